Source: an optimization exercise on an open RTL-to-GDS flow (aim: small area). Production flows keep margins and buffers that such runs may drop. At most, simulation tests tie the RTL to the original design; equivalence was not proved. Runs are listed by start time; runs that overlapped did not see each other's results, and the first one shown may already differ from the original design. Some runs may be left out. An edit can pass the tests and still lose a function that they never use. No functional check of the RTL was part of runs 2 to 9, 11 and 13. Power figures rest on the tool's default switching activity, not on a simulated workload.

==> flow/design.v <==
package firPkg;
    typedef logic signed [17:0] sampleT;    
    localparam logic [107:0] InitCoef0 = {
        18'h01111, 18'h03333, 18'h0999a, 18'h26667, 18'h19999, 18'h06666
    };
    localparam logic [89:0] InitCoef1 = {
        18'h3c000, 18'h10000, 18'h09999, 18'h06666, 18'h03333
    };
endpackage
`timescale 1ns/10ps
module firChannel #(
    parameter int          N        = 6,
    parameter int          Base     = 0,
    parameter logic [18*N-1:0] InitCoef = '0
) (
    input  logic        iClk,
    input  logic        iRst,
    input  logic        iChanged,
    input  logic [17:0] iData,
    input  logic        iCoefWrEn,
    input  logic [3:0]  iCoefWrAddr,
    input  logic [17:0] iCoefWrData,
    output logic        oChanged,
    output logic [17:0] oData
);
    localparam int PW = 3;           
    function automatic int tapOf(input int p);
        tapOf = (p == 0) ? 0 : N - p;
    endfunction
    logic [PW-1:0] ph;           
    logic [17:0]   coefQ [N];
    logic [17:0]   sampQ [N];
    logic          togQ;         
    logic          busy;         
    logic          act;          
    logic [3:0]    rnd;          
    logic          fin;          
    logic [2:0]    vcnt;         
    logic [21:0]   acc;          
    logic [1:0]    lo;           
    logic          newS;
    logic          go;
    logic          endRnd;
    logic          lastPh;
    assign newS   = iChanged ^ togQ;
    assign lastPh = (ph == PW'(N - 1));
    assign go     = busy & (act | (ph == '0));
    assign endRnd = go & lastPh;
    logic [17:0] wdHi;
    logic [17:0] wdLo;
    assign wdHi = iCoefWrData | {18{iRst}};
    assign wdLo = iCoefWrData & ~{18{iRst}};
    always_ff @(posedge iClk or posedge iRst) begin
        if (iRst)
            ph <= '0;
        else
            ph <= lastPh ? '0 : ph + 1'b1;
    end
    for (genvar i = 0; i < N; i++) begin : gCoef
        logic        we;
        logic [17:0] wd;
        logic [17:0] initV;
        assign initV = InitCoef[18*tapOf(i) +: 18];
        assign wd = (initV & wdHi) | (~initV & wdLo);
        always_comb begin
            we = iRst;
            for (int p = 0; p < N; p++)
                if (ph == PW'(p) && iCoefWrEn && iCoefWrAddr == 4'(Base + tapOf((i + p + 1) % N)))
                    we = 1'b1;
        end
        always_ff @(posedge iClk)
            coefQ[i] <= we ? wd : coefQ[(i + 1) % N];
    end
    always_ff @(posedge iClk) begin
        if (newS)
            sampQ[0] <= iData;
        else if (go)
            sampQ[0] <= {sampQ[N-1][1:0], sampQ[N-1][17:2]};
        for (int i = 1; i < N; i++)
            if (newS | go)
                sampQ[i] <= sampQ[i-1];
    end
    logic [2:0]  dig;
    logic        valid;
    logic        bOne;
    logic        bTwo;
    logic        bNeg;
    logic [3:0]  tapK;
    always_comb begin
        if (ph == '0)
            dig = {sampQ[0][1:0], sampQ[0][17]};
        else
            dig = {sampQ[0][17:16], sampQ[0][15]};
        if (rnd == 4'd0)
            dig[0] = 1'b0;
        tapK = 4'(tapOf(0));
        for (int p = 1; p < N; p++)
            if (ph == PW'(p))
                tapK = 4'(tapOf(p));
        valid = ({1'b0, vcnt} > tapK);
        bOne = valid & (dig[1] ^ dig[0]);
        bTwo = valid & ((dig[2] & ~dig[1] & ~dig[0]) | (~dig[2] & dig[1] & dig[0]));
        bNeg = valid & dig[2];
    end
    logic [21:0] mag;
    logic [21:0] accIn;
    logic [22:0] sumX;
    logic [21:0] sum;
    logic [21:0] sumSh;
    always_comb begin
        mag = '0;
        if (bOne)
            mag = {{4{coefQ[0][17]}}, coefQ[0]};
        else if (bTwo)
            mag = {{3{coefQ[0][17]}}, coefQ[0], 1'b0};
        accIn = act ? acc : '0;
        sumX = {accIn, 1'b1} + {mag ^ {22{bNeg}}, bNeg};
        sum = sumX[22:1];
        sumSh = {{2{sum[21]}}, sum[21:2]};
    end
    always_ff @(posedge iClk)
        acc[21:16] <= endRnd ? sumSh[21:16] : sum[21:16];
    always_ff @(posedge iClk or posedge iRst) begin
        if (iRst) begin
            acc[15:0] <= '0;
            lo <= '0;
        end else if (go) begin
            if (endRnd) begin
                acc[15:0] <= sumSh[15:0];
                lo <= sum[1:0];
            end else begin
                acc[15:0] <= sum[15:0];
            end
        end
    end
    always_ff @(posedge iClk or posedge iRst) begin
        if (iRst) begin
            togQ <= 1'b0;
            busy <= 1'b0;
            act <= 1'b0;
            rnd <= '0;
            fin <= 1'b0;
            oChanged <= 1'b0;
            vcnt <= '0;
        end else begin
            togQ <= iChanged;
            fin <= 1'b0;
            if (newS) begin
                busy <= 1'b1;
                if (vcnt != 3'(N))
                    vcnt <= vcnt + 1'b1;
            end
            if (go)
                act <= 1'b1;
            if (endRnd) begin
                rnd <= rnd + 1'b1;
                if (rnd == 4'd8) begin
                    busy <= 1'b0;
                    act <= 1'b0;
                    rnd <= '0;
                    fin <= 1'b1;
                end
            end
            if (fin)
                oChanged <= ~oChanged;
        end
    end
    assign oData = {acc[15:0], lo};
endmodule
`timescale 1ns/10ps
module firEngine (
    input  logic           iClk,
    input  logic           iRst,
    input  logic           iData0Changed,    
    input  firPkg::sampleT iData0,
    input  logic           iData1Changed,
    input  firPkg::sampleT iData1,
    input  logic           iCoefWrEn,
    input  logic [3:0]     iCoefWrAddr,
    input  firPkg::sampleT iCoefWrData,
    output logic           oData0Changed,    
    output firPkg::sampleT oData0,
    output logic           oData1Changed,
    output firPkg::sampleT oData1
);
    firChannel #(.N(6), .Base(0), .InitCoef(firPkg::InitCoef0)) uCh0 (
        .iClk, .iRst, .iChanged(iData0Changed), .iData(iData0),
        .iCoefWrEn, .iCoefWrAddr, .iCoefWrData,
        .oChanged(oData0Changed), .oData(oData0)
    );
    firChannel #(.N(5), .Base(8), .InitCoef(firPkg::InitCoef1)) uCh1 (
        .iClk, .iRst, .iChanged(iData1Changed), .iData(iData1),
        .iCoefWrEn, .iCoefWrAddr, .iCoefWrData,
        .oChanged(oData1Changed), .oData(oData1)
    );
endmodule
==> flow/run.sh <==
#!/bin/bash
# synth_recipe.tcl (not shown) runs the flow's synth.tcl, then flattens the netlist and writes it again
# the make line also repeats each setting of config.mk as NAME=value (left out here)
make -C /OpenROAD-flow-scripts/flow DESIGN_CONFIG=/design/flow/config.mk WORK_HOME=/design/flow/orfs CLKGATE_MAP_FILE= SYNTH_SCRIPT=/design/flow/synth_recipe.tcl finish
==> flow/config.mk <==
export PLATFORM = sky130hd
export DESIGN_NAME = firEngine
export DESIGN_NICKNAME = firEngine
export VERILOG_FILES = /design/flow/design.v
export SDC_FILE = /design/flow/constraint.sdc
export NUM_CORES = 4
export LEC_CHECK = 0
export CAP_MARGIN = 20
export CORE_MARGIN = 2
export CORE_UTILIZATION = 40
export SLEW_MARGIN = 20
==> flow/constraint.sdc <==
create_clock -name core_clock -period 8.0 [get_ports {iClk}]
set_input_delay 1.6000 -clock core_clock [delete_from_list [all_inputs] [get_ports {iClk}]]
set_output_delay 1.6000 -clock core_clock [all_outputs]
set_load 0.01 [all_outputs]
==> summary.md, run 1 <==
| Metric | Value |
|---|---|
| Core area | `roughly 0.05 mm^2` |
| Area delta synth->final | `15.71%` |
| WL final | `42550 um` |
| Post-synth top area share | `28.50%` |
| Final #Nets | `1963` |
| Vias in the first global route | `13140` |
| Total global-route track usage | `15.79%` |
| Starting Density | `40.58%` |
| Critical Path RT | `8.46 ns` |
| Synthesized Nets | `1896` |
| Async SR Flop Fraction | `13.92%` |
| Post-CTS Resized | `0` |
| RSZ-0062 raised after global routing | `no` |
| Initial antenna violation count | `2` |
| Crit Path Class | `reg2reg` |
| Endpoint type of the worst setup path | `flip-flop` |
| Cells after Synth | `1769` |
| Startpoint Class | `flip-flop` |
| CTS sink cnt | `474` |
| Post-route ant nets | `0` |
| HP Class | `reg2reg` |
| Chip Width | `232.4 um` |
| Mux share of post-synthesis cell area | `12.91%` |
| Switching power | `2.786 mW` |
| Compound-Gate Fraction of Synth Area | `9.650%` |
| Xor-xnor portion of the synthesized cell area | `4.030%` |
| Vias post-DR | `13130` |
| Final worst path period need | `5.876 ns` |
| Max VDD drop | `0.1587 mV` |
| Synth area leader | `edfxtp_1` |
| Seq pwr share | `36.7%` |
| Cts hold-fix bufs | `0` |
| Worst flop-to-flop path startpoint | `uCh0.ph[1]$_DFF_PP0_` |
| Crit path arrival time | `6.34 ns` |
| Cell internal pwr | `5.803 mW` |
| Status | `no timing/DRC/antenna violations` |
| Lkg Pwr | `9.722 nW` |
| Avg Inst Size Synth | `11.79 um^2` |
| CTS tree | `done` |
| Count of final hold-check violations | `0` |
| Power Density | `between 300 and 400 mW/mm^2` |
| Fillcell total | `4597` |
| Post-Syn Area | `0.02086 mm^2` |
| Antenna diodes | `0` |
| Final Skew | `0.01895 ns` |
| Register area share after synthesis | `56.57%` |
| Total power | `8.589 mW` |
| Worst-margin pin slew | `0.9898 ns` |
| Fmax | `around 170 MHz` |
| DRC viols | `0` |
| Pre-antenna DRT Iters | `9` |
| Comb power frac | `35.3%` |
| Synth Register Bits | `474` |
| Crit path from | `uCh0.ph[1]$_DFF_PP0_` |
| Max Cap Viol | `0` |
| Post-synthesis cell type count | `70` |
| Sw Ratio | `32.44%` |
| Max_slew headroom | `34.01%` |
| Clock latency on the worst-skew pair | `0.58 ns` |
| Top FF cell, synth | `dfxtp_1` |
| First-pass GRT wire length | `68260 um` |
| Largest family of logic cells by synthesized area | `multiplexers` |
| Die height | `232.4 um` |
| Fin crit share | `73.45%` |
| Overflow after GRT | `0` |
| Clock buffer depth | `3` |
| Post-synth EDFFs | `198` |
| Share of layout cells above drive strength 1 | `about a fifth` |
| # rows | `83` |
| Largest net degree at the start of global routing | `just over 90` |
| GP Congestion | `between 0.8 and 0.9` |
| IO buf count | `100` |
| Max Slew Vio Count | `0` |
| Yosys warning count | `6` |
| H-Tree Depth | `2` |
| Hold Crit Start | `uCh0.sampQ[4][7]$_DFFE_PP_` |
| Simple-Gate Fraction of Synth Area | `a little under a tenth` |
| TNS Setup | `0 ns` |
| Clock network fraction of total power | `~28%` |
| I/O pins | `101` |
| Average wire per standard cell | `between 15 and 20 um` |
| Final setup viols | `0` |
| Vias per cell | `5.143` |
| Post-synthesis adder-cell area fraction | `3.839%` |
| CTS buffer count | `50` |
| Die Area | `0.05400 mm^2` |
| Number of post-CTS setup repair buffers | `0` |
| DR iter-0 viols | `964` |
| Crit-path max FO | `18` |
| Clk pin slew, worst setup/hold paths | `0.06 ns` |
| HPWL after DPL | `29040 um` |
| Area contributors post-synth | `edfxtp_1 29%, dfxtp_1 20%, mux2_2 12%` |
| CTS Root Cell | `clkbuf_16` |
-- per-layer routing --
| metal | routed length (um) | vias to the layer above | global-route usage (%) |
|---|---|---|---|
| met5 | 27 | - | 0 |
| met4 | 1096 | 4 | 5.749 |
| met3 | 1786 | 77 | 2.672 |
| met2 | 19670 | 256 | 25.30 |
| met1 | 19970 | 6373 | 21.49 |
| li1 | - | 6424 | - |
-- sequential cells by signal, summed over array words and instances, names as in the netlist, 2 cells and up --
signal and flops:
uCh1.acc 22, uCh0.sampQ 108, uCh1.vcnt 3, uCh1.ph 3, uCh1.lo 2, uCh0.lo 2
uCh1.sampQ 90, uCh1.rnd 4, uCh0.coefQ 108, uCh0.acc 22, uCh0.vcnt 3, uCh0.rnd 4
uCh0.ph 3, uCh1.coefQ 90
-- Yosys cell counts, types with 4 or more instances --
| master | count |
|---|---|
| mux2_2 | 217 |
| dfxtp_1 | 210 |
| edfxtp_1 | 198 |
| nand2_1 | 134 |
| a21oi_1 | 122 |
| nor2_1 | 122 |
| dfrtp_1 | 66 |
| ha_1 | 64 |
| clkbuf_1 | 61 |
| o21ai_0 | 61 |
| xnor2_1 | 51 |
| inv_1 | 46 |
| and2_1 | 45 |
| xor2_1 | 45 |
| buf_4 | 33 |
| nor2b_1 | 28 |
| mux2i_1 | 25 |
| nand3_1 | 19 |
| a31oi_1 | 18 |
| a21o_1 | 17 |
| or2_2 | 17 |
| nor3_1 | 16 |
| nor3b_1 | 10 |
| a22oi_1 | 9 |
| buf_1 | 9 |
| a22o_1 | 8 |
| buf_2 | 7 |
| o21a_1 | 6 |
| o21ai_1 | 6 |
| o21bai_1 | 6 |
| o221ai_1 | 6 |
| and3_1 | 5 |
| nand4_1 | 5 |
| or3_1 | 5 |
| a2111oi_0 | 4 |
| a221o_1 | 4 |
| a221oi_2 | 4 |
| nand2b_1 | 4 |
| o22ai_1 | 4 |
-- critical path: stages, from the launching register on --
cell	delay [ns]
dfrtp_1	0.51
and2_1	0.24
ha_1	0.29
a211o_1	0.27
ha_1	0.31
o21a_1	0.13
o21ai_0	0.26
or2_2	0.51
mux2i_1	0.24
nor2_1	0.06
xor2_1	0.16
ha_1	0.36
a21o_1	0.18
a21oi_1	0.14
o21bai_1	0.09
a2111oi_0	0.80
o21ai_0	0.26
a2111oi_0	0.46
a21oi_1	0.10
xor2_1	0.17
o21ai_0	0.15
nand2_1	0.07
-- stage by stage --
| stage | setup slack (ns) | util, % | area [um^2] | instances | hold WS [ns] |
|---|---|---|---|---|---|
| 3_5_place_dp | 2.234 | 43.60 | 22410 | 2464 | 0.4045 |
| 4_1_cts | 2.209 | 46.94 | 24130 | 2554 | 0.4174 |
| 3_3_place_gp | 2.366 | 43.60 | 22410 | 2464 | 0.4011 |
| 5_1_grt | 1.600 | 46.96 | 24140 | 2554 | 0.4186 |
| 2_1_floorplan | 2.562 | - | 20860 | 1769 | 0.4003 |
| 6_report | 2.124 | 46.96 | 24140 | 2554 | 0.4134 |
-- final cells by class --
type	instances	area (um^2)	area share, %
Multi-Input combinational cell	1139	8406	34.82
Clock inverter	26	311.5	1.291
Clock buffer	64	1409	5.836
Tap cell	680	850.8	3.525
Timing Repair Buffer	125	1187	4.919
Inverter	46	173.9	0.7205
Sequential cell	474	11800	48.89
-- power groups by stage --
stage | logic [mW] | registers (mW) | clock network [mW]
6_report | 3.03 | 3.16 | 2.40
5_1_grt | 3.40 | 3.20 | 2.57
4_1_cts | 3.06 | 3.16 | 2.48
3_5_place_dp | 3.04 | 3.21 | 0
3_3_place_gp | 3.00 | 3.20 | 0
2_1_floorplan | 2.44 | 3.14 | 0
-- worst paths after layout --
| check | to | slack [ns] | depth (start not counted) |
|---|---|---|---|
| setup / recovery | uCh0.acc[12]$_DFFE_PP0P_ | 2.12 | 21 |
| hold / removal | uCh0.sampQ[5][7]$_DFFE_PP_ | 0.41 | 0 |
| setup reg to reg | uCh0.acc[12]$_DFFE_PP0P_ | 2.12 | 21 |
| hold reg to reg | uCh0.sampQ[5][7]$_DFFE_PP_ | 0.41 | 0 |
| max in group asynchronous | uCh1.acc[3]$_DFFE_PP0P_ | 5.50 | 3 |
| min in group asynchronous | uCh0.ph[1]$_DFF_PP0_ | 1.57 | 2 |
-- cells in the final DEF (no fill, tap or decap), types with 49 or more instances in the layout --
| master | Yosys | routed |
|---|---|---|
| a21oi_1 | 122 | 122 |
| clkbuf_16 | 0 | 54 |
| clkdlybuf4s50_1 | 0 | 99 |
| dfrtp_1 | 66 | 66 |
| dfxtp_1 | 210 | 210 |
| edfxtp_1 | 198 | 198 |
| ha_1 | 64 | 64 |
| mux2_2 | 217 | 217 |
| nand2_1 | 134 | 132 |
| nor2_1 | 122 | 122 |
| o21ai_0 | 61 | 60 |
| xnor2_1 | 51 | 49 |
-- cells by family after synthesis --
kind of cell / Yosys count
AND/OR/NAND/NOR: 421
AO/OA/AOI/OAI: 316
flip-flops: 474
XOR/XNOR: 96
multiplexers: 242
adder cells (fa/ha/maj): 64
buffers and inverters: 156
==> run 2: changes to the inputs <==
--- a/flow/design.v
+++ b/flow/design.v
@@ -39,3 +39,2 @@
     logic [21:0]   acc;          
-    logic [1:0]    lo;           
     logic          newS;
@@ -105,6 +104,6 @@
     logic [21:0] mag;
+    logic [21:0] bx;
     logic [21:0] accIn;
-    logic [22:0] sumX;
     logic [21:0] sum;
-    logic [21:0] sumSh;
+    logic        cy;
     always_comb begin
@@ -115,21 +114,22 @@
             mag = {{3{coefQ[0][17]}}, coefQ[0], 1'b0};
-        accIn = act ? acc : '0;
-        sumX = {accIn, 1'b1} + {mag ^ {22{bNeg}}, bNeg};
-        sum = sumX[22:1];
-        sumSh = {{2{sum[21]}}, sum[21:2]};
+        bx = mag ^ {22{bNeg}};
+        if (ph != '0)
+            accIn = acc;
+        else if (act)
+            accIn = {{2{acc[21]}}, acc[21:2]};
+        else
+            accIn = '0;
+        cy = bNeg;
+        for (int i = 0; i < 22; i++) begin
+            sum[i] = accIn[i] ^ bx[i] ^ cy;
+            cy = (accIn[i] & bx[i]) | (accIn[i] & cy) | (bx[i] & cy);
+        end
     end
     always_ff @(posedge iClk)
-        acc[21:16] <= endRnd ? sumSh[21:16] : sum[21:16];
+        acc[21:18] <= sum[21:18];
     always_ff @(posedge iClk or posedge iRst) begin
-        if (iRst) begin
-            acc[15:0] <= '0;
-            lo <= '0;
-        end else if (go) begin
-            if (endRnd) begin
-                acc[15:0] <= sumSh[15:0];
-                lo <= sum[1:0];
-            end else begin
-                acc[15:0] <= sum[15:0];
-            end
-        end
+        if (iRst)
+            acc[17:0] <= '0;
+        else if (go)
+            acc[17:0] <= sum[17:0];
     end
@@ -167,3 +167,3 @@
     end
-    assign oData = {acc[15:0], lo};
+    assign oData = acc[17:0];
 endmodule
==> run 2 against run 1 <==
  * Now fails the layout checks on negative setup slack
  * Hold slack improved by 0.0028 ns
  * Via count decreased by 2.6%
  * Critical endpoint is now uCh1.acc[21]$_DFF_P_
  * Final cell count decreased by 3.0%
  * Register-to-register slack got worse by 3.5 ns
  * Maximum frequency decreased by 37%
  * Power decreased by 15%
==> summary.md, run 2 <==
| Metric | Value |
|---|---|
| Total power | `7.308 mW (was 8.589 mW)` |
| Register area share after synthesis | `56.99% (was 56.57%)` |
| Top FF cell, synth | `dfxtp_1 (unchanged)` |
| Crit-path max FO | `3 (was 18)` |
| Die Area | `0.05325 mm^2 (was 0.05400 mm^2)` |
| Fmax | `106.4 MHz (was 170.2 MHz)` |
| Layout violations | `negative setup slack` |
| Commonest non-fill, non-tap cell in the layout | `mux2_2 (unchanged)` |
| FF-to-FF path depth | `33 (was 21)` |
| Vias in the first global route | `12960 (was 13140)` |
| RSZ-0062 raised after global routing | `yes (was no)` |
| Synth area leader | `edfxtp_1 (unchanged)` |
| Worst-margin pin slew | `1.014 ns (was 0.9898 ns)` |
| Post-Syn Area | `0.02057 mm^2 (was 0.02086 mm^2)` |
| CTS buffer count | `51 (was 50)` |
| Max VDD drop | `0.1543 mV (was 0.1587 mV)` |
| Slowest CP cell | `dfrtp_1 (was a2111oi_0)` |
| Max_slew headroom | `32.38% (was 34.01%)` |
| Largest net degree at the start of global routing | `91 (unchanged)` |
| Share of layout cells above drive strength 1 | `31.03% (was 19.48%)` |
| Clock buffer depth | `3 (unchanged)` |
| Crit path arrival time | `9.83 ns (was 6.34 ns)` |
| DRC viols | `0 (unchanged)` |
| Top cell by count, worst path | `fa_2` |
| Yosys warning count | `6 (unchanged)` |
| Max Slew Vio Count | `0 (unchanged)` |
| Final worst path period need | `9.396 ns (was 5.876 ns)` |
| Die height | `230.8 um (was 232.4 um)` |
| Hold WS | `0.4163 ns (was 0.4134 ns)` |
| Area delta synth->final | `20.06% (was 15.71%)` |
| Average wire per standard cell | `17.51 um (was 16.66 um)` |
| Critical Path Max Stage Delay | `0.40 ns (was 0.80 ns)` |
| HPWL after DPL | `28760 um (was 29040 um)` |
| Synthesized Nets | `1722 (was 1896)` |
| Worst flop-to-flop path startpoint | `uCh1.ph[0]$_DFF_PP0_ (was uCh0.ph[1]$_DFF_PP0_)` |
| Status | `finished with violations (was no timing/DRC/antenna violations)` |
| Crit path from | `uCh1.ph[0]$_DFF_PP0_ (was uCh0.ph[1]$_DFF_PP0_)` |
| DR iter-0 viols | `838 (was 964)` |
| Top Registers | `uCh0.coefQ (108), uCh0.sampQ (108) (unchanged)` |
| GP Congestion | `0.8373 (was 0.8643)` |
| First-pass GRT wire length | `69910 um (was 68260 um)` |
| Worst r2r dst | `uCh1.acc[21]$_DFF_P_ (was uCh0.acc[12]$_DFFE_PP0P_)` |
| Hold Crit Start | `uCh0.sampQ[4][3]$_DFFE_PP_ (was uCh0.sampQ[4][7]$_DFFE_PP_)` |
| Fillcell total | `4468 (was 4597)` |
| Clk pin slew, worst setup/hold paths | `0.06 ns (about the same)` |
| Fin crit share | `117.4% (was 73.45%)` |
| Chip Width | `230.8 um (was 232.4 um)` |
| Crit Path Class | `reg2reg (unchanged)` |
| Avg Inst Size Synth | `12.86 um^2 (was 11.79 um^2)` |
| Count of final hold-check violations | `0 (unchanged)` |
| Initial antenna violation count | `0 (was 2)` |
| Overflow after GRT | `0 (unchanged)` |
| Clock latency on the worst-skew pair | `0.58 ns (about the same)` |
| Non-Filler Instances | `2478 (was 2554)` |
| Endpoint type of the worst setup path | `flip-flop (unchanged)` |
| HP Class | `reg2reg (unchanged)` |
| Area contributors post-synth | `edfxtp_1 29%, dfxtp_1 20%, mux2_2 11% (was edfxtp_1 29%, dfxtp_1 20%, mux2_2 12%)` |
| CTS sink cnt | `470 (was 474)` |
| Top cells by count, synth | `209 x mux2_2, 206 x dfxtp_1, 198 x edfxtp_1 (was 217 x mux2_2, 210 x dfxtp_1, 198 x edfxtp_1)` |
| Vias per cell | `5.161 (was 5.143)` |
| Synth Register Bits | `470 (was 474)` |
| Fin worst setup slack | `-1.396 ns (was 2.124 ns)` |
| Total global-route track usage | `16.32% (was 15.79%)` |
| Final Skew | `0.01278 ns (was 0.01895 ns)` |
| TNS Setup | `-8.140 ns (was 0 ns)` |
| CTS tree | `done (unchanged)` |
| Max Cap Viol | `0 (unchanged)` |
| CTS Root Cell | `clkbuf_16 (unchanged)` |
| Post-route ant nets | `0 (unchanged)` |
| Post-synthesis cell type count | `77 (was 70)` |
| Antenna diodes | `0 (unchanged)` |
| Hold Crit Depth | `0 (unchanged)` |
| Flop2flop setup slack | `-1.40 ns (was 2.12 ns)` |
| # rows | `83 (unchanged)` |
| Most frequent cells in the layout | `209 x mux2_2, 206 x dfxtp_1, 198 x edfxtp_1, 141 x buf_4, 109 x a21oi_1 (was 217 x mux2_2, 210 x dfxtp_1, 198 x edfxtp_1, 132 x nand2_1)` |
| Starting Density | `40.26% (was 40.58%)` |
| Final Util | `48.33% (was 46.96%)` |
| Async SR Flop Fraction | `14.04% (was 13.92%)` |
| Post-synth top area share | `28.91% (was 28.50%)` |
| Critical Path RT | `8.43 ns (was 8.46 ns)` |
| Most common cell in the netlist | `mux2_2 (unchanged)` |
| Cells after Synth | `1599 (was 1769)` |
| IO buf count | `100 (unchanged)` |
| Power Density | `295.9 mW/mm^2 (was 355.8 mW/mm^2)` |
| Vias post-DR | `12790 (was 13130)` |
| Lkg Pwr | `9.660 nW (was 9.722 nW)` |
| H-Tree Depth | `2 (unchanged)` |
| Placed cells | `2384 (was 2464)` |
| Final #Nets | `1887 (was 1963)` |
| Hold endpoint | `uCh0.sampQ[5][3]$_DFFE_PP_ (was uCh0.sampQ[5][7]$_DFFE_PP_)` |
| WL final | `43390 um (was 42550 um)` |
| Pre-antenna DRT Iters | `5 (was 9)` |
| Startpoint Class | `flip-flop (unchanged)` |
| I/O pins | `101 (unchanged)` |
| Core area | `0.05109 mm^2 (was 0.05141 mm^2)` |
| Post-synth EDFFs | `198 (unchanged)` |
| Final setup viols | `10 (was 0)` |
-- run 2: metrics by stage --
| step | area (um^2) | worst slack [ns] |
|---|---|---|
| floorplan | 20770 | -1.271 |
| global placement | 22910 | -1.303 |
| detailed placement | 22910 | -1.413 |
| CTS | 24610 | -1.381 |
| global route | 24690 | -1.660 |
| finish | 24690 | -1.396 |
-- run 2: report_power, final --
group / total, mW / internal, mW / switching, mW
registers: 3.16 / 2.94 / 0.218
logic: 1.84 / 0.947 / 0.892
clock network: 2.31 / 1.37 / 0.939
-- run 2: worst max-delay path, delay by kind of cell, from the launching register on --
kind,cells,cell delay [ns]
and+or+nand+nor,4,0.56
DFF,1,0.40
xor gates and xnor gates,2,0.30
buffers and inverters,2,0.18
adders and majority gates,22,7.36
AOI/OAI and AO/OA,3,0.46
-- run 2: worst max path at each step --
stage,to,slack [ns],cells past startpoint
after global placement,uCh1.acc[21]$_DFF_P_,-1.30,33
after detailed placement,uCh1.acc[21]$_DFF_P_,-1.41,33
after floorplan,uCh1.acc[21]$_DFF_P_,-1.27,36
after global routing,uCh1.acc[21]$_DFF_P_,-1.66,33
final,uCh1.acc[21]$_DFF_P_,-1.40,33
after CTS,uCh1.acc[21]$_DFF_P_,-1.38,33
-- run 2: repair_timing --
item,CTS,global route
setup endpoints to repair,11,12
setup buffers,5,0
gates resized for setup,7,17
hold buffers,0,0
pin swaps,6,5
-- run 2: final cells by class --
| type | instances | area, um^2 | area share, % |
|---|---|---|---|
| Clock buffer | 64 | 1406 | 5.695 |
| Tap cell | 680 | 850.8 | 3.445 |
| Timing Repair Buffer | 244 | 2097 | 8.492 |
| Sequential cell | 470 | 11720 | 47.47 |
| Inverter | 36 | 135.1 | 0.5472 |
| Clock inverter | 23 | 242.7 | 0.9829 |
| Multi-Input combinational cell | 961 | 8240 | 33.37 |
-- run 2: kinds of logic after synthesis --
group,Yosys count,synth area share (%)
mux,283,15.28
xor+xnor,16,0.6813
flops,470,56.99
simple gates,312,8.024
fa+ha+maj,60,5.110
compound gates,290,9.599
buf+inv,168,4.319
-- run 2: layer usage --
metal | global-route usage [%] | routed length, um | up-vias
li1 | - | - | 6153
met1 | 22.63 | 20520 | 6323
met2 | 26.29 | 20370 | 251
met3 | 2.977 | 1682 | 62
met4 | 4.315 | 814 | 0
met5 | 0 | 0 | -
==> run 3: changes to the inputs <==
--- a/flow/config.mk
+++ b/flow/config.mk
@@ -7,5 +7,7 @@
 export LEC_CHECK = 0
+export ABC_AREA = 1
 export CAP_MARGIN = 20
 export CORE_MARGIN = 2
-export CORE_UTILIZATION = 40
+export CORE_UTILIZATION = 60
+export CTS_BUF_LIST = sky130_fd_sc_hd__clkbuf_2 sky130_fd_sc_hd__clkbuf_4
 export SLEW_MARGIN = 20
==> run 3 against run 2 <==
  * The layout still fails its checks (negative setup slack)
  * Critical path depth up 4
  * Synthesized area down 2.9%
  * Count of clock-buffer cells in the layout up 101
  * Core utilization up 23 points
  * Setup slack worse by 0.10 ns
  * Largest cell class unchanged
==> summary.md, run 3 <==
| Metric | Value |
|---|---|
| Status | `finished with violations (unchanged)` |
| Layout violations | `negative setup slack (unchanged)` |
| Final #Nets | `2430 (was 1887)` |
| Area delta synth->final | `16.52% (was 20.06%)` |
| HPWL after DPL | `27170 um (was 28760 um)` |
| HP Class | `reg2reg (unchanged)` |
| Max Cap Viol | `0 (unchanged)` |
| Flop2flop setup slack | `-1.50 ns (was -1.40 ns)` |
| Vias post-DR | `14500 (was 12790)` |
| H-Tree Depth | `3 (was 2)` |
| Crit Path Class | `reg2reg (unchanged)` |
| RSZ-0062 raised after global routing | `yes (unchanged)` |
| Pre-antenna DRT Iters | `7 (was 5)` |
| Slowest CP cell | `dfrtp_1 (unchanged)` |
| Die Area | `0.03476 mm^2 (was 0.05325 mm^2)` |
| # rows | `66 (was 83)` |
| Largest net degree at the start of global routing | `97 (was 91)` |
| Max VDD drop | `0.2882 mV (was 0.1543 mV)` |
| Cell internal pwr | `5.200 mW (was 5.259 mW)` |
| Vias in the first global route | `14120 (was 12960)` |
| DR iter-0 viols | `1182 (was 838)` |
| Final Skew | `0.05259 ns (was 0.01278 ns)` |
| Non-Filler Instances | `2839 (was 2478)` |
| Most common cell in the netlist | `nand2_1 (was mux2_2)` |
| First-pass GRT wire length | `68080 um (was 69910 um)` |
| Comb power frac | `33.2% (was 25.2%)` |
| Switching power | `2.538 mW (was 2.049 mW)` |
| Post-route ant nets | `0 (unchanged)` |
| Top cell by count, worst path | `fa_2 (unchanged)` |
| Sw Ratio | `32.80% (was 28.04%)` |
| Startpoint Class | `flip-flop (unchanged)` |
| Average wire per standard cell | `14.49 um (was 17.51 um)` |
| Hold Crit Start | `uCh1.sampQ[1][6]$_DFFE_PP_ (was uCh0.sampQ[4][3]$_DFFE_PP_)` |
| Core area | `0.03262 mm^2 (was 0.05109 mm^2)` |
| Chip Width | `186.4 um (was 230.8 um)` |
| FF-to-FF path depth | `37 (was 33)` |
| CTS buffer count | `113 (was 51)` |
| DRC viols | `0 (unchanged)` |
| Final worst path period need | `9.499 ns (was 9.396 ns)` |
| WL final | `41140 um (was 43390 um)` |
| Cell Area, Placed | `0.02169 mm^2 (was 0.02291 mm^2)` |
| CTS tree | `done (unchanged)` |
| Post-Place Setup Slack | `-1.676 ns (was -1.413 ns)` |
| Power Density | `332.5 mW/mm^2 (was 295.9 mW/mm^2)` |
| Hold Crit Depth | `0 (unchanged)` |
| Die height | `186.4 um (was 230.8 um)` |
| Top cells by count, synth | `633 x nand2_1, 274 x inv_1, 206 x dfxtp_1 (was 209 x mux2_2, 206 x dfxtp_1, 198 x edfxtp_1)` |
| IO buf count | `100 (unchanged)` |
| Fin worst setup slack | `-1.499 ns (was -1.396 ns)` |
| Clk pin slew, worst setup/hold paths | `0.07 ns (was 0.06 ns)` |
| Endpoint type of the worst setup path | `flip-flop (unchanged)` |
| Avg Inst Size Synth | `9.443 um^2 (was 12.86 um^2)` |
| Synthesized Nets | `2238 (was 1722)` |
| Async SR Flop Fraction | `14.04% (unchanged)` |
| Synth area leader | `edfxtp_1 (unchanged)` |
| Overflow after GRT | `0 (unchanged)` |
| Worst-margin pin slew | `1.041 ns (was 1.014 ns)` |
| Hold endpoint | `uCh1.sampQ[2][6]$_DFFE_PP_ (was uCh0.sampQ[5][3]$_DFFE_PP_)` |
| CTS Root Cell | `clkbuf_4 (was clkbuf_16)` |
| Final setup viols | `11 (was 10)` |
| Synth Register Bits | `470 (unchanged)` |
| Cts hold-fix bufs | `0 (unchanged)` |
| Cells after Synth | `2115 (was 1599)` |
| Most frequent cells in the layout | `622 x nand2_1, 263 x inv_1, 206 x dfxtp_1, 198 x edfxtp_1, 165 x clkbuf_4 (was 209 x mux2_2, 206 x dfxtp_1, 198 x edfxtp_1, 141 x buf_4, 109 x a21oi_1)` |
| Placed cells | `2628 (was 2384)` |
| Yosys warning count | `6 (unchanged)` |
| Total global-route track usage | `24.16% (was 16.32%)` |
| Worst flop-to-flop path startpoint | `uCh1.ph[0]$_DFF_PP0_ (unchanged)` |
| Post-synthesis cell type count | `46 (was 77)` |
| Initial antenna violation count | `2 (was 0)` |
| Max Slew Vio Count | `0 (unchanged)` |
| Hold WS | `0.3961 ns (was 0.4163 ns)` |
| Clock network fraction of total power | `24.7% (was 31.6%)` |
| Starting Density | `61.23% (was 40.26%)` |
| Final Instance Area | `0.02327 mm^2 (was 0.02469 mm^2)` |
| Total power | `7.738 mW (was 7.308 mW)` |
| Post-synth top area share | `29.77% (was 28.91%)` |
| I/O pins | `101 (unchanged)` |
| Post-Syn Area | `0.01997 mm^2 (was 0.02057 mm^2)` |
| Commonest non-fill, non-tap cell in the layout | `nand2_1 (was mux2_2)` |
| Register area share after synthesis | `58.69% (was 56.99%)` |
| Fin crit share | `118.7% (was 117.4%)` |
| CTS sink cnt | `470 (unchanged)` |
| Clock latency on the worst-skew pair | `0.81 ns (was 0.58 ns)` |
| Worst r2r dst | `uCh1.acc[21]$_DFF_P_ (unchanged)` |
| Top Registers | `uCh0.coefQ (108), uCh0.sampQ (108) (unchanged)` |
| Count of final hold-check violations | `0 (unchanged)` |
| Critical Path Max Stage Delay | `0.40 ns (about the same)` |
| Top FF cell, synth | `dfxtp_1 (unchanged)` |
| Max_slew headroom | `30.30% (was 32.38%)` |
| Lkg Pwr | `10.66 nW (was 9.660 nW)` |
| Clock buffer depth | `3 (unchanged)` |
| Crit-path max FO | `5 (was 3)` |
| Fmax | `105.3 MHz (was 106.4 MHz)` |
| Seq pwr share | `42.1% (was 43.2%)` |
| Crit path arrival time | `10.22 ns (was 9.83 ns)` |
| Post-synth EDFFs | `198 (unchanged)` |
| Share of layout cells above drive strength 1 | `16.83% (was 31.03%)` |
| GP Congestion | `0.8709 (was 0.8373)` |
| Critical Path RT | `8.72 ns (was 8.43 ns)` |
| Vias per cell | `5.107 (was 5.161)` |
| Area contributors post-synth | `edfxtp_1 30%, dfxtp_1 21%, nand2_1 12% (was edfxtp_1 29%, dfxtp_1 20%, mux2_2 11%)` |
run 3: changes by cell type after synthesis, moves of 36 or more:
cell | previous run | this run
nand2_1 | 77 | 633
inv_1 | 35 | 274
mux2_2 | 209 | 0
a21oi_1 | 110 | 12
o21ai_1 | 3 | 85
o21ai_0 | 50 | 124
nor2_1 | 27 | 79
and3_1 | 41 | 0
nand4_1 | 4 | 42
mux2i_1 | 37 | 0
mux2_1 | 36 | 0
run 3: power by group through the flow:
| stage | Sequential (mW) | Clock (mW) | Combinational, mW |
|---|---|---|---|
| 5_1_grt | 3.31 | 2.09 | 2.99 |
| 6_report | 3.26 | 1.91 | 2.57 |
| 3_3_place_gp | 3.29 | 0 | 2.44 |
| 2_1_floorplan | 3.25 | 0 | 1.89 |
| 3_5_place_dp | 3.30 | 0 | 2.52 |
| 4_1_cts | 3.26 | 1.97 | 2.58 |
run 3: area by class of cell:
cell class	instances	area [um^2]
flip-flops and latches	470	11720
clock buffers	165	1239
diodes	3	7.507
well taps	442	553.0
repair buffers	195	1725
multi-input cells	1245	6778
fillers	2540	9348
inverters	282	1061
clock inverters	37	186.4
run 3: how the worst max path moves through the flow:
| stage | start | end | slack (ns) | cells past startpoint |
|---|---|---|---|---|
| final | uCh1.ph[0]$_DFF_PP0_ | uCh1.acc[21]$_DFF_P_ | -1.50 | 37 |
| after global routing | uCh1.ph[0]$_DFF_PP0_ | uCh1.acc[21]$_DFF_P_ | -1.77 | 38 |
| after CTS | uCh1.ph[0]$_DFF_PP0_ | uCh1.acc[21]$_DFF_P_ | -1.52 | 38 |
| after detailed placement | uCh1.ph[0]$_DFF_PP0_ | uCh1.acc[21]$_DFF_P_ | -1.68 | 38 |
| after global placement | uCh1.ph[0]$_DFF_PP0_ | uCh1.acc[21]$_DFF_P_ | -1.34 | 38 |
| after floorplan | uCh0.ph[0]$_DFF_PP0_ | uCh0.acc[21]$_DFF_P_ | -1.44 | 47 |
run 3: metrics by stage:
stage / util (%) / TNS (ns)
final: 71.34 / -8.788
after global routing: 71.33 / -12.00
after CTS: 71.08 / -8.910
after detailed placement: 66.49 / -10.38
after global placement: 66.49 / -8.057
after floorplan: - / -8.702
run 3: kinds of logic after synthesis:
logic type	Yosys count	share of synthesized area, %
flops	470	58.69
fa+ha+maj	60	5.263
xor+xnor	8	0.3508
simple gates	882	18.65
buf+inv	400	8.765
compound gates	295	8.282
run 3: critical path: cells and delay by family (launching register included):
kind            cells  cell delay, ns
compound gates      1            0.25
xor+xnor            1            0.14
fa+ha+maj          23            7.50
buf+inv             2            0.09
flops               1            0.40
simple gates       10            1.03
run 3: layer usage:
metal	part of all wire, %	global-route usage (%)	up-vias
met5	0	0	-
met4	2.4	9.969	0
met3	5.3	4.702	72
met2	46	37.77	371
met1	47	33.38	6797
li1	-	-	7259
run 3: repair_timing:
action | CTS | global route
gates resized for setup | 15 | 13
setup buffers | 4 | 2
endpoints found under the setup margin | 12 | 12
pin swaps | 8 | 6
==> run 4: changes to the inputs <==
--- a/flow/design.v
+++ b/flow/design.v
@@ -108,2 +108,6 @@
     logic        cy;
+    logic        cy0;
+    logic        cy1;
+    logic [10:0] hi0;
+    logic [10:0] hi1;
     always_comb begin
@@ -122,3 +126,3 @@
         cy = bNeg;
-        for (int i = 0; i < 22; i++) begin
+        for (int i = 0; i < 11; i++) begin
             sum[i] = accIn[i] ^ bx[i] ^ cy;
@@ -126,2 +130,11 @@
         end
+        cy0 = 1'b0;
+        cy1 = 1'b1;
+        for (int i = 11; i < 22; i++) begin
+            hi0[i-11] = accIn[i] ^ bx[i] ^ cy0;
+            cy0 = (accIn[i] & bx[i]) | (accIn[i] & cy0) | (bx[i] & cy0);
+            hi1[i-11] = accIn[i] ^ bx[i] ^ cy1;
+            cy1 = (accIn[i] & bx[i]) | (accIn[i] & cy1) | (bx[i] & cy1);
+        end
+        sum[21:11] = cy ? hi1 : hi0;
     end
--- a/flow/config.mk
+++ b/flow/config.mk
@@ -7,7 +7,5 @@
 export LEC_CHECK = 0
-export ABC_AREA = 1
 export CAP_MARGIN = 20
 export CORE_MARGIN = 2
-export CORE_UTILIZATION = 60
-export CTS_BUF_LIST = sky130_fd_sc_hd__clkbuf_2 sky130_fd_sc_hd__clkbuf_4
+export CORE_UTILIZATION = 40
 export SLEW_MARGIN = 20
==> run 4 against run 3 <==
  * Now clean on timing, DRC and antenna
  * Combinational power increased by 16%
  * Count of clock-buffer cells in the layout decreased by 98
  * Synthesized cell count decreased by 18%
  * Sequential cell count unchanged
  * First-iteration DRC count decreased by 31%
  * Largest cell class unchanged
  * Highest routed layer is now met5
==> summary.md, run 4 <==
| Metric | Value |
|---|---|
| Status | `no timing/DRC/antenna violations (was finished with violations)` |
| Top cell by count, worst path | `fa_2 (unchanged)` |
| Clk pin slew, worst setup/hold paths | `0.07 ns (about the same)` |
| HPWL after DPL | `29400 um (was 27170 um)` |
| Compound-Gate Fraction of Synth Area | `9.221% (was 8.282%)` |
| Final worst path period need | `7.807 ns (was 9.499 ns)` |
| Clock latency on the worst-skew pair | `0.59 ns (was 0.81 ns)` |
| CTS Root Cell | `clkbuf_16 (was clkbuf_4)` |
| CTS sink cnt | `470 (unchanged)` |
| Crit Path Class | `reg2reg (unchanged)` |
| Post-synth EDFFs | `198 (unchanged)` |
| Final #Nets | `1975 (was 2430)` |
| Count of final hold-check violations | `0 (unchanged)` |
| Avg Inst Size Synth | `11.72 um^2 (was 9.443 um^2)` |
| Worst-margin pin slew | `0.9547 ns (was 1.041 ns)` |
| Core area | `0.05017 mm^2 (was 0.03262 mm^2)` |
| Largest net degree at the start of global routing | `91 (was 97)` |
| Max Slew Vio Count | `0 (unchanged)` |
| HP Class | `reg2reg (unchanged)` |
| Synth Register Bits | `470 (unchanged)` |
| Cells after Synth | `1732 (was 2115)` |
| Average wire per standard cell | `17.42 um (was 14.49 um)` |
| Die height | `229.3 um (was 186.4 um)` |
| Vias in the first global route | `13010 (was 14120)` |
| Max_slew headroom | `36.21% (was 30.30%)` |
| Critical Path RT | `8.46 ns (was 8.72 ns)` |
| Crit-path max FO | `4 (was 5)` |
| Clock buffer depth | `3 (unchanged)` |
| Pre-antenna DRT Iters | `5 (was 7)` |
| Vias per cell | `5.139 (was 5.107)` |
| Final Skew | `0.01666 ns (was 0.05259 ns)` |
| Chip Width | `229.3 um (was 186.4 um)` |
| Xor-xnor portion of the synthesized cell area | `2.891% (was 0.3508%)` |
| Max VDD drop | `0.1658 mV (was 0.2882 mV)` |
| CTS buffer count | `50 (was 113)` |
| Share of layout cells above drive strength 1 | `23.23% (was 16.83%)` |
| TNS Setup | `0 ns (was -8.788 ns)` |
| Fin crit share | `97.59% (was 118.7%)` |
| Post-Syn Area | `0.02030 mm^2 (was 0.01997 mm^2)` |
| Fillcell total | `4474 (was 2540)` |
| Post-synth top area share | `29.29% (was 29.77%)` |
| Non-Filler Instances | `2562 (was 2839)` |
| Reg area | `0.01172 mm^2 (about the same)` |
| Most common cell in the netlist | `dfxtp_1 (was nand2_1)` |
| Mux share of post-synthesis cell area | `10.98% (was 0%)` |
| Starting Density | `40.46% (was 61.23%)` |
| Hold WS | `0.4113 ns (was 0.3961 ns)` |
| Worst Path Buf+Inv | `2 (unchanged)` |
| Slowest CP cell | `dfrtp_1 (unchanged)` |
| Max Cap Viol | `0 (unchanged)` |
| Final setup viols | `0 (was 11)` |
| Yosys warning count | `6 (unchanged)` |
| I/O pins | `101 (unchanged)` |
| Crit path arrival time | `8.27 ns (was 10.22 ns)` |
| Overflow after GRT | `0 (unchanged)` |
| Vias post-DR | `13170 (was 14500)` |
| Cts hold-fix bufs | `0 (unchanged)` |
| Async SR Flop Fraction | `14.04% (unchanged)` |
| IO buf count | `100 (unchanged)` |
| Crit path max-delay family | `adder cells (unchanged)` |
| Post-route ant nets | `0 (unchanged)` |
| Lkg Pwr | `9.512 nW (was 10.66 nW)` |
| Synthesized Nets | `1857 (was 2238)` |
| Total global-route track usage | `16.86% (was 24.16%)` |
| Power Density | `354.8 mW/mm^2 (was 332.5 mW/mm^2)` |
| Multi-input gate area | `0.008059 mm^2 (was 0.006778 mm^2)` |
| H-Tree Depth | `2 (was 3)` |
| CTS tree | `done (unchanged)` |
| DRC viols | `0 (unchanged)` |
| Most frequent cells in the layout | `206 x dfxtp_1, 198 x edfxtp_1, 184 x mux2_2, 155 x nand2_1, 146 x a21oi_1 (was 622 x nand2_1, 263 x inv_1, 206 x dfxtp_1, 198 x edfxtp_1, 165 x clkbuf_4)` |
| Antenna diodes | `0 (was 3)` |
| Top FF cell, synth | `dfxtp_1 (unchanged)` |
| Post-synthesis adder-cell area fraction | `4.561% (was 5.262%)` |
| Largest family of logic cells by synthesized area | `multiplexers (was simple AND/OR/NAND/NOR gates)` |
| Top cells by count, synth | `206 x dfxtp_1, 198 x edfxtp_1, 184 x mux2_2 (was 633 x nand2_1, 274 x inv_1, 206 x dfxtp_1)` |
| Synth area leader | `edfxtp_1 (unchanged)` |
| WL final | `44630 um (was 41140 um)` |
| Critical Path Max Stage Delay | `0.42 ns (was 0.40 ns)` |
| GP Congestion | `0.8215 (was 0.8709)` |
| Post-synthesis cell type count | `82 (was 46)` |
| Commonest non-fill, non-tap cell in the layout | `dfxtp_1 (was nand2_1)` |
| Register area share after synthesis | `57.75% (was 58.69%)` |
| Top Registers | `uCh0.coefQ (108), uCh0.sampQ (108) (unchanged)` |
| Simple-Gate Fraction of Synth Area | `10.63% (was 18.65%)` |
| Cell Area, Placed | `0.02218 mm^2 (was 0.02169 mm^2)` |
| Initial antenna violation count | `1 (was 2)` |
| Placed cells | `2455 (was 2628)` |
| Final Instance Area | `0.02415 mm^2 (was 0.02327 mm^2)` |
| Endpoint type of the worst setup path | `flip-flop (unchanged)` |
| DR iter-0 viols | `816 (was 1182)` |
| Die Area | `0.05256 mm^2 (was 0.03476 mm^2)` |
| Fmax | `128.1 MHz (was 105.3 MHz)` |
| # rows | `82 (was 66)` |
| First-pass GRT wire length | `70730 um (was 68080 um)` |
| Area delta synth->final | `18.98% (was 16.52%)` |
| Area contributors post-synth | `edfxtp_1 29%, dfxtp_1 20%, mux2_2 10% (was edfxtp_1 30%, dfxtp_1 21%, nand2_1 12%)` |
| Startpoint Class | `flip-flop (unchanged)` |
run 4: worst paths after layout:
check	depth (start not counted)	slack [ns]	from	to
worst max register to register	33	0.19	uCh1.ph[1]$_DFF_PP0_	uCh1.acc[20]$_DFF_P_
min in group asynchronous	3	1.51	iRst	uCh1.vcnt[2]$_DFFE_PP0P_
worst min-delay path	0	0.41	uCh0.sampQ[0][9]$_DFFE_PP_	uCh0.sampQ[1][9]$_DFFE_PP_
worst max-delay path	33	0.19	uCh1.ph[1]$_DFF_PP0_	uCh1.acc[20]$_DFF_P_
max in group asynchronous	4	5.55	iRst	uCh0.ph[1]$_DFF_PP0_
worst min register to register	0	0.41	uCh0.sampQ[0][9]$_DFFE_PP_	uCh0.sampQ[1][9]$_DFFE_PP_
run 4: worst register-to-register path, delay by kind of cell, from the launching register on:
kind            cells  cell delay (ns)
fa+ha+maj          13             4.03
compound gates     12             2.11
simple gates        4             0.62
flops               1             0.42
mux                 1             0.21
buf+inv             2             0.19
xor+xnor            1             0.12
run 4: per-layer routing:
| metal | routed length, um | track usage (%) | part of all wire (%) |
|---|---|---|---|
| met1 | 21550 | 23.67 | 48 |
| met4 | 838 | 4.830 | 1.9 |
| met5 | 10 | 0 | 0.022 |
| met3 | 1712 | 2.751 | 3.8 |
| met2 | 20510 | 26.92 | 46 |
run 4: power by group:
| part | switching, mW | internal (mW) |
|---|---|---|
| Combinational | 1.51 | 1.47 |
| Clock | 0.960 | 1.44 |
| Sequential | 0.247 | 2.95 |
| Total | 2.71 | 5.85 |
run 4: layout make-up:
cell class,instances,share of cell area (%)
clock inverter,25,1.238
tap,672,3.481
inverter,51,0.7978
sequential,470,48.54
multi-input combinational,1093,33.37
timing repair buffer,184,6.735
clock buffer,67,5.834
run 4: logic make-up after synthesis:
group | Yosys count
fa+ha+maj | 62
buf+inv | 169
xor+xnor | 67
compound gates | 308
simple gates | 458
mux | 198
flops | 470
run 4: repair_timing:
item | 4_1_cts | 5_1_grt
setup buffers | 2 | 13
endpoints found under the setup margin | 5 | 12
gates resized for setup | 10 | 32
pin swaps | 4 | 10
run 4: through the flow:
stage / setup WS (ns) / util (%) / power (mW)
detailed placement: -0.2077 / 44.22 / 6.054
global route: -0.07424 / 48.14 / 9.139
finish: 0.1930 / 48.14 / 8.569
floorplan: 0.001083 / - / 5.251
CTS: 0.007374 / 47.73 / 8.572
global placement: 0.02194 / 44.22 / 5.996
==> run 5: changes to the inputs <==
==> flow/flow/run.sh (new file) <==
#!/bin/bash
# Standard ORFS layout with two changes: ports are buffered with the smallest
# buffer, and clock tree synthesis adds no dummy loads. Each tool's full log is
# under orfs/logs/; the make output is in standard.log.
set -euo pipefail
export BUFFER_PORTS_ARGS="-buffer_cell sky130_fd_sc_hd__buf_1"
export CTS_ARGS="-sink_clustering_enable -repair_clock_nets -dont_use_dummy_load"
bash standard.sh > standard.log 2>&1
==> flow/standard.sh (new file) <==
#!/bin/bash
# synth_recipe.tcl (not shown) runs the flow's synth.tcl, then flattens the netlist and writes it again
# the make line also repeats each setting of config.mk as NAME=value (left out here)
make -C /OpenROAD-flow-scripts/flow DESIGN_CONFIG=/design/flow/config.mk WORK_HOME=/design/flow/orfs CLKGATE_MAP_FILE= SYNTH_SCRIPT=/design/flow/synth_recipe.tcl "${@:-finish}"
--- a/flow/config.mk
+++ b/flow/config.mk
@@ -7,2 +7,3 @@
 export LEC_CHECK = 0
+export ABC_AREA = 1
 export CAP_MARGIN = 20
removed: flow/run.sh
==> run 5 against run 4 <==
  * Still clean on timing, DRC and antenna
  * Synthesized cell count is 12% higher
  * Critical path depth is 4 lower
  * First-iteration DRC count is 10% higher
  * Global-route usage is 0.26 points lower
  * Sequential power is 4% higher
  * Final cell count is 3.9% higher
  * Hold slack worse by 0.011 ns
  * Die area is 1.3% lower
  * Critical path type unchanged
  * Critical endpoint is now uCh0.acc[13]$_DFFE_PP0P_
==> summary.md, run 5 <==
| Metric | Value |
|---|---|
| Vias in the first global route | `13140 (was 13010)` |
| Max Cap Viol | `0 (unchanged)` |
| Met2 WL | `20060 um (was 20510 um)` |
| Power Density | `374.1 mW/mm^2 (was 354.8 mW/mm^2)` |
| Overflow after GRT | `0 (unchanged)` |
| DRC viols | `0 (unchanged)` |
| Average wire per standard cell | `16.27 um (was 17.42 um)` |
| HP Class | `reg2reg (unchanged)` |
| Max_slew headroom | `33.17% (was 36.21%)` |
| GP Congestion | `0.8308 (was 0.8215)` |
| Final worst path period need | `7.408 ns (was 7.807 ns)` |
| Synth Register Bits | `470 (unchanged)` |
| Cts hold-fix bufs | `0 (unchanged)` |
| Share of layout cells above drive strength 1 | `11.31% (was 23.23%)` |
| Final #Nets | `2126 (was 1975)` |
| Worst-margin pin slew | `1.002 ns (was 0.9547 ns)` |
| Final Util | `44.95% (was 48.14%)` |
| Largest net degree at the start of global routing | `91 (unchanged)` |
| Die height | `227.7 um (was 229.3 um)` |
| Most common cell in the netlist | `nand2_1 (was dfxtp_1)` |
| Total global-route track usage | `16.59% (was 16.86%)` |
| TNS Setup | `0 ns (unchanged)` |
| Slowest CP cell | `fa_1 (was dfrtp_1)` |
| Chip Width | `227.7 um (was 229.3 um)` |
| Top FF cell, synth | `dfxtp_1 (unchanged)` |
| Area delta synth->final | `10.33% (was 18.98%)` |
| Crit Path Class | `reg2reg (unchanged)` |
| Final Skew | `0.03037 ns (was 0.01666 ns)` |
| Post-Syn Area | `0.02002 mm^2 (was 0.02030 mm^2)` |
| Fillcell total | `4585 (was 4474)` |
| Antenna diodes | `0 (unchanged)` |
| Yosys warning count | `6 (unchanged)` |
| Final setup viols | `0 (unchanged)` |
| Max Used Layer | `met5 (unchanged)` |
| Max Slew Vio Count | `0 (unchanged)` |
| Count of final hold-check violations | `0 (unchanged)` |
| Post-synth top area share | `29.69% (was 29.29%)` |
| Fin crit share | `92.61% (was 97.59%)` |
| Crit-path max FO | `14 (was 4)` |
| Commonest non-fill, non-tap cell in the layout | `nand2_1 (was dfxtp_1)` |
| Met3 routed WL | `1701 um (was 1712 um)` |
| H-Tree Depth | `2 (unchanged)` |
| Fmax | `135.0 MHz (was 128.1 MHz)` |
| Initial antenna violation count | `1 (unchanged)` |
| Routed met1 length | `20500 um (was 21550 um)` |
| CTS sink cnt | `470 (unchanged)` |
| Status | `no timing/DRC/antenna violations (unchanged)` |
| Clock latency on the worst-skew pair | `0.57 ns (was 0.59 ns)` |
| Area contributors post-synth | `edfxtp_1 30%, dfxtp_1 21%, dfrtp_1 8.2% (was edfxtp_1 29%, dfxtp_1 20%, mux2_2 10%)` |
| First-pass GRT wire length | `69550 um (was 70730 um)` |
| Post-synth EDFFs | `198 (unchanged)` |
| I/O pins | `101 (unchanged)` |
| Startpoint Class | `flip-flop (unchanged)` |
| WL final | `43330 um (was 44630 um)` |
| IO buf count | `100 (unchanged)` |
| Clock buffer depth | `3 (unchanged)` |
| Critical Path RT | `8.48 ns (was 8.46 ns)` |
| Cells after Synth | `1946 (was 1732)` |
| Die Area | `0.05187 mm^2 (was 0.05256 mm^2)` |
| Register area share after synthesis | `58.54% (was 57.75%)` |
| Clk pin slew, worst setup/hold paths | `0.06 ns (was 0.07 ns)` |
| Avg Inst Size Synth | `10.29 um^2 (was 11.72 um^2)` |
| CTS buffer count | `48 (was 50)` |
| Post-synthesis cell type count | `46 (was 82)` |
| DR iter-0 viols | `898 (was 816)` |
| Crit path arrival time | `7.89 ns (was 8.27 ns)` |
| CTS tree | `done (unchanged)` |
| RSZ-0062 raised after global routing | `no` |
| Max VDD drop | `0.1427 mV (was 0.1658 mV)` |
| Top cells by count, synth | `376 x nand2_1, 206 x dfxtp_1, 198 x edfxtp_1 (was 206 x dfxtp_1, 198 x edfxtp_1, 184 x mux2_2)` |
| Lkg Pwr | `9.402 nW (was 9.512 nW)` |
| Most frequent cells in the layout | `374 x nand2_1, 206 x dfxtp_1, 198 x edfxtp_1, 196 x o21ai_0, 185 x inv_1 (was 206 x dfxtp_1, 198 x edfxtp_1, 184 x mux2_2, 155 x nand2_1, 146 x a21oi_1)` |
| HPWL after DPL | `28880 um (was 29400 um)` |
| Core area | `0.04915 mm^2 (was 0.05017 mm^2)` |
| # rows | `81 (was 82)` |
| Synth area leader | `edfxtp_1 (unchanged)` |
| Starting Density | `40.74% (was 40.46%)` |
| Critical Path Max Stage Delay | `0.49 ns (was 0.42 ns)` |
| Synthesized Nets | `2071 (was 1857)` |
| Pre-antenna DRT Iters | `5 (unchanged)` |
| CTS Root Cell | `clkbuf_16 (unchanged)` |
| Total power | `8.265 mW (was 8.569 mW)` |
| Top cell by count, worst path | `fa_1 (was fa_2)` |
| Vias post-DR | `13270 (was 13170)` |
| Number of post-CTS setup repair buffers | `0 (was 2)` |
| Top Registers | `uCh0.coefQ (108), uCh0.sampQ (108) (unchanged)` |
| Async SR Flop Fraction | `14.04% (unchanged)` |
| Vias per cell | `4.983 (was 5.139)` |
| Post-route ant nets | `0 (unchanged)` |
| Endpoint type of the worst setup path | `flip-flop (unchanged)` |
run 5: worst paths after layout:
path / startpoint / to / slack, ns / cells past startpoint
max in group asynchronous: iRst / uCh1.acc[6]$_DFFE_PP0P_ / 5.92 / 4
worst min register to register: uCh0.sampQ[3][14]$_DFFE_PP_ / uCh0.sampQ[4][14]$_DFFE_PP_ / 0.40 / 0
min in group asynchronous: iRst / uCh1.togQ$_DFF_PP0_ / 1.55 / 4
worst max register to register: uCh0.ph[0]$_DFF_PP0_ / uCh0.acc[13]$_DFFE_PP0P_ / 0.59 / 29
worst min-delay path: uCh0.sampQ[3][14]$_DFFE_PP_ / uCh0.sampQ[4][14]$_DFFE_PP_ / 0.40 / 0
worst max-delay path: uCh0.ph[0]$_DFF_PP0_ / uCh0.acc[13]$_DFFE_PP0P_ / 0.59 / 29
run 5: cell type report:
class | instances | area (um^2) | area share [%]
sequential | 470 | 11720 | 53.06
multi-input combinational | 1168 | 7087 | 32.08
timing repair buffer | 118 | 514.2 | 2.328
tap | 664 | 830.8 | 3.761
inverter | 195 | 738.2 | 3.341
clock buffer | 48 | 1201 | 5.437
run 5: routing by layer:
metal  track usage (%)  up-vias
met1             22.45     6419
met2             27.13      233
met5                 0        -
li1                  -     6541
met4             4.975        2
met3             3.047       75
run 5: kinds of logic (layout without fill, tap and decap cells):
logic type,Yosys count,after routing,share of synthesized area [%]
fa+ha+maj,62,62,4.624
buf+inv,308,361,6.655
compound gates,321,321,9.104
mux,91,91,5.117
simple gates,635,635,13.38
flops,470,470,58.54
xor+xnor,59,59,2.581
run 5: stage by stage:
stage / std cells / setup WS, ns / hold WS (ns) / cell area, um^2
2_1_floorplan: 1946 / 0.8134 / 0.4003 / 20020
3_3_place_gp: 2615 / 0.7709 / 0.4019 / 20880
3_5_place_dp: 2615 / 0.4820 / 0.4045 / 20880
4_1_cts: 2663 / 0.4515 / 0.4045 / 22080
5_1_grt: 2663 / 0.08821 / 0.4143 / 22090
6_report: 2663 / 0.5916 / 0.4002 / 22090
run 5: what timing repair did:
action	4_1_cts	5_1_grt
setup endpoints to repair	0	4
hold endpoints to repair	0	0
gates resized for setup	0	1
run 5: report_power, final:
part           switching (mW)  total [mW]  internal, mW
sequential              0.234        3.32          3.09
clock                   0.835        1.88          1.05
combinational            1.84        3.06          1.22
total                    2.91        8.26          5.36
run 5: critical path, delay by kind of cell (launching register included):
kind,cells,cell delay [ns]
xor+xnor,2,0.34
fa+ha+maj,12,4.16
buf+inv,5,0.58
compound gates,5,0.85
flops,1,0.44
simple gates,5,0.95
==> run 6: changes to the inputs <==
==> flow/design.v (replaced) <==
package firPkg;
    typedef logic signed [17:0] sampleT;    
    localparam logic [107:0] InitCoef0 = {
        18'h01111, 18'h03333, 18'h0999a, 18'h26667, 18'h19999, 18'h06666
    };
    localparam logic [89:0] InitCoef1 = {
        18'h3c000, 18'h10000, 18'h09999, 18'h06666, 18'h03333
    };
endpackage
`timescale 1ns/10ps
module firChannel #(
    parameter int              N        = 6,
    parameter int              Base     = 0,
    parameter logic [18*N-1:0] InitCoef = '0
) (
    input  logic        iClk,
    input  logic        iRst,
    input  logic        iChanged,
    input  logic [17:0] iData,
    input  logic        iCoefWrEn,
    input  logic [3:0]  iCoefWrAddr,
    input  logic [17:0] iCoefWrData,
    output logic        oChanged,
    output logic [17:0] oData
);
    logic [2:0]  ph;           
    logic        togQ;         
    logic        busy;         
    logic        act;          
    logic [3:0]  rnd;          
    logic        fin;          
    logic [2:0]  vcnt;         
    logic        newS;
    logic        lastPh;
    logic        first;
    logic        go;
    logic        nValid;
    logic        lastGo;
    logic        busyNext;
    logic        actNext;
    logic        goNext;
    logic        bOne;
    logic        bTwo;
    logic        bNeg;
    logic [17:0] coef;
    assign newS   = iChanged ^ togQ;
    assign lastPh = (ph == 3'(N - 1));
    assign first  = (ph == 3'd0);
    assign go     = busy & (act | first);
    assign lastGo   = go & lastPh & (rnd == 4'd8);
    assign busyNext = newS | (busy & ~lastGo);
    assign actNext  = (act | go) & ~lastGo;
    assign goNext   = busyNext & (actNext | lastPh);
    assign nValid   = goNext & (lastPh | ({1'b0, vcnt} + {1'b0, ph} >= 4'(N)));
    always_ff @(posedge iClk or posedge iRst) begin
        if (iRst) begin
            ph <= '0;
            togQ <= 1'b0;
            busy <= 1'b0;
            act <= 1'b0;
            rnd <= '0;
            fin <= 1'b0;
            oChanged <= 1'b0;
            vcnt <= '0;
        end else begin
            ph <= lastPh ? '0 : ph + 1'b1;
            togQ <= iChanged;
            fin <= 1'b0;
            if (newS) begin
                busy <= 1'b1;
                if (vcnt != 3'(N))
                    vcnt <= vcnt + 1'b1;
            end
            if (go)
                act <= 1'b1;
            if (go & lastPh) begin
                rnd <= rnd + 1'b1;
                if (rnd == 4'd8) begin
                    busy <= 1'b0;
                    act <= 1'b0;
                    rnd <= '0;
                    fin <= 1'b1;
                end
            end
            if (fin)
                oChanged <= ~oChanged;
        end
    end
    coefRing #(.N(N), .Base(Base), .InitCoef(InitCoef)) uCoef (
        .iClk, .iRst, .ph, .iCoefWrEn, .iCoefWrAddr, .iCoefWrData, .head(coef)
    );
    sampleRing #(.N(N)) uSamp (
        .iClk, .newS, .iData, .go, .lastPh, .rndZero(rnd == 4'd0), .nValid,
        .bOne, .bTwo, .bNeg
    );
    macUnit uMac (
        .iClk, .iRst, .shiftIn(busy & first & act), .zeroIn(busy & first & ~act),
        .bOne, .bTwo, .bNeg, .coef, .result(oData)
    );
endmodule
`timescale 1ns/10ps
module sampleRing #(
    parameter int N = 6
) (
    input  logic        iClk,
    input  logic        newS,       
    input  logic [17:0] iData,
    input  logic        go,         
    input  logic        lastPh,     
    input  logic        rndZero,    
    input  logic        nValid,     
    output logic        bOne,       
    output logic        bTwo,       
    output logic        bNeg        
);
    logic [17:0] sampQ [N];
    logic [17:0] w;
    logic [2:0]  nd;                
    always_ff @(posedge iClk) begin
        if (newS)
            sampQ[0] <= iData;
        else if (go)
            sampQ[0] <= {sampQ[N-1][1:0], sampQ[N-1][17:2]};
        for (int i = 1; i < N; i++)
            if (newS | go)
                sampQ[i] <= sampQ[i-1];
    end
    always_comb begin
        w = sampQ[N-1];
        if (!go)
            nd = {(newS ? iData[1:0] : sampQ[0][1:0]), 1'b0};    
        else if (lastPh)
            nd = {w[3:2], w[1]};                                  
        else
            nd = {w[1:0], rndZero ? 1'b0 : w[17]};
    end
    always_ff @(posedge iClk) begin
        bOne <= nValid & (nd[1] ^ nd[0]);
        bTwo <= nValid & ((nd[2] & ~nd[1] & ~nd[0]) | (~nd[2] & nd[1] & nd[0]));
        bNeg <= nValid & nd[2];
    end
endmodule
`timescale 1ns/10ps
module coefRing #(
    parameter int              N        = 6,
    parameter int              Base     = 0,
    parameter logic [18*N-1:0] InitCoef = '0
) (
    input  logic        iClk,
    input  logic        iRst,
    input  logic [2:0]  ph,
    input  logic        iCoefWrEn,
    input  logic [3:0]  iCoefWrAddr,
    input  logic [17:0] iCoefWrData,
    output logic [17:0] head
);
    function automatic int tapOf(input int p);
        tapOf = (p == 0) ? 0 : N - p;
    endfunction
    logic [17:0] coefQ [N];
    logic [17:0] wdHi;
    logic [17:0] wdLo;
    assign wdHi = iCoefWrData | {18{iRst}};
    assign wdLo = iCoefWrData & ~{18{iRst}};
    for (genvar i = 0; i < N; i++) begin : gCoef
        logic        we;
        logic [17:0] wd;
        logic [17:0] initV;
        assign initV = InitCoef[18*tapOf(i) +: 18];
        assign wd = (initV & wdHi) | (~initV & wdLo);
        always_comb begin
            we = iRst;
            for (int p = 0; p < N; p++)
                if (ph == 3'(p) && iCoefWrEn && iCoefWrAddr == 4'(Base + tapOf((i + p + 1) % N)))
                    we = 1'b1;
        end
        always_ff @(posedge iClk)
            coefQ[i] <= we ? wd : coefQ[(i + 1) % N];
    end
    assign head = coefQ[0];
endmodule
`timescale 1ns/10ps
module macUnit (
    input  logic        iClk,
    input  logic        iRst,
    input  logic        shiftIn,    
    input  logic        zeroIn,     
    input  logic        bOne,
    input  logic        bTwo,
    input  logic        bNeg,
    input  logic [17:0] coef,
    output logic [17:0] result
);
    logic [21:0] acc;
    logic [21:0] mag;
    logic [21:0] bx;
    logic [21:0] accIn;
    logic [21:0] sum;
    logic        cy;
    logic        cy0;
    logic        cy1;
    logic [10:0] hi0;
    logic [10:0] hi1;
    always_comb begin
        mag = '0;
        if (bOne)
            mag = {{4{coef[17]}}, coef};
        else if (bTwo)
            mag = {{3{coef[17]}}, coef, 1'b0};
        bx = mag ^ {22{bNeg}};
        if (shiftIn)
            accIn = {{2{acc[21]}}, acc[21:2]};
        else if (zeroIn)
            accIn = '0;
        else
            accIn = acc;
        cy = bNeg;
        for (int i = 0; i < 11; i++) begin
            sum[i] = accIn[i] ^ bx[i] ^ cy;
            cy = (accIn[i] & bx[i]) | (accIn[i] & cy) | (bx[i] & cy);
        end
        cy0 = 1'b0;
        cy1 = 1'b1;
        for (int i = 11; i < 22; i++) begin
            hi0[i-11] = accIn[i] ^ bx[i] ^ cy0;
            cy0 = (accIn[i] & bx[i]) | (accIn[i] & cy0) | (bx[i] & cy0);
            hi1[i-11] = accIn[i] ^ bx[i] ^ cy1;
            cy1 = (accIn[i] & bx[i]) | (accIn[i] & cy1) | (bx[i] & cy1);
        end
        sum[21:11] = cy ? hi1 : hi0;
    end
    always_ff @(posedge iClk)
        acc[21:18] <= sum[21:18];
    always_ff @(posedge iClk or posedge iRst) begin
        if (iRst)
            acc[17:0] <= '0;
        else
            acc[17:0] <= sum[17:0];
    end
    assign result = acc[17:0];
endmodule
`timescale 1ns/10ps
module firEngine (
    input  logic           iClk,
    input  logic           iRst,
    input  logic           iData0Changed,    
    input  firPkg::sampleT iData0,
    input  logic           iData1Changed,
    input  firPkg::sampleT iData1,
    input  logic           iCoefWrEn,
    input  logic [3:0]     iCoefWrAddr,
    input  firPkg::sampleT iCoefWrData,
    output logic           oData0Changed,    
    output firPkg::sampleT oData0,
    output logic           oData1Changed,
    output firPkg::sampleT oData1
);
    firChannel #(.N(6), .Base(0), .InitCoef(firPkg::InitCoef0)) uCh0 (
        .iClk, .iRst, .iChanged(iData0Changed), .iData(iData0),
        .iCoefWrEn, .iCoefWrAddr, .iCoefWrData,
        .oChanged(oData0Changed), .oData(oData0)
    );
    firChannel #(.N(5), .Base(8), .InitCoef(firPkg::InitCoef1)) uCh1 (
        .iClk, .iRst, .iChanged(iData1Changed), .iData(iData1),
        .iCoefWrEn, .iCoefWrAddr, .iCoefWrData,
        .oChanged(oData1Changed), .oData(oData1)
    );
endmodule
==> flow/flow/run.sh (replaced) <==
#!/bin/bash
# Standard ORFS layout with three changes: ports are buffered with the smallest
# buffer, clock tree synthesis adds no dummy loads, and it uses smaller clock
# buffers. Each tool's full log is under orfs/logs/; make's output is in
# standard.log.
set -euo pipefail
export BUFFER_PORTS_ARGS="-buffer_cell sky130_fd_sc_hd__buf_1"
export CTS_ARGS="-sink_clustering_enable -repair_clock_nets -dont_use_dummy_load -buf_list {sky130_fd_sc_hd__clkbuf_4 sky130_fd_sc_hd__clkbuf_8}"
bash standard.sh > standard.log 2>&1
--- a/flow/config.mk
+++ b/flow/config.mk
@@ -10,3 +10,3 @@
 export CORE_MARGIN = 2
-export CORE_UTILIZATION = 40
+export CORE_UTILIZATION = 65
 export SLEW_MARGIN = 20
==> run 6 against run 5 <==
  * Largest cell class unchanged
  * Global-route usage increased by 7.9 points
  * Highest routed layer unchanged
  * Register-to-register slack improved by 0.43 ns
  * Hold slack got worse by 0.035 ns
  * Clock skew increased by 0.042 ns
==> summary.md, run 6 <==
| Metric | Value |
|---|---|
| Status | `no timing/DRC/antenna violations (unchanged)` |
| Vias post-DR | `12570 (was 13270)` |
| Starting Density | `66.25% (was 40.74%)` |
| Max Slew Vio Count | `0 (unchanged)` |
| Met3 Usage GRT | `4.518% (was 3.047%)` |
| Hold Crit Start | `uCh0.uSamp.sampQ[1][10]$_DFFE_PP_ (was uCh0.sampQ[3][14]$_DFFE_PP_)` |
| Area contributors post-synth | `edfxtp_1 30%, dfxtp_1 22%, dfrtp_1 8.4% (was edfxtp_1 30%, dfxtp_1 21%, dfrtp_1 8.2%)` |
| Flop2flop setup slack | `1.02 ns (was 0.59 ns)` |
| Placed cells | `2226 (was 2615)` |
| Largest family of logic cells by synthesized area | `simple AND/OR/NAND/NOR gates (unchanged)` |
| Vias per cell | `5.456 (was 4.983)` |
| Initial antenna violation count | `5 (was 1)` |
| Final #Nets | `2042 (was 2126)` |
| CTS buffer count | `77 (was 48)` |
| Hold WS | `0.3649 ns (was 0.4002 ns)` |
| Final Util | `71.45% (was 44.95%)` |
| Yosys warning count | `11 (was 6)` |
| Register area share after synthesis | `60.15% (was 58.54%)` |
| FF-to-FF path depth | `31 (was 29)` |
| Post-Syn Area | `0.01969 mm^2 (was 0.02002 mm^2)` |
| Worst r2r dst | `uCh0.uMac.acc[21]$_DFF_P_ (was uCh0.acc[13]$_DFFE_PP0P_)` |
| Power Density | `288.9 mW/mm^2 (was 374.1 mW/mm^2)` |
| Total global-route track usage | `24.48% (was 16.59%)` |
| Met1 usage | `32.89% (was 22.45%)` |
| Overflow after GRT | `0 (unchanged)` |
| Synth Register Bits | `476 (was 470)` |
| Endpoint type of the worst setup path | `flip-flop (unchanged)` |
| Most common cell in the netlist | `nand2_1 (unchanged)` |
| Non-Filler Instances | `2304 (was 2663)` |
| Vias in the first global route | `12280 (was 13140)` |
| Crit-path max FO | `20 (was 14)` |
| Max Cap Viol | `0 (unchanged)` |
| Total power | `6.133 mW (was 8.265 mW)` |
| First-pass GRT wire length | `60870 um (was 69550 um)` |
| Fin crit share | `87.22% (was 92.61%)` |
| Clk pin slew, worst setup/hold paths | `0.06 ns (about the same)` |
| Final worst path period need | `6.978 ns (was 7.408 ns)` |
| Fin worst setup slack | `1.022 ns (was 0.5916 ns)` |
| Max VDD drop | `0.1513 mV (was 0.1427 mV)` |
| GP Congestion | `0.8503 (was 0.8308)` |
| Xor-xnor portion of the synthesized cell area | `2.803% (was 2.581%)` |
| Synth area leader | `edfxtp_1 (unchanged)` |
| Share of layout cells above drive strength 1 | `12.70% (was 11.31%)` |
| Post-synth EDFFs | `198 (unchanged)` |
| Top cells by count, synth | `295 x nand2_1, 212 x dfxtp_1, 211 x inv_1 (was 376 x nand2_1, 206 x dfxtp_1, 198 x edfxtp_1)` |
| Critical Path RT | `8.53 ns (was 8.48 ns)` |
| Mux share of post-synthesis cell area | `5.364% (was 5.117%)` |
| Post-synthesis adder-cell area fraction | `4.906% (was 4.624%)` |
| Worst flop-to-flop path startpoint | `uCh0.ph[1]$_DFF_PP0_ (was uCh0.ph[0]$_DFF_PP0_)` |
| Count of final hold-check violations | `0 (unchanged)` |
| DRC viols | `0 (unchanged)` |
| Max_slew headroom | `33.21% (was 33.17%)` |
| HPWL after DPL | `25030 um (was 28880 um)` |
| Pre-antenna DRT Iters | `5 (unchanged)` |
| RSZ-0062 raised after global routing | `no (unchanged)` |
| Top cell by count, worst path | `fa_1 (unchanged)` |
| GR peak layer | `met2 (unchanged)` |
| Synthesized Nets | `1944 (was 2071)` |
| Largest net degree at the start of global routing | `91 (unchanged)` |
| Final Instance Area | `0.02123 mm^2 (was 0.02209 mm^2)` |
| Commonest non-fill, non-tap cell in the layout | `nand2_1 (unchanged)` |
| DR iter-0 viols | `765 (was 898)` |
| Crit path arrival time | `7.51 ns (was 7.89 ns)` |
| TNS Setup | `0 ns (unchanged)` |
| I/O pins | `101 (unchanged)` |
| IO buf count | `100 (unchanged)` |
| Final Skew | `0.07232 ns (was 0.03037 ns)` |
| Number of post-CTS setup repair buffers | `0 (unchanged)` |
| Post-route ant nets | `0 (unchanged)` |
| Area delta synth->final | `7.849% (was 10.33%)` |
| Startpoint Class | `flip-flop (unchanged)` |
| Slowest CP cell | `fa_1 (unchanged)` |
| Clock latency on the worst-skew pair | `0.60 ns (was 0.57 ns)` |
| Core area | `0.02972 mm^2 (was 0.04915 mm^2)` |
| Die Area | `0.03170 mm^2 (was 0.05187 mm^2)` |
| Final setup viols | `0 (unchanged)` |
| Async SR Flop Fraction | `13.87% (was 14.04%)` |
| Lkg Pwr | `9.265 nW (was 9.402 nW)` |
| WL final | `37980 um (was 43330 um)` |
| Post-CTS Resized | `0 (unchanged)` |
| Cell Area, Placed | `0.02016 mm^2 (was 0.02088 mm^2)` |
| Top Registers | `uCh0.uCoef.coefQ (108), uCh0.uSamp.sampQ (108) (was uCh0.coefQ (108), uCh0.sampQ (108))` |
| Fmax | `143.3 MHz (was 135.0 MHz)` |
| Die height | `178.0 um (was 227.7 um)` |
| Hold Crit Depth | `0 (unchanged)` |
| # rows | `63 (was 81)` |
| Simple-Gate Fraction of Synth Area | `10.58% (was 13.38%)` |
| Crit Path Class | `reg2reg (unchanged)` |
| Average wire per standard cell | `16.49 um (was 16.27 um)` |
| Post-synth top area share | `30.20% (was 29.69%)` |
| Met2 usage | `40.54% (was 27.13%)` |
| Worst-margin pin slew | `0.9980 ns (was 1.002 ns)` |
| CTS sink cnt | `476 (was 470)` |
| H-Tree Depth | `3 (was 2)` |
| Cts hold-fix bufs | `0 (unchanged)` |
| Most frequent cells in the layout | `294 x nand2_1, 212 x dfxtp_1, 211 x inv_1, 198 x edfxtp_1, 137 x o21ai_0 (was 374 x nand2_1, 206 x dfxtp_1, 198 x edfxtp_1, 196 x o21ai_0, 185 x inv_1)` |
| Hold endpoint | `uCh0.uSamp.sampQ[2][10]$_DFFE_PP_ (was uCh0.sampQ[4][14]$_DFFE_PP_)` |
| CTS Root Cell | `clkbuf_8 (was clkbuf_16)` |
| Clock buffer depth | `3 (unchanged)` |
| Critical Path Max Stage Delay | `0.48 ns (was 0.49 ns)` |
| Top FF cell, synth | `dfxtp_1 (unchanged)` |
| Avg Inst Size Synth | `10.84 um^2 (was 10.29 um^2)` |
| Compound-Gate Fraction of Synth Area | `9.228% (was 9.104%)` |
| Chip Width | `178.0 um (was 227.7 um)` |
| Post-Place Setup Slack | `1.070 ns (was 0.4820 ns)` |
| Cells after Synth | `1817 (was 1946)` |
| Post-synthesis cell type count | `55 (was 46)` |
| CTS tree | `done (unchanged)` |
| HP Class | `reg2reg (unchanged)` |
run 6: cells by family (layout without fill, tap and decap cells):
| logic type | Yosys count | count (layout) |
|---|---|---|
| xor gates and xnor gates | 63 | 63 |
| DFF | 476 | 476 |
| buffers and inverters | 319 | 415 |
| and+or+nand+nor | 499 | 499 |
| AOI/OAI and AO/OA | 302 | 302 |
| other | 0 | 1 |
| adders and majority gates | 64 | 64 |
| muxes | 94 | 94 |
run 6: layout make-up:
type / instances / area (um^2)
fill: 2196 / 8484
sequential: 476 / 11840
tap: 390 / 488.0
inverter: 222 / 838.3
timing repair buffer: 116 / 496.7
antenna: 1 / 2.502
multi-input combinational: 1022 / 6506
clock buffer: 77 / 1060
run 6: worst max-delay path, delay by kind of cell (launching register included):
kind                     cells  cell delay (ns)
AO/OA/AOI/OAI                2             0.48
buffers and inverters        2             0.41
adder cells (fa/ha/maj)     10             4.10
AND/OR/NAND/NOR             17             1.45
flip-flops                   1             0.46
run 6: report_power, final:
group	switching (mW)	internal, mW
Sequential	0.175	2.93
Clock	0.817	0.848
Combinational	0.803	0.558
Total	1.80	4.34
run 6: how the worst max path moves through the flow:
stage | from | end | slack (ns)
6_report | uCh0.ph[1]$_DFF_PP0_ | uCh0.uMac.acc[21]$_DFF_P_ | 1.02
5_1_grt | uCh0.ph[1]$_DFF_PP0_ | uCh0.uMac.acc[21]$_DFF_P_ | 0.57
4_1_cts | uCh0.ph[1]$_DFF_PP0_ | uCh0.uMac.acc[21]$_DFF_P_ | 1.02
3_5_place_dp | uCh0.ph[1]$_DFF_PP0_ | uCh0.uMac.acc[21]$_DFF_P_ | 1.07
3_3_place_gp | uCh1.ph[1]$_DFF_PP0_ | uCh1.uMac.acc[21]$_DFF_P_ | 1.27
2_1_floorplan | uCh0.ph[1]$_DFF_PP0_ | uCh0.uSamp.bTwo$_DFF_P_ | 1.23
run 6: metal layers:
layer	up-vias	routed length (um)
met3	77	2014
met5	-	41
met2	289	18050
li1	6186	-
met1	6013	17160
met4	6	718
==> run 7: changes to the inputs <==
--- a/flow/config.mk
+++ b/flow/config.mk
@@ -10,3 +10,3 @@
 export CORE_MARGIN = 2
-export CORE_UTILIZATION = 65
+export CORE_UTILIZATION = 40
 export SLEW_MARGIN = 20
==> run 7 against run 6 <==
  * Still clean on timing, DRC and antenna
  * Clock power rose by 3%
  * Final cell count increased by 12%
  * Design area is 1.8% higher
  * Combinational power hardly changed
  * Power rose by 1.2%
  * Count of clock-buffer cells in the layout grew 2
  * Die area increased by 61%
  * Clock skew is 0.030 ns lower
  * Core utilization is 27 points lower
  * Register-to-register slack improved by 0.098 ns
  * Critical endpoint is now uCh1.uMac.acc[21]$_DFF_P_
==> summary.md, run 7 <==
| Metric | Value |
|---|---|
| Number of post-CTS setup repair buffers | `0 (unchanged)` |
| # rows | `81 (was 63)` |
| Synth Register Bits | `476 (unchanged)` |
| TNS Setup | `0 ns (unchanged)` |
| Antenna diodes | `0 (was 1)` |
| Crit path arrival time | `7.39 ns (was 7.51 ns)` |
| GP Congestion | `0.7866 (was 0.8503)` |
| Total power | `6.207 mW (was 6.133 mW)` |
| Average wire per standard cell | `15.85 um (was 16.49 um)` |
| Flop2flop setup slack | `1.12 ns (was 1.02 ns)` |
| Commonest non-fill, non-tap cell in the layout | `nand2_1 (unchanged)` |
| Endpoint type of the worst setup path | `flip-flop (unchanged)` |
| Most common cell in the netlist | `nand2_1 (unchanged)` |
| Critical Path RT | `8.51 ns (was 8.53 ns)` |
| Clock buffer depth | `3 (unchanged)` |
| HP Class | `reg2reg (unchanged)` |
| Final setup viols | `0 (unchanged)` |
| Die Area | `0.05101 mm^2 (was 0.03170 mm^2)` |
| Chip Width | `225.9 um (was 178.0 um)` |
| Comb power frac | `22.2% (about the same)` |
| CTS sink cnt | `476 (unchanged)` |
| Overflow after GRT | `0 (unchanged)` |
| Avg Inst Size Synth | `10.84 um^2 (unchanged)` |
| Register area share after synthesis | `60.15% (unchanged)` |
| Top cell by count, worst path | `fa_1 (unchanged)` |
| Sw Ratio | `29.79% (was 29.28%)` |
| Share of layout cells above drive strength 1 | `12.88% (was 12.70%)` |
| Final Skew | `0.04275 ns (was 0.07232 ns)` |
| Max Slew Vio Count | `0 (unchanged)` |
| Critical Path Max Stage Delay | `0.48 ns (about the same)` |
| Power Density | `287.2 mW/mm^2 (was 288.9 mW/mm^2)` |
| Starting Density | `40.39% (was 66.25%)` |
| CTS tree | `done (unchanged)` |
| Fmax | `145.4 MHz (was 143.3 MHz)` |
| Async SR Flop Fraction | `13.87% (unchanged)` |
| Final #Nets | `2046 (was 2042)` |
| Slowest CP cell | `fa_1 (unchanged)` |
| Die height | `225.9 um (was 178.0 um)` |
| Status | `no timing/DRC/antenna violations (unchanged)` |
| RSZ-0062 raised after global routing | `no (unchanged)` |
| Vias in the first global route | `12630 (was 12280)` |
| Vias per cell | `4.898 (was 5.456)` |
| Clock latency on the worst-skew pair | `0.62 ns (was 0.60 ns)` |
| Pre-antenna DRT Iters | `5 (unchanged)` |
| Crit Path Class | `reg2reg (unchanged)` |
| Initial antenna violation count | `0 (was 5)` |
| Top cells by count, synth | `295 x nand2_1, 212 x dfxtp_1, 211 x inv_1 (unchanged)` |
| I/O pins | `101 (unchanged)` |
| H-Tree Depth | `3 (unchanged)` |
| Seq pwr share | `50.1% (was 50.7%)` |
| Clock network fraction of total power | `27.7% (was 27.1%)` |
| Yosys warning count | `11 (unchanged)` |
| Post-CTS Resized | `0 (unchanged)` |
| Max VDD drop | `0.1036 mV (was 0.1513 mV)` |
| Fin crit share | `85.99% (was 87.22%)` |
| Count of final hold-check violations | `0 (unchanged)` |
| Top Registers | `uCh0.uCoef.coefQ (108), uCh0.uSamp.sampQ (108) (unchanged)` |
| Post-synth EDFFs | `198 (unchanged)` |
| Max_slew headroom | `40.64% (was 33.21%)` |
| Cells after Synth | `1817 (unchanged)` |
| Vias post-DR | `12640 (was 12570)` |
| Top FF cell, synth | `dfxtp_1 (unchanged)` |
| First-pass GRT wire length | `66170 um (was 60870 um)` |
| Area contributors post-synth | `edfxtp_1 30%, dfxtp_1 22%, dfrtp_1 8.4% (unchanged)` |
| Post-Syn Area | `0.01969 mm^2 (unchanged)` |
| Core area | `0.04875 mm^2 (was 0.02972 mm^2)` |
| HPWL after DPL | `27120 um (was 25030 um)` |
| Crit-path max FO | `24 (was 20)` |
| Lkg Pwr | `9.288 nW (was 9.265 nW)` |
| Cts hold-fix bufs | `0 (unchanged)` |
| Post-route ant nets | `0 (unchanged)` |
| Largest net degree at the start of global routing | `91 (unchanged)` |
| CTS buffer count | `79 (was 77)` |
| Startpoint Class | `flip-flop (unchanged)` |
| Most frequent cells in the layout | `294 x nand2_1, 212 x dfxtp_1, 211 x inv_1, 198 x edfxtp_1, 137 x o21ai_0 (unchanged)` |
| Cell internal pwr | `4.358 mW (was 4.338 mW)` |
| Total global-route track usage | `16.45% (was 24.48%)` |
| Max Cap Viol | `0 (unchanged)` |
| DR iter-0 viols | `1003 (was 765)` |
| Synthesized Nets | `1944 (unchanged)` |
| DRC viols | `0 (unchanged)` |
| Worst-margin pin slew | `0.8891 ns (was 0.9980 ns)` |
| Final worst path period need | `6.879 ns (was 6.978 ns)` |
| Clk pin slew, worst setup/hold paths | `0.06 ns (about the same)` |
| CTS Root Cell | `clkbuf_8 (unchanged)` |
| Switching power | `1.849 mW (was 1.796 mW)` |
| Synth area leader | `edfxtp_1 (unchanged)` |
| Area delta synth->final | `9.793% (was 7.849%)` |
| WL final | `40920 um (was 37980 um)` |
| IO buf count | `100 (unchanged)` |
| Post-synth top area share | `30.20% (unchanged)` |
| Post-synthesis cell type count | `55 (unchanged)` |
==> run 7: cell counts after synthesis <==
No cell type changed its count.
==> run 7: cells by family (layout without fill, tap and decap cells) <==
| group | after synthesis | count (layout) | share of synthesized area, % |
|---|---|---|---|
| adder cells (fa/ha/maj) | 64 | 64 | 4.906 |
| multiplexers | 94 | 94 | 5.364 |
| AO/OA/AOI/OAI | 302 | 302 | 9.228 |
| flip-flops | 476 | 476 | 60.15 |
| XOR/XNOR | 63 | 63 | 2.803 |
| AND/OR/NAND/NOR | 499 | 499 | 10.58 |
| buffers and inverters | 319 | 419 | 6.978 |
==> run 7: cell type report <==
type	count	area [um^2]
Inverter	222	838.3
Clock buffer	79	1087
Tap cell	664	830.8
Timing Repair Buffer	118	511.7
Fill cell	4620	27130
Multi-Input combinational cell	1022	6506
Sequential cell	476	11840
==> run 7: worst paths after layout <==
check                                                 start                          endpoint  cells past startpoint
max                                    uCh1.ph[0]$_DFF_PP0_         uCh1.uMac.acc[21]$_DFF_P_                     32
min                        uCh1.uSamp.sampQ[0][2]$_DFFE_PP_  uCh1.uSamp.sampQ[1][2]$_DFFE_PP_                      0
max reg2reg                            uCh1.ph[0]$_DFF_PP0_         uCh1.uMac.acc[21]$_DFF_P_                     32
min reg2reg                uCh1.uSamp.sampQ[0][2]$_DFFE_PP_  uCh1.uSamp.sampQ[1][2]$_DFFE_PP_                      0
max in group asynchronous                              iRst        uCh1.uMac.acc[7]$_DFF_PP0_                      4
min in group asynchronous                              iRst               uCh1.togQ$_DFF_PP0_                      3
==> run 7: worst max-delay path: cells and delay by family, from the launching register on <==
kind / cells / cell delay [ns]
simple gates: 16 / 1.49
buf+inv: 3 / 0.37
flops: 1 / 0.43
fa+ha+maj: 11 / 4.19
compound gates: 2 / 0.30
==> run 7: routing by layer <==
metal / GRT usage (%) / part of all wire (%)
met1: 22.51 / 47
met2: 25.54 / 45
met3: 3.604 / 5.5
met4: 6.259 / 2.2
met5: 0 / 0
==> run 7: metrics by stage <==
stage | area, um^2 | hold WS [ns] | std cells | utilization [%] | setup slack (ns)
2_1_floorplan | 19690 | 0.4003 | 1817 | - | 1.228
3_3_place_gp | 20520 | 0.4009 | 2502 | 42.09 | 1.296
3_5_place_dp | 20520 | 0.4045 | 2502 | 42.09 | 1.075
4_1_cts | 21610 | 0.3757 | 2581 | 44.32 | 1.112
5_1_grt | 21620 | 0.3877 | 2581 | 44.34 | 0.6829
6_report | 21620 | 0.3834 | 2581 | 44.34 | 1.121
==> run 7: power by group through the flow <==
stage	Combinational [mW]	Sequential [mW]	Clock, mW
2_1_floorplan	1.18	3.09	0
3_3_place_gp	1.35	3.15	0
3_5_place_dp	1.40	3.16	0
4_1_cts	1.41	3.11	1.79
5_1_grt	1.60	3.15	1.88
6_report	1.38	3.11	1.72
==> run 8: changes to the inputs <==
==> flow/flow/run.sh (replaced) <==
#!/bin/bash
# Standard ORFS layout with these changes: ports are buffered with the smallest
# buffer, and clock tree synthesis adds no dummy loads and clusters up to 18
# flip-flops on each leaf buffer. Each tool's full log is under orfs/logs/;
# make's output is in standard.log.
set -euo pipefail
export BUFFER_PORTS_ARGS="-buffer_cell sky130_fd_sc_hd__buf_1"
export CTS_ARGS="-sink_clustering_enable -repair_clock_nets -dont_use_dummy_load -buf_list {sky130_fd_sc_hd__clkbuf_4 sky130_fd_sc_hd__clkbuf_8} -sink_clustering_size 18 -sink_clustering_max_diameter 70"
bash standard.sh > standard.log 2>&1
--- a/flow/config.mk
+++ b/flow/config.mk
@@ -10,3 +10,3 @@
 export CORE_MARGIN = 2
-export CORE_UTILIZATION = 40
+export CORE_UTILIZATION = 65
 export SLEW_MARGIN = 20
==> run 8 against run 7 <==
  * Still clean on timing, DRC and antenna
  * Design area decreased by 4.5%
  * Final cell count fell by 12%
  * Count of clock-buffer cells in the layout decreased by 45
  * Combinational power barely moved
  * Setup slack got worse by 0.13 ns
  * Critical path depth down 1
  * Routed wire length decreased by 9.0%
  * Sequential power about the same
  * Critical path type unchanged
  * Highest routed layer is now met5
==> summary.md, run 8 <==
| Metric | Value |
|---|---|
| Hold Crit Depth | `0 (unchanged)` |
| Post-route ant nets | `0 (unchanged)` |
| # rows | `63 (was 81)` |
| Top cells by count, synth | `295 x nand2_1, 212 x dfxtp_1, 211 x inv_1 (unchanged)` |
| TNS Setup | `0 ns (unchanged)` |
| Fin crit share | `87.66% (was 85.99%)` |
| Post-synthesis cell type count | `55 (unchanged)` |
| Register area share after synthesis | `60.15% (unchanged)` |
| Worst-margin pin slew | `1.023 ns (was 0.8891 ns)` |
| Die height | `178.0 um (was 225.9 um)` |
| IO buf count | `100 (unchanged)` |
| Hold endpoint | `uCh0.uSamp.sampQ[5][7]$_DFFE_PP_ (was uCh1.uSamp.sampQ[1][2]$_DFFE_PP_)` |
| Post-CTS Resized | `0 (unchanged)` |
| Top Registers | `uCh0.uCoef.coefQ (108), uCh0.uSamp.sampQ (108) (unchanged)` |
| Largest net degree at the start of global routing | `91 (unchanged)` |
| HPWL after DPL | `25030 um (was 27120 um)` |
| Post-synth EDFFs | `198 (unchanged)` |
| Clock buffer depth | `3 (unchanged)` |
| Endpoint type of the worst setup path | `flip-flop (unchanged)` |
| Clk pin slew, worst setup/hold paths | `0.11 ns (was 0.06 ns)` |
| Synth area leader | `edfxtp_1 (unchanged)` |
| Cts hold-fix bufs | `0 (unchanged)` |
| Max Cap Viol | `0 (unchanged)` |
| Critical Path Max Stage Delay | `0.49 ns (was 0.48 ns)` |
| Vias post-DR | `12430 (was 12640)` |
| CTS Root Cell | `clkbuf_8 (unchanged)` |
| Final setup viols | `0 (unchanged)` |
| Synthesized Nets | `1944 (unchanged)` |
| First-pass GRT wire length | `59510 um (was 66170 um)` |
| Total global-route track usage | `23.85% (was 16.45%)` |
| Worst Path Buf+Inv | `2 (was 3)` |
| Average wire per standard cell | `16.48 um (was 15.85 um)` |
| Max Slew Vio Count | `0 (unchanged)` |
| FF-to-FF path depth | `31 (was 32)` |
| Async SR Flop Fraction | `13.87% (unchanged)` |
| Slowest CP cell | `dfrtp_1 (was fa_1)` |
| Cells after Synth | `1817 (unchanged)` |
| Vias in the first global route | `11920 (was 12630)` |
| Startpoint Class | `flip-flop (unchanged)` |
| DR iter-0 viols | `806 (was 1003)` |
| Top cell by count, worst path | `fa_1 (unchanged)` |
| GP Congestion | `0.8503 (was 0.7866)` |
| Most frequent cells in the layout | `294 x nand2_1, 212 x dfxtp_1, 211 x inv_1, 198 x edfxtp_1, 137 x o21ai_0 (unchanged)` |
| Area contributors post-synth | `edfxtp_1 30%, dfxtp_1 22%, dfrtp_1 8.4% (unchanged)` |
| Chip Width | `178.0 um (was 225.9 um)` |
| Most common cell in the netlist | `nand2_1 (unchanged)` |
| CTS sink cnt | `476 (unchanged)` |
| Crit path arrival time | `7.49 ns (was 7.39 ns)` |
| Clock latency on the worst-skew pair | `0.56 ns (was 0.62 ns)` |
| Final #Nets | `1999 (was 2046)` |
| I/O pins | `101 (unchanged)` |
| Status | `no timing/DRC/antenna violations (unchanged)` |
| Max VDD drop | `0.2441 mV (was 0.1036 mV)` |
| Worst r2r dst | `uCh0.uMac.acc[21]$_DFF_P_ (was uCh1.uMac.acc[21]$_DFF_P_)` |
| Number of post-CTS setup repair buffers | `0 (unchanged)` |
| Avg Inst Size Synth | `10.84 um^2 (unchanged)` |
| HP Class | `reg2reg (unchanged)` |
| Hold Crit Start | `uCh0.uSamp.sampQ[4][7]$_DFFE_PP_ (was uCh1.uSamp.sampQ[0][2]$_DFFE_PP_)` |
| Final worst path period need | `7.013 ns (was 6.879 ns)` |
| Crit path max-delay family | `adder cells (unchanged)` |
| Share of layout cells above drive strength 1 | `10.70% (was 12.88%)` |
| Final Skew | `0.04228 ns (was 0.04275 ns)` |
| Starting Density | `66.25% (was 40.39%)` |
| Critical Path RT | `8.48 ns (was 8.51 ns)` |
| Max_slew headroom | `31.82% (was 40.64%)` |
| Flop2flop setup slack | `0.99 ns (was 1.12 ns)` |
| Area delta synth->final | `4.842% (was 9.793%)` |
| Synth Register Bits | `476 (unchanged)` |
| Crit-path max FO | `20 (was 24)` |
| Fmax | `142.6 MHz (was 145.4 MHz)` |
| Final Util | `69.46% (was 44.34%)` |
| Worst flop-to-flop path startpoint | `uCh0.ph[1]$_DFF_PP0_ (was uCh1.ph[0]$_DFF_PP0_)` |
| Lkg Pwr | `8.956 nW (was 9.288 nW)` |
| CTS tree | `done (unchanged)` |
| Pre-antenna DRT Iters | `5 (unchanged)` |
| Power Density | `268.5 mW/mm^2 (was 287.2 mW/mm^2)` |
| Post-synth top area share | `30.20% (unchanged)` |
| Overflow after GRT | `0 (unchanged)` |
| WL final | `37250 um (was 40920 um)` |
| Core area | `0.02972 mm^2 (was 0.04875 mm^2)` |
| Vias per cell | `5.498 (was 4.898)` |
| H-Tree Depth | `2 (was 3)` |
| Commonest non-fill, non-tap cell in the layout | `nand2_1 (unchanged)` |
| DRC viols | `0 (unchanged)` |
| Crit Path Class | `reg2reg (unchanged)` |
| Die Area | `0.03170 mm^2 (was 0.05101 mm^2)` |
| RSZ-0062 raised after global routing | `no (unchanged)` |
| Top FF cell, synth | `dfxtp_1 (unchanged)` |
| Post-Syn Area | `0.01969 mm^2 (unchanged)` |
| CTS buffer count | `34 (was 79)` |
| Count of final hold-check violations | `0 (unchanged)` |
| Yosys warning count | `11 (unchanged)` |
| Initial antenna violation count | `5 (was 0)` |
-- run 8: layout make-up --
type / count / area, um^2
inverters: 222 / 838.3
well taps: 390 / 488.0
diodes: 1 / 2.502
repair buffers: 116 / 496.7
flip-flops and latches: 476 / 11840
clock buffers: 34 / 467.9
multi-input cells: 1022 / 6506
fillers: 2248 / 9076
-- run 8: logic make-up after synthesis --
kind of cell               synth area share (%)
AOI/OAI and AO/OA                         9.228
xor gates and xnor gates                  2.803
adders and majority gates                 4.906
buffers and inverters                     6.978
DFF                                       60.15
muxes                                     5.364
and+or+nand+nor                           10.58
-- run 8: power by group --
part	internal (mW)	switching, mW
logic	0.558	0.803
registers	2.92	0.174
clock network	0.385	0.698
total	3.87	1.67
-- run 8: routing by layer --
metal	GRT usage, %	wire (um)
met5	0	34
met4	6.250	743
met3	3.666	1625
met2	40.05	17730
met1	32.66	17120
-- run 8: worst max path at each step --
stage,from,endpoint,slack [ns],depth (start not counted)
after floorplan,uCh0.ph[1]$_DFF_PP0_,uCh0.uSamp.bTwo$_DFF_P_,1.23,10
after global placement,uCh1.ph[1]$_DFF_PP0_,uCh1.uMac.acc[21]$_DFF_P_,1.27,32
after detailed placement,uCh0.ph[1]$_DFF_PP0_,uCh0.uMac.acc[21]$_DFF_P_,1.07,30
after CTS,uCh0.ph[1]$_DFF_PP0_,uCh0.uMac.acc[21]$_DFF_P_,1.01,30
after global routing,uCh0.ph[1]$_DFF_PP0_,uCh0.uMac.acc[21]$_DFF_P_,0.54,30
final,uCh0.ph[1]$_DFF_PP0_,uCh0.uMac.acc[21]$_DFF_P_,0.99,31
-- run 8: worst register-to-register path: cells and delay by family, from the launching register on --
kind / cells / cell delay [ns]
AO/OA/AOI/OAI: 2 / 0.48
adder cells (fa/ha/maj): 10 / 4.11
buffers and inverters: 2 / 0.41
flip-flops: 1 / 0.49
AND/OR/NAND/NOR: 17 / 1.45
-- run 8: through the flow --
stage | instance area [um^2] | power, mW | std cells | hold slack, ns | setup WS, ns
floorplan | 19690 | 4.272 | 1817 | 0.4003 | 1.228
global placement | 20160 | 4.472 | 2226 | 0.4006 | 1.273
detailed placement | 20160 | 4.518 | 2226 | 0.4045 | 1.070
CTS | 20630 | 5.600 | 2260 | 0.4089 | 1.009
global route | 20640 | 5.904 | 2261 | 0.4177 | 0.5410
finish | 20640 | 5.542 | 2261 | 0.4103 | 0.9872
==> run 9: changes to the inputs <==
==> flow/flow/run.sh (replaced) <==
#!/bin/bash
# Standard ORFS layout with these changes: ports are buffered with the smallest
# buffer, and clock tree synthesis adds no dummy loads and clusters up to 16
# flip-flops on each leaf buffer. Each tool's full log is under orfs/logs/;
# make's output is in standard.log.
set -euo pipefail
export BUFFER_PORTS_ARGS="-buffer_cell sky130_fd_sc_hd__buf_1"
export CTS_ARGS="-sink_clustering_enable -repair_clock_nets -dont_use_dummy_load -buf_list {sky130_fd_sc_hd__clkbuf_4 sky130_fd_sc_hd__clkbuf_8} -sink_clustering_size 16 -sink_clustering_max_diameter 60"
bash standard.sh > standard.log 2>&1
==> run 9 against run 8 <==
  * Still clean on timing, DRC and antenna
  * Synthesized area unchanged
  * Non-clock buffer count unchanged
  * Setup slack improved by 0.019 ns
  * Hold slack got worse by 0.014 ns
  * Clock skew increased by 0.015 ns
  * Design area increased by 0.33%
  * Die area unchanged
  * Critical path type unchanged
==> summary.md, run 9 <==
| Metric | Value |
|---|---|
| TNS Setup | `0 ns (unchanged)` |
| Top cell by count, worst path | `fa_1 (unchanged)` |
| Lkg Pwr | `8.992 nW (was 8.956 nW)` |
| Average wire per standard cell | `16.40 um (was 16.48 um)` |
| Async SR Flop Fraction | `13.87% (unchanged)` |
| Startpoint Class | `flip-flop (unchanged)` |
| Initial antenna violation count | `5 (unchanged)` |
| Share of layout cells above drive strength 1 | `10.93% (was 10.70%)` |
| Power Density | `270.6 mW/mm^2 (was 268.5 mW/mm^2)` |
| Cells after Synth | `1817 (unchanged)` |
| Top FF cell, synth | `dfxtp_1 (unchanged)` |
| CTS tree | `done (unchanged)` |
| Post-Syn Area | `0.01969 mm^2 (unchanged)` |
| Post-route ant nets | `0 (unchanged)` |
| Avg Inst Size Synth | `10.84 um^2 (unchanged)` |
| Core area | `0.02972 mm^2 (unchanged)` |
| Max Slew Vio Count | `0 (unchanged)` |
| DRC viols | `0 (unchanged)` |
| Clk pin slew, worst setup/hold paths | `0.09 ns (was 0.11 ns)` |
| Number of post-CTS setup repair buffers | `0 (unchanged)` |
| Final Skew | `0.05752 ns (was 0.04228 ns)` |
| Vias in the first global route | `11860 (was 11920)` |
| Fmax | `143.0 MHz (was 142.6 MHz)` |
| Cts hold-fix bufs | `0 (unchanged)` |
| Final setup viols | `0 (unchanged)` |
| Top cells by count, synth | `295 x nand2_1, 212 x dfxtp_1, 211 x inv_1 (unchanged)` |
| Fin crit share | `87.43% (was 87.66%)` |
| Slowest CP cell | `fa_1 (was dfrtp_1)` |
| Worst-margin pin slew | `1.008 ns (was 1.023 ns)` |
| CTS sink cnt | `476 (unchanged)` |
| Max_slew headroom | `32.83% (was 31.82%)` |
| Post-synth top area share | `30.20% (unchanged)` |
| I/O pins | `101 (unchanged)` |
| Crit path arrival time | `7.42 ns (was 7.49 ns)` |
| Endpoint type of the worst setup path | `flip-flop (unchanged)` |
| Largest net degree at the start of global routing | `91 (unchanged)` |
| Crit Path Class | `reg2reg (unchanged)` |
| CTS buffer count | `39 (was 34)` |
| HPWL after DPL | `25030 um (unchanged)` |
| Cell Area, Placed | `0.02016 mm^2 (unchanged)` |
| Post-synth EDFFs | `198 (unchanged)` |
| Most frequent cells in the layout | `294 x nand2_1, 212 x dfxtp_1, 211 x inv_1, 198 x edfxtp_1, 137 x o21ai_0 (unchanged)` |
| H-Tree Depth | `2 (unchanged)` |
| IO buf count | `100 (unchanged)` |
| Top Registers | `uCh0.uCoef.coefQ (108), uCh0.uSamp.sampQ (108) (unchanged)` |
| Final worst path period need | `6.994 ns (was 7.013 ns)` |
| Clock buffer depth | `3 (unchanged)` |
| GP Congestion | `0.8503 (unchanged)` |
| WL final | `37150 um (was 37250 um)` |
| Worst Path Buf+Inv | `2 (unchanged)` |
| Placed cells | `2226 (unchanged)` |
| Chip Width | `178.0 um (unchanged)` |
| Commonest non-fill, non-tap cell in the layout | `nand2_1 (unchanged)` |
| DR iter-0 viols | `829 (was 806)` |
| HP Class | `reg2reg (unchanged)` |
| Post-synthesis cell type count | `55 (unchanged)` |
| Clock latency on the worst-skew pair | `0.57 ns (was 0.56 ns)` |
| RSZ-0062 raised after global routing | `no (unchanged)` |
| Crit path max-delay family | `adder cells (unchanged)` |
| First-pass GRT wire length | `59460 um (was 59510 um)` |
| Die height | `178.0 um (unchanged)` |
| Die Area | `0.03170 mm^2 (unchanged)` |
| Synth Register Bits | `476 (unchanged)` |
| Count of final hold-check violations | `0 (unchanged)` |
| Post-CTS Resized | `0 (unchanged)` |
| Pre-antenna DRT Iters | `7 (was 5)` |
| Status | `no timing/DRC/antenna violations (unchanged)` |
| Vias per cell | `5.465 (was 5.498)` |
| Overflow after GRT | `0 (unchanged)` |
| Most common cell in the netlist | `nand2_1 (unchanged)` |
| Area contributors post-synth | `edfxtp_1 30%, dfxtp_1 22%, dfrtp_1 8.4% (unchanged)` |
| Non-Filler Instances | `2266 (was 2261)` |
| Area delta synth->final | `5.192% (was 4.842%)` |
| Yosys warning count | `11 (unchanged)` |
| Max Cap Viol | `0 (unchanged)` |
| Final Instance Area | `0.02071 mm^2 (was 0.02064 mm^2)` |
| Starting Density | `66.25% (unchanged)` |
| Vias post-DR | `12380 (was 12430)` |
| Crit-path max FO | `20 (unchanged)` |
| Synthesized Nets | `1944 (unchanged)` |
| Critical Path RT | `8.42 ns (was 8.48 ns)` |
| Synth area leader | `edfxtp_1 (unchanged)` |
| Final Util | `69.69% (was 69.46%)` |
| # rows | `63 (unchanged)` |
| Max VDD drop | `0.1662 mV (was 0.2441 mV)` |
| Register area share after synthesis | `60.15% (unchanged)` |
| Total global-route track usage | `23.81% (was 23.85%)` |
| CTS Root Cell | `clkbuf_8 (unchanged)` |
| Final #Nets | `2004 (was 1999)` |
| Critical Path Max Stage Delay | `0.48 ns (was 0.49 ns)` |
[run 9: cell counts after synthesis]
No cell type changed its count.
[run 9: stage by stage]
| stage | setup slack [ns] | hold slack [ns] | total power, mW |
|---|---|---|---|
| after floorplan | 1.228 | 0.4003 | 4.272 |
| after global placement | 1.273 | 0.4006 | 4.472 |
| after detailed placement | 1.070 | 0.4045 | 4.518 |
| after CTS | 1.014 | 0.3992 | 5.660 |
| after global routing | 0.5669 | 0.4092 | 5.969 |
| final | 1.006 | 0.3961 | 5.605 |
[run 9: layout make-up]
cell class / count / area, um^2
diodes: 1 / 2.502
inverters: 222 / 838.3
fillers: 2263 / 9007
clock buffers: 39 / 536.8
flip-flops and latches: 476 / 11840
repair buffers: 116 / 496.7
multi-input cells: 1022 / 6506
well taps: 390 / 488.0
[run 9: cell families after synthesis]
logic type	Yosys count	synth area share [%]
buffers and inverters	319	6.978
multiplexers	94	5.364
AO/OA/AOI/OAI	302	9.228
AND/OR/NAND/NOR	499	10.58
adder cells (fa/ha/maj)	64	4.906
XOR/XNOR	63	2.803
flip-flops	476	60.15
[run 9: final timing paths]
path                                                         from                                end  slack (ns)  cells after the start
worst max register to register               uCh0.ph[1]$_DFF_PP0_          uCh0.uMac.acc[21]$_DFF_P_        1.01                     30
min in group asynchronous                                    iRst            uCh0.rnd[3]$_DFFE_PP0P_        1.94                      2
worst min-delay path            uCh0.uSamp.sampQ[4][13]$_DFFE_PP_  uCh0.uSamp.sampQ[5][13]$_DFFE_PP_        0.40                      0
worst max-delay path                         uCh0.ph[1]$_DFF_PP0_          uCh0.uMac.acc[21]$_DFF_P_        1.01                     30
worst min register to register  uCh0.uSamp.sampQ[4][13]$_DFFE_PP_  uCh0.uSamp.sampQ[5][13]$_DFFE_PP_        0.40                      0
max in group asynchronous                                    iRst         uCh0.uMac.acc[1]$_DFF_PP0_        4.70                      3
[run 9: worst reg2reg max path, delay by kind of cell (launching register included)]
kind	cells	cell delay, ns
buffers and inverters	2	0.41
adder cells (fa/ha/maj)	10	4.10
AND/OR/NAND/NOR	16	1.40
flip-flops	1	0.47
AO/OA/AOI/OAI	2	0.48
[run 9: power by group]
group / switching, mW / internal, mW
clock: 0.709 / 0.438
combinational: 0.801 / 0.557
sequential: 0.174 / 2.92
total: 1.68 / 3.92
[run 9: per-layer routing]
layer	GRT usage [%]	routed length, um	part of all wire [%]
met4	5.260	601	1.6
met3	3.794	1657	4.5
met2	40.21	17720	48
met5	0	41	0.11
met1	32.72	17130	46
==> run 10: changes to the inputs <==
--- a/flow/design.v
+++ b/flow/design.v
@@ -96,3 +96,3 @@
     macUnit uMac (
-        .iClk, .iRst, .shiftIn(busy & first & act), .zeroIn(busy & first & ~act),
+        .iClk, .shiftIn(busy & first & act), .zeroIn(iRst | (busy & first & ~act)),
         .bOne, .bTwo, .bNeg, .coef, .result(oData)
@@ -164,2 +164,13 @@
     assign wdLo = iCoefWrData & ~{18{iRst}};
+    logic [3:0] tap;
+    logic [3:0] pos;
+    logic       hit;
+    always_comb begin
+        tap = iCoefWrAddr - 4'(Base);
+        hit = iCoefWrEn && (tap < 4'(N));
+        pos = tap + {1'b0, ph};
+        if (pos >= 4'(N))
+            pos = pos - 4'(N);
+        pos = 4'(N - 1) - pos;
+    end
     for (genvar i = 0; i < N; i++) begin : gCoef
@@ -170,8 +181,3 @@
         assign wd = (initV & wdHi) | (~initV & wdLo);
-        always_comb begin
-            we = iRst;
-            for (int p = 0; p < N; p++)
-                if (ph == 3'(p) && iCoefWrEn && iCoefWrAddr == 4'(Base + tapOf((i + p + 1) % N)))
-                    we = 1'b1;
-        end
+        assign we = iRst | (hit && pos == 4'(i));
         always_ff @(posedge iClk)
@@ -184,3 +190,2 @@
     input  logic        iClk,
-    input  logic        iRst,
     input  logic        shiftIn,    
@@ -232,9 +237,3 @@
     always_ff @(posedge iClk)
-        acc[21:18] <= sum[21:18];
-    always_ff @(posedge iClk or posedge iRst) begin
-        if (iRst)
-            acc[17:0] <= '0;
-        else
-            acc[17:0] <= sum[17:0];
-    end
+        acc <= sum;
     assign result = acc[17:0];
==> flow/flow/run.sh (replaced) <==
#!/bin/bash
# Standard ORFS layout with these changes: ports are buffered with the smallest
# buffer, and clock tree synthesis adds no dummy loads and clusters up to 18
# flip-flops on each leaf buffer. Each tool's full log is under orfs/logs/;
# make's output is in standard.log.
set -euo pipefail
export BUFFER_PORTS_ARGS="-buffer_cell sky130_fd_sc_hd__buf_1"
export CTS_ARGS="-sink_clustering_enable -repair_clock_nets -dont_use_dummy_load -buf_list {sky130_fd_sc_hd__clkbuf_4 sky130_fd_sc_hd__clkbuf_8} -sink_clustering_size 18 -sink_clustering_max_diameter 70"
bash standard.sh > standard.log 2>&1
==> run 10 against run 9 <==
  * Still clean
  * Final cell count rose by 3.7%
  * Hold slack better by 0.0070 ns
  * Non-clock buffer count fell by 5
  * Routed wire length grew 3.6%
  * Register-to-register slack improved by 0.27 ns
  * First-iteration DRC count up 2.2%
  * Clock skew down 0.011 ns
  * Design area decreased by 2.5%
  * Critical endpoint is now uCh1.uMac.acc[21]$_DFF_P_
  * Largest power group unchanged
==> summary.md, run 10 <==
| Metric | Value |
|---|---|
| Avg Inst Size Synth | `10.09 um^2 (was 10.84 um^2)` |
| Area contributors post-synth | `edfxtp_1 31%, dfxtp_1 26%, nand2_1 8.4% (was edfxtp_1 30%, dfxtp_1 22%, dfrtp_1 8.4%)` |
| Register area share after synthesis | `60.18% (was 60.15%)` |
| Count of final hold-check violations | `0 (unchanged)` |
| H-Tree Depth | `1 (was 2)` |
| Average wire per standard cell | `16.38 um (was 16.40 um)` |
| Vias per cell | `5.372 (was 5.465)` |
| Power Density | `246.8 mW/mm^2 (was 270.6 mW/mm^2)` |
| Critical Path Max Stage Delay | `0.48 ns (about the same)` |
| Post-CTS Resized | `0 (unchanged)` |
| Share of layout cells above drive strength 1 | `5.969% (was 10.93%)` |
| Max_slew headroom | `30.02% (was 32.83%)` |
| Commonest non-fill, non-tap cell in the layout | `nand2_1 (unchanged)` |
| Post-route ant nets | `0 (unchanged)` |
| GP Congestion | `0.8533 (was 0.8503)` |
| Crit path arrival time | `7.57 ns (was 7.42 ns)` |
| Die Area | `0.03121 mm^2 (was 0.03170 mm^2)` |
| Crit Path Class | `in2reg (was reg2reg)` |
| Top Registers | `uCh0.uCoef.coefQ (108), uCh0.uSamp.sampQ (108) (unchanged)` |
| Cts hold-fix bufs | `0 (unchanged)` |
| DR iter-0 viols | `847 (was 829)` |
| Area delta synth->final | `4.191% (was 5.192%)` |
| Async SR Flop Fraction | `6.303% (was 13.87%)` |
| Final worst path period need | `7.034 ns (was 6.994 ns)` |
| Yosys warning count | `11 (unchanged)` |
| Crit path from | `iRst (was uCh0.ph[1]$_DFF_PP0_)` |
| Fin crit share | `87.92% (was 87.43%)` |
| HP Class | `reg2reg (unchanged)` |
| CTS Root Cell | `clkbuf_8 (unchanged)` |
| Post-synthesis cell type count | `57 (was 55)` |
| DRC viols | `0 (unchanged)` |
| Pre-antenna DRT Iters | `5 (was 7)` |
| Post-synth EDFFs | `198 (unchanged)` |
| Cells after Synth | `1920 (was 1817)` |
| Endpoint type of the worst setup path | `flip-flop (unchanged)` |
| Critical Path RT | `8.54 ns (was 8.42 ns)` |
| Synthesized Nets | `2055 (was 1944)` |
| # rows | `63 (unchanged)` |
| Vias post-DR | `12620 (was 12380)` |
| Clock buffer depth | `3 (unchanged)` |
| Max Cap Viol | `0 (unchanged)` |
| Top cell by count, worst path | `fa_1 (unchanged)` |
| Crit path max-delay family | `adder cells (unchanged)` |
| Synth area leader | `edfxtp_1 (unchanged)` |
| Number of post-CTS setup repair buffers | `0 (unchanged)` |
| CTS tree | `done (unchanged)` |
| Met2 usage | `41.47% (was 40.21%)` |
| Total global-route track usage | `25.05% (was 23.81%)` |
| Starting Density | `65.73% (was 66.25%)` |
| Vias in the first global route | `11840 (was 11860)` |
| Core area | `0.02948 mm^2 (was 0.02972 mm^2)` |
| TNS Setup | `0 ns (unchanged)` |
| Antenna diodes | `0 (was 1)` |
| CTS sink cnt | `476 (unchanged)` |
| Most frequent cells in the layout | `434 x nand2_1, 248 x dfxtp_1, 210 x o21ai_0, 203 x inv_1, 198 x edfxtp_1 (was 294 x nand2_1, 212 x dfxtp_1, 211 x inv_1, 198 x edfxtp_1, 137 x o21ai_0)` |
| Top cells by count, synth | `435 x nand2_1, 248 x dfxtp_1, 211 x o21ai_0 (was 295 x nand2_1, 212 x dfxtp_1, 211 x inv_1)` |
| CTS buffer count | `31 (was 39)` |
| Worst Path Buf+Inv | `4 (was 2)` |
| Synth Register Bits | `476 (unchanged)` |
| WL final | `38490 um (was 37150 um)` |
| Final Util | `68.48% (was 69.69%)` |
| Final #Nets | `2097 (was 2004)` |
| Largest net degree at the start of global routing | `91 (unchanged)` |
| Worst flop-to-flop path startpoint | `uCh1.ph[1]$_DFF_PP0_ (was uCh0.ph[1]$_DFF_PP0_)` |
| Met3 Usage GRT | `3.522% (was 3.794%)` |
| Max VDD drop | `0.1775 mV (was 0.1662 mV)` |
| HPWL after DPL | `26170 um (was 25030 um)` |
| Post-Syn Area | `0.01938 mm^2 (was 0.01969 mm^2)` |
| GR peak layer | `met2 (unchanged)` |
| Hold Crit Start | `uCh1.uSamp.sampQ[3][14]$_DFFE_PP_ (was uCh0.uSamp.sampQ[4][13]$_DFFE_PP_)` |
| Met1 usage | `35.32% (was 32.72%)` |
| Startpoint Class | `input port (was flip-flop)` |
| Slowest CP cell | `fa_1 (unchanged)` |
| Status | `no timing/DRC/antenna violations (unchanged)` |
| Chip Width | `176.7 um (was 178.0 um)` |
| Clock latency on the worst-skew pair | `0.63 ns (was 0.57 ns)` |
| Clk pin slew, worst setup/hold paths | `0.12 ns (was 0.09 ns)` |
| Lkg Pwr | `8.833 nW (was 8.992 nW)` |
| Top FF cell, synth | `dfxtp_1 (unchanged)` |
| Most common cell in the netlist | `nand2_1 (unchanged)` |
| Final setup viols | `0 (unchanged)` |
| Fillcell total | `2390 (was 2263)` |
| RSZ-0062 raised after global routing | `no (unchanged)` |
| First-pass GRT wire length | `61170 um (was 59460 um)` |
| Post-synth top area share | `30.68% (was 30.20%)` |
| Max Slew Vio Count | `0 (unchanged)` |
| Die height | `176.7 um (was 178.0 um)` |
| I/O pins | `101 (unchanged)` |
| Crit-path max FO | `17 (was 20)` |
| Overflow after GRT | `0 (unchanged)` |
| Initial antenna violation count | `0 (was 5)` |
| Final Skew | `0.04621 ns (was 0.05752 ns)` |
| Worst-margin pin slew | `1.047 ns (was 1.008 ns)` |
| Fmax | `142.2 MHz (was 143.0 MHz)` |
| IO buf count | `100 (unchanged)` |
[run 10: cell count changes in the layout (fill, tap and decap cells not counted), moves of 46 or more]
| cell | delta |
|---|---|
| nand2_1 | +140 |
| mux2_2 | -92 |
| o21ai_0 | +73 |
| a31oi_1 | -51 |
| o21ai_1 | +47 |
| nor2_1 | -46 |
[run 10: kinds of logic (layout without fill, tap and decap cells)]
family | Yosys count | count (layout) | share of synthesized area [%]
AOI/OAI and AO/OA | 360 | 360 | 10.18
xor gates and xnor gates | 69 | 69 | 3.158
buffers and inverters | 323 | 363 | 7.426
DFF | 476 | 476 | 60.18
muxes | 2 | 2 | 0.1033
adders and majority gates | 72 | 72 | 5.579
and+or+nand+nor | 618 | 618 | 13.37
[run 10: worst reg2reg max path: cells and delay by family (launching register included)]
family / cells / cell delay [ns]
fa+ha+maj: 11 / 4.27
flops: 1 / 0.49
simple gates: 16 / 1.24
compound gates: 2 / 0.19
buf+inv: 3 / 0.44
[run 10: path summary, 6_finish.rpt]
check	to	slack (ns)	cells past startpoint
setup / recovery	uCh1.uMac.acc[21]$_DFF_P_	0.97	31
hold / removal	uCh1.uSamp.sampQ[4][14]$_DFFE_PP_	0.40	0
setup reg to reg	uCh1.uMac.acc[21]$_DFF_P_	1.28	32
hold reg to reg	uCh1.uSamp.sampQ[4][14]$_DFFE_PP_	0.40	0
max in group asynchronous	uCh0.act$_DFF_PP0_	6.03	3
min in group asynchronous	uCh1.ph[2]$_DFF_PP0_	1.40	3
[run 10: cell type report]
type / count / area (um^2) / share of cell area, %
Clock buffer: 31 / 426.7 / 2.113
Inverter: 221 / 842.1 / 4.171
Multi-Input combinational cell: 1121 / 6305 / 31.23
Sequential cell: 476 / 11660 / 57.76
Tap cell: 390 / 488.0 / 2.417
Timing Repair Buffer: 111 / 466.7 / 2.312
[run 10: report_power, final]
group          internal, mW  switching (mW)  leakage, nW
registers              2.86           0.167         4.52
logic                 0.334           0.573         4.09
clock network         0.346           0.700        0.223
total                  3.54            1.44         8.83
[run 10: through the flow]
stage	std cells	worst slack (ns)	total power [mW]	hold slack [ns]	cell area [um^2]
2_1_floorplan	1920	0.7012	3.767	0.4003	19380
3_3_place_gp	2318	0.5105	3.957	0.4008	19740
3_5_place_dp	2319	0.3079	3.988	0.4045	19750
4_1_cts	2350	0.9898	5.018	0.4020	20180
5_1_grt	2350	0.5707	5.256	0.4208	20190
6_report	2350	0.9661	4.983	0.4031	20190
[run 10: layer usage]
metal  vias to the layer above  part of all wire [%]
met5                         -                     0
met4                         0                   2.5
met3                        55                   5.2
met2                       282                    46
met1                      5993                    46
li1                       6294                     -
==> run 11: changes to the inputs <==
--- a/flow/design.v
+++ b/flow/design.v
@@ -30,3 +30,3 @@
     logic [3:0]  rnd;          
-    logic        fin;          
+    logic [1:0]  fin;          
     logic [2:0]  vcnt;         
@@ -61,3 +61,3 @@
             rnd <= '0;
-            fin <= 1'b0;
+            fin <= '0;
             oChanged <= 1'b0;
@@ -67,3 +67,3 @@
             togQ <= iChanged;
-            fin <= 1'b0;
+            fin <= {1'b0, fin[1]};
             if (newS) begin
@@ -81,6 +81,6 @@
                     rnd <= '0;
-                    fin <= 1'b1;
+                    fin[1] <= 1'b1;
                 end
             end
-            if (fin)
+            if (fin[0])
                 oChanged <= ~oChanged;
@@ -199,2 +199,4 @@
     logic [21:0] acc;
+    logic        pc;         
+    logic        pcNext;
     logic [21:0] mag;
@@ -202,8 +204,6 @@
     logic [21:0] accIn;
+    logic [1:0]  midIn;      
+    logic        hiCin;
     logic [21:0] sum;
     logic        cy;
-    logic        cy0;
-    logic        cy1;
-    logic [10:0] hi0;
-    logic [10:0] hi1;
     always_comb begin
@@ -221,4 +221,19 @@
             accIn = acc;
+        if (shiftIn) begin
+            midIn = acc[12:11] + {1'b0, pc};
+            hiCin = acc[12] & acc[11] & pc;
+        end else begin
+            midIn = accIn[10:9];
+            hiCin = pc & ~zeroIn;
+        end
         cy = bNeg;
         for (int i = 0; i < 11; i++) begin
+            logic a;
+            a = (i >= 9) ? midIn[i-9] : accIn[i];
+            sum[i] = a ^ bx[i] ^ cy;
+            cy = (a & bx[i]) | (a & cy) | (bx[i] & cy);
+        end
+        pcNext = cy;
+        cy = hiCin;
+        for (int i = 11; i < 22; i++) begin
             sum[i] = accIn[i] ^ bx[i] ^ cy;
@@ -226,14 +241,7 @@
         end
-        cy0 = 1'b0;
-        cy1 = 1'b1;
-        for (int i = 11; i < 22; i++) begin
-            hi0[i-11] = accIn[i] ^ bx[i] ^ cy0;
-            cy0 = (accIn[i] & bx[i]) | (accIn[i] & cy0) | (bx[i] & cy0);
-            hi1[i-11] = accIn[i] ^ bx[i] ^ cy1;
-            cy1 = (accIn[i] & bx[i]) | (accIn[i] & cy1) | (bx[i] & cy1);
-        end
-        sum[21:11] = cy ? hi1 : hi0;
-    end
-    always_ff @(posedge iClk)
+    end
+    always_ff @(posedge iClk) begin
         acc <= sum;
+        pc <= pcNext;
+    end
     assign result = acc[17:0];
==> run 11 against run 10 <==
  * Still clean on timing, DRC and antenna
  * First-iteration DRC count rose by 17%
  * Die area grew 1.2%
  * Sequential power is essentially flat
  * Synthesized cell count rose by 3.5%
  * Sequential cell count grew 4
  * Core utilization is 0.36 points higher
  * Clock skew decreased by 0.0019 ns
  * Via count up 3.4%
  * Critical path type unchanged
==> summary.md, run 11 <==
| Metric | Value |
|---|---|
| Status | `no timing/DRC/antenna violations (unchanged)` |
| Clk pin slew, worst setup/hold paths | `0.11 ns (was 0.12 ns)` |
| Number of post-CTS setup repair buffers | `0 (unchanged)` |
| Area delta synth->final | `4.252% (was 4.191%)` |
| Synth Register Bits | `480 (was 476)` |
| Most frequent cells in the layout | `547 x nand2_1, 250 x dfxtp_1, 198 x edfxtp_1, 191 x nand3_1, 184 x inv_1 (was 434 x nand2_1, 248 x dfxtp_1, 210 x o21ai_0, 203 x inv_1, 198 x edfxtp_1)` |
| Initial antenna violation count | `0 (unchanged)` |
| Post-synthesis cell type count | `45 (was 57)` |
| Core area | `0.02972 mm^2 (was 0.02948 mm^2)` |
| CTS Root Cell | `clkbuf_8 (unchanged)` |
| Max Slew Vio Count | `0 (unchanged)` |
| Post-Place Setup Slack | `1.032 ns (was 0.3079 ns)` |
| Crit-path cells | `buf_1, inv_6, nand2_1, inv_1, buf_4, a22oi_1, fa_1, fa_1, fa_1, fa_1, fa_1, fa_1, fa_1, fa_1, fa_1, fa_1, xor2_1, xnor2_1` |
| Worst flop-to-flop path startpoint | `uCh1.ph[1]$_DFF_PP0_ (unchanged)` |
| Max_slew headroom | `30.40% (was 30.02%)` |
| Post-CTS Resized | `0 (unchanged)` |
| Average wire per standard cell | `17.14 um (was 16.38 um)` |
| Cts hold-fix bufs | `0 (unchanged)` |
| Endpoint type of the worst setup path | `flip-flop (unchanged)` |
| CTS buffer count | `34 (was 31)` |
| Final Util | `68.85% (was 68.48%)` |
| Final worst path period need | `6.364 ns (was 7.034 ns)` |
| Yosys warning count | `11 (unchanged)` |
| WL final | `41370 um (was 38490 um)` |
| Top cell by count, worst path | `fa_1 (unchanged)` |
| Critical Path RT | `8.44 ns (was 8.54 ns)` |
| Crit-path max FO | `24 (was 17)` |
| CTS tree | `done (unchanged)` |
| Startpoint Class | `input port (unchanged)` |
| Crit path arrival time | `6.80 ns (was 7.57 ns)` |
| Register area share after synthesis | `59.88% (was 60.18%)` |
| Post-route ant nets | `0 (unchanged)` |
| Chip Width | `177.8 um (was 176.7 um)` |
| Antenna diodes | `0 (unchanged)` |
| Starting Density | `66.04% (was 65.73%)` |
| I/O pins | `101 (unchanged)` |
| Hold endpoint | `uCh1.fin[0]$_DFF_PP0_ (was uCh1.uSamp.sampQ[4][14]$_DFFE_PP_)` |
| Clock latency on the worst-skew pair | `0.55 ns (was 0.63 ns)` |
| GP Congestion | `0.8628 (was 0.8533)` |
| Final setup viols | `0 (unchanged)` |
| Overflow after GRT | `0 (unchanged)` |
| Clock buffer depth | `3 (unchanged)` |
| H-Tree Depth | `2 (was 1)` |
| Count of final hold-check violations | `0 (unchanged)` |
| Post-synth top area share | `30.30% (was 30.68%)` |
| Most common cell in the netlist | `nand2_1 (unchanged)` |
| Die Area | `0.03160 mm^2 (was 0.03121 mm^2)` |
| Critical Path Max Stage Delay | `0.48 ns (about the same)` |
| Top cells by count, synth | `549 x nand2_1, 250 x dfxtp_1, 198 x edfxtp_1 (was 435 x nand2_1, 248 x dfxtp_1, 211 x o21ai_0)` |
| Hold Crit Depth | `0 (unchanged)` |
| Top FF cell, synth | `dfxtp_1 (unchanged)` |
| FF-to-FF path depth | `19 (was 32)` |
| First-pass GRT wire length | `64460 um (was 61170 um)` |
| Share of layout cells above drive strength 1 | `4.595% (was 5.969%)` |
| Async SR Flop Fraction | `6.667% (was 6.303%)` |
| Area contributors post-synth | `edfxtp_1 30%, dfxtp_1 26%, nand2_1 11% (was edfxtp_1 31%, dfxtp_1 26%, nand2_1 8.4%)` |
| Vias post-DR | `13060 (was 12620)` |
| Worst-margin pin slew | `1.044 ns (was 1.047 ns)` |
| Final Skew | `0.04434 ns (was 0.04621 ns)` |
| Crit Path Class | `in2reg (unchanged)` |
| Pre-antenna DRT Iters | `7 (was 5)` |
| Die height | `177.8 um (was 176.7 um)` |
| Final #Nets | `2161 (was 2097)` |
| Fin crit share | `79.55% (was 87.92%)` |
| Vias per cell | `5.408 (was 5.372)` |
| HP Class | `reg2reg (unchanged)` |
| Avg Inst Size Synth | `9.872 um^2 (was 10.09 um^2)` |
| Vias in the first global route | `12300 (was 11840)` |
| TNS Setup | `0 ns (unchanged)` |
| Hold Crit Start | `uCh1.fin[1]$_DFF_PP0_ (was uCh1.uSamp.sampQ[3][14]$_DFFE_PP_)` |
| Max VDD drop | `0.2188 mV (was 0.1775 mV)` |
| DRC viols | `0 (unchanged)` |
| Cells after Synth | `1988 (was 1920)` |
| Synthesized Nets | `2123 (was 2055)` |
| Total global-route track usage | `26.43% (was 25.05%)` |
| CTS sink cnt | `480 (was 476)` |
| Hold WS | `0.3744 ns (was 0.4031 ns)` |
| Largest net degree at the start of global routing | `91 (unchanged)` |
| RSZ-0062 raised after global routing | `no (unchanged)` |
| Flop2flop setup slack | `1.68 ns (was 1.28 ns)` |
| Fin worst setup slack | `1.636 ns (was 0.9661 ns)` |
| Synth area leader | `edfxtp_1 (unchanged)` |
| HPWL after DPL | `28080 um (was 26170 um)` |
| Commonest non-fill, non-tap cell in the layout | `nand2_1 (unchanged)` |
| # rows | `63 (unchanged)` |
| Power Density | `241.0 mW/mm^2 (was 246.8 mW/mm^2)` |
| Post-Syn Area | `0.01963 mm^2 (was 0.01938 mm^2)` |
| Post-synth EDFFs | `198 (unchanged)` |
| Worst r2r dst | `uCh1.uMac.acc[21]$_DFF_P_ (unchanged)` |
| Max Cap Viol | `0 (unchanged)` |
| Slowest CP cell | `fa_1 (unchanged)` |
| Top Registers | `uCh0.uCoef.coefQ (108), uCh0.uSamp.sampQ (108) (unchanged)` |
| Fmax | `157.1 MHz (was 142.2 MHz)` |
| Lkg Pwr | `9.248 nW (was 8.833 nW)` |
| DR iter-0 viols | `991 (was 847)` |
| IO buf count | `100 (unchanged)` |
run 11: changes by cell type after synthesis, moves of 10 or more:
cell / change
a21oi_1: -11
buf_1: +10
buf_2: -14
clkbuf_1: +13
fa_1: +20
ha_1: -20
inv_1: -18
nand2_1: +114
nand2_2: -14
nand3_1: +147
nor2_1: +36
o21ai_0: -109
o21ai_1: -45
run 11: final cells by class:
cell class | instances | area (um^2)
Timing Repair Buffer | 113 | 473.0
Tap cell | 390 | 488.0
Clock buffer | 34 | 467.9
Sequential cell | 480 | 11750
Fill cell | 2348 | 9258
Multi-Input combinational cell | 1203 | 6545
Inverter | 194 | 734.5
run 11: worst max-delay path, delay by kind of cell:
kind | cells | cell delay [ns]
fa+ha+maj | 10 | 3.96
buf+inv | 4 | 0.65
xor+xnor | 2 | 0.33
simple gates | 1 | 0.12
compound gates | 1 | 0.12
run 11: worst max-delay path by stage:
stage                         start                         to  cells after the start
3_3_place_gp                   iRst  uCh1.uMac.acc[21]$_DFF_P_                     18
5_1_grt        uCh1.ph[1]$_DFF_PP0_  uCh1.uMac.acc[21]$_DFF_P_                     19
6_report                       iRst  uCh1.uMac.acc[21]$_DFF_P_                     18
2_1_floorplan                  iRst  uCh0.uMac.acc[21]$_DFF_P_                     19
3_5_place_dp                   iRst  uCh1.uMac.acc[21]$_DFF_P_                     18
4_1_cts        uCh1.ph[1]$_DFF_PP0_  uCh1.uMac.acc[21]$_DFF_P_                     19
run 11: per-layer routing:
| layer | share of wire (%) | wire [um] | GRT usage, % | vias to the layer above |
|---|---|---|---|---|
| li1 | - | - | - | 6428 |
| met2 | 46 | 19080 | 42.26 | 376 |
| met3 | 6.6 | 2733 | 4.841 | 64 |
| met1 | 44 | 18360 | 36.98 | 6188 |
| met4 | 2.9 | 1188 | 8.060 | 0 |
| met5 | 0 | 0 | 0 | - |
run 11: cells by family (layout without fill, tap and decap cells):
| logic type | after synthesis | in the layout | share of synthesized area (%) |
|---|---|---|---|
| multiplexers | 2 | 2 | 0.1084 |
| adder cells (fa/ha/maj) | 72 | 72 | 6.274 |
| AND/OR/NAND/NOR | 901 | 901 | 19.56 |
| AO/OA/AOI/OAI | 176 | 176 | 4.954 |
| XOR/XNOR | 52 | 52 | 2.321 |
| flip-flops | 480 | 480 | 59.88 |
| buffers and inverters | 305 | 341 | 6.905 |
run 11: stage by stage:
step                      power (mW)  area [um^2]  std cells
after global placement         3.859        19980       2380
after CTS                      4.971        20450       2414
after floorplan                3.673        19630       1988
after detailed placement       3.892        19980       2380
after global routing           5.196        20460       2414
final                          4.930        20460       2414
run 11: report_power, final:
group,leakage (nW),switching [mW],internal (mW)
sequential,4.56,0.168,2.87
clock,0.244,0.707,0.386
combinational,4.44,0.521,0.281
total,9.25,1.40,3.53
==> run 12: changes to the inputs <==
--- a/flow/design.v
+++ b/flow/design.v
@@ -30,3 +30,3 @@
     logic [3:0]  rnd;          
-    logic [1:0]  fin;          
+    logic        fin;          
     logic [2:0]  vcnt;         
@@ -61,3 +61,3 @@
             rnd <= '0;
-            fin <= '0;
+            fin <= 1'b0;
             oChanged <= 1'b0;
@@ -67,3 +67,3 @@
             togQ <= iChanged;
-            fin <= {1'b0, fin[1]};
+            fin <= 1'b0;
             if (newS) begin
@@ -81,6 +81,6 @@
                     rnd <= '0;
-                    fin[1] <= 1'b1;
+                    fin <= 1'b1;
                 end
             end
-            if (fin[0])
+            if (fin)
                 oChanged <= ~oChanged;
@@ -199,4 +199,2 @@
     logic [21:0] acc;
-    logic        pc;         
-    logic        pcNext;
     logic [21:0] mag;
@@ -204,6 +202,8 @@
     logic [21:0] accIn;
-    logic [1:0]  midIn;      
-    logic        hiCin;
     logic [21:0] sum;
     logic        cy;
+    logic        cy0;
+    logic        cy1;
+    logic [10:0] hi0;
+    logic [10:0] hi1;
     always_comb begin
@@ -221,19 +221,4 @@
             accIn = acc;
-        if (shiftIn) begin
-            midIn = acc[12:11] + {1'b0, pc};
-            hiCin = acc[12] & acc[11] & pc;
-        end else begin
-            midIn = accIn[10:9];
-            hiCin = pc & ~zeroIn;
-        end
         cy = bNeg;
         for (int i = 0; i < 11; i++) begin
-            logic a;
-            a = (i >= 9) ? midIn[i-9] : accIn[i];
-            sum[i] = a ^ bx[i] ^ cy;
-            cy = (a & bx[i]) | (a & cy) | (bx[i] & cy);
-        end
-        pcNext = cy;
-        cy = hiCin;
-        for (int i = 11; i < 22; i++) begin
             sum[i] = accIn[i] ^ bx[i] ^ cy;
@@ -241,7 +226,14 @@
         end
-    end
-    always_ff @(posedge iClk) begin
+        cy0 = 1'b0;
+        cy1 = 1'b1;
+        for (int i = 11; i < 22; i++) begin
+            hi0[i-11] = accIn[i] ^ bx[i] ^ cy0;
+            cy0 = (accIn[i] & bx[i]) | (accIn[i] & cy0) | (bx[i] & cy0);
+            hi1[i-11] = accIn[i] ^ bx[i] ^ cy1;
+            cy1 = (accIn[i] & bx[i]) | (accIn[i] & cy1) | (bx[i] & cy1);
+        end
+        sum[21:11] = cy ? hi1 : hi0;
+    end
+    always_ff @(posedge iClk)
         acc <= sum;
-        pc <= pcNext;
-    end
     assign result = acc[17:0];
--- a/flow/flow/run.sh
+++ b/flow/flow/run.sh
@@ -3,4 +3,4 @@
 # buffer, and clock tree synthesis adds no dummy loads and clusters up to 18
-# flip-flops on each leaf buffer. Each tool's full log is under orfs/logs/;
-# make's output is in standard.log.
+# flip-flops (within 70 um) on each leaf buffer. Each tool's full log is under
+# orfs/logs/; make's output is in standard.log.
 set -euo pipefail
--- a/flow/config.mk
+++ b/flow/config.mk
@@ -10,3 +10,3 @@
 export CORE_MARGIN = 2
-export CORE_UTILIZATION = 65
+export CORE_UTILIZATION = 80
 export SLEW_MARGIN = 20
==> run 12 against run 11 <==
  * Final cell count shrank 5.6%
  * First-iteration DRC count grew 39%
  * Global-route usage grew 5.4 points
  * Clock skew grew 0.0033 ns
  * Critical endpoint unchanged
==> summary.md, run 12 <==
| Metric | Value |
|---|---|
| Status | `no timing/DRC/antenna violations (unchanged)` |
| Reg area | `0.01166 mm^2 (was 0.01175 mm^2)` |
| Top cell by count, worst path | `fa_1 (unchanged)` |
| Register area share after synthesis | `60.18% (was 59.88%)` |
| Post-synth EDFFs | `198 (unchanged)` |
| Post-CTS Resized | `0 (unchanged)` |
| Max VDD drop | `0.2081 mV (was 0.2188 mV)` |
| Post-synthesis cell type count | `57 (was 45)` |
| Max_slew headroom | `31.25% (was 30.40%)` |
| CTS Root Cell | `clkbuf_8 (unchanged)` |
| Pre-antenna DRT Iters | `6 (was 7)` |
| Chip Width | `159.6 um (was 177.8 um)` |
| Total power | `4.998 mW (was 4.930 mW)` |
| CTS buffer count | `30 (was 34)` |
| Post-route ant nets | `0 (unchanged)` |
| Die Area | `0.02548 mm^2 (was 0.03160 mm^2)` |
| Critical Path Max Stage Delay | `0.46 ns (was 0.48 ns)` |
| Final worst path period need | `7.071 ns (was 6.364 ns)` |
| DRC viols | `0 (unchanged)` |
| H-Tree Depth | `1 (was 2)` |
| Commonest non-fill, non-tap cell in the layout | `nand2_1 (unchanged)` |
| Power Density | `248.7 mW/mm^2 (was 241.0 mW/mm^2)` |
| Fin crit share | `88.39% (was 79.55%)` |
| Clock latency on the worst-skew pair | `0.63 ns (was 0.55 ns)` |
| Final Util | `85.12% (was 68.85%)` |
| Initial antenna violation count | `0 (unchanged)` |
| Final setup viols | `0 (unchanged)` |
| Max Slew Vio Count | `0 (unchanged)` |
| Startpoint Class | `input port (unchanged)` |
| CTS sink cnt | `476 (was 480)` |
| # rows | `56 (was 63)` |
| Top Registers | `uCh0.uCoef.coefQ (108), uCh0.uSamp.sampQ (108) (unchanged)` |
| HP Class | `reg2reg (unchanged)` |
| Largest net degree at the start of global routing | `91 (unchanged)` |
| GP Congestion | `0.8880 (was 0.8628)` |
| WL final | `40940 um (was 41370 um)` |
| Most common cell in the netlist | `nand2_1 (unchanged)` |
| Synth area leader | `edfxtp_1 (unchanged)` |
| Average wire per standard cell | `17.97 um (was 17.14 um)` |
| First-pass GRT wire length | `64400 um (was 64460 um)` |
| Async SR Flop Fraction | `6.303% (was 6.667%)` |
| Cells after Synth | `1920 (was 1988)` |
| Core area | `0.02361 mm^2 (was 0.02972 mm^2)` |
| Synth Register Bits | `476 (was 480)` |
| Slowest CP cell | `fa_1 (unchanged)` |
| Top FF cell, synth | `dfxtp_1 (unchanged)` |
| DR iter-0 viols | `1377 (was 991)` |
| Vias post-DR | `13220 (was 13060)` |
| Synthesized Nets | `2055 (was 2123)` |
| Yosys warning count | `11 (unchanged)` |
| IO buf count | `100 (unchanged)` |
| Non-Filler Instances | `2278 (was 2414)` |
| RSZ-0062 raised after global routing | `no (unchanged)` |
| Die height | `159.6 um (was 177.8 um)` |
| Worst-margin pin slew | `1.027 ns (was 1.044 ns)` |
| Cts hold-fix bufs | `0 (unchanged)` |
| Crit-path max FO | `17 (was 24)` |
| Share of layout cells above drive strength 1 | `5.921% (was 4.595%)` |
| Vias in the first global route | `12790 (was 12300)` |
| Multi-input gate area | `0.006305 mm^2 (was 0.006545 mm^2)` |
| Endpoint type of the worst setup path | `flip-flop (unchanged)` |
| Count of final hold-check violations | `0 (unchanged)` |
| Antenna diodes | `0 (unchanged)` |
| HPWL after DPL | `27810 um (was 28080 um)` |
| Clock buffer depth | `3 (unchanged)` |
| Clk pin slew, worst setup/hold paths | `0.11 ns (about the same)` |
| Avg Inst Size Synth | `10.09 um^2 (was 9.872 um^2)` |
| Number of post-CTS setup repair buffers | `0 (unchanged)` |
| Post-Place Setup Slack | `0.3143 ns (was 1.032 ns)` |
| Fmax | `141.4 MHz (was 157.1 MHz)` |
| Total global-route track usage | `31.87% (was 26.43%)` |
| Final #Nets | `2096 (was 2161)` |
| Starting Density | `82.06% (was 66.04%)` |
| CTS tree | `done (unchanged)` |
| TNS Setup | `0 ns (unchanged)` |
| Fin worst setup slack | `0.9291 ns (was 1.636 ns)` |
| Area contributors post-synth | `edfxtp_1 31%, dfxtp_1 26%, nand2_1 8.4% (was edfxtp_1 30%, dfxtp_1 26%, nand2_1 11%)` |
| Critical Path RT | `8.50 ns (was 8.44 ns)` |
| Post-Syn Area | `0.01938 mm^2 (was 0.01963 mm^2)` |
| Final Skew | `0.04764 ns (was 0.04434 ns)` |
| Top cells by count, synth | `435 x nand2_1, 248 x dfxtp_1, 211 x o21ai_0 (was 549 x nand2_1, 250 x dfxtp_1, 198 x edfxtp_1)` |
| Placed cells | `2247 (was 2380)` |
| Max Cap Viol | `0 (unchanged)` |
| I/O pins | `101 (unchanged)` |
| Crit Path Class | `in2reg (unchanged)` |
| Fillcell total | `1323 (was 2348)` |
| Area delta synth->final | `3.726% (was 4.252%)` |
| Post-synth top area share | `30.68% (was 30.30%)` |
| Most frequent cells in the layout | `434 x nand2_1, 248 x dfxtp_1, 210 x o21ai_0, 202 x inv_1, 198 x edfxtp_1 (was 547 x nand2_1, 250 x dfxtp_1, 198 x edfxtp_1, 191 x nand3_1, 184 x inv_1)` |
| Crit path arrival time | `7.57 ns (was 6.80 ns)` |
| Overflow after GRT | `0 (unchanged)` |
| Lkg Pwr | `8.827 nW (was 9.248 nW)` |
| Vias per cell | `5.803 (was 5.408)` |
==> run 12: changes by cell type after synthesis, moves of 20 or more <==
cell     before  now
ha_1         28   48
nand2_1     549  435
fa_1         44   24
nor2_1      115   79
nand3_1     191   44
o21ai_1      12   57
o21ai_0     102  211
==> run 12: kinds of logic (layout without fill, tap and decap cells) <==
kind of cell / count (synthesis) / in the layout / synth area share (%)
mux: 2 / 2 / 0.1033
compound gates: 360 / 360 / 10.18
fa+ha+maj: 72 / 72 / 5.579
buf+inv: 323 / 362 / 7.426
flops: 476 / 476 / 60.18
simple gates: 618 / 618 / 13.37
xor+xnor: 69 / 69 / 3.158
==> run 12: layer usage <==
layer / part of all wire, % / wire length [um] / up-vias / track usage (%)
met5: 0 / 0 / - / 0
met1: 41 / 16870 / 6286 / 42.95
met2: 49 / 20030 / 561 / 55.02
met4: 3.0 / 1216 / 0 / 9.050
met3: 6.9 / 2823 / 89 / 4.182
li1: - / - / 6283 / -
==> run 12: report_power, final <==
group	leakage (nW)	total (mW)	internal [mW]	switching [mW]
clock network	0.216	1.02	0.336	0.688
registers	4.52	3.03	2.86	0.168
logic	4.09	0.943	0.335	0.608
total	8.83	5.00	3.53	1.46
==> run 12: area by class of cell <==
class / count / share of cell area, %
Clock buffer: 30 / 2.054
Inverter: 221 / 4.189
Multi-Input combinational cell: 1121 / 31.37
Sequential cell: 476 / 58.02
Tap cell: 319 / 1.986
Timing Repair Buffer: 111 / 2.384
==> run 12: through the flow <==
step / instance area [um^2] / hold slack, ns
floorplan: 19380 / 0.4003
global placement: 19650 / 0.4007
detailed placement: 19650 / 0.4045
CTS: 20060 / 0.3863
global route: 20100 / 0.3904
finish: 20100 / 0.3833
==> run 12: worst max-delay path: cells and delay by family <==
| kind | cells | cell delay, ns |
|---|---|---|
| AOI/OAI and AO/OA | 2 | 0.18 |
| and+or+nand+nor | 15 | 1.15 |
| buffers and inverters | 4 | 0.60 |
| adders and majority gates | 10 | 4.06 |
==> run 12: worst paths after layout <==
path	start	end	depth (start not counted)	slack [ns]
setup / recovery	iRst	uCh1.uMac.acc[21]$_DFF_P_	31	0.93
hold / removal	uCh1.uSamp.sampQ[3][10]$_DFFE_PP_	uCh1.uSamp.sampQ[4][10]$_DFFE_PP_	0	0.38
setup reg to reg	uCh1.ph[1]$_DFF_PP0_	uCh1.uMac.acc[21]$_DFF_P_	32	1.24
hold reg to reg	uCh1.uSamp.sampQ[3][10]$_DFFE_PP_	uCh1.uSamp.sampQ[4][10]$_DFFE_PP_	0	0.38
max in group asynchronous	iRst	uCh0.togQ$_DFF_PP0_	3	6.30
min in group asynchronous	iRst	uCh1.togQ$_DFF_PP0_	2	0.88
==> run 13: changes to the inputs <==
--- a/flow/design.v
+++ b/flow/design.v
@@ -25,8 +25,9 @@
 );
+    localparam logic [3:0] StF1   = 4'd9;     
+    localparam logic [3:0] StF0   = 4'd10;    
+    localparam logic [3:0] StWait = 4'd14;    
+    localparam logic [3:0] StIdle = 4'd15;
     logic [2:0]  ph;           
     logic        togQ;         
-    logic        busy;         
-    logic        act;          
-    logic [3:0]  rnd;          
-    logic        fin;          
+    logic [3:0]  st;           
     logic [2:0]  vcnt;         
@@ -35,8 +36,7 @@
     logic        first;
+    logic        act;
+    logic        wait0;
     logic        go;
-    logic        nValid;
     logic        lastGo;
-    logic        busyNext;
-    logic        actNext;
-    logic        goNext;
+    logic        valid;
     logic        bOne;
@@ -48,8 +48,7 @@
     assign first  = (ph == 3'd0);
-    assign go     = busy & (act | first);
-    assign lastGo   = go & lastPh & (rnd == 4'd8);
-    assign busyNext = newS | (busy & ~lastGo);
-    assign actNext  = (act | go) & ~lastGo;
-    assign goNext   = busyNext & (actNext | lastPh);
-    assign nValid   = goNext & (lastPh | ({1'b0, vcnt} + {1'b0, ph} >= 4'(N)));
+    assign act    = (st <= 4'd8);
+    assign wait0  = (st == StWait);
+    assign go     = act | (wait0 & first);
+    assign lastGo = (st == 4'd8) & lastPh;
+    assign valid  = go & (first | ({1'b0, vcnt} + {1'b0, ph} > 4'(N)));
     always_ff @(posedge iClk or posedge iRst) begin
@@ -58,6 +57,3 @@
             togQ <= 1'b0;
-            busy <= 1'b0;
-            act <= 1'b0;
-            rnd <= '0;
-            fin <= 1'b0;
+            st <= StIdle;
             oChanged <= 1'b0;
@@ -67,21 +63,14 @@
             togQ <= iChanged;
-            fin <= 1'b0;
             if (newS) begin
-                busy <= 1'b1;
+                st <= StWait;
                 if (vcnt != 3'(N))
                     vcnt <= vcnt + 1'b1;
+            end else if (wait0 & first) begin
+                st <= 4'd0;
+            end else if ((act & lastPh) | (st == StF1)) begin
+                st <= st + 1'b1;
+            end else if (st == StF0) begin
+                st <= StIdle;
+                oChanged <= ~oChanged;
             end
-            if (go)
-                act <= 1'b1;
-            if (go & lastPh) begin
-                rnd <= rnd + 1'b1;
-                if (rnd == 4'd8) begin
-                    busy <= 1'b0;
-                    act <= 1'b0;
-                    rnd <= '0;
-                    fin <= 1'b1;
-                end
-            end
-            if (fin)
-                oChanged <= ~oChanged;
         end
@@ -92,3 +81,3 @@
     sampleRing #(.N(N)) uSamp (
-        .iClk, .newS, .iData, .go, .lastPh, .rndZero(rnd == 4'd0), .nValid,
+        .iClk, .newS, .iData, .go, .first, .rndZero(st == 4'd0 || wait0), .valid,
         .bOne, .bTwo, .bNeg
@@ -96,3 +85,3 @@
     macUnit uMac (
-        .iClk, .shiftIn(busy & first & act), .zeroIn(iRst | (busy & first & ~act)),
+        .iClk, .shiftIn(act & first), .zeroIn(iRst | (wait0 & first)),
         .bOne, .bTwo, .bNeg, .coef, .result(oData)
@@ -108,5 +97,5 @@
     input  logic        go,         
-    input  logic        lastPh,     
+    input  logic        first,      
     input  logic        rndZero,    
-    input  logic        nValid,     
+    input  logic        valid,      
     output logic        bOne,       
@@ -116,4 +105,3 @@
     logic [17:0] sampQ [N];
-    logic [17:0] w;
-    logic [2:0]  nd;                
+    logic [2:0]  dig;               
     always_ff @(posedge iClk) begin
@@ -128,14 +116,11 @@
     always_comb begin
-        w = sampQ[N-1];
-        if (!go)
-            nd = {(newS ? iData[1:0] : sampQ[0][1:0]), 1'b0};    
-        else if (lastPh)
-            nd = {w[3:2], w[1]};                                  
+        if (first)
+            dig = {sampQ[0][1:0], sampQ[0][17]};
         else
-            nd = {w[1:0], rndZero ? 1'b0 : w[17]};
-    end
-    always_ff @(posedge iClk) begin
-        bOne <= nValid & (nd[1] ^ nd[0]);
-        bTwo <= nValid & ((nd[2] & ~nd[1] & ~nd[0]) | (~nd[2] & nd[1] & nd[0]));
-        bNeg <= nValid & nd[2];
+            dig = {sampQ[0][17:16], sampQ[0][15]};
+        if (rndZero)
+            dig[0] = 1'b0;
+        bOne = valid & (dig[1] ^ dig[0]);
+        bTwo = valid & ((dig[2] & ~dig[1] & ~dig[0]) | (~dig[2] & dig[1] & dig[0]));
+        bNeg = valid & dig[2];
     end
@@ -199,2 +184,4 @@
     logic [21:0] acc;
+    logic        pc;         
+    logic        pcNext;
     logic [21:0] mag;
@@ -202,8 +189,6 @@
     logic [21:0] accIn;
+    logic [1:0]  midIn;      
+    logic        hiCin;
     logic [21:0] sum;
     logic        cy;
-    logic        cy0;
-    logic        cy1;
-    logic [10:0] hi0;
-    logic [10:0] hi1;
     always_comb begin
@@ -221,4 +206,19 @@
             accIn = acc;
+        if (shiftIn) begin
+            midIn = acc[12:11] + {1'b0, pc};
+            hiCin = acc[12] & acc[11] & pc;
+        end else begin
+            midIn = accIn[10:9];
+            hiCin = pc & ~zeroIn;
+        end
         cy = bNeg;
         for (int i = 0; i < 11; i++) begin
+            logic a;
+            a = (i >= 9) ? midIn[i-9] : accIn[i];
+            sum[i] = a ^ bx[i] ^ cy;
+            cy = (a & bx[i]) | (a & cy) | (bx[i] & cy);
+        end
+        pcNext = cy;
+        cy = hiCin;
+        for (int i = 11; i < 22; i++) begin
             sum[i] = accIn[i] ^ bx[i] ^ cy;
@@ -226,14 +226,7 @@
         end
-        cy0 = 1'b0;
-        cy1 = 1'b1;
-        for (int i = 11; i < 22; i++) begin
-            hi0[i-11] = accIn[i] ^ bx[i] ^ cy0;
-            cy0 = (accIn[i] & bx[i]) | (accIn[i] & cy0) | (bx[i] & cy0);
-            hi1[i-11] = accIn[i] ^ bx[i] ^ cy1;
-            cy1 = (accIn[i] & bx[i]) | (accIn[i] & cy1) | (bx[i] & cy1);
-        end
-        sum[21:11] = cy ? hi1 : hi0;
-    end
-    always_ff @(posedge iClk)
+    end
+    always_ff @(posedge iClk) begin
         acc <= sum;
+        pc <= pcNext;
+    end
     assign result = acc[17:0];
==> flow/flow/run.sh (replaced) <==
#!/bin/bash
# Standard ORFS layout with these changes:
#  - ports are buffered with the smallest buffer
#  - clock tree synthesis adds no dummy loads and clusters up to 18 flip-flops
#    (within 70 um) on each leaf buffer
# Each tool's full log is under orfs/logs/; make's output is in standard.log.
set -euo pipefail
rm -rf scripts
cp -r "$FLOW_HOME/scripts" scripts
cat > scripts/abc_area.script <<'A'
strash
&get -n
&synch2
&nf -R 1000
&put
topo
A
export SCRIPTS_DIR="$PWD/scripts"
export BUFFER_PORTS_ARGS="-buffer_cell sky130_fd_sc_hd__buf_1"
export CTS_ARGS="-sink_clustering_enable -repair_clock_nets -dont_use_dummy_load -buf_list {sky130_fd_sc_hd__clkbuf_4 sky130_fd_sc_hd__clkbuf_8} -sink_clustering_size 18 -sink_clustering_max_diameter 70"
bash standard.sh > standard.log 2>&1
--- a/flow/config.mk
+++ b/flow/config.mk
@@ -10,3 +10,3 @@
 export CORE_MARGIN = 2
-export CORE_UTILIZATION = 80
+export CORE_UTILIZATION = 65
 export SLEW_MARGIN = 20
==> run 13 against run 12 <==
  * Via count decreased by 18%
  * Sequential cell count decreased by 10
  * Clock power about the same
  * Largest power group unchanged
  * Routed wire length decreased by 20%
  * Critical path type is now reg2reg
  * Non-clock buffer count increased by 13
  * Sequential share of layout area increased by 2.2 points
  * Count of clock-buffer cells in the layout unchanged
==> summary.md, run 13 <==
| Metric | Value |
|---|---|
| Critical Path RT | `8.47 ns (was 8.50 ns)` |
| Status | `no timing/DRC/antenna violations (unchanged)` |
| Crit-path max FO | `18 (was 17)` |
| Startpoint Class | `flip-flop (was input port)` |
| CTS sink cnt | `466 (was 476)` |
| Area delta synth->final | `7.029% (was 3.726%)` |
| Vias post-DR | `10840 (was 13220)` |
| Crit-path cells | `nor3_1, mux2i_1, a311oi_1, nand3b_1, a21oi_1, buf_4, nand2_1, nand2_1, xor2_1, fa_1, clkinv_1, fa_1, fa_1, fa_1, fa_1, fa_1, fa_1, fa_1, fa_1, fa_1, xor2_1, xnor2_1` |
| Clock latency on the worst-skew pair | `0.61 ns (was 0.63 ns)` |
| WL final | `32930 um (was 40940 um)` |
| TNS Setup | `0 ns (unchanged)` |
| Post-Place Setup Slack | `1.049 ns (was 0.3143 ns)` |
| Async SR Flop Fraction | `5.150% (was 6.303%)` |
| Largest family of logic cells by synthesized area | `simple AND/OR/NAND/NOR gates (unchanged)` |
| Post-route ant nets | `0 (unchanged)` |
| Area contributors post-synth | `edfxtp_1 33%, dfxtp_1 27%, nand2_1 7.4% (was edfxtp_1 31%, dfxtp_1 26%, nand2_1 8.4%)` |
| Max VDD drop | `0.1760 mV (was 0.2081 mV)` |
| I/O pins | `101 (unchanged)` |
| HP Class | `reg2reg (unchanged)` |
| Max Cap Viol | `0 (unchanged)` |
| DRC viols | `0 (unchanged)` |
| Final worst path period need | `7.042 ns (was 7.071 ns)` |
| Mux share of post-synthesis cell area | `1.542% (was 0.1033%)` |
| Crit. path cell count | `22 (was 31)` |
| Pre-antenna DRT Iters | `7 (was 6)` |
| Top cell by count, worst path | `fa_1 (unchanged)` |
| # rows | `60 (was 56)` |
| FF-to-FF path depth | `22 (was 32)` |
| Worst-margin pin slew | `1.034 ns (was 1.027 ns)` |
| Count of final hold-check violations | `0 (unchanged)` |
| CTS buffer count | `30 (unchanged)` |
| Average wire per standard cell | `16.64 um (was 17.97 um)` |
| Chip Width | `169.3 um (was 159.6 um)` |
| Vias in the first global route | `10340 (was 12790)` |
| Total global-route track usage | `23.08% (was 31.87%)` |
| Hold endpoint | `uCh1.uCoef.coefQ[0][6]$_DFF_P_ (was uCh1.uSamp.sampQ[4][10]$_DFFE_PP_)` |
| Crit path max-delay family | `adder cells (unchanged)` |
| Fmax | `142.0 MHz (was 141.4 MHz)` |
| CTS Root Cell | `clkbuf_8 (unchanged)` |
| Hold Crit Depth | `2 (was 0)` |
| Synth Register Bits | `466 (was 476)` |
| Compound-Gate Fraction of Synth Area | `9.854% (was 10.18%)` |
| Die height | `169.3 um (was 159.6 um)` |
| Fin worst setup slack | `0.9579 ns (was 0.9291 ns)` |
| Hold Crit Start | `uCh1.uCoef.coefQ[1][6]$_DFF_P_ (was uCh1.uSamp.sampQ[3][10]$_DFFE_PP_)` |
| Cts hold-fix bufs | `0 (unchanged)` |
| Avg Inst Size Synth | `11.69 um^2 (was 10.09 um^2)` |
| Flop2flop setup slack | `0.96 ns (was 1.24 ns)` |
| Top FF cell, synth | `dfxtp_1 (unchanged)` |
| Worst r2r dst | `uCh0.uMac.acc[21]$_DFF_P_ (was uCh1.uMac.acc[21]$_DFF_P_)` |
| Die Area | `0.02867 mm^2 (was 0.02548 mm^2)` |
| Crit path arrival time | `7.51 ns (was 7.57 ns)` |
| Critical Path Max Stage Delay | `0.83 ns (was 0.46 ns)` |
| RSZ-0062 raised after global routing | `no (unchanged)` |
| Cells after Synth | `1520 (was 1920)` |
| Overflow after GRT | `0 (unchanged)` |
| Clk pin slew, worst setup/hold paths | `0.11 ns (about the same)` |
| Synthesized Nets | `1659 (was 2055)` |
| DR iter-0 viols | `753 (was 1377)` |
| Register area share after synthesis | `64.40% (was 60.18%)` |
| Yosys warning count | `11 (unchanged)` |
| Max_slew headroom | `30.98% (was 31.25%)` |
| Post-synthesis cell type count | `48 (was 57)` |
| Largest net degree at the start of global routing | `91 (unchanged)` |
| Clock buffer depth | `3 (unchanged)` |
| Synth area leader | `edfxtp_1 (unchanged)` |
| Final #Nets | `1779 (was 2096)` |
| Lkg Pwr | `7.170 nW (was 8.827 nW)` |
| Starting Density | `66.10% (was 82.06%)` |
| Commonest non-fill, non-tap cell in the layout | `nand2_1 (unchanged)` |
| Slowest CP cell | `nor3_1 (was fa_1)` |
| Most common cell in the netlist | `nand2_1 (unchanged)` |
| GP Congestion | `0.8074 (was 0.8880)` |
| Crit Path Class | `reg2reg (was in2reg)` |
| Endpoint type of the worst setup path | `flip-flop (unchanged)` |
| CTS tree | `done (unchanged)` |
| Power Density | `266.3 mW/mm^2 (was 248.7 mW/mm^2)` |
| Top cells by count, synth | `350 x nand2_1, 244 x dfxtp_1, 223 x o21ai_0 (was 435 x nand2_1, 248 x dfxtp_1, 211 x o21ai_0)` |
| Max Slew Vio Count | `0 (unchanged)` |
| Most frequent cells in the layout | `350 x nand2_1, 244 x dfxtp_1, 223 x o21ai_0, 198 x edfxtp_1, 99 x buf_1 (was 434 x nand2_1, 248 x dfxtp_1, 210 x o21ai_0, 202 x inv_1, 198 x edfxtp_1)` |
| First-pass GRT wire length | `52830 um (was 64400 um)` |
| HPWL after DPL | `21790 um (was 27810 um)` |
| Final Util | `70.74% (was 85.12%)` |
| IO buf count | `100 (unchanged)` |
| H-Tree Depth | `1 (unchanged)` |
| Total power | `5.064 mW (was 4.998 mW)` |
| Xor-xnor portion of the synthesized cell area | `3.303% (was 3.157%)` |
| Number of post-CTS setup repair buffers | `0 (unchanged)` |
| Post-synthesis adder-cell area fraction | `7.212% (was 5.579%)` |
| Fin crit share | `88.03% (was 88.39%)` |
| Final Skew | `0.05537 ns (was 0.04764 ns)` |
| Vias per cell | `5.477 (was 5.803)` |
| Top Registers | `uCh0.uCoef.coefQ (108), uCh0.uSamp.sampQ (108) (unchanged)` |
| Core area | `0.02688 mm^2 (was 0.02361 mm^2)` |
| Post-synth EDFFs | `198 (unchanged)` |
| Worst Path Buf+Inv | `2 (was 4)` |
| Simple-Gate Fraction of Synth Area | `10.87% (was 13.37%)` |
| Post-synth top area share | `33.47% (was 30.68%)` |
| Share of layout cells above drive strength 1 | `4.945% (was 5.921%)` |
| Post-CTS Resized | `0 (unchanged)` |
| Initial antenna violation count | `0 (unchanged)` |
| Hold WS | `0.3835 ns (was 0.3833 ns)` |
| Antenna diodes | `0 (unchanged)` |
| Final setup viols | `0 (unchanged)` |
| Worst flop-to-flop path startpoint | `uCh0.ph[1]$_DFF_PP0_ (was uCh1.ph[1]$_DFF_PP0_)` |
| Post-Syn Area | `0.01776 mm^2 (was 0.01938 mm^2)` |
## run 13: cell types whose count changed after synthesis, moves of 22 or more
cell and delta:
clkinv_1 +60, o21ai_1 -57, nand2_1 -85, buf_2 -31
and3_1 +31, clkbuf_1 -23, nand3_1 -30, inv_1 -203
nor2_1 -41, nand2_2 -22
## run 13: cell type report
cell class	count	area, um^2
clock buffers	30	412.9
fillers	2033	7863
inverters	61	230.2
multi-input cells	957	5926
flip-flops and latches	466	11440
well taps	341	426.7
repair buffers	124	576.8
## run 13: cell families (layout without fill, tap and decap cells)
group                      count (synthesis)  in the layout
buffers and inverters                     97            215
and+or+nand+nor                          467            467
muxes                                     25             25
DFF                                      466            466
AOI/OAI and AO/OA                        322            322
adders and majority gates                 76             76
xor gates and xnor gates                  67             67
## run 13: worst max path at each step
stage                         start                        end
2_1_floorplan  uCh1.ph[0]$_DFF_PP0_  uCh1.uMac.acc[21]$_DFF_P_
3_3_place_gp   uCh0.ph[1]$_DFF_PP0_  uCh0.uMac.acc[21]$_DFF_P_
3_5_place_dp   uCh0.ph[1]$_DFF_PP0_  uCh0.uMac.acc[21]$_DFF_P_
4_1_cts        uCh0.ph[1]$_DFF_PP0_  uCh0.uMac.acc[21]$_DFF_P_
5_1_grt        uCh0.ph[1]$_DFF_PP0_  uCh0.uMac.acc[21]$_DFF_P_
6_report       uCh0.ph[1]$_DFF_PP0_  uCh0.uMac.acc[21]$_DFF_P_
## run 13: worst min-delay path: stages, from the launching register on
cell and delay, ns:
dfxtp_1 0.30, nand2_1 0.04, o21ai_0 0.05
## run 13: where the power goes
part / leakage, nW / internal [mW] / switching (mW)
registers: 4.31 / 2.98 / 0.206
logic: 2.64 / 0.334 / 0.547
clock network: 0.216 / 0.336 / 0.657
## run 13: metrics by stage
| stage | instances | area [um^2] |
|---|---|---|
| floorplan | 1520 | 17760 |
| global placement | 1948 | 18560 |
| detailed placement | 1948 | 18560 |
| CTS | 1978 | 18980 |
| global route | 1979 | 19010 |
| finish | 1979 | 19010 |
## run 13: routing by layer
| layer | global-route usage [%] | part of all wire, % | vias up |
|---|---|---|---|
| met5 | 0 | 0 | - |
| met4 | 5.983 | 2.5 | 0 |
| met3 | 2.659 | 3.5 | 47 |
| met2 | 37.62 | 47 | 181 |
| met1 | 33.53 | 47 | 5183 |
| li1 | - | - | 5428 |
==> run 14: changes to the inputs <==
--- a/flow/design.v
+++ b/flow/design.v
@@ -144,10 +144,11 @@
     endfunction
-    logic [17:0] coefQ [N];
-    logic [17:0] wdHi;
-    logic [17:0] wdLo;
+    logic [N-1:0][17:0] coefQ;
+    logic [17:0]  wdHi;
+    logic [17:0]  wdLo;
+    logic [3:0]   tap;
+    logic [3:0]   pos;
+    logic         hit;
+    logic [N-1:0] we;
     assign wdHi = iCoefWrData | {18{iRst}};
     assign wdLo = iCoefWrData & ~{18{iRst}};
-    logic [3:0] tap;
-    logic [3:0] pos;
-    logic       hit;
     always_comb begin
@@ -159,12 +160,12 @@
         pos = 4'(N - 1) - pos;
-    end
-    for (genvar i = 0; i < N; i++) begin : gCoef
-        logic        we;
-        logic [17:0] wd;
-        logic [17:0] initV;
-        assign initV = InitCoef[18*tapOf(i) +: 18];
-        assign wd = (initV & wdHi) | (~initV & wdLo);
-        assign we = iRst | (hit && pos == 4'(i));
-        always_ff @(posedge iClk)
-            coefQ[i] <= we ? wd : coefQ[(i + 1) % N];
+        for (int i = 0; i < N; i++)
+            we[i] = iRst | (hit && pos == 4'(i));
+    end
+    always_ff @(posedge iClk) begin
+        for (int i = 0; i < N; i++) begin
+            if (we[i])
+                coefQ[i] <= (InitCoef[18*tapOf(i) +: 18] & wdHi) | (~InitCoef[18*tapOf(i) +: 18] & wdLo);
+            else
+                coefQ[i] <= coefQ[(i + 1) % N];
+        end
     end
@@ -190,2 +191,3 @@
     logic [1:0]  midIn;      
+    logic [10:0] loIn;
     logic        hiCin;
@@ -213,8 +215,7 @@
         end
+        loIn = {midIn, accIn[8:0]};
         cy = bNeg;
         for (int i = 0; i < 11; i++) begin
-            logic a;
-            a = (i >= 9) ? midIn[i-9] : accIn[i];
-            sum[i] = a ^ bx[i] ^ cy;
-            cy = (a & bx[i]) | (a & cy) | (bx[i] & cy);
+            sum[i] = loIn[i] ^ bx[i] ^ cy;
+            cy = (loIn[i] & bx[i]) | (loIn[i] & cy) | (bx[i] & cy);
         end
==> run 14 against run 13 <==
  * Setup slack improved by 0.12 ns
  * Sequential cell count unchanged
  * Global-route usage about the same
  * Clock skew decreased by 0.030 ns
  * Synthesized cell count decreased by 0.26%
  * Critical path depth unchanged
  * Sequential share of layout area decreased by 0.052 points
  * First-iteration DRC count decreased by 1.6%
  * Synthesized area about the same
  * Critical endpoint unchanged
==> summary.md, run 14 <==
| Metric | Value |
|---|---|
| Post-Syn Area | `0.01776 mm^2 (about the same)` |
| Max_slew headroom | `29.74% (was 30.98%)` |
| Synth Register Bits | `466 (unchanged)` |
| Status | `no timing/DRC/antenna violations (unchanged)` |
| Cell internal pwr | `3.661 mW (was 3.655 mW)` |
| Avg Inst Size Synth | `11.72 um^2 (was 11.69 um^2)` |
| Die height | `169.3 um (about the same)` |
| Chip Width | `169.3 um (about the same)` |
| Post-CTS Resized | `0 (unchanged)` |
| Top Registers | `uCh0.uCoef.coefQ (108), uCh0.uSamp.sampQ (108) (unchanged)` |
| Comb power frac | `17.4% (about the same)` |
| First-pass GRT wire length | `52770 um (was 52830 um)` |
| Overflow after GRT | `0 (unchanged)` |
| Async SR Flop Fraction | `5.150% (unchanged)` |
| Met2 usage | `37.07% (was 37.62%)` |
| Final Util | `70.81% (was 70.74%)` |
| Power Density | `266.8 mW/mm^2 (was 266.3 mW/mm^2)` |
| Total global-route track usage | `23.05% (was 23.08%)` |
| Fin crit share | `86.48% (was 88.03%)` |
| Synthesized Nets | `1655 (was 1659)` |
| TNS Setup | `0 ns (unchanged)` |
| GR peak layer | `met2 (unchanged)` |
| Cts hold-fix bufs | `0 (unchanged)` |
| Final Skew | `0.02491 ns (was 0.05537 ns)` |
| Vias post-DR | `10920 (was 10840)` |
| Max Slew Vio Count | `0 (unchanged)` |
| Number of post-CTS setup repair buffers | `0 (unchanged)` |
| Synth area leader | `edfxtp_1 (unchanged)` |
| Antenna diodes | `0 (unchanged)` |
| CTS Root Cell | `clkbuf_8 (unchanged)` |
| I/O pins | `101 (unchanged)` |
| Area contributors post-synth | `edfxtp_1 33%, dfxtp_1 28%, nand2_1 7.3% (was edfxtp_1 33%, dfxtp_1 27%, nand2_1 7.4%)` |
| Crit Path Class | `reg2reg (unchanged)` |
| HPWL after DPL | `21570 um (was 21790 um)` |
| Most common cell in the netlist | `nand2_1 (unchanged)` |
| Met3 Usage GRT | `2.449% (was 2.659%)` |
| Endpoint type of the worst setup path | `flip-flop (unchanged)` |
| Average wire per standard cell | `16.59 um (was 16.64 um)` |
| Top FF cell, synth | `dfxtp_1 (unchanged)` |
| Die Area | `0.02866 mm^2 (was 0.02867 mm^2)` |
| Met1 usage | `34.15% (was 33.53%)` |
| Startpoint Class | `flip-flop (unchanged)` |
| Sw Ratio | `27.88% (was 27.83%)` |
| Clk pin slew, worst setup/hold paths | `0.11 ns (about the same)` |
| Core area | `0.02688 mm^2 (unchanged)` |
| RSZ-0062 raised after global routing | `no (unchanged)` |
| Yosys warning count | `9 (was 11)` |
| WL final | `32790 um (was 32930 um)` |
| Lkg Pwr | `7.186 nW (was 7.170 nW)` |
| Vias per cell | `5.525 (was 5.477)` |
| Commonest non-fill, non-tap cell in the layout | `nand2_1 (unchanged)` |
| Max Cap Viol | `0 (unchanged)` |
| Multi-input gate area | `0.005936 mm^2 (was 0.005926 mm^2)` |
| Initial antenna violation count | `0 (unchanged)` |
| Worst-margin pin slew | `1.051 ns (was 1.034 ns)` |
| Final setup viols | `0 (unchanged)` |
| # rows | `60 (unchanged)` |
| Clock network fraction of total power | `19.6% (about the same)` |
| Count of final hold-check violations | `0 (unchanged)` |
| Switching power | `1.415 mW (was 1.409 mW)` |
| Seq pwr share | `62.9% (was 63.0%)` |
| IO buf count | `100 (unchanged)` |
| Pre-antenna DRT Iters | `5 (was 7)` |
| Reg area | `0.01144 mm^2 (unchanged)` |
| Post-synth top area share | `33.47% (about the same)` |
| Post-route ant nets | `0 (unchanged)` |
| Post-synthesis cell type count | `46 (was 48)` |
| CTS sink cnt | `466 (unchanged)` |
| CTS tree | `done (unchanged)` |
| Register area share after synthesis | `64.41% (was 64.40%)` |
| Top cells by count, synth | `345 x nand2_1, 244 x dfxtp_1, 221 x o21ai_0 (was 350 x nand2_1, 244 x dfxtp_1, 223 x o21ai_0)` |
| Critical Path RT | `8.48 ns (was 8.47 ns)` |
| HP Class | `reg2reg (unchanged)` |
| H-Tree Depth | `1 (unchanged)` |
| Fmax | `144.5 MHz (was 142.0 MHz)` |
| Starting Density | `66.09% (was 66.10%)` |
| Cells after Synth | `1516 (was 1520)` |
| CTS buffer count | `30 (unchanged)` |
| Area delta synth->final | `7.136% (was 7.029%)` |
| Fillcell total | `2003 (was 2033)` |
| Largest net degree at the start of global routing | `91 (unchanged)` |
| Max VDD drop | `0.2241 mV (was 0.1760 mV)` |
| GP Congestion | `0.7919 (was 0.8074)` |
| Crit path arrival time | `7.40 ns (was 7.51 ns)` |
| Clock buffer depth | `3 (unchanged)` |
| Clock latency on the worst-skew pair | `0.60 ns (was 0.61 ns)` |
| Post-synth EDFFs | `198 (unchanged)` |
| Final #Nets | `1776 (was 1779)` |
| DR iter-0 viols | `741 (was 753)` |
| Crit-path max FO | `18 (unchanged)` |
| Most frequent cells in the layout | `345 x nand2_1, 244 x dfxtp_1, 221 x o21ai_0, 198 x edfxtp_1, 99 x buf_1 (was 350 x nand2_1, 244 x dfxtp_1, 223 x o21ai_0, 198 x edfxtp_1, 99 x buf_1)` |
| DRC viols | `0 (unchanged)` |
| Share of layout cells above drive strength 1 | `4.954% (was 4.945%)` |
| Vias in the first global route | `10270 (was 10340)` |
| Final worst path period need | `6.918 ns (was 7.042 ns)` |
run 14: cell count changes in the layout (fill, tap and decap cells not counted), moves of 2 or more:
| cell | delta |
|---|---|
| nand2_1 | -5 |
| o21ai_0 | -2 |
| xnor2_1 | -2 |
| xor2_1 | +2 |
| nor2_2 | -3 |
run 14: power groups by stage:
stage	clock network (mW)	registers [mW]	logic [mW]
final	0.996	3.20	0.885
after global routing	1.10	3.24	1.02
after CTS	1.03	3.20	0.893
after detailed placement	0	3.25	0.884
after global placement	0	3.23	0.865
after floorplan	0	3.18	0.728
run 14: per-layer routing:
layer / part of all wire [%] / up-vias
li1: - / 5413
met1: 47 / 5226
met2: 46 / 235
met3: 4.2 / 44
met4: 2.5 / 0
met5: 0 / -
run 14: worst paths after layout:
| path | start | cells after the start | slack (ns) | endpoint |
|---|---|---|---|---|
| hold reg to reg | uCh0.uSamp.sampQ[2][7]$_DFFE_PP_ | 0 | 0.41 | uCh0.uSamp.sampQ[3][7]$_DFFE_PP_ |
| hold / removal | uCh0.uSamp.sampQ[2][7]$_DFFE_PP_ | 0 | 0.41 | uCh0.uSamp.sampQ[3][7]$_DFFE_PP_ |
| setup / recovery | uCh0.ph[0]$_DFF_PP0_ | 22 | 1.08 | uCh0.uMac.acc[21]$_DFF_P_ |
| setup reg to reg | uCh0.ph[0]$_DFF_PP0_ | 22 | 1.08 | uCh0.uMac.acc[21]$_DFF_P_ |
| max in group asynchronous | iRst | 4 | 5.75 | uCh0.st[2]$_DFFE_PP1P_ |
| min in group asynchronous | iRst | 4 | 1.91 | uCh1.ph[1]$_DFF_PP0_ |
run 14: critical path: stages, from the launching register on:
cell      delay, ns
dfrtp_1        0.46
nor3_1         0.78
mux2i_1        0.18
a311oi_1       0.46
nand3b_1       0.14
a21oi_1        0.15
buf_4          0.23
nand2_1        0.08
nand2_1        0.07
xor2_1         0.20
fa_1           0.21
clkinv_1       0.07
fa_1           0.38
fa_1           0.39
fa_1           0.38
fa_1           0.38
fa_1           0.39
fa_1           0.39
fa_1           0.39
fa_1           0.39
fa_1           0.38
xor2_1         0.18
xnor2_1        0.13
run 14: kinds of logic (layout without fill, tap and decap cells):
logic type	after synthesis	after routing	synth area share, %
AOI/OAI and AO/OA	322	322	9.834
xor gates and xnor gates	67	67	3.304
adders and majority gates	76	76	7.213
buffers and inverters	97	216	2.811
DFF	466	466	64.41
muxes	27	27	1.662
and+or+nand+nor	461	461	10.76
run 14: area by class of cell:
type	count	share of cell area [%]
Timing Repair Buffer	125	3.071
Tap cell	341	2.242
Clock buffer	30	2.170
Multi-Input combinational cell	953	31.19
Sequential cell	466	60.12
Inverter	61	1.203
run 14: metrics by stage:
stage	hold slack, ns	setup slack [ns]	area (um^2)	total power, mW	std cells
final	0.4076	1.082	19030	5.077	1976
after global routing	0.4132	0.6343	19030	5.362	1976
after CTS	0.4108	1.124	19000	5.121	1975
after detailed placement	0.4045	1.128	18590	4.129	1945
after global placement	0.4004	1.284	18590	4.098	1945
after floorplan	0.4003	1.030	17760	3.912	1516
==> run 15: changes to the inputs <==
--- a/flow/flow/run.sh
+++ b/flow/flow/run.sh
@@ -15,2 +15,17 @@
 &put
+strash
+&get -n
+&dch -f
+&nf -R 1000
+&put
+strash
+&get -n
+&synch2
+&nf -R 1000
+&put
+strash
+&get -n
+&dch -f
+&nf -R 1000
+&put
 topo
==> run 15 against run 14 <==
  * Still clean on timing, DRC and antenna
  * Via count decreased by 4.9%
  * Sequential share of layout area is 0.76 points higher
  * Die area decreased by 1.4%
  * Critical path type unchanged
  * Largest cell class unchanged
==> summary.md, run 15 <==
| Metric | Value |
|---|---|
| Area contributors post-synth | `edfxtp_1 34%, dfxtp_1 28%, o21ai_0 6.4% (was edfxtp_1 33%, dfxtp_1 28%, nand2_1 7.3%)` |
| TNS Setup | `0 ns (unchanged)` |
| Top FF cell, synth | `dfxtp_1 (unchanged)` |
| Commonest non-fill, non-tap cell in the layout | `dfxtp_1 (was nand2_1)` |
| Fmax | `145.7 MHz (was 144.5 MHz)` |
| Final setup viols | `0 (unchanged)` |
| Max VDD drop | `0.2379 mV (was 0.2241 mV)` |
| Top cells by count, synth | `244 x dfxtp_1, 239 x nand2_1, 224 x o21ai_0 (was 345 x nand2_1, 244 x dfxtp_1, 221 x o21ai_0)` |
| Count of final hold-check violations | `0 (unchanged)` |
| CTS buffer count | `31 (was 30)` |
| Die height | `168.1 um (was 169.3 um)` |
| Top Registers | `uCh0.uCoef.coefQ (108), uCh0.uSamp.sampQ (108) (unchanged)` |
| GP Congestion | `0.7892 (was 0.7919)` |
| Mux share of post-synthesis cell area | `2.717% (was 1.662%)` |
| Lkg Pwr | `6.897 nW (was 7.186 nW)` |
| Number of post-CTS setup repair buffers | `0 (unchanged)` |
| HP Class | `reg2reg (unchanged)` |
| Final #Nets | `1678 (was 1776)` |
| Clock latency on the worst-skew pair | `0.60 ns (about the same)` |
| WL final | `31280 um (was 32790 um)` |
| CTS sink cnt | `466 (unchanged)` |
| Share of layout cells above drive strength 1 | `5.725% (was 4.954%)` |
| Cells after Synth | `1415 (was 1516)` |
| Critical Path RT | `8.46 ns (was 8.48 ns)` |
| Max Slew Vio Count | `0 (unchanged)` |
| Area delta synth->final | `7.393% (was 7.136%)` |
| Post-synth top area share | `33.98% (was 33.47%)` |
| Crit Path Class | `reg2reg (unchanged)` |
| Clock buffer depth | `3 (unchanged)` |
| Vias post-DR | `10380 (was 10920)` |
| Async SR Flop Fraction | `5.150% (unchanged)` |
| Overflow after GRT | `0 (unchanged)` |
| Clk pin slew, worst setup/hold paths | `0.11 ns (about the same)` |
| RSZ-0062 raised after global routing | `no (unchanged)` |
| # rows | `60 (unchanged)` |
| CTS Root Cell | `clkbuf_8 (unchanged)` |
| Chip Width | `168.1 um (was 169.3 um)` |
| Endpoint type of the worst setup path | `flip-flop (unchanged)` |
| Synth area leader | `edfxtp_1 (unchanged)` |
| Final worst path period need | `6.866 ns (was 6.918 ns)` |
| Post-synth EDFFs | `198 (unchanged)` |
| Xor-xnor portion of the synthesized cell area | `3.053% (was 3.304%)` |
| DRC viols | `0 (unchanged)` |
| Final Instance Area | `0.01879 mm^2 (was 0.01903 mm^2)` |
| Cts hold-fix bufs | `0 (unchanged)` |
| CTS tree | `done (unchanged)` |
| Final Skew | `0.05464 ns (was 0.02491 ns)` |
| First-pass GRT wire length | `50190 um (was 52770 um)` |
| Post-synthesis cell type count | `36 (was 46)` |
| HPWL after DPL | `20450 um (was 21570 um)` |
| Average wire per standard cell | `16.66 um (was 16.59 um)` |
| Post-synthesis adder-cell area fraction | `7.322% (was 7.213%)` |
| Most frequent cells in the layout | `244 x dfxtp_1, 239 x nand2_1, 224 x o21ai_0, 198 x edfxtp_1, 99 x buf_1 (was 345 x nand2_1, 244 x dfxtp_1, 221 x o21ai_0, 198 x edfxtp_1, 99 x buf_1)` |
| Synth Register Bits | `466 (unchanged)` |
| Pre-antenna DRT Iters | `5 (unchanged)` |
| Crit-path max FO | `19 (was 18)` |
| Power Density | `269.4 mW/mm^2 (was 266.8 mW/mm^2)` |
| Fin worst setup slack | `1.134 ns (was 1.082 ns)` |
| Antenna diodes | `0 (unchanged)` |
| Die Area | `0.02825 mm^2 (was 0.02866 mm^2)` |
| Fin crit share | `85.82% (was 86.48%)` |
| Yosys warning count | `9 (unchanged)` |
| Largest net degree at the start of global routing | `91 (unchanged)` |
| Synthesized Nets | `1554 (was 1655)` |
| Status | `no timing/DRC/antenna violations (unchanged)` |
| I/O pins | `101 (unchanged)` |
| Simple-Gate Fraction of Synth Area | `7.586% (was 10.76%)` |
| Compound-Gate Fraction of Synth Area | `11.11% (was 9.834%)` |
| H-Tree Depth | `1 (unchanged)` |
| DR iter-0 viols | `702 (was 741)` |
| Vias in the first global route | `9932 (was 10270)` |
| Reg area | `0.01144 mm^2 (unchanged)` |
| Register area share after synthesis | `65.38% (was 64.41%)` |
| IO buf count | `100 (unchanged)` |
| Total global-route track usage | `22.22% (was 23.05%)` |
| Max Cap Viol | `0 (unchanged)` |
| Multi-input gate area | `0.005667 mm^2 (was 0.005936 mm^2)` |
| Starting Density | `65.48% (was 66.09%)` |
| Post-CTS Resized | `0 (unchanged)` |
| Avg Inst Size Synth | `12.37 um^2 (was 11.72 um^2)` |
| Fillcell total | `2006 (was 2003)` |
| Initial antenna violation count | `0 (unchanged)` |
| Core area | `0.02673 mm^2 (was 0.02688 mm^2)` |
| Cell Area, Placed | `0.01832 mm^2 (was 0.01859 mm^2)` |
| Crit path arrival time | `7.33 ns (was 7.40 ns)` |
| Post-Place Setup Slack | `0.8901 ns (was 1.128 ns)` |
| Worst-margin pin slew | `1.003 ns (was 1.051 ns)` |
| Largest family of logic cells by synthesized area | `compound AO/OA/AOI/OAI gates (was simple AND/OR/NAND/NOR gates)` |
| Post-Syn Area | `0.01750 mm^2 (was 0.01776 mm^2)` |
| Vias per cell | `5.529 (was 5.525)` |
| Startpoint Class | `flip-flop (unchanged)` |
| Max_slew headroom | `33.13% (was 29.74%)` |
| Post-route ant nets | `0 (unchanged)` |
| Most common cell in the netlist | `dfxtp_1 (was nand2_1)` |
==> run 15: report_power, final <==
part           switching (mW)  total [mW]  internal, mW
Sequential              0.212        3.20          2.98
Clock                   0.662        1.01         0.346
Combinational           0.527       0.860         0.332
==> run 15: critical path: stages, from the launching register on <==
cell and delay, ns:
dfrtp_1 0.47, or3_1 0.51, nor2_1 0.49, o21ai_0 0.29
nor3_2 0.22, buf_4 0.24, a22oi_1 0.13, xnor2_1 0.20
fa_1 0.20, clkinv_1 0.08, fa_1 0.38, fa_1 0.40
fa_1 0.40, fa_1 0.40, fa_1 0.39, fa_1 0.40
fa_1 0.42, fa_1 0.39, fa_1 0.38, xor2_1 0.18
xnor2_1 0.13
==> run 15: final cells by class <==
class	count	area share (%)
clock buffers	31	2.270
well taps	341	2.270
repair buffers	127	3.229
flip-flops and latches	466	60.88
inverters	60	1.198
multi-input cells	853	30.15
==> run 15: metal layers <==
layer / track usage, % / wire, um / vias to the layer above
li1: - / - / 5151
met1: 32.08 / 14840 / 5010
met2: 36.92 / 14750 / 176
met3: 2.515 / 1015 / 46
met4: 5.097 / 677 / 0
met5: 0 / 0 / -
==> run 15: worst paths after layout <==
check	startpoint	endpoint	slack [ns]	cells after the start
worst max-delay path	uCh0.ph[2]$_DFF_PP0_	uCh0.uMac.acc[21]$_DFF_P_	1.13	20
worst min-delay path	uCh0.uCoef.coefQ[25]$_DFF_P_	uCh0.uCoef.coefQ[7]$_DFF_P_	0.37	2
min in group asynchronous	iRst	uCh0.oChanged$_DFFE_PP0P_	1.51	3
worst min register to register	uCh0.uCoef.coefQ[25]$_DFF_P_	uCh0.uCoef.coefQ[7]$_DFF_P_	0.37	2
worst max register to register	uCh0.ph[2]$_DFF_PP0_	uCh0.uMac.acc[21]$_DFF_P_	1.13	20
max in group asynchronous	iRst	uCh1.vcnt[0]$_DFFE_PP0P_	5.70	4
==> run 15: cell families (layout without fill, tap and decap cells) <==
group                      after synthesis  after routing
DFF                                    466            466
AOI/OAI and AO/OA                      341            341
and+or+nand+nor                        332            332
buffers and inverters                   96            218
adders and majority gates               76             76
xor gates and xnor gates                61             61
muxes                                   43             43
==> run 15: per-stage QoR <==
| stage | power, mW | cells | hold WS [ns] | utilization [%] |
|---|---|---|---|---|
| after CTS | 5.114 | 1876 | 0.3757 | 70.16 |
| final | 5.063 | 1878 | 0.3679 | 70.32 |
| after global routing | 5.348 | 1878 | 0.4008 | 70.32 |
| after floorplan | 3.899 | 1415 | 0.4003 | - |
| after global placement | 4.070 | 1845 | 0.4008 | 68.56 |
| after detailed placement | 4.112 | 1845 | 0.4045 | 68.56 |
==> run 16: changes to the inputs <==
==> flow/flow/run.sh (replaced) <==
#!/bin/bash
# Standard ORFS layout with these changes:
#  - ports are buffered with the smallest buffer
#  - clock tree synthesis adds no dummy loads and clusters up to 10 flip-flops
#    (within 40 um) on each leaf buffer
# Each tool's full log is under orfs/logs/; make's output is in standard.log.
set -euo pipefail
rm -rf scripts
cp -r "$FLOW_HOME/scripts" scripts
cat > scripts/abc_area.script <<'A'
strash
&get -n
&synch2
&nf -R 1000
&put
strash
&get -n
&dch -f
&nf -R 1000
&put
strash
&get -n
&synch2
&nf -R 1000
&put
strash
&get -n
&dch -f
&nf -R 1000
&put
topo
A
export SCRIPTS_DIR="$PWD/scripts"
export BUFFER_PORTS_ARGS="-buffer_cell sky130_fd_sc_hd__buf_1"
export CTS_ARGS="-sink_clustering_enable -repair_clock_nets -dont_use_dummy_load -buf_list {sky130_fd_sc_hd__clkbuf_4} -sink_clustering_size 10 -sink_clustering_max_diameter 40"
bash standard.sh > standard.log 2>&1
==> run 16 against run 15 <==
  * Still clean
  * Hold slack improved by 0.020 ns
  * Final cell count up 1.4%
  * Via count is 1.1% higher
  * Combinational power is essentially flat
  * Die area did not move
  * Critical path type unchanged
  * Largest cell class unchanged
  * Largest power group unchanged
==> summary.md, run 16 <==
| Metric | Value |
|---|---|
| Vias post-DR | `10500 (was 10380)` |
| CTS sink cnt | `466 (unchanged)` |
| DR iter-0 viols | `598 (was 702)` |
| Final setup viols | `0 (unchanged)` |
| Clock latency on the worst-skew pair | `0.71 ns (was 0.60 ns)` |
| Synth area leader | `edfxtp_1 (unchanged)` |
| Routed met1 length | `14660 um (was 14840 um)` |
| Post-CTS Resized | `0 (unchanged)` |
| Max Cap Viol | `0 (unchanged)` |
| Crit path from | `uCh0.ph[2]$_DFF_PP0_ (unchanged)` |
| Share of layout cells above drive strength 1 | `7.234% (was 5.725%)` |
| Clock buffer depth | `3 (unchanged)` |
| Final worst path period need | `6.820 ns (was 6.866 ns)` |
| Clk pin slew, worst setup/hold paths | `0.09 ns (was 0.11 ns)` |
| Synthesized Nets | `1554 (unchanged)` |
| Top Registers | `uCh0.uCoef.coefQ (108), uCh0.uSamp.sampQ (108) (unchanged)` |
| Commonest non-fill, non-tap cell in the layout | `dfxtp_1 (unchanged)` |
| Total global-route track usage | `22.54% (was 22.22%)` |
| Fmax | `146.6 MHz (was 145.7 MHz)` |
| Most common cell in the netlist | `dfxtp_1 (unchanged)` |
| H-Tree Depth | `2 (was 1)` |
| Met3 routed WL | `1339 um (was 1015 um)` |
| Cells after Synth | `1415 (unchanged)` |
| Max Used Layer | `met4 (unchanged)` |
| Lkg Pwr | `6.932 nW (was 6.897 nW)` |
| Post-route ant nets | `0 (unchanged)` |
| Count of final hold-check violations | `0 (unchanged)` |
| HP Class | `reg2reg (unchanged)` |
| Non-Filler Instances | `1904 (was 1878)` |
| Status | `no timing/DRC/antenna violations (unchanged)` |
| Startpoint Class | `flip-flop (unchanged)` |
| Most frequent cells in the layout | `244 x dfxtp_1, 239 x nand2_1, 224 x o21ai_0, 198 x edfxtp_1, 99 x buf_1 (unchanged)` |
| Multi-input gate area | `0.005667 mm^2 (unchanged)` |
| Vias per cell | `5.515 (was 5.529)` |
| HPWL after DPL | `20450 um (unchanged)` |
| Largest net degree at the start of global routing | `91 (unchanged)` |
| Flop2flop setup slack | `1.18 ns (was 1.13 ns)` |
| First-pass GRT wire length | `50720 um (was 50190 um)` |
| Cts hold-fix bufs | `0 (unchanged)` |
| Top FF cell, synth | `dfxtp_1 (unchanged)` |
| Hold Crit Start | `uCh0.uSamp.sampQ[2][7]$_DFFE_PP_ (was uCh0.uCoef.coefQ[25]$_DFF_P_)` |
| DRC viols | `0 (unchanged)` |
| Crit path arrival time | `7.37 ns (was 7.33 ns)` |
| Yosys warning count | `9 (unchanged)` |
| I/O pins | `101 (unchanged)` |
| Critical Path RT | `8.55 ns (was 8.46 ns)` |
| Max Slew Vio Count | `0 (unchanged)` |
| Core area | `0.02673 mm^2 (unchanged)` |
| Post-synth EDFFs | `198 (unchanged)` |
| Crit-path max FO | `19 (unchanged)` |
| Pre-antenna DRT Iters | `5 (unchanged)` |
| Max VDD drop | `0.2132 mV (was 0.2379 mV)` |
| CTS tree | `done (unchanged)` |
| CTS Root Cell | `clkbuf_4 (was clkbuf_8)` |
| Number of post-CTS setup repair buffers | `0 (unchanged)` |
| Die height | `168.1 um (unchanged)` |
| Final Skew | `0.04950 ns (was 0.05464 ns)` |
| Fillcell total | `2027 (was 2006)` |
| Vias in the first global route | `10180 (was 9932)` |
| Synth Register Bits | `466 (unchanged)` |
| Met2 WL | `14640 um (was 14750 um)` |
| # rows | `60 (unchanged)` |
| Endpoint type of the worst setup path | `flip-flop (unchanged)` |
| Initial antenna violation count | `1 (was 0)` |
| Worst-margin pin slew | `1.003 ns (about the same)` |
| Fin crit share | `85.25% (was 85.82%)` |
| Placed cells | `1845 (unchanged)` |
| Hold Crit Depth | `0 (was 2)` |
| IO buf count | `100 (unchanged)` |
| Overflow after GRT | `0 (unchanged)` |
| GP Congestion | `0.7892 (unchanged)` |
| Chip Width | `168.1 um (unchanged)` |
| TNS Setup | `0 ns (unchanged)` |
| Worst r2r dst | `uCh0.uMac.acc[21]$_DFF_P_ (unchanged)` |
| WL final | `31360 um (was 31280 um)` |
| Starting Density | `65.48% (unchanged)` |
| Avg Inst Size Synth | `12.37 um^2 (unchanged)` |
| Reg area | `0.01144 mm^2 (unchanged)` |
| Post-synthesis cell type count | `36 (unchanged)` |
| Hold endpoint | `uCh0.uSamp.sampQ[3][7]$_DFFE_PP_ (was uCh0.uCoef.coefQ[7]$_DFF_P_)` |
| FF-to-FF path depth | `20 (unchanged)` |
| Post-synth top area share | `33.98% (unchanged)` |
| Async SR Flop Fraction | `5.150% (unchanged)` |
| Average wire per standard cell | `16.47 um (was 16.66 um)` |
| Area contributors post-synth | `edfxtp_1 34%, dfxtp_1 28%, o21ai_0 6.4% (unchanged)` |
| Post-Syn Area | `0.01750 mm^2 (unchanged)` |
| Crit Path Class | `reg2reg (unchanged)` |
| Final #Nets | `1703 (was 1678)` |
| Top cells by count, synth | `244 x dfxtp_1, 239 x nand2_1, 224 x o21ai_0 (unchanged)` |
| Area delta synth->final | `7.372% (was 7.393%)` |
| Power Density | `269.0 mW/mm^2 (was 269.4 mW/mm^2)` |
| RSZ-0062 raised after global routing | `no (unchanged)` |
| CTS buffer count | `56 (was 31)` |
| Register area share after synthesis | `65.38% (unchanged)` |
| Die Area | `0.02825 mm^2 (unchanged)` |
| Max_slew headroom | `33.15% (was 33.13%)` |
| Worst flop-to-flop path startpoint | `uCh0.ph[2]$_DFF_PP0_ (unchanged)` |
[run 16: worst max path at each step]
stage                                      to  slack [ns]  cells past startpoint
detailed placement  uCh0.uMac.acc[21]$_DFF_P_        0.89                     16
floorplan           uCh1.uMac.acc[21]$_DFF_P_        0.83                     15
finish              uCh0.uMac.acc[21]$_DFF_P_        1.18                     20
global placement    uCh0.uMac.acc[21]$_DFF_P_        0.97                     16
global route        uCh1.uMac.acc[21]$_DFF_P_        0.78                     23
CTS                 uCh1.uMac.acc[21]$_DFF_P_        1.12                     23
[run 16: layout make-up]
cell class,instances,area share (%)
inverter,60,1.199
timing repair buffer,127,3.230
antenna,1,0.01332
clock buffer,56,2.237
sequential,466,60.89
tap,341,2.271
multi-input combinational,853,30.16
[run 16: kinds of logic after synthesis]
group / Yosys count / share of synthesized area [%]
AOI/OAI and AO/OA: 341 / 11.11
muxes: 43 / 2.717
DFF: 466 / 65.38
buffers and inverters: 96 / 2.831
and+or+nand+nor: 332 / 7.586
xor gates and xnor gates: 61 / 3.053
adders and majority gates: 76 / 7.322
[run 16: routing by layer]
| layer | track usage, % | vias up |
|---|---|---|
| met2 | 36.94 | 209 |
| met4 | 6.747 | 0 |
| li1 | - | 5227 |
| met3 | 3.456 | 55 |
| met1 | 31.69 | 5010 |
| met5 | 0 | - |
[run 16: through the flow]
step / instance area (um^2) / hold slack [ns] / power (mW) / utilization, % / setup WS, ns
2_1_floorplan: 17500 / 0.4003 / 3.899 / - / 0.8337
3_3_place_gp: 18320 / 0.4008 / 4.070 / 68.56 / 0.9685
3_5_place_dp: 18320 / 0.4045 / 4.112 / 68.56 / 0.8901
4_1_cts: 18740 / 0.3935 / 5.119 / 70.14 / 1.123
5_1_grt: 18790 / 0.3907 / 5.358 / 70.30 / 0.7765
6_report: 18790 / 0.3877 / 5.055 / 70.30 / 1.180
[run 16: power breakdown]
group	switching, mW	leakage (nW)	total, mW	internal (mW)
sequential	0.213	4.31	3.20	2.98
clock	0.681	0.258	1.00	0.321
combinational	0.525	2.37	0.857	0.332
[run 16: worst max-delay path, stage by stage, from the launching register on]
cell	delay, ns
dfrtp_1	0.46
or3_1	0.51
nor2_1	0.49
o21ai_0	0.29
nor3_2	0.22
buf_4	0.24
a22oi_1	0.13
xnor2_1	0.20
fa_1	0.20
clkinv_1	0.08
fa_1	0.38
fa_1	0.40
fa_1	0.40
fa_1	0.41
fa_1	0.39
fa_1	0.40
fa_1	0.42
fa_1	0.39
fa_1	0.38
xor2_1	0.18
xnor2_1	0.13
==> run 17: changes to the inputs <==
--- a/flow/design.v
+++ b/flow/design.v
@@ -45,2 +45,27 @@
     logic [17:0] coef;
+    function automatic logic [2:0] phStep(input logic [2:0] p);
+        phStep = 3'd0;
+        for (int k = 0; k < N - 1; k++)
+            if (p == 3'(k))
+                phStep = 3'(k + 1);
+    endfunction
+    function automatic logic [3:0] stStep(input logic [3:0] q);
+        stStep = 4'd0;
+        for (int k = 0; k < 10; k++)
+            if (q == 4'(k))
+                stStep = 4'(k + 1);
+    endfunction
+    function automatic logic [2:0] vcntStep(input logic [2:0] v);
+        vcntStep = 3'(N);
+        for (int k = 0; k < N; k++)
+            if (v == 3'(k))
+                vcntStep = 3'(k + 1);
+    endfunction
+    function automatic logic tapValid(input logic [2:0] p, input logic [2:0] v);
+        tapValid = 1'b0;
+        for (int k = 1; k < N; k++)
+            for (int c = N - k + 1; c <= N; c++)
+                if (p == 3'(k) && v == 3'(c))
+                    tapValid = 1'b1;
+    endfunction
     assign newS   = iChanged ^ togQ;
@@ -52,3 +77,3 @@
     assign lastGo = (st == 4'd8) & lastPh;
-    assign valid  = go & (first | ({1'b0, vcnt} + {1'b0, ph} > 4'(N)));
+    assign valid  = go & (first | tapValid(ph, vcnt));
     always_ff @(posedge iClk or posedge iRst) begin
@@ -61,3 +86,3 @@
         end else begin
-            ph <= lastPh ? '0 : ph + 1'b1;
+            ph <= phStep(ph);
             togQ <= iChanged;
@@ -65,4 +90,3 @@
                 st <= StWait;
-                if (vcnt != 3'(N))
-                    vcnt <= vcnt + 1'b1;
+                vcnt <= vcntStep(vcnt);
             end else if (wait0 & first) begin
@@ -70,3 +94,3 @@
             end else if ((act & lastPh) | (st == StF1)) begin
-                st <= st + 1'b1;
+                st <= stStep(st);
             end else if (st == StF0) begin
@@ -147,5 +171,2 @@
     logic [17:0]  wdLo;
-    logic [3:0]   tap;
-    logic [3:0]   pos;
-    logic         hit;
     logic [N-1:0] we;
@@ -154,10 +175,8 @@
     always_comb begin
-        tap = iCoefWrAddr - 4'(Base);
-        hit = iCoefWrEn && (tap < 4'(N));
-        pos = tap + {1'b0, ph};
-        if (pos >= 4'(N))
-            pos = pos - 4'(N);
-        pos = 4'(N - 1) - pos;
-        for (int i = 0; i < N; i++)
-            we[i] = iRst | (hit && pos == 4'(i));
+        for (int i = 0; i < N; i++) begin
+            we[i] = iRst;
+            for (int p = 0; p < N; p++)
+                if (ph == 3'(p) && iCoefWrEn && iCoefWrAddr == 4'(Base + tapOf((i + p + 1) % N)))
+                    we[i] = 1'b1;
+        end
     end
==> run 17 against run 16 <==
  * Still clean
  * First-iteration DRC count is 58% higher
  * Non-clock buffer count shrank 1
  * Critical path depth up 2
  * Synthesized area is 2.0% lower
  * Maximum frequency decreased by 5.1%
  * Register-to-register slack got worse by 0.37 ns
  * Routed wire length rose by 7.1%
  * Critical endpoint is now uCh1.uMac.acc[21]$_DFF_P_
  * Largest power group unchanged
==> summary.md, run 17 <==
| Metric | Value |
|---|---|
| Lkg Pwr | `6.739 nW (was 6.932 nW)` |
| HP Class | `reg2reg (unchanged)` |
| Overflow after GRT | `0 (unchanged)` |
| Die Area | `0.02771 mm^2 (was 0.02825 mm^2)` |
| Fin crit share | `89.87% (was 85.25%)` |
| Cell internal pwr | `3.614 mW (was 3.636 mW)` |
| Chip Width | `166.5 um (was 168.1 um)` |
| Status | `no timing/DRC/antenna violations (unchanged)` |
| CTS sink cnt | `466 (unchanged)` |
| Crit Path Class | `reg2reg (unchanged)` |
| DR iter-0 viols | `943 (was 598)` |
| Placed cells | `1889 (was 1845)` |
| Hold WS | `0.4128 ns (was 0.3877 ns)` |
| Critical Path RT | `8.59 ns (was 8.55 ns)` |
| Commonest non-fill, non-tap cell in the layout | `nor2_1 (was dfxtp_1)` |
| Most common cell in the netlist | `nor2_1 (was dfxtp_1)` |
| Crit-path max FO | `19 (unchanged)` |
| Avg Inst Size Synth | `11.72 um^2 (was 12.37 um^2)` |
| Switching power | `1.437 mW (was 1.419 mW)` |
| Post-synthesis cell type count | `46 (was 36)` |
| Area contributors post-synth | `edfxtp_1 35%, dfxtp_1 28%, nor2_1 7.4% (was edfxtp_1 34%, dfxtp_1 28%, o21ai_0 6.4%)` |
| CTS Root Cell | `clkbuf_4 (unchanged)` |
| Area delta synth->final | `7.271% (was 7.372%)` |
| Fillcell total | `1961 (was 2027)` |
| Vias per cell | `5.737 (was 5.515)` |
| RSZ-0062 raised after global routing | `no (unchanged)` |
| Post-Syn Area | `0.01716 mm^2 (was 0.01750 mm^2)` |
| Vias in the first global route | `10890 (was 10180)` |
| Crit path arrival time | `7.78 ns (was 7.37 ns)` |
| Worst-margin pin slew | `0.8510 ns (was 1.003 ns)` |
| GP Congestion | `0.8740 (was 0.7892)` |
| TNS Setup | `0 ns (unchanged)` |
| Largest net degree at the start of global routing | `91 (unchanged)` |
| Cells after Synth | `1464 (was 1415)` |
| Post-synth EDFFs | `198 (unchanged)` |
| I/O pins | `101 (unchanged)` |
| Clk pin slew, worst setup/hold paths | `0.11 ns (was 0.09 ns)` |
| Most frequent cells in the layout | `333 x nor2_1, 244 x dfxtp_1, 205 x a21oi_1, 198 x edfxtp_1, 99 x buf_1 (was 244 x dfxtp_1, 239 x nand2_1, 224 x o21ai_0, 198 x edfxtp_1, 99 x buf_1)` |
| Die height | `166.5 um (was 168.1 um)` |
| Initial antenna violation count | `1 (unchanged)` |
| Share of layout cells above drive strength 1 | `6.774% (was 7.234%)` |
| Power Density | `274.4 mW/mm^2 (was 269.0 mW/mm^2)` |
| Max Slew Vio Count | `0 (unchanged)` |
| Yosys warning count | `9 (unchanged)` |
| Register area share after synthesis | `66.68% (was 65.38%)` |
| Sw Ratio | `28.45% (was 28.07%)` |
| Final Skew | `0.05686 ns (was 0.04950 ns)` |
| Vias post-DR | `11160 (was 10500)` |
| Number of post-CTS setup repair buffers | `0 (unchanged)` |
| Fmax | `139.1 MHz (was 146.6 MHz)` |
| Max Cap Viol | `0 (unchanged)` |
| First-pass GRT wire length | `54740 um (was 50720 um)` |
| Starting Density | `66.03% (was 65.48%)` |
| Non-Filler Instances | `1945 (was 1904)` |
| Final worst path period need | `7.189 ns (was 6.820 ns)` |
| Clock latency on the worst-skew pair | `0.72 ns (was 0.71 ns)` |
| Post-synth top area share | `34.65% (was 33.98%)` |
| Top Registers | `uCh0.uCoef.coefQ (108), uCh0.uSamp.sampQ (108) (unchanged)` |
| DRC viols | `0 (unchanged)` |
| Clock network fraction of total power | `19.7% (was 19.8%)` |
| Post-CTS Resized | `0 (unchanged)` |
| Synthesized Nets | `1569 (was 1554)` |
| Count of final hold-check violations | `0 (unchanged)` |
| Startpoint Class | `flip-flop (unchanged)` |
| Async SR Flop Fraction | `5.150% (unchanged)` |
| H-Tree Depth | `2 (unchanged)` |
| Top FF cell, synth | `dfxtp_1 (unchanged)` |
| Max VDD drop | `0.1852 mV (was 0.2132 mV)` |
| Pre-antenna DRT Iters | `7 (was 5)` |
| Clock buffer depth | `3 (unchanged)` |
| Top cells by count, synth | `336 x nor2_1, 244 x dfxtp_1, 205 x a21oi_1 (was 244 x dfxtp_1, 239 x nand2_1, 224 x o21ai_0)` |
| CTS buffer count | `55 (was 56)` |
| Cts hold-fix bufs | `0 (unchanged)` |
| Average wire per standard cell | `17.27 um (was 16.47 um)` |
| Final #Nets | `1716 (was 1703)` |
| Seq pwr share | `62.6% (was 63.2%)` |
| Total global-route track usage | `24.42% (was 22.54%)` |
| Comb power frac | `17.7% (was 17.0%)` |
| Core area | `0.02598 mm^2 (was 0.02673 mm^2)` |
| Flop2flop setup slack | `0.81 ns (was 1.18 ns)` |
| Post-route ant nets | `0 (unchanged)` |
| Synth Register Bits | `466 (unchanged)` |
| Final setup viols | `0 (unchanged)` |
| IO buf count | `100 (unchanged)` |
| # rows | `59 (was 60)` |
| Synth area leader | `edfxtp_1 (unchanged)` |
| WL final | `33580 um (was 31360 um)` |
| Max_slew headroom | `43.27% (was 33.15%)` |
| HPWL after DPL | `21460 um (was 20450 um)` |
| CTS tree | `done (unchanged)` |
| Endpoint type of the worst setup path | `flip-flop (unchanged)` |
## run 17: path summary, 6_finish.rpt
kind,start,end,depth (start not counted)
worst max register to register,uCh1.ph[0]$_DFF_PP0_,uCh1.uMac.acc[21]$_DFF_P_,22
max in group asynchronous,iRst,uCh1.st[2]$_DFFE_PP1P_,4
worst min-delay path,uCh0.uSamp.sampQ[1][2]$_DFFE_PP_,uCh0.uSamp.sampQ[2][2]$_DFFE_PP_,0
worst max-delay path,uCh1.ph[0]$_DFF_PP0_,uCh1.uMac.acc[21]$_DFF_P_,22
worst min register to register,uCh0.uSamp.sampQ[1][2]$_DFFE_PP_,uCh0.uSamp.sampQ[2][2]$_DFFE_PP_,0
min in group asynchronous,iRst,uCh0.ph[2]$_DFF_PP0_,3
## run 17: routing by layer
layer | share of wire (%) | global-route usage, % | vias to the layer above
met5 | 0 | 0 | -
met4 | 3.0 | 8.396 | 0
met2 | 47 | 39.35 | 322
li1 | - | - | 5405
met3 | 5.5 | 3.660 | 69
met1 | 45 | 34.53 | 5362
## run 17: worst max-delay path, cell delays in order (launching register included)
cell and delay (ns):
dfrtp_1 0.52, or3_1 0.46, nor3_1 0.55, a21oi_1 0.23
a21oi_1 0.17, o21ai_0 0.21, nor3_2 0.24, buf_4 0.24
a22oi_1 0.13, xnor2_1 0.20, fa_1 0.20, clkinv_1 0.08
fa_1 0.39, fa_1 0.40, fa_1 0.40, fa_1 0.39
fa_1 0.41, fa_1 0.39, fa_1 0.39, fa_1 0.39
fa_1 0.39, xor2_1 0.18, xnor2_1 0.14
## run 17: cell families after synthesis
logic type	synth area share, %
adders and majority gates	4.813
buffers and inverters	2.494
xor gates and xnor gates	2.552
muxes	0.5324
and+or+nand+nor	10.69
DFF	66.68
AOI/OAI and AO/OA	12.24
## run 17: cell type report
class | instances | area, um^2 | area share (%)
sequential | 466 | 11440 | 62.16
clock buffer | 55 | 412.9 | 2.243
inverter | 42 | 157.7 | 0.8566
antenna | 1 | 2.502 | 0.01360
multi-input combinational | 920 | 5400 | 29.34
timing repair buffer | 126 | 571.8 | 3.107
tap | 335 | 419.2 | 2.277
## run 17: through the flow
stage                     utilization [%]  setup slack, ns  total power [mW]  cell area, um^2
after floorplan                         -           0.7542             3.892            17160
after global placement              69.15            1.062             4.075            17970
after detailed placement            69.15           0.8974             4.107            17970
after CTS                           70.74           0.8728             5.102            18380
after global routing                70.83           0.3780             5.354            18410
final                               70.83           0.8106             5.050            18410
## run 17: power groups by stage
stage	logic, mW	clock network (mW)	registers [mW]
floorplan	0.741	0	3.15
finish	0.893	0.996	3.16
detailed placement	0.896	0	3.21
CTS	0.907	1.03	3.16
global placement	0.877	0	3.20
global route	1.03	1.13	3.20
==> run 18: changes to the inputs <==
--- a/flow/config.mk
+++ b/flow/config.mk
@@ -8,5 +8,5 @@
 export ABC_AREA = 1
-export CAP_MARGIN = 20
+export CAP_MARGIN = 0
 export CORE_MARGIN = 2
 export CORE_UTILIZATION = 65
-export SLEW_MARGIN = 20
+export SLEW_MARGIN = 0
==> run 18 against run 17 <==
  * Clock power about the same
  * Routed wire length is essentially flat
  * Design area about the same
  * Synthesized cell count is the same
  * Core utilization shrank 0.067 points
  * First-iteration DRC count is 2.9% higher
  * Sequential cell count is the same
  * Hold slack improved by 0.0013 ns
  * Critical path type unchanged
  * Highest routed layer unchanged
==> summary.md, run 18 <==
| Metric | Value |
|---|---|
| Clock latency on the worst-skew pair | `0.72 ns (about the same)` |
| Fin crit share | `89.00% (was 89.87%)` |
| Core area | `0.02598 mm^2 (unchanged)` |
| Synth Register Bits | `466 (unchanged)` |
| Post-route ant nets | `0 (unchanged)` |
| First-pass GRT wire length | `54740 um (unchanged)` |
| H-Tree Depth | `2 (unchanged)` |
| Clk pin slew, worst setup/hold paths | `0.10 ns (was 0.11 ns)` |
| Async SR Flop Fraction | `5.150% (unchanged)` |
| TNS Setup | `0 ns (unchanged)` |
| GP Congestion | `0.8740 (unchanged)` |
| Chip Width | `166.5 um (unchanged)` |
| Synthesized Nets | `1569 (unchanged)` |
| CTS tree | `done (unchanged)` |
| Crit-path max FO | `19 (unchanged)` |
| Worst-margin pin slew | `1.123 ns (was 0.8510 ns)` |
| Final worst path period need | `7.120 ns (was 7.189 ns)` |
| Top Registers | `uCh0.uCoef.coefQ (108), uCh0.uSamp.sampQ (108) (unchanged)` |
| Count of final hold-check violations | `0 (unchanged)` |
| Post-synthesis cell type count | `46 (unchanged)` |
| Vias per cell | `5.723 (was 5.737)` |
| Lkg Pwr | `6.735 nW (was 6.739 nW)` |
| Status | `no timing/DRC/antenna violations (unchanged)` |
| Clock buffer depth | `3 (unchanged)` |
| Endpoint type of the worst setup path | `flip-flop (unchanged)` |
| Overflow after GRT | `0 (unchanged)` |
| IO buf count | `100 (unchanged)` |
| Fmax | `140.5 MHz (was 139.1 MHz)` |
| Yosys warning count | `9 (unchanged)` |
| Power Density | `274.6 mW/mm^2 (was 274.4 mW/mm^2)` |
| # rows | `59 (unchanged)` |
| Max_slew headroom | `25.15% (was 43.27%)` |
| HP Class | `reg2reg (unchanged)` |
| Number of post-CTS setup repair buffers | `0 (unchanged)` |
| DR iter-0 viols | `970 (was 943)` |
| Top FF cell, synth | `dfxtp_1 (unchanged)` |
| Most common cell in the netlist | `nor2_1 (unchanged)` |
| Share of layout cells above drive strength 1 | `6.774% (unchanged)` |
| Max Cap Viol | `0 (unchanged)` |
| Avg Inst Size Synth | `11.72 um^2 (unchanged)` |
| CTS buffer count | `55 (unchanged)` |
| Vias in the first global route | `10890 (unchanged)` |
| Average wire per standard cell | `17.25 um (was 17.27 um)` |
| Vias post-DR | `11140 (was 11160)` |
| Register area share after synthesis | `66.68% (unchanged)` |
| WL final | `33570 um (was 33580 um)` |
| Area delta synth->final | `7.168% (was 7.271%)` |
| Crit path arrival time | `7.71 ns (was 7.78 ns)` |
| Die height | `166.5 um (unchanged)` |
| Final setup viols | `0 (unchanged)` |
| Final Skew | `0.06281 ns (was 0.05686 ns)` |
| Most frequent cells in the layout | `333 x nor2_1, 244 x dfxtp_1, 205 x a21oi_1, 198 x edfxtp_1, 99 x buf_1 (unchanged)` |
| Cell Area, Placed | `0.01797 mm^2 (unchanged)` |
| Final #Nets | `1716 (unchanged)` |
| Largest net degree at the start of global routing | `91 (unchanged)` |
| Starting Density | `66.03% (unchanged)` |
| Max Slew Vio Count | `0 (unchanged)` |
| Die Area | `0.02771 mm^2 (unchanged)` |
| Commonest non-fill, non-tap cell in the layout | `nor2_1 (unchanged)` |
| Pre-antenna DRT Iters | `5 (was 7)` |
| DRC viols | `0 (unchanged)` |
| Startpoint Class | `flip-flop (unchanged)` |
| Critical Path RT | `8.59 ns (about the same)` |
| Cells after Synth | `1464 (unchanged)` |
| Cts hold-fix bufs | `0 (unchanged)` |
| CTS sink cnt | `466 (unchanged)` |
| HPWL after DPL | `21460 um (unchanged)` |
| Total global-route track usage | `24.42% (unchanged)` |
| Post-synth top area share | `34.65% (unchanged)` |
| Max VDD drop | `0.1854 mV (was 0.1852 mV)` |
| Top cells by count, synth | `336 x nor2_1, 244 x dfxtp_1, 205 x a21oi_1 (unchanged)` |
| Hold WS | `0.4141 ns (was 0.4128 ns)` |
| Post-Syn Area | `0.01716 mm^2 (unchanged)` |
| Area contributors post-synth | `edfxtp_1 35%, dfxtp_1 28%, nor2_1 7.4% (unchanged)` |
| Crit Path Class | `reg2reg (unchanged)` |
| Initial antenna violation count | `1 (unchanged)` |
| Post-synth EDFFs | `198 (unchanged)` |
| CTS Root Cell | `clkbuf_4 (unchanged)` |
| Synth area leader | `edfxtp_1 (unchanged)` |
| Final Instance Area | `0.01839 mm^2 (was 0.01841 mm^2)` |
| Post-CTS Resized | `0 (unchanged)` |
| I/O pins | `101 (unchanged)` |
| RSZ-0062 raised after global routing | `no (unchanged)` |
==> run 18: cell count changes in the layout (fill, tap and decap cells not counted) <==
| cell | change |
|---|---|
| xor2_2 | +1 |
| xor2_4 | -1 |
| nand2_4 | +1 |
| nand2_8 | -1 |
| diode_2 | +1 |
==> run 18: power breakdown <==
group          leakage (nW)  internal [mW]  switching, mW
sequential             4.29           2.97          0.198
combinational          2.19          0.334          0.558
clock                 0.253          0.315          0.679
total                  6.74           3.61           1.44
==> run 18: metal layers <==
| metal | GRT usage [%] | part of all wire [%] |
|---|---|---|
| met5 | 0 | 0 |
| met3 | 3.660 | 5.5 |
| met2 | 39.35 | 47 |
| met4 | 8.396 | 3.0 |
| met1 | 34.53 | 45 |
==> run 18: cell type report <==
type                            instances  area, um^2
Antenna cell                            2       5.005
Multi-Input combinational cell        920        5380
Inverter                               42       157.7
Sequential cell                       466       11440
Clock buffer                           55       412.9
Fill cell                            1963        7597
Tap cell                              335       419.2
Timing Repair Buffer                  126       571.8
==> run 18: cells by family (layout without fill, tap and decap cells) <==
logic type,Yosys count,in the layout,share of synthesized area [%]
flops,466,466,66.68
simple gates,456,456,10.69
compound gates,363,363,12.24
buf+inv,78,223,2.494
xor+xnor,50,50,2.552
fa+ha+maj,42,42,4.813
mux,9,9,0.5324
other cells,0,2,0
==> run 18: path summary, 6_finish.rpt <==
kind / from / endpoint / slack (ns) / cells past startpoint
max in group asynchronous: iRst / uCh1.st[2]$_DFFE_PP1P_ / 5.87 / 4
setup / recovery: uCh1.ph[0]$_DFF_PP0_ / uCh1.uMac.acc[21]$_DFF_P_ / 0.88 / 22
min in group asynchronous: iRst / uCh0.ph[2]$_DFF_PP0_ / 1.28 / 3
hold / removal: uCh0.uSamp.sampQ[1][9]$_DFFE_PP_ / uCh0.uSamp.sampQ[2][9]$_DFFE_PP_ / 0.41 / 0
setup reg to reg: uCh1.ph[0]$_DFF_PP0_ / uCh1.uMac.acc[21]$_DFF_P_ / 0.88 / 22
hold reg to reg: uCh0.uSamp.sampQ[1][9]$_DFFE_PP_ / uCh0.uSamp.sampQ[2][9]$_DFFE_PP_ / 0.41 / 0
==> run 18: critical path, cell delays in order, from the launching register on <==
cell      delay [ns]
dfrtp_1         0.52
or3_1           0.46
nor3_1          0.55
a21oi_1         0.18
a21oi_1         0.15
o21ai_0         0.20
nor3_2          0.25
buf_4           0.24
a22oi_1         0.13
xnor2_1         0.20
fa_1            0.20
clkinv_1        0.08
fa_1            0.39
fa_1            0.40
fa_1            0.40
fa_1            0.39
fa_1            0.41
fa_1            0.39
fa_1            0.39
fa_1            0.39
fa_1            0.39
xor2_1          0.18
xnor2_1         0.14
==> run 18: through the flow <==
| stage | worst slack, ns | util, % | power [mW] | cells |
|---|---|---|---|---|
| 3_3_place_gp | 1.062 | 69.15 | 4.075 | 1889 |
| 3_5_place_dp | 0.8974 | 69.15 | 4.107 | 1889 |
| 2_1_floorplan | 0.7542 | - | 3.892 | 1464 |
| 5_1_grt | 0.4454 | 70.75 | 5.353 | 1945 |
| 4_1_cts | 0.8728 | 70.74 | 5.102 | 1944 |
| 6_report | 0.8803 | 70.76 | 5.049 | 1946 |
==> run 19: changes to the inputs <==
==> flow/flow/run.sh (replaced) <==
#!/bin/bash
# Standard ORFS layout with these changes:
#  - ports are buffered with the smallest buffer
#  - clock tree synthesis adds no dummy loads and clusters up to 7 flip-flops
#    (within 30 um) on each leaf buffer
# Each tool's full log is under orfs/logs/; make's output is in standard.log.
set -euo pipefail
rm -rf scripts
cp -r "$FLOW_HOME/scripts" scripts
cat > scripts/abc_area.script <<'A'
strash
&get -n
&synch2
&nf -R 1000
&put
strash
&get -n
&dch -f
&nf -R 1000
&put
strash
&get -n
&synch2
&nf -R 1000
&put
strash
&get -n
&dch -f
&nf -R 1000
&put
topo
A
export SCRIPTS_DIR="$PWD/scripts"
export BUFFER_PORTS_ARGS="-buffer_cell sky130_fd_sc_hd__buf_1"
export CTS_ARGS="-sink_clustering_enable -repair_clock_nets -dont_use_dummy_load -buf_list {sky130_fd_sc_hd__clkbuf_2 sky130_fd_sc_hd__clkbuf_4} -sink_clustering_size 7 -sink_clustering_max_diameter 30"
bash standard.sh > standard.log 2>&1
--- a/flow/config.mk
+++ b/flow/config.mk
@@ -8,5 +8,5 @@
 export ABC_AREA = 1
-export CAP_MARGIN = 0
+export CAP_MARGIN = 20
 export CORE_MARGIN = 2
 export CORE_UTILIZATION = 65
-export SLEW_MARGIN = 0
+export SLEW_MARGIN = 20
==> run 19 against run 18 <==
  * Still clean
  * Clock power increased by 24%
  * Sequential power about the same
  * Register-to-register slack got worse by 0.08 ns
  * Clock skew increased by 0.0073 ns
  * Setup slack got worse by 0.084 ns
  * Count of clock-buffer cells in the layout increased by 32
  * Largest power group unchanged
==> summary.md, run 19 <==
| Metric | Value |
|---|---|
| Status | `no timing/DRC/antenna violations (unchanged)` |
| Post-synth top area share | `34.65% (unchanged)` |
| Multi-input gate area | `0.005400 mm^2 (was 0.005380 mm^2)` |
| WL final | `34070 um (was 33570 um)` |
| Avg Inst Size Synth | `11.72 um^2 (unchanged)` |
| Number of post-CTS setup repair buffers | `0 (unchanged)` |
| Count of final hold-check violations | `0 (unchanged)` |
| HPWL after DPL | `21460 um (unchanged)` |
| Top Registers | `uCh0.uCoef.coefQ (108), uCh0.uSamp.sampQ (108) (unchanged)` |
| Flop2flop setup slack | `0.80 ns (was 0.88 ns)` |
| Post-synth EDFFs | `198 (unchanged)` |
| Post-route ant nets | `0 (unchanged)` |
| Post-CTS Resized | `0 (unchanged)` |
| Max VDD drop | `0.1984 mV (was 0.1854 mV)` |
| Synthesized Nets | `1569 (unchanged)` |
| Final setup viols | `0 (unchanged)` |
| CTS sink cnt | `466 (unchanged)` |
| Final Skew | `0.07008 ns (was 0.06281 ns)` |
| Lkg Pwr | `6.886 nW (was 6.735 nW)` |
| Final worst path period need | `7.204 ns (was 7.120 ns)` |
| RSZ-0062 raised after global routing | `no (unchanged)` |
| Vias post-DR | `11380 (was 11140)` |
| Cts hold-fix bufs | `0 (unchanged)` |
| Crit-path max FO | `19 (unchanged)` |
| # rows | `59 (unchanged)` |
| HP Class | `reg2reg (unchanged)` |
| Seq pwr share | `59.8% (was 62.7%)` |
| CTS buffer count | `87 (was 55)` |
| Fmax | `138.8 MHz (was 140.5 MHz)` |
| Crit Path Class | `reg2reg (unchanged)` |
| Hold Crit Depth | `0 (unchanged)` |
| CTS tree | `done (unchanged)` |
| Async SR Flop Fraction | `5.150% (unchanged)` |
| Clk pin slew, worst setup/hold paths | `0.07 ns (was 0.10 ns)` |
| FF-to-FF path depth | `22 (unchanged)` |
| I/O pins | `101 (unchanged)` |
| Clock buffer depth | `3 (unchanged)` |
| Starting Density | `66.03% (unchanged)` |
| Worst r2r dst | `uCh1.uMac.acc[21]$_DFF_P_ (unchanged)` |
| IO buf count | `100 (unchanged)` |
| H-Tree Depth | `3 (was 2)` |
| Synth area leader | `edfxtp_1 (unchanged)` |
| First-pass GRT wire length | `55480 um (was 54740 um)` |
| Placed cells | `1889 (unchanged)` |
| Non-Filler Instances | `1977 (was 1946)` |
| Pre-antenna DRT Iters | `8 (was 5)` |
| Worst flop-to-flop path startpoint | `uCh1.ph[0]$_DFF_PP0_ (unchanged)` |
| Max_slew headroom | `43.23% (was 25.15%)` |
| Die height | `166.5 um (unchanged)` |
| Hold endpoint | `uCh0.uSamp.sampQ[2][17]$_DFFE_PP_ (was uCh0.uSamp.sampQ[2][9]$_DFFE_PP_)` |
| Endpoint type of the worst setup path | `flip-flop (unchanged)` |
| Crit path arrival time | `7.75 ns (was 7.71 ns)` |
| Share of layout cells above drive strength 1 | `8.592% (was 6.774%)` |
| Register area share after synthesis | `66.68% (unchanged)` |
| CTS Root Cell | `clkbuf_4 (unchanged)` |
| Largest net degree at the start of global routing | `91 (unchanged)` |
| Chip Width | `166.5 um (unchanged)` |
| Final #Nets | `1748 (was 1716)` |
| Total global-route track usage | `24.91% (was 24.42%)` |
| Sw Ratio | `28.25% (was 28.43%)` |
| Area contributors post-synth | `edfxtp_1 35%, dfxtp_1 28%, nor2_1 7.4% (unchanged)` |
| Fin crit share | `90.05% (was 89.00%)` |
| Post-Syn Area | `0.01716 mm^2 (unchanged)` |
| Most common cell in the netlist | `nor2_1 (unchanged)` |
| Fillcell total | `1956 (was 1963)` |
| Commonest non-fill, non-tap cell in the layout | `nor2_1 (unchanged)` |
| Cells after Synth | `1464 (unchanged)` |
| Clock network fraction of total power | `23.3% (was 19.7%)` |
| Core area | `0.02598 mm^2 (unchanged)` |
| Most frequent cells in the layout | `333 x nor2_1, 244 x dfxtp_1, 205 x a21oi_1, 198 x edfxtp_1, 99 x buf_1 (unchanged)` |
| Cell internal pwr | `3.798 mW (was 3.614 mW)` |
| Max Cap Viol | `0 (unchanged)` |
| Top cells by count, synth | `336 x nor2_1, 244 x dfxtp_1, 205 x a21oi_1 (unchanged)` |
| Comb power frac | `16.9% (was 17.7%)` |
| Average wire per standard cell | `17.23 um (was 17.25 um)` |
| Top FF cell, synth | `dfxtp_1 (unchanged)` |
| Hold Crit Start | `uCh0.uSamp.sampQ[1][17]$_DFFE_PP_ (was uCh0.uSamp.sampQ[1][9]$_DFFE_PP_)` |
| GP Congestion | `0.8740 (unchanged)` |
| Vias in the first global route | `11220 (was 10890)` |
| Area delta synth->final | `8.671% (was 7.168%)` |
| Die Area | `0.02771 mm^2 (unchanged)` |
| Critical Path RT | `8.55 ns (was 8.59 ns)` |
| Max Slew Vio Count | `0 (unchanged)` |
| Switching power | `1.496 mW (was 1.436 mW)` |
| Power Density | `283.9 mW/mm^2 (was 274.6 mW/mm^2)` |
| DR iter-0 viols | `997 (was 970)` |
| TNS Setup | `0 ns (unchanged)` |
| DRC viols | `0 (unchanged)` |
| Synth Register Bits | `466 (unchanged)` |
| Yosys warning count | `9 (unchanged)` |
| Reg area | `0.01144 mm^2 (unchanged)` |
| Post-synthesis cell type count | `46 (unchanged)` |
| Startpoint Class | `flip-flop (unchanged)` |
| Clock latency on the worst-skew pair | `0.73 ns (was 0.72 ns)` |
| Vias per cell | `5.754 (was 5.723)` |
| Worst-margin pin slew | `0.8515 ns (was 1.123 ns)` |
| Initial antenna violation count | `1 (unchanged)` |
| Overflow after GRT | `0 (unchanged)` |
-- run 19: changes by cell type in the layout (fill, tap and decap cells not counted) --
cell / previous run / this run
clkbuf_4: 55 / 87
diode_2: 2 / 1
nand2_4: 2 / 1
nand2_8: 0 / 1
xor2_2: 2 / 1
xor2_4: 0 / 1
-- run 19: worst max-delay path, cell delays in order (launching register included) --
cell and delay, ns:
dfrtp_1 0.51, or3_1 0.46, nor3_1 0.56, a21oi_1 0.24
a21oi_1 0.17, o21ai_0 0.21, nor3_2 0.24, buf_4 0.24
a22oi_1 0.13, xnor2_1 0.20, fa_1 0.20, clkinv_1 0.08
fa_1 0.39, fa_1 0.40, fa_1 0.40, fa_1 0.39
fa_1 0.41, fa_1 0.39, fa_1 0.39, fa_1 0.39
fa_1 0.39, xor2_1 0.18, xnor2_1 0.14
-- run 19: cell families (layout without fill, tap and decap cells) --
| group | Yosys count | after routing | synth area share (%) |
|---|---|---|---|
| flip-flops | 466 | 466 | 66.68 |
| AND/OR/NAND/NOR | 456 | 456 | 10.69 |
| AO/OA/AOI/OAI | 363 | 363 | 12.24 |
| buffers and inverters | 78 | 255 | 2.494 |
| XOR/XNOR | 50 | 50 | 2.552 |
| adder cells (fa/ha/maj) | 42 | 42 | 4.813 |
| multiplexers | 9 | 9 | 0.5324 |
| other | 0 | 1 | 0 |
-- run 19: worst max-delay path by stage --
stage          cells after the start                  from  slack, ns                         to
6_report                          22  uCh1.ph[0]$_DFF_PP0_       0.80  uCh1.uMac.acc[21]$_DFF_P_
4_1_cts                           22  uCh1.ph[0]$_DFF_PP0_       0.88  uCh1.uMac.acc[21]$_DFF_P_
2_1_floorplan                     21  uCh1.ph[0]$_DFF_PP0_       0.75  uCh1.uMac.acc[21]$_DFF_P_
3_5_place_dp                      22  uCh1.ph[0]$_DFF_PP0_       0.90  uCh1.uMac.acc[21]$_DFF_P_
3_3_place_gp                      22  uCh1.ph[0]$_DFF_PP0_       1.06  uCh1.uMac.acc[21]$_DFF_P_
5_1_grt                           22  uCh1.ph[0]$_DFF_PP0_       0.42  uCh1.uMac.acc[21]$_DFF_P_
-- run 19: metrics by stage --
step           cell area (um^2)  power [mW]  worst slack [ns]  util, %  hold WS, ns
6_report                  18650       5.294            0.7963    71.75       0.3596
5_1_grt                   18650       5.611            0.4183    71.75       0.3576
4_1_cts                   18620       5.350            0.8793    71.67       0.3435
3_5_place_dp              17970       4.107            0.8974    69.15       0.4045
3_3_place_gp              17970       4.075             1.062    69.15       0.4008
2_1_floorplan             17160       3.892            0.7542        -       0.4003
-- run 19: power by group through the flow --
| stage | Sequential (mW) | Clock, mW | Combinational, mW |
|---|---|---|---|
| after floorplan | 3.15 | 0 | 0.741 |
| after global placement | 3.20 | 0 | 0.877 |
| after detailed placement | 3.21 | 0 | 0.896 |
| after CTS | 3.17 | 1.28 | 0.907 |
| after global routing | 3.20 | 1.38 | 1.03 |
| final | 3.17 | 1.23 | 0.893 |
-- run 19: metal layers --
| layer | GRT usage [%] | wire length (um) | part of all wire (%) | vias up |
|---|---|---|---|---|
| met2 | 39.47 | 15850 | 47 | 347 |
| met5 | 0 | 0 | 0 | - |
| met3 | 4.254 | 2034 | 6.0 | 77 |
| met4 | 10.42 | 1039 | 3.0 | 0 |
| li1 | - | - | - | 5482 |
| met1 | 34.66 | 15150 | 44 | 5470 |
-- run 19: final cells by class --
cell class | instances | share of cell area [%]
Antenna cell | 1 | 0.01342
Clock buffer | 87 | 3.503
Inverter | 42 | 0.8455
Multi-Input combinational cell | 920 | 28.96
Sequential cell | 466 | 61.36
Tap cell | 335 | 2.248
Timing Repair Buffer | 126 | 3.067
==> run 20: changes to the inputs <==
==> flow/flow/run.sh (replaced) <==
#!/bin/bash
# Standard ORFS layout with these changes:
#  - ports are buffered with the smallest buffer
#  - clock tree synthesis adds no dummy loads and clusters up to 10 flip-flops
#    (within 40 um) on each leaf buffer
# Each tool's full log is under orfs/logs/; make's output is in standard.log.
set -euo pipefail
rm -rf scripts
cp -r "$FLOW_HOME/scripts" scripts
cat > scripts/abc_area.script <<'A'
strash
&get -n
&synch2
&nf -R 1000
&put
strash
&get -n
&dch -f
&nf -R 1000
&put
strash
&get -n
&synch2
&nf -R 1000
&put
strash
&get -n
&dch -f
&nf -R 1000
&put
topo
A
export SCRIPTS_DIR="$PWD/scripts"
export BUFFER_PORTS_ARGS="-buffer_cell sky130_fd_sc_hd__buf_1"
export CTS_ARGS="-sink_clustering_enable -repair_clock_nets -dont_use_dummy_load -buf_list {sky130_fd_sc_hd__clkbuf_4} -sink_clustering_size 10 -sink_clustering_max_diameter 40"
bash standard.sh > standard.log 2>&1
--- a/flow/config.mk
+++ b/flow/config.mk
@@ -10,3 +10,3 @@
 export CORE_MARGIN = 2
-export CORE_UTILIZATION = 65
+export CORE_UTILIZATION = 75
 export SLEW_MARGIN = 20
==> run 20 against run 19 <==
  * Core utilization is 9.5 points higher
  * Synthesized cell count unchanged
  * Routed wire length down 4.6%
  * Hold slack better by 0.053 ns
  * Highest routed layer unchanged
  * First-iteration DRC count is 10% higher
  * Sequential power barely moved
  * Sequential share of layout area grew 1.0 points
  * Via count decreased by 2.0%
  * Still clean
  * Clock power fell by about 20%
==> summary.md, run 20 <==
| Metric | Value |
|---|---|
| WL final | `32510 um (was 34070 um)` |
| First-pass GRT wire length | `51630 um (was 55480 um)` |
| Critical Path Max Stage Delay | `0.57 ns (was 0.56 ns)` |
| HPWL after DPL | `21110 um (was 21460 um)` |
| Crit path arrival time | `7.79 ns (was 7.75 ns)` |
| CTS Root Cell | `clkbuf_4 (unchanged)` |
| HP Class | `reg2reg (unchanged)` |
| Average wire per standard cell | `17.14 um (was 17.23 um)` |
| Cells after Synth | `1464 (unchanged)` |
| Area contributors post-synth | `edfxtp_1 35%, dfxtp_1 28%, nor2_1 7.4% (unchanged)` |
| Crit path max-delay family | `adder cells (unchanged)` |
| RSZ-0062 raised after global routing | `no (unchanged)` |
| Clock latency on the worst-skew pair | `0.70 ns (was 0.73 ns)` |
| CTS sink cnt | `466 (unchanged)` |
| DR iter-0 viols | `1099 (was 997)` |
| Share of layout cells above drive strength 1 | `6.774% (was 8.592%)` |
| Number of post-CTS setup repair buffers | `0 (unchanged)` |
| Top FF cell, synth | `dfxtp_1 (unchanged)` |
| Top Registers | `uCh0.uCoef.coefQ (108), uCh0.uSamp.sampQ (108) (unchanged)` |
| Pre-antenna DRT Iters | `5 (was 8)` |
| Largest net degree at the start of global routing | `91 (unchanged)` |
| Count of final hold-check violations | `0 (unchanged)` |
| Die height | `155.3 um (was 166.5 um)` |
| Register area share after synthesis | `66.68% (unchanged)` |
| Commonest non-fill, non-tap cell in the layout | `nor2_1 (unchanged)` |
| Clk pin slew, worst setup/hold paths | `0.10 ns (was 0.07 ns)` |
| Max_slew headroom | `33.10% (was 43.23%)` |
| Fin crit share | `90.48% (was 90.05%)` |
| Fillcell total | `1385 (was 1956)` |
| Final Util | `81.23% (was 71.75%)` |
| DRC viols | `0 (unchanged)` |
| Fin worst setup slack | `0.7615 ns (was 0.7963 ns)` |
| Post-synth top area share | `34.65% (unchanged)` |
| IO buf count | `100 (unchanged)` |
| Crit-path max FO | `19 (unchanged)` |
| Async SR Flop Fraction | `5.150% (unchanged)` |
| Die Area | `0.02410 mm^2 (was 0.02771 mm^2)` |
| Post-synthesis cell type count | `46 (unchanged)` |
| Post-CTS Resized | `0 (unchanged)` |
| # rows | `55 (was 59)` |
| Area delta synth->final | `6.855% (was 8.671%)` |
| TNS Setup | `0 ns (unchanged)` |
| Total global-route track usage | `27.09% (was 24.91%)` |
| Power Density | `275.6 mW/mm^2 (was 283.9 mW/mm^2)` |
| Crit-path cells | `or3_1, nor3_1, a21oi_1, a21oi_1, o21ai_0, nor3_2, buf_4, a22oi_1, xnor2_1, fa_1, clkinv_1, fa_1, fa_1, fa_1, fa_1, fa_1, fa_1, fa_1, fa_1, fa_1, xor2_1, xnor2_1 (unchanged)` |
| Placed cells | `1838 (was 1889)` |
| I/O pins | `101 (unchanged)` |
| Worst Path Buf+Inv | `2 (unchanged)` |
| Max VDD drop | `0.2156 mV (was 0.1984 mV)` |
| Cell Area, Placed | `0.01789 mm^2 (was 0.01797 mm^2)` |
| Status | `no timing/DRC/antenna violations (unchanged)` |
| Yosys warning count | `9 (unchanged)` |
| Post-route ant nets | `0 (unchanged)` |
| Lkg Pwr | `6.737 nW (was 6.886 nW)` |
| CTS buffer count | `55 (was 87)` |
| Cts hold-fix bufs | `0 (unchanged)` |
| CTS tree | `done (unchanged)` |
| Overflow after GRT | `0 (unchanged)` |
| Startpoint Class | `flip-flop (unchanged)` |
| Post-synth EDFFs | `198 (unchanged)` |
| Vias in the first global route | `10480 (was 11220)` |
| Max Slew Vio Count | `0 (unchanged)` |
| Final setup viols | `0 (unchanged)` |
| Chip Width | `155.3 um (was 166.5 um)` |
| Initial antenna violation count | `2 (was 1)` |
| Critical Path RT | `8.56 ns (was 8.55 ns)` |
| Post-Syn Area | `0.01716 mm^2 (unchanged)` |
| Clock buffer depth | `3 (unchanged)` |
| Final worst path period need | `7.238 ns (was 7.204 ns)` |
| Vias post-DR | `11150 (was 11380)` |
| Synth Register Bits | `466 (unchanged)` |
| Vias per cell | `5.878 (was 5.754)` |
| Crit Path Class | `reg2reg (unchanged)` |
| H-Tree Depth | `2 (was 3)` |
| Synth area leader | `edfxtp_1 (unchanged)` |
| GP Congestion | `0.8344 (was 0.8740)` |
| Fmax | `138.2 MHz (was 138.8 MHz)` |
| Endpoint type of the worst setup path | `flip-flop (unchanged)` |
| Slowest CP cell | `nor3_1 (unchanged)` |
| Non-Filler Instances | `1897 (was 1977)` |
| Final Skew | `0.07566 ns (was 0.07008 ns)` |
| Synthesized Nets | `1569 (unchanged)` |
| Avg Inst Size Synth | `11.72 um^2 (unchanged)` |
| Max Cap Viol | `0 (unchanged)` |
| Top cells by count, synth | `336 x nor2_1, 244 x dfxtp_1, 205 x a21oi_1 (unchanged)` |
| Most common cell in the netlist | `nor2_1 (unchanged)` |
| Starting Density | `76.01% (was 66.03%)` |
| Top cell by count, worst path | `fa_1 (unchanged)` |
| Core area | `0.02257 mm^2 (was 0.02598 mm^2)` |
| Most frequent cells in the layout | `333 x nor2_1, 244 x dfxtp_1, 205 x a21oi_1, 198 x edfxtp_1, 99 x buf_1 (unchanged)` |
| Final Instance Area | `0.01833 mm^2 (was 0.01865 mm^2)` |
| Final #Nets | `1716 (was 1748)` |
| Worst-margin pin slew | `1.002 ns (was 0.8515 ns)` |
| Post-Place Setup Slack | `0.9501 ns (was 0.8974 ns)` |
-- run 20: cell counts after synthesis --
Identical to the previous run, type by type.
-- run 20: worst paths after layout --
kind	startpoint	slack, ns	to	cells past startpoint
max in group asynchronous	iRst	5.79	uCh1.vcnt[1]$_DFFE_PP0N_	3
hold / removal	uCh0.uSamp.sampQ[2][7]$_DFFE_PP_	0.41	uCh0.uSamp.sampQ[3][7]$_DFFE_PP_	0
hold reg to reg	uCh0.uSamp.sampQ[2][7]$_DFFE_PP_	0.41	uCh0.uSamp.sampQ[3][7]$_DFFE_PP_	0
setup / recovery	uCh1.ph[1]$_DFF_PP0_	0.76	uCh1.uMac.acc[21]$_DFF_P_	22
setup reg to reg	uCh1.ph[1]$_DFF_PP0_	0.76	uCh1.uMac.acc[21]$_DFF_P_	22
min in group asynchronous	iRst	1.54	uCh1.ph[1]$_DFF_PP0_	3
-- run 20: layer usage --
| metal | up-vias | track usage (%) | share of wire [%] |
|---|---|---|---|
| met5 | - | 0 | 0 |
| met4 | 0 | 8.956 | 2.5 |
| met3 | 67 | 3.955 | 5.4 |
| met2 | 337 | 44.49 | 48 |
| met1 | 5349 | 38.03 | 44 |
| li1 | 5397 | - | - |
-- run 20: cell type report --
type,instances,area (um^2),share of cell area [%]
well taps,285,356.6,1.945
repair buffers,126,575.6,3.139
clock buffers,55,412.9,2.252
diodes,3,7.507,0.04095
inverters,42,157.7,0.8599
flip-flops and latches,466,11440,62.40
multi-input cells,920,5383,29.36
-- run 20: cell families (layout without fill, tap and decap cells) --
logic type	Yosys count	count (layout)	synth area share, %
xor gates and xnor gates	50	50	2.552
other	0	3	0
DFF	466	466	66.68
muxes	9	9	0.5324
buffers and inverters	78	223	2.494
AOI/OAI and AO/OA	363	363	12.24
and+or+nand+nor	456	456	10.69
adders and majority gates	42	42	4.813
-- run 20: metrics by stage --
stage	power (mW)	hold slack, ns
3_5_place_dp	4.109	0.4045
4_1_cts	5.084	0.4086
5_1_grt	5.327	0.4205
6_report	5.053	0.4130
2_1_floorplan	3.892	0.4003
3_3_place_gp	4.054	0.4001
-- run 20: where the power goes --
part	leakage, nW	internal (mW)	switching [mW]
Combinational	2.20	0.337	0.567
Sequential	4.29	2.96	0.197
Clock	0.253	0.316	0.671
Total	6.74	3.62	1.44
==> run 21: changes to the inputs <==
--- a/flow/config.mk
+++ b/flow/config.mk
@@ -10,3 +10,5 @@
 export CORE_MARGIN = 2
-export CORE_UTILIZATION = 75
+export CORE_UTILIZATION = 65
+export GPL_ROUTABILITY_DRIVEN = 0
+export GPL_TIMING_DRIVEN = 0
 export SLEW_MARGIN = 20
==> run 21 against run 20 <==
  * Still clean
  * Sequential power barely moved
  * Count of clock-buffer cells in the layout rose by 1
  * Synthesized area did not move
  * Sequential share of layout area fell by 2.0 points
  * Register-to-register slack got worse by 0.25 ns
  * Non-clock buffer count rose by 34
  * Critical path depth did not move
  * Largest cell class unchanged
  * Clock power barely moved
  * Design area rose by 3.3%
  * Clock skew rose by 0.0018 ns
==> summary.md, run 21 <==
| Metric | Value |
|---|---|
| Status | `no timing/DRC/antenna violations (unchanged)` |
| TNS Setup | `0 ns (unchanged)` |
| Post-route ant nets | `0 (unchanged)` |
| Hold Crit Start | `uCh1.uSamp.sampQ[1][6]$_DFFE_PP_ (was uCh0.uSamp.sampQ[2][7]$_DFFE_PP_)` |
| Cells after Synth | `1464 (unchanged)` |
| Top FF cell, synth | `dfxtp_1 (unchanged)` |
| Area delta synth->final | `10.40% (was 6.855%)` |
| Avg Inst Size Synth | `11.72 um^2 (unchanged)` |
| Max Cap Viol | `0 (unchanged)` |
| Critical Path RT | `8.58 ns (was 8.56 ns)` |
| Max_slew headroom | `36.14% (was 33.10%)` |
| Hold endpoint | `uCh1.uSamp.sampQ[2][6]$_DFFE_PP_ (was uCh0.uSamp.sampQ[3][7]$_DFFE_PP_)` |
| Async SR Flop Fraction | `5.150% (unchanged)` |
| DRC viols | `0 (unchanged)` |
| Final worst path period need | `7.484 ns (was 7.238 ns)` |
| Starting Density | `66.03% (was 76.01%)` |
| Max VDD drop | `0.2089 mV (was 0.2156 mV)` |
| Vias per cell | `5.651 (was 5.878)` |
| Count of final hold-check violations | `0 (unchanged)` |
| Total global-route track usage | `24.24% (was 27.09%)` |
| Startpoint Class | `flip-flop (unchanged)` |
| Fin crit share | `93.55% (was 90.48%)` |
| Max Slew Vio Count | `0 (unchanged)` |
| CTS sink cnt | `466 (unchanged)` |
| Final Skew | `0.07748 ns (was 0.07566 ns)` |
| Fillcell total | `1899 (was 1385)` |
| Worst-margin pin slew | `0.9579 ns (was 1.002 ns)` |
| Flop2flop setup slack | `0.52 ns (was 0.76 ns)` |
| Endpoint type of the worst setup path | `flip-flop (unchanged)` |
| IO buf count | `100 (unchanged)` |
| Initial antenna violation count | `1 (was 2)` |
| First-pass GRT wire length | `54260 um (was 51630 um)` |
| # rows | `59 (was 55)` |
| DR iter-0 viols | `968 (was 1099)` |
| Register area share after synthesis | `66.68% (unchanged)` |
| Share of layout cells above drive strength 1 | `9.185% (was 6.774%)` |
| Crit path arrival time | `8.07 ns (was 7.79 ns)` |
| Fmax | `133.6 MHz (was 138.2 MHz)` |
| Number of post-CTS setup repair buffers | `0 (unchanged)` |
| Crit-path max FO | `15 (was 19)` |
| Clock latency on the worst-skew pair | `0.74 ns (was 0.70 ns)` |
| Post-synthesis cell type count | `46 (unchanged)` |
| Vias post-DR | `11220 (was 11150)` |
| Most common cell in the netlist | `nor2_1 (unchanged)` |
| Hold Crit Depth | `0 (unchanged)` |
| Post-Syn Area | `0.01716 mm^2 (unchanged)` |
| Clk pin slew, worst setup/hold paths | `0.10 ns (about the same)` |
| Crit Path Class | `reg2reg (unchanged)` |
| Die Area | `0.02771 mm^2 (was 0.02410 mm^2)` |
| Power Density | `273.8 mW/mm^2 (was 275.6 mW/mm^2)` |
| Synth area leader | `edfxtp_1 (unchanged)` |
| Average wire per standard cell | `16.79 um (was 17.14 um)` |
| Post-synth top area share | `34.65% (unchanged)` |
| CTS Root Cell | `clkbuf_4 (unchanged)` |
| I/O pins | `101 (unchanged)` |
| Area contributors post-synth | `edfxtp_1 35%, dfxtp_1 28%, nor2_1 7.4% (unchanged)` |
| Die height | `166.5 um (was 155.3 um)` |
| WL final | `33340 um (was 32510 um)` |
| Lkg Pwr | `6.997 nW (was 6.737 nW)` |
| Yosys warning count | `9 (unchanged)` |
| Worst flop-to-flop path startpoint | `uCh1.ph[0]$_DFF_PP0_ (was uCh1.ph[1]$_DFF_PP0_)` |
| Overflow after GRT | `0 (unchanged)` |
| Chip Width | `166.5 um (was 155.3 um)` |
| Synth Register Bits | `466 (unchanged)` |
| Final Util | `72.90% (was 81.23%)` |
| Clock buffer depth | `3 (unchanged)` |
| Final #Nets | `1751 (was 1716)` |
| Worst r2r dst | `uCh1.uMac.acc[21]$_DFF_P_ (unchanged)` |
| Post-synth EDFFs | `198 (unchanged)` |
| Top Registers | `uCh0.uCoef.coefQ (108), uCh0.uSamp.sampQ (108) (unchanged)` |
| CTS buffer count | `56 (was 55)` |
| Most frequent cells in the layout | `331 x nor2_1, 244 x dfxtp_1, 205 x a21oi_1, 198 x edfxtp_1, 99 x buf_1 (was 333 x nor2_1, 244 x dfxtp_1, 205 x a21oi_1, 198 x edfxtp_1, 99 x buf_1)` |
| Pre-antenna DRT Iters | `5 (unchanged)` |
| FF-to-FF path depth | `22 (unchanged)` |
| Commonest non-fill, non-tap cell in the layout | `nor2_1 (unchanged)` |
| Top cells by count, synth | `336 x nor2_1, 244 x dfxtp_1, 205 x a21oi_1 (unchanged)` |
| HP Class | `reg2reg (unchanged)` |
| Final setup viols | `0 (unchanged)` |
| HPWL after DPL | `21480 um (was 21110 um)` |
| Core area | `0.02598 mm^2 (was 0.02257 mm^2)` |
| Synthesized Nets | `1569 (unchanged)` |
| Vias in the first global route | `10810 (was 10480)` |
| CTS tree | `done (unchanged)` |
| RSZ-0062 raised after global routing | `no (unchanged)` |
| Largest net degree at the start of global routing | `63 (was 91)` |
| H-Tree Depth | `2 (unchanged)` |
run 21: per-layer routing:
layer	up-vias	part of all wire (%)	GRT usage [%]	routed length, um
li1	5480	-	-	-
met2	277	44	36.78	14800
met4	0	2.8	8.133	927
met5	-	0	0	0
met3	70	5.6	3.921	1868
met1	5396	47	36.21	15750
run 21: worst max path at each step:
stage / start / endpoint / slack [ns] / depth (start not counted)
final: uCh1.ph[0]$_DFF_PP0_ / uCh1.uMac.acc[21]$_DFF_P_ / 0.52 / 22
after detailed placement: uCh0.ph[2]$_DFF_PP0_ / uCh0.uMac.acc[21]$_DFF_P_ / 0.13 / 21
after CTS: uCh0.ph[2]$_DFF_PP0_ / uCh0.uMac.acc[21]$_DFF_P_ / 0.04 / 21
after floorplan: uCh1.ph[0]$_DFF_PP0_ / uCh1.uMac.acc[21]$_DFF_P_ / 0.75 / 21
after global routing: uCh1.ph[0]$_DFF_PP0_ / uCh1.uMac.acc[21]$_DFF_P_ / 0.000009 / 22
after global placement: iRst / uCh1.uMac.acc[21]$_DFF_P_ / -1.01 / 16
run 21: final cells by class:
class / instances / area, um^2 / area share [%]
flip-flops and latches: 466 / 11440 / 60.40
multi-input cells: 920 / 5454 / 28.79
repair buffers: 124 / 760.7 / 4.016
clock buffers: 56 / 420.4 / 2.219
well taps: 335 / 419.2 / 2.213
plain buffers: 36 / 270.3 / 1.427
inverters: 42 / 158.9 / 0.8389
diodes: 7 / 17.52 / 0.09248
run 21: metrics by stage:
| stage | power, mW | setup WS, ns | area (um^2) | hold WS (ns) | cells |
|---|---|---|---|---|---|
| 5_1_grt | 5.498 | 0.000008882 | 18940 | 0.4100 | 1984 |
| 2_1_floorplan | 3.892 | 0.7542 | 17160 | 0.4003 | 1464 |
| 6_report | 5.186 | 0.5159 | 18940 | 0.4064 | 1986 |
| 3_5_place_dp | 4.227 | 0.1251 | 18490 | 0.4045 | 1923 |
| 3_3_place_gp | 4.156 | -1.009 | 17950 | 0.4002 | 1899 |
| 4_1_cts | 5.232 | 0.04330 | 18910 | 0.4069 | 1979 |
run 21: logic make-up (layout without fill, tap and decap cells):
kind of cell    count (synthesis)  in the layout  share of synthesized area (%)
other cells                     0              7                              0
simple gates                  456            456                          10.69
buf+inv                        78            258                          2.494
fa+ha+maj                      42             42                          4.813
xor+xnor                       50             50                          2.552
mux                             9              9                         0.5324
flops                         466            466                          66.68
compound gates                363            363                          12.24
run 21: report_power, final:
part,internal (mW),switching [mW]
Clock,0.321,0.692
Combinational,0.437,0.573
Sequential,2.96,0.201
Total,3.72,1.47
run 21: critical path: stages, from the launching register on:
cell and delay [ns]:
dfrtp_1 0.51, or3_1 0.46, nor3_1 0.56, a21oi_1 0.19
a21oi_1 0.15, o21ai_0 0.24, nor3_2 0.42, buf_4 0.28
a22oi_1 0.12, xnor2_1 0.24, fa_1 0.21, clkinv_1 0.08
fa_1 0.40, fa_1 0.41, fa_1 0.40, fa_1 0.40
fa_1 0.40, fa_1 0.40, fa_1 0.41, fa_1 0.40
fa_1 0.38, xor2_1 0.18, xnor2_1 0.13
run 21: timing repair:
| item | 4_1_cts | 5_1_grt |
|---|---|---|
| hold buffers | 0 | 0 |
| gates resized for setup | 0 | 2 |
| endpoints found under the setup margin | 0 | 1 |
==> run 22: changes to the inputs <==
--- a/flow/flow/run.sh
+++ b/flow/flow/run.sh
@@ -30,2 +30,12 @@
 &put
+strash
+&get -n
+&synch2
+&nf -R 1000
+&put
+strash
+&get -n
+&dch -f
+&nf -R 1000
+&put
 topo
--- a/flow/config.mk
+++ b/flow/config.mk
@@ -11,4 +11,2 @@
 export CORE_UTILIZATION = 65
-export GPL_ROUTABILITY_DRIVEN = 0
-export GPL_TIMING_DRIVEN = 0
 export SLEW_MARGIN = 20
==> run 22 against run 21 <==
  * Still clean
  * Via count down 0.19%
  * First-iteration DRC count down 8.4%
  * Synthesized area up 0.13%
  * Register-to-register slack better by 0.35 ns
  * Power up 0.53%
  * Critical path depth unchanged
  * Setup slack better by 0.35 ns
  * Hold slack worse by 0.023 ns
  * Non-clock buffer count down 33
  * Core utilization down 1.9 points
==> summary.md, run 22 <==
| Metric | Value |
|---|---|
| Total global-route track usage | `24.71% (was 24.24%)` |
| Overflow after GRT | `0 (unchanged)` |
| Post-route ant nets | `0 (unchanged)` |
| H-Tree Depth | `2 (unchanged)` |
| WL final | `33940 um (was 33340 um)` |
| Crit Path Class | `reg2reg (unchanged)` |
| Xor-xnor portion of the synthesized cell area | `2.600% (was 2.552%)` |
| Multi-input gate area | `0.005401 mm^2 (was 0.005454 mm^2)` |
| Top cells by count, synth | `342 x nor2_1, 244 x dfxtp_1, 206 x a21oi_1 (was 336 x nor2_1, 244 x dfxtp_1, 205 x a21oi_1)` |
| Cts hold-fix bufs | `0 (unchanged)` |
| Final worst path period need | `7.129 ns (was 7.484 ns)` |
| Compound-Gate Fraction of Synth Area | `12.13% (was 12.24%)` |
| Post-synthesis cell type count | `46 (unchanged)` |
| DRC viols | `0 (unchanged)` |
| Reg area | `0.01144 mm^2 (unchanged)` |
| Vias post-DR | `11200 (was 11220)` |
| Share of layout cells above drive strength 1 | `6.667% (was 9.185%)` |
| Final Instance Area | `0.01844 mm^2 (was 0.01894 mm^2)` |
| Worst-margin pin slew | `0.9331 ns (was 0.9579 ns)` |
| Average wire per standard cell | `17.35 um (was 16.79 um)` |
| HPWL after DPL | `21600 um (was 21480 um)` |
| Chip Width | `166.6 um (was 166.5 um)` |
| Register area share after synthesis | `66.59% (was 66.68%)` |
| Crit path arrival time | `7.70 ns (was 8.07 ns)` |
| Slowest CP cell | `dfrtp_1 (was nor3_1)` |
| Cells after Synth | `1472 (was 1464)` |
| Mux share of post-synthesis cell area | `0.4661% (was 0.5323%)` |
| Commonest non-fill, non-tap cell in the layout | `nor2_1 (unchanged)` |
| CTS Root Cell | `clkbuf_4 (unchanged)` |
| Final setup viols | `0 (unchanged)` |
| Fmax | `140.3 MHz (was 133.6 MHz)` |
| Die Area | `0.02775 mm^2 (was 0.02771 mm^2)` |
| Area contributors post-synth | `edfxtp_1 35%, dfxtp_1 28%, nor2_1 7.5% (was edfxtp_1 35%, dfxtp_1 28%, nor2_1 7.4%)` |
| Most common cell in the netlist | `nor2_1 (unchanged)` |
| Hold endpoint | `uCh1.uSamp.sampQ[3][17]$_DFFE_PP_ (was uCh1.uSamp.sampQ[2][6]$_DFFE_PP_)` |
| # rows | `59 (unchanged)` |
| Count of final hold-check violations | `0 (unchanged)` |
| Crit-path max FO | `19 (was 15)` |
| Hold Crit Start | `uCh1.uSamp.sampQ[2][17]$_DFFE_PP_ (was uCh1.uSamp.sampQ[1][6]$_DFFE_PP_)` |
| First-pass GRT wire length | `55450 um (was 54260 um)` |
| Flop2flop setup slack | `0.87 ns (was 0.52 ns)` |
| Final #Nets | `1727 (was 1751)` |
| Max_slew headroom | `37.80% (was 36.14%)` |
| Clock buffer depth | `3 (unchanged)` |
| Initial antenna violation count | `1 (unchanged)` |
| Number of post-CTS setup repair buffers | `0 (unchanged)` |
| IO buf count | `100 (unchanged)` |
| Most frequent cells in the layout | `340 x nor2_1, 244 x dfxtp_1, 206 x a21oi_1, 198 x edfxtp_1, 99 x buf_1 (was 331 x nor2_1, 244 x dfxtp_1, 205 x a21oi_1, 198 x edfxtp_1, 99 x buf_1)` |
| Critical Path Max Stage Delay | `0.53 ns (was 0.56 ns)` |
| Clock latency on the worst-skew pair | `0.72 ns (was 0.74 ns)` |
| I/O pins | `101 (unchanged)` |
| GP Congestion | `about 0.82` |
| Synth Register Bits | `466 (unchanged)` |
| Avg Inst Size Synth | `11.67 um^2 (was 11.72 um^2)` |
| Synth area leader | `edfxtp_1 (unchanged)` |
| Clk pin slew, worst setup/hold paths | `0.11 ns (was 0.10 ns)` |
| Top Registers | `uCh0.uCoef.coefQ (108), uCh0.uSamp.sampQ (108) (unchanged)` |
| Post-Syn Area | `0.01718 mm^2 (was 0.01716 mm^2)` |
| Fin crit share | `89.11% (was 93.55%)` |
| Critical Path RT | `8.57 ns (was 8.58 ns)` |
| CTS sink cnt | `466 (unchanged)` |
| Pre-antenna DRT Iters | `6 (was 5)` |
| Vias in the first global route | `11000 (was 10810)` |
| Simple-Gate Fraction of Synth Area | `10.87% (was 10.69%)` |
| Top FF cell, synth | `dfxtp_1 (unchanged)` |
| Worst flop-to-flop path startpoint | `uCh1.ph[0]$_DFF_PP0_ (unchanged)` |
| Vias per cell | `5.727 (was 5.651)` |
| RSZ-0062 raised after global routing | `no (unchanged)` |
| Power Density | `282.8 mW/mm^2 (was 273.8 mW/mm^2)` |
| Yosys warning count | `9 (unchanged)` |
| Die height | `166.6 um (was 166.5 um)` |
| Cell Area, Placed | `0.01799 mm^2 (was 0.01849 mm^2)` |
| Post-CTS Resized | `0 (unchanged)` |
| Fillcell total | `1976 (was 1899)` |
| Endpoint type of the worst setup path | `flip-flop (unchanged)` |
| Top cell by count, worst path | `fa_1 (unchanged)` |
| Hold Crit Depth | `0 (unchanged)` |
| Status | `no timing/DRC/antenna violations (unchanged)` |
| Synthesized Nets | `1577 (was 1569)` |
| Final Skew | `0.06116 ns (was 0.07748 ns)` |
| Max Slew Vio Count | `0 (unchanged)` |
| Post-synth top area share | `34.61% (was 34.65%)` |
| CTS buffer count | `57 (was 56)` |
| CTS tree | `done (unchanged)` |
| DR iter-0 viols | `887 (was 968)` |
| Startpoint Class | `flip-flop (unchanged)` |
| Largest family of logic cells by synthesized area | `compound AO/OA/AOI/OAI gates (unchanged)` |
| FF-to-FF path depth | `22 (unchanged)` |
| Async SR Flop Fraction | `5.150% (unchanged)` |
| Post-synthesis adder-cell area fraction | `4.807% (was 4.813%)` |
| Post-synth EDFFs | `198 (unchanged)` |
| Area delta synth->final | `7.312% (was 10.40%)` |
| Max Cap Viol | `0 (unchanged)` |
| TNS Setup | `0 ns (unchanged)` |
| Starting Density | `66.12% (was 66.03%)` |
| Max VDD drop | `0.1852 mV (was 0.2089 mV)` |
| Core area | `0.02598 mm^2 (unchanged)` |
| HP Class | `reg2reg (unchanged)` |
| Worst r2r dst | `uCh1.uMac.acc[21]$_DFF_P_ (unchanged)` |
| Crit-path cells | `or3_1, nor3_1, nor2_1, a21oi_1, o21ai_0, nor3_2, buf_4, a22oi_1, xnor2_1, fa_1, clkinv_1, fa_1, fa_1, fa_1, fa_1, fa_1, fa_1, fa_1, fa_1, fa_1, xor2_1, xnor2_1 (was or3_1, nor3_1, a21oi_1, a21oi_1, o21ai_0, nor3_2, buf_4, a22oi_1, xnor2_1, fa_1, clkinv_1, fa_1, fa_1, fa_1, fa_1, fa_1, fa_1, fa_1, fa_1, fa_1, xor2_1, xnor2_1)` |
| Lkg Pwr | `6.747 nW (was 6.997 nW)` |
| Largest net degree at the start of global routing | `91 (was 63)` |
## run 22: cell types whose count changed after synthesis, sizes merged, moves of 2 or more
cell    previous run  this run
clkinv            42        44
or4                1         3
and2               2         5
nand2             63        67
nor2             336       342
a21o               5         3
o22ai             14        19
o221ai             4         1
and3               5         3
nor4               4         6
nand2b             3         1
o21ai             44        39
or3                6         3
## run 22: metrics by stage
| step | std cells | setup WS (ns) | utilization (%) | total power, mW | hold WS, ns |
|---|---|---|---|---|---|
| floorplan | 1472 | 0.8061 | - | 4.005 | 0.4003 |
| global placement | 1898 | 1.192 | 69.22 | 4.202 | 0.4002 |
| detailed placement | 1898 | 1.038 | 69.22 | 4.239 | 0.4045 |
| CTS | 1955 | 0.9573 | 70.86 | 5.252 | 0.3790 |
| global route | 1956 | 0.4115 | 70.95 | 5.525 | 0.3836 |
| finish | 1956 | 0.8709 | 70.95 | 5.214 | 0.3830 |
## run 22: layout make-up
cell class              count  area share [%]
well taps                 335           2.274
flip-flops and latches    466           62.06
diodes                      1         0.01357
repair buffers            127           3.142
multi-input cells         926           29.30
clock buffers              57           2.321
inverters                  44          0.8958
## run 22: critical path: cells and delay by family (launching register included)
kind	cells	cell delay, ns
AOI/OAI and AO/OA	3	0.51
xor gates and xnor gates	3	0.56
adders and majority gates	10	3.76
buffers and inverters	2	0.30
DFF	1	0.53
and+or+nand+nor	4	1.32
## run 22: per-layer routing
| layer | routed length (um) | GRT usage (%) |
|---|---|---|
| met5 | 0 | 0 |
| met4 | 870 | 8.171 |
| met1 | 15530 | 35.56 |
| met2 | 15900 | 39.33 |
| met3 | 1640 | 3.660 |
## run 22: kinds of logic after synthesis
family	after synthesis
simple gates	465
flops	466
mux	8
fa+ha+maj	42
compound gates	360
buf+inv	80
xor+xnor	51
## run 22: how the worst max path moves through the flow
stage                                endpoint  slack [ns]  cells past startpoint                 start
floorplan           uCh1.uMac.acc[21]$_DFF_P_        0.81                     21  uCh1.ph[0]$_DFF_PP0_
global placement    uCh0.uMac.acc[21]$_DFF_P_        1.19                     22  uCh0.ph[2]$_DFF_PP0_
detailed placement  uCh1.uMac.acc[21]$_DFF_P_        1.04                     22  uCh1.ph[0]$_DFF_PP0_
CTS                 uCh1.uMac.acc[21]$_DFF_P_        0.96                     22  uCh1.ph[0]$_DFF_PP0_
global route        uCh1.uMac.acc[21]$_DFF_P_        0.41                     22  uCh1.ph[0]$_DFF_PP0_
finish              uCh1.uMac.acc[21]$_DFF_P_        0.87                     22  uCh1.ph[0]$_DFF_PP0_
## run 22: power by group
| part | switching (mW) | internal, mW |
|---|---|---|
| clock | 0.693 | 0.326 |
| combinational | 0.598 | 0.354 |
| sequential | 0.226 | 3.02 |
| total | 1.52 | 3.70 |

## what the ideal ports hide
No port has a modelled driver above. Below, the same layouts with a new extraction and two added sets of constraints. Step 1: set_driving_cell puts a clkbuf_16 on iClk and a buf_2 on each other input, an assumption about the parent block. Step 2 adds t to the input delays and takes it off the output delays; t is the mean of the earliest and latest rising clock arrival at the registers after step 1. Input paths then give back, and output paths get back, about the clock's delay inside the block. Three values: no drivers, after step 1, after step 2; two values: the first two.
run | t, ns | setup WS [ns] | worst setup path after step 2 | worst register clock-pin slew, ns | worst slew at a driven data input, ns
run 1 | 0.629 | 2.124 / 2.124 / 2.124 | register to register | 0.07 / 0.07 | 0.10
run 2 | 0.639 | -1.396 / -1.396 / -1.396 | register to register | 0.06 / 0.06 | 0.07
run 3 | 0.835 | -1.499 / -1.499 / -1.499 | register to register | 0.08 / 0.08 | 0.09
run 4 | 0.637 | 0.193 / 0.193 / 0.193 | register to register | 0.07 / 0.07 | 0.11
run 5 | 0.615 | 0.592 / 0.592 / 0.592 | register to register | 0.06 / 0.06 | 0.10
run 6 | 0.615 | 1.022 / 1.022 / 1.022 | register to register | 0.06 / 0.06 | 0.07
run 7 | 0.659 | 1.121 / 1.121 / 1.121 | register to register | 0.06 / 0.06 | 0.09
run 8 | 0.591 | 0.987 / 0.987 / 0.987 | register to register | 0.11 / 0.11 | 0.07
run 9 | 0.598 | 1.006 / 1.006 / 1.006 | register to register | 0.10 / 0.10 | 0.07
run 10 | 0.657 | 0.966 / 0.995 / 0.338 | input to register | 0.12 / 0.12 | 0.06
run 11 | 0.583 | 1.636 / 1.668 / 1.085 | input to register | 0.11 / 0.11 | 0.05
run 12 | 0.649 | 0.929 / 0.948 / 0.299 | input to register | 0.12 / 0.12 | 0.06
run 13 | 0.628 | 0.958 / 0.958 / 0.958 | register to register | 0.11 / 0.11 | 0.07
run 14 | 0.633 | 1.082 / 1.082 / 1.082 | register to register | 0.11 / 0.11 | 0.07
run 15 | 0.623 | 1.134 / 1.134 / 0.846 | input to register | 0.11 / 0.11 | 0.07
run 16 | 0.728 | 1.180 / 1.180 / 0.818 | input to register | 0.11 / 0.11 | 0.07
run 17 | 0.740 | 0.811 / 0.811 / 0.811 | register to register | 0.11 / 0.11 | 0.07
run 18 | 0.736 | 0.880 / 0.880 / 0.880 | register to register | 0.11 / 0.11 | 0.07
run 19 | 0.729 | 0.796 / 0.796 / 0.796 | register to register | 0.08 / 0.08 | 0.08
run 20 | 0.715 | 0.762 / 0.762 / 0.762 | register to register | 0.11 / 0.11 | 0.08
run 21 | 0.744 | 0.516 / 0.516 / 0.433 | input to register | 0.11 / 0.11 | 0.07
run 22 | 0.732 | 0.871 / 0.871 / 0.871 | register to register | 0.11 / 0.11 | 0.07
The setup slack of run 12, which loses most, moves by +0.019 ns with the drivers and by -0.630 ns with both steps.
